Source: an optimization exercise on an open RTL-to-GDS flow (aim: small area). Production flows keep margins and buffers that such runs may drop. At most, simulation tests tie the RTL to the original design; equivalence was not proved. Order is by start time. A run may have started before the one above it ended, and the first run may already hold edits. Some runs may be left out. An edit can pass the tests and still lose a function that they never use. For runs 5, 6, 8 and 11, only the layout was checked, not whether the RTL still works.

[design/flow/config.mk]
export PLATFORM = sky130hd
export DESIGN_NAME = additive_layer_pixel_blend_unit
export DESIGN_NICKNAME = additive_layer_pixel_blend_unit
export VERILOG_FILES = /design/flow/design.v
export SDC_FILE = /design/flow/constraint.sdc
export NUM_CORES = 4
export LEC_CHECK = 0
export CAP_MARGIN = 20
export CORE_MARGIN = 2
export CORE_UTILIZATION = 40
export SLEW_MARGIN = 20
[design/flow/constraint.sdc]
create_clock -name core_clock -period 5.5 [get_ports {clk}]
set_input_delay 1.1000 -clock core_clock [delete_from_list [all_inputs] [get_ports {clk}]]
set_output_delay 1.1000 -clock core_clock [all_outputs]
set_load 0.01 [all_outputs]
[design/flow/design.v]
`timescale 1ns / 1ps
package alpb_pkg;
  localparam int CHAN_W   = 8;
  localparam int CHAN_MAX = 255;
  localparam int PHYS_LAYERS = 4;
  localparam int CFG_INDEX_W = 3;
  localparam int CFG_DATA_W  = 24;
  localparam int COUNT_W     = 3;
  localparam logic [CFG_INDEX_W-1:0] REG_NUM_LAYERS   = 3'd0;
  localparam logic [CFG_INDEX_W-1:0] REG_LAYER0_COLOR = 3'd1;
  typedef struct packed {
    logic [CHAN_W-1:0] red;
    logic [CHAN_W-1:0] green;
    logic [CHAN_W-1:0] blue;
  } rgb_t;
  function automatic logic [CHAN_W-1:0] div255(input logic [2*CHAN_W-1:0] p);
    logic [2*CHAN_W:0] t;
    t = {1'b0, p} + {{(CHAN_W+1){1'b0}}, p[2*CHAN_W-1:CHAN_W]} + {{(2*CHAN_W){1'b0}}, 1'b1};
    div255 = t[2*CHAN_W-1:CHAN_W];
  endfunction
endpackage
`timescale 1ns / 1ps
module alpb_lane (
  input  logic                           clk,
  input  logic [3*alpb_pkg::CHAN_W-1:0]  tint,
  input  logic [alpb_pkg::CHAN_W-1:0]    level,
  input  logic                           en,
  output logic [3*alpb_pkg::CHAN_W-1:0]  quot
);
  localparam int CW = alpb_pkg::CHAN_W;
  logic [CW-1:0]   lvl;
  logic [2*CW-1:0] prod_red;
  logic [2*CW-1:0] prod_green;
  logic [2*CW-1:0] prod_blue;
  assign lvl = en ? level : '0;
  always_ff @(posedge clk) begin
    prod_red   <= tint[3*CW-1:2*CW] * lvl;
    prod_green <= tint[2*CW-1:CW]   * lvl;
    prod_blue  <= tint[CW-1:0]      * lvl;
  end
  always_ff @(posedge clk) begin
    quot[3*CW-1:2*CW] <= alpb_pkg::div255(prod_red);
    quot[2*CW-1:CW]   <= alpb_pkg::div255(prod_green);
    quot[CW-1:0]      <= alpb_pkg::div255(prod_blue);
  end
endmodule
`timescale 1ns / 1ps
module alpb_merge #(
  parameter int NUM_LANES = 4
) (
  input  logic                                     clk,
  input  logic [3*alpb_pkg::CHAN_W-1:0]            bg,
  input  logic [NUM_LANES*3*alpb_pkg::CHAN_W-1:0]  quot,
  output logic [3*alpb_pkg::CHAN_W-1:0]            pix
);
  localparam int CW    = alpb_pkg::CHAN_W;
  localparam int SUM_W = CW + $clog2(NUM_LANES + 1);
  logic [SUM_W-1:0] sum_red;
  logic [SUM_W-1:0] sum_green;
  logic [SUM_W-1:0] sum_blue;
  always_comb begin
    sum_red   = {{(SUM_W-CW){1'b0}}, bg[3*CW-1:2*CW]};
    sum_green = {{(SUM_W-CW){1'b0}}, bg[2*CW-1:CW]};
    sum_blue  = {{(SUM_W-CW){1'b0}}, bg[CW-1:0]};
    for (int i = 0; i < NUM_LANES; i++) begin
      sum_red   = sum_red   + {{(SUM_W-CW){1'b0}}, quot[3*CW*i+2*CW +: CW]};
      sum_green = sum_green + {{(SUM_W-CW){1'b0}}, quot[3*CW*i+CW   +: CW]};
      sum_blue  = sum_blue  + {{(SUM_W-CW){1'b0}}, quot[3*CW*i      +: CW]};
    end
  end
  always_ff @(posedge clk) begin
    pix[3*CW-1:2*CW] <= (sum_red   > alpb_pkg::CHAN_MAX) ? CW'(alpb_pkg::CHAN_MAX) : sum_red[CW-1:0];
    pix[2*CW-1:CW]   <= (sum_green > alpb_pkg::CHAN_MAX) ? CW'(alpb_pkg::CHAN_MAX) : sum_green[CW-1:0];
    pix[CW-1:0]      <= (sum_blue  > alpb_pkg::CHAN_MAX) ? CW'(alpb_pkg::CHAN_MAX) : sum_blue[CW-1:0];
  end
endmodule
`timescale 1ns / 1ps
module additive_layer_pixel_blend_unit #(
  parameter int MAX_LAYERS = 4
) (
  input  logic                               clk,
  input  logic                               rst,
  input  logic                               start,
  output logic                               busy,
  input  logic [7:0]                         bg_red,
  input  logic [7:0]                         bg_green,
  input  logic [7:0]                         bg_blue,
  input  logic [7:0]                         layer0_level,
  input  logic [7:0]                         layer1_level,
  input  logic [7:0]                         layer2_level,
  input  logic [7:0]                         layer3_level,
  output logic                               done,
  output logic [7:0]                         out_red,
  output logic [7:0]                         out_green,
  output logic [7:0]                         out_blue,
  input  logic                               cfg_valid,
  output logic                               cfg_ready,
  input  logic [alpb_pkg::CFG_INDEX_W-1:0]   cfg_index,
  input  logic [alpb_pkg::CFG_DATA_W-1:0]    cfg_data
);
  localparam int NUM_LANES = (MAX_LAYERS < alpb_pkg::PHYS_LAYERS) ? MAX_LAYERS : alpb_pkg::PHYS_LAYERS;
  localparam int LANE_CNT_W = alpb_pkg::COUNT_W + 1;
  logic [alpb_pkg::COUNT_W-1:0]    num_layers;
  logic [3*alpb_pkg::CHAN_W-1:0]   tint [NUM_LANES];
  logic [LANE_CNT_W-1:0] eff_count;
  logic [alpb_pkg::CHAN_W-1:0]     level_in [alpb_pkg::PHYS_LAYERS];
  logic [NUM_LANES*3*alpb_pkg::CHAN_W-1:0] quot;
  logic [3*alpb_pkg::CHAN_W-1:0]   bg_in;
  logic [3*alpb_pkg::CHAN_W-1:0]   bg_d1;
  logic [3*alpb_pkg::CHAN_W-1:0]   bg_d2;
  logic [3*alpb_pkg::CHAN_W-1:0]   pix;
  logic                  accept;
  logic                  cfg_write;
  logic                  valid_s1;
  logic                  valid_s2;
  logic                  valid_s3;
  assign busy      = 1'b0;
  assign cfg_ready = 1'b1;
  assign accept    = start && !busy;
  assign cfg_write = cfg_valid && cfg_ready;
  always_ff @(posedge clk) begin
    if (rst) begin
      num_layers <= '0;
    end else if (cfg_write && cfg_index == alpb_pkg::REG_NUM_LAYERS) begin
      num_layers <= cfg_data[alpb_pkg::COUNT_W-1:0];
    end
  end
  assign eff_count = (LANE_CNT_W'(num_layers) > LANE_CNT_W'(NUM_LANES)) ?
                     LANE_CNT_W'(NUM_LANES) : LANE_CNT_W'(num_layers);
  assign level_in[0] = layer0_level;
  assign level_in[1] = layer1_level;
  assign level_in[2] = layer2_level;
  assign level_in[3] = layer3_level;
  for (genvar i = 0; i < NUM_LANES; i++) begin : g_lane
    always_ff @(posedge clk) begin
      if (rst) begin
        tint[i] <= '0;
      end else if (cfg_write && cfg_index == alpb_pkg::REG_LAYER0_COLOR + alpb_pkg::CFG_INDEX_W'(i)) begin
        tint[i] <= cfg_data;
      end
    end
    alpb_lane u_lane (
      .clk   (clk),
      .tint  (tint[i]),
      .level (level_in[i]),
      .en    (LANE_CNT_W'(i) < eff_count),
      .quot  (quot[3*alpb_pkg::CHAN_W*i +: 3*alpb_pkg::CHAN_W])
    );
  end
  assign bg_in = {bg_red, bg_green, bg_blue};
  always_ff @(posedge clk) begin
    bg_d1 <= bg_in;
    bg_d2 <= bg_d1;
  end
  alpb_merge #(
    .NUM_LANES (NUM_LANES)
  ) u_merge (
    .clk  (clk),
    .bg   (bg_d2),
    .quot (quot),
    .pix  (pix)
  );
  always_ff @(posedge clk) begin
    if (rst) begin
      valid_s1 <= 1'b0;
      valid_s2 <= 1'b0;
      valid_s3 <= 1'b0;
    end else begin
      valid_s1 <= accept;
      valid_s2 <= valid_s1;
      valid_s3 <= valid_s2;
    end
  end
  assign done      = valid_s3;
  assign out_red   = pix[23:16];
  assign out_green = pix[15:8];
  assign out_blue  = pix[7:0];
endmodule
[design/flow/run.sh]
#!/bin/bash
# synth_recipe.tcl (not shown) runs the flow's synth.tcl, then flattens the netlist and writes it again
# the make line also repeats each setting of config.mk as NAME=value (left out here)
make -C /OpenROAD-flow-scripts/flow DESIGN_CONFIG=/design/flow/config.mk WORK_HOME=/design/flow/orfs CLKGATE_MAP_FILE= SYNTH_SCRIPT=/design/flow/synth_recipe.tcl finish
==> flow_metrics.tcl, run 1 <==
set metrics [dict create \
    regArea_um2 9250 \
    syn_avg_cell_area_um2 9.174 \
    drcViolationCount 0 \
    num_vias 31010 \
    crit_fanout 21 \
    finalSetupTns_ps 0 \
    utilization_pct 46.45 \
    timing.final.ws_setup_ps 343.8 \
    start_util_pct 40.30 \
    grt_max_degree 109 \
    synth-main-ff-cell "dfxtp_1" \
    synth_area_um2 42370 \
    synth-seq-cells 462 \
    rsz0062_at_grt "false" \
    rr_startpoint "num_layers[2]" \
    fp.dieArea_um2 108500 \
    port_buffers 111 \
    ys_warn_count 7 \
    slew_violations 0 \
    ios 114 \
    pre_cts_ws_ps -352.7 \
    synth_cell_types 66 \
    clkLatencyLatePin_ps 670 \
    async_flop_share_pct 0 \
    grt_pass1_vias 31710 \
    numCtsBuffers 56 \
    core_area_um2 105100 \
    n_antenna_cell 0 \
    synthTopCellsByArea "fa_1, dfxtp_1, ha_1" \
    final.period_utilization_pct 93.75 \
    layout_min_cycle_time_ps 5156 \
    cp.arrival_ps 5690 \
    crit_path_end_kind "register" \
    min_from "bg_d1[3]" \
    cts_tree "done" \
    fp.dieW_um 329.4 \
    synth-edff-count 0 \
    drt-vias-per-instance 4.887 \
    clkTransAtPathRegs_ps 60 \
    grt.overflow.total 0 \
    synthCells 4618 \
    status "complete, no violations" \
    synth_common_cells "inv_1, ha_1, nand2_1" \
    setup_viol 0 \
    maxSlewHeadroom_pct 35.27 \
    rows 119 \
    post_cts.repair.setup_buffers 0 \
    post-dp-hpwl_mm 81.82 \
    first_pass_iters 7 \
    fin_skew_ps 65.95 \
    drtIter0Drc 1599 \
    cts_root_buf "clkbuf_16" \
    wire_per_inst_um 15.87 \
    die_h_um 329.4 \
    grt_usage_pct 19.04 \
    area_growth_pct 15.25 \
    nFillCells 10240 \
    cap_violations 0 \
    startpoint "layer2_level[2]" \
    drt-total-wl_mm 100.7 \
    finalHoldViolations 0 \
    postCtsHoldBufs 0 \
    path_class "input port to register" \
    crit_required_ps 6040 \
    synth_top_area_cell "fa_1" \
    synth_nets 5758 \
    antenna_found_initial 3 \
    place_congestion 0.8451 \
    cts_sinks 462 \
    synth-seq-area-share_pct 21.83 \
    hold_class "register to register" \
    setup.worst_path.start_class "input port" \
    drtAntennaViolNets 0 \
    yosys.cell_count.top_type "inv_1" \
    multi_input_area_um2 29860 \
    fin_nets 6046 \
    cts_buffer_depth 3 \
    synth_top_area_share_pct 22.82 \
    tightest_slew_ps 968.3 \
    grt_pass1_wl_mm 165.7 \
    fmax_ghz 0.1939 \
    cts-htree-levels 2 \
    drive_above_1_share_pct 7.792 \
]
-- worst max-delay path, cell delays in order --
cell,delay (ps)
clkdlybuf4s50_1,480
nor2b_1,260
buf_12,200
nand2_1,90
fa_1,520
fa_1,540
inv_1,50
fa_1,470
inv_1,50
fa_1,470
inv_1,40
ha_1,300
o21a_1,120
o31a_1,110
nand2b_1,180
a211o_1,290
o31ai_1,240
xnor2_1,160
-- path summary, 6_finish.rpt --
path | cells after the start | endpoint | slack [ps]
min reg2reg | 0 | bg_d2[3] | 320
max reg2reg | 19 | g_lane[0].u_lane.prod_red[15] | 430
max | 18 | g_lane[2].u_lane.prod_red[15] | 340
min | 0 | bg_d2[3] | 320
-- registers in the layout, indices dropped and copies added (netlist names) --
| register | count |
|---|---|
| num_layers | 3 |
| bg_d1 | 24 |
| g_lane.u_lane.prod_red | 64 |
| tint | 96 |
| valid_s1 | 1 |
| valid_s3 | 1 |
| u_merge.pix | 24 |
| bg_d2 | 24 |
| g_lane.u_lane.prod_green | 64 |
| g_lane.u_lane.quot | 96 |
| g_lane.u_lane.prod_blue | 64 |
| valid_s2 | 1 |
-- area by class of cell --
type / count / area share [%]
Clock inverter: 30 / 0.9609
Sequential cell: 462 / 18.94
Tap cell: 1391 / 3.564
Inverter: 719 / 5.527
Timing Repair Buffer: 372 / 6.599
Multi-Input combinational cell: 3295 / 61.15
Clock buffer: 76 / 3.249
-- stage by stage --
| stage | cells | hold WS [ps] | area (um^2) |
|---|---|---|---|
| floorplan | 4618 | 309.6 | 42370 |
| global placement | 6238 | 311.4 | 46750 |
| detailed placement | 6238 | 312.1 | 46750 |
| CTS | 6344 | 324.4 | 48810 |
| global route | 6345 | 326.5 | 48830 |
| finish | 6345 | 320.9 | 48830 |
-- placed cells by master, fill, tap and decap left out, types with 9 or more instances in the layout --
cell	count
o21bai_1	20
buf_12	12
bufinv_16	9
buf_4	249
nand2_1	560
o21a_1	32
fa_1	483
o21ai_0	54
a221oi_1	9
a21o_1	60
o2111ai_1	11
clkbuf_16	56
xnor2_1	193
nand4_1	36
xor2_1	54
nor3_1	44
a21oi_1	209
clkbuf_1	9
mux2i_1	10
dfxtp_1	461
nand3_1	45
ha_1	570
o21ai_1	33
nor4_1	14
nor2b_1	51
and3_1	130
nor2_1	110
o211ai_1	10
clkdlybuf4s50_1	110
and2_1	431
nand2b_1	27
clkbuf_8	11
clkinv_2	10
inv_1	719
-- logic make-up (layout without fill, tap and decap cells) --
family                   count (synthesis)  count (layout)  share of synthesized area (%)
AND/OR/NAND/NOR                       1474            1474                          17.65
flip-flops                             462             462                          21.83
other                                    2               2                        0.01773
AO/OA/AOI/OAI                          508             508                          7.773
buffers and inverters                  861            1197                          7.699
XOR/XNOR                               247             247                          5.106
multiplexers                            11              11                         0.2629
adder cells (fa/ha/maj)               1053            1053                          39.66
-- layer usage --
layer | GRT usage [%] | part of all wire [%]
met2 | 31.25 | 46
met1 | 26.00 | 46
met4 | 5.919 | 3.2
met5 | 0 | 0
met3 | 2.601 | 4.5
-- repair_timing --
item | CTS | global route
resized for setup | 0 | 1
hold endpoints to repair | 0 | 0
setup endpoints to repair | 0 | 1
Power of run 1 is not shown: the default activity estimate is doubtful for this run.
==> inputs of run 2 (changes only) <==
==> design/flow/design.v (replaced) <==
`timescale 1ns / 1ps
package alpb_pkg;
  localparam int CHAN_W   = 8;
  localparam int CHAN_MAX = 255;
  localparam int PHYS_LAYERS = 4;
  localparam int CFG_INDEX_W = 3;
  localparam int CFG_DATA_W  = 24;
  localparam int COUNT_W     = 3;
  localparam logic [CFG_INDEX_W-1:0] REG_NUM_LAYERS   = 3'd0;
  localparam logic [CFG_INDEX_W-1:0] REG_LAYER0_COLOR = 3'd1;
  typedef struct packed {
    logic [CHAN_W-1:0] red;
    logic [CHAN_W-1:0] green;
    logic [CHAN_W-1:0] blue;
  } rgb_t;
  function automatic logic [CHAN_W-1:0] div255(input logic [2*CHAN_W-1:0] p);
    logic [2*CHAN_W:0] t;
    t = {1'b0, p} + {{(CHAN_W+1){1'b0}}, p[2*CHAN_W-1:CHAN_W]} + {{(2*CHAN_W){1'b0}}, 1'b1};
    div255 = t[2*CHAN_W-1:CHAN_W];
  endfunction
endpackage
`timescale 1ns / 1ps
module alpb_lane (
  input  logic [7:0] tint,
  input  logic       en,
  input  logic [7:0] l1,     
  input  logic [9:0] l3,     
  output logic [7:0] hi,
  output logic       cy
);
  logic [15:0] r [4];
  logic [15:0] s1, c1, s2, c2, p;
  logic [8:0]  cmp;
  for (genvar i = 0; i < 4; i++) begin : g_pp
    logic [1:0] d;
    logic [9:0] m;
    assign d = en ? tint[2*i +: 2] : 2'd0;
    assign m = ({10{d == 2'd1}} & {2'b00, l1}) |
               ({10{d == 2'd2}} & {1'b0, l1, 1'b0}) |
               ({10{d == 2'd3}} & l3);
    assign r[i] = 16'(m) << (2*i);
  end
  assign s1 = r[0] ^ r[1] ^ r[2];
  assign c1 = ((r[0] & r[1]) | (r[0] & r[2]) | (r[1] & r[2])) << 1;
  assign s2 = s1 ^ c1 ^ r[3];
  assign c2 = ((s1 & c1) | (s1 & r[3]) | (c1 & r[3])) << 1;
  assign p  = s2 + c2;
  assign cmp = {1'b0, p[15:8]} + {1'b0, p[7:0]} + 9'd1;
  assign hi  = p[15:8];
  assign cy  = cmp[8];
endmodule
`timescale 1ns / 1ps
module alpb_merge (
  input  logic [7:0]  bg,
  input  logic [31:0] hi,
  input  logic [3:0]  cy,
  output logic [7:0]  pix
);
  logic [10:0] sum;
  assign sum = 11'(bg) + 11'(hi[7:0]) + 11'(hi[15:8]) + 11'(hi[23:16]) + 11'(hi[31:24])
             + 11'(cy[0]) + 11'(cy[1]) + 11'(cy[2]) + 11'(cy[3]);
  assign pix = (sum[10:8] != 3'd0) ? 8'hff : sum[7:0];
endmodule
`timescale 1ns / 1ps
module additive_layer_pixel_blend_unit #(
  parameter int MAX_LAYERS = 4
) (
  input  logic                               clk,
  input  logic                               rst,
  input  logic                               start,
  output logic                               busy,
  input  logic [7:0]                         bg_red,
  input  logic [7:0]                         bg_green,
  input  logic [7:0]                         bg_blue,
  input  logic [7:0]                         layer0_level,
  input  logic [7:0]                         layer1_level,
  input  logic [7:0]                         layer2_level,
  input  logic [7:0]                         layer3_level,
  output logic                               done,
  output logic [7:0]                         out_red,
  output logic [7:0]                         out_green,
  output logic [7:0]                         out_blue,
  input  logic                               cfg_valid,
  output logic                               cfg_ready,
  input  logic [alpb_pkg::CFG_INDEX_W-1:0]   cfg_index,
  input  logic [alpb_pkg::CFG_DATA_W-1:0]    cfg_data
);
  logic [3:0]  en_n;      
  logic [3:0]  tint_ok;   
  logic [23:0] tint [4];
  logic [7:0]  lvl [4];
  logic [3:0][23:0] hi;
  logic [3:0][2:0]  cy;
  logic [3:0][23:0] hi_q;
  logic [3:0][2:0]  cy_q;
  logic [23:0] bg_q;
  logic        valid_q;
  logic [23:0] pix;
  assign busy      = 1'b0;
  assign cfg_ready = 1'b1;
  always_ff @(posedge clk) begin
    if (rst) begin
      en_n    <= '0;
      tint_ok <= '0;
    end else if (cfg_valid) begin
      if (cfg_index == 3'd0) begin
        en_n[0] <= cfg_data[2:0] > 3'd0;
        en_n[1] <= cfg_data[2:0] > 3'd1;
        en_n[2] <= cfg_data[2:0] > 3'd2;
        en_n[3] <= cfg_data[2:0] > 3'd3;
      end
      for (int k = 0; k < 4; k++)
        if (cfg_index == 3'(k + 1)) tint_ok[k] <= 1'b1;
    end
  end
  for (genvar k = 0; k < 4; k++) begin : g_tint
    always_ff @(posedge clk) begin
      if (cfg_valid && cfg_index == 3'(k + 1)) tint[k] <= cfg_data;
    end
  end
  assign lvl[0] = layer0_level;
  assign lvl[1] = layer1_level;
  assign lvl[2] = layer2_level;
  assign lvl[3] = layer3_level;
  for (genvar k = 0; k < 4; k++) begin : g_layer
    logic [9:0] l3;
    logic       en;
    assign l3 = {2'b00, lvl[k]} + {1'b0, lvl[k], 1'b0};
    assign en = en_n[k] & tint_ok[k];
    for (genvar c = 0; c < 3; c++) begin : g_ch
      alpb_lane u_lane (
        .tint (tint[k][8*c +: 8]),
        .en   (en),
        .l1   (lvl[k]),
        .l3   (l3),
        .hi   (hi[k][8*c +: 8]),
        .cy   (cy[k][c])
      );
    end
  end
  always_ff @(posedge clk) begin
    hi_q <= hi;
    cy_q <= cy;
    bg_q <= {bg_red, bg_green, bg_blue};
  end
  always_ff @(posedge clk) begin
    if (rst) valid_q <= 1'b0;
    else     valid_q <= start;
  end
  for (genvar c = 0; c < 3; c++) begin : g_merge
    alpb_merge u_merge (
      .bg  (bg_q[8*c +: 8]),
      .hi  ({hi_q[3][8*c +: 8], hi_q[2][8*c +: 8], hi_q[1][8*c +: 8], hi_q[0][8*c +: 8]}),
      .cy  ({cy_q[3][c], cy_q[2][c], cy_q[1][c], cy_q[0][c]}),
      .pix (pix[8*c +: 8])
    );
  end
  assign done      = valid_q;
  assign out_red   = pix[23:16];
  assign out_green = pix[15:8];
  assign out_blue  = pix[7:0];
endmodule
--- a/design/flow/config.mk
+++ b/design/flow/config.mk
@@ -6,4 +6,5 @@
 export NUM_CORES = 4
 export LEC_CHECK = 0
+export ABC_AREA = 1
 export CAP_MARGIN = 20
 export CORE_MARGIN = 2
==> run 2 against run 1 <==
Effect of this change:
- the layout now fails its checks (negative setup slack)
- sequential share of layout area fell by 5.5 points
- clock-buffer cell count fell by 40
- sequential cell count fell by 225
- clock skew fell by 42 ps
- fmax fell by 11%
- register-to-register slack improved by 180 ps
- cell count fell by 3.8%
- first-iteration DRC count rose by 73%
- final area fell by 13%
- worst setup slack got worse by 620 ps
- critical path type is now register to output port
==> flow_metrics.tcl, run 2 <==
set metrics [dict create \
    grt_pass1_wl_mm 169.2 \
    wl_met1_mm 47.67 \
    synth_cell_types 49 \
    path_class "register to output port" \
    drt-vias-per-instance 5.294 \
    yosys.cell_count.top_type "inv_1" \
    final.period_utilization_pct 105.0 \
    die_h_um 289.1 \
    cts_root_buf "clkbuf_16" \
    drcViolationCount 0 \
    async_flop_share_pct 0 \
    synth_area_um2 32510 \
    route.met3.wl_mm 7.988 \
    hold_end "en_n[2]" \
    drive_above_1_share_pct 23.63 \
    area_growth_pct 30.32 \
    numCtsBuffers 28 \
    cp.arrival_ps 4670 \
    wl_met2_mm 49.34 \
    setup_viol 24 \
    crit_path_end_kind "output port" \
    largestRegisters "hi_q (96), tint (96), bg_q (24)" \
    wire_per_inst_um 17.82 \
    finalHoldViolations 0 \
    fp.dieArea_um2 83560 \
    grt_pass1_vias 31090 \
    crit_required_ps 4400 \
    grt.overflow.total 0 \
    grt_usage_pct 25.51 \
    drt-total-wl_mm 108.7 \
    cts_tree "done" \
    synth_nets 5042 \
    crit_fanout 5 \
    ys_warn_count 7 \
    synthTopCellsByArea "ha_1, fa_1, inv_1" \
    fp.dieW_um 289.1 \
    clkLatencyLatePin_ps 580 \
    min_from "en_n[2]" \
    synth-main-ff-cell "dfxtp_1" \
    rrSetupSlack_ps 610 \
    synth-seq-cells 237 \
    rows 104 \
    cts_buffer_depth 3 \
    rsz0062_at_grt "true" \
    synth_common_cells "inv_1, nand2_1, ha_1" \
    maxSlewHeadroom_pct 43.87 \
    port_buffers 111 \
    synth-edff-count 96 \
    layout_min_cycle_time_ps 5775 \
    fin_skew_ps 23.83 \
    syn_avg_cell_area_um2 7.563 \
    hold_class "register to register" \
    slew_violations 0 \
    ios 114 \
    top_layer_used "met5" \
    synth-seq-area-share_pct 17.55 \
    synthCells 4298 \
    num_vias 32310 \
    setup.worst_path.start_class "register" \
    violations "negative setup slack" \
    cts-htree-levels 1 \
    timing.final.ws_setup_ps -275.0 \
    synth_top_area_cell "ha_1" \
    first_pass_iters 8 \
    r2r-end "cy_q[0]" \
    min_path_cells 2 \
    drtIter0Drc 2773 \
    final_cell_mix "inv_1, nand2_1, buf_4, ha_1, nor2_1" \
    postCtsHoldBufs 0 \
    rr_startpoint "en_n[0]" \
    core_area_um2 80550 \
    cts_sinks 237 \
    fin_nets 5759 \
    finalSetupTns_ps -3571 \
    start_util_pct 40.36 \
    status "complete, but fails checks" \
    drtAntennaViolNets 0 \
    reg2reg_depth 21 \
    tightest_slew_ps 839.3 \
    post-dp-hpwl_mm 86.39 \
    place_congestion 0.9404 \
    antenna_found_initial 12 \
    cap_violations 0 \
    grt_max_degree 26 \
    synth_top_area_share_pct 16.36 \
    clkTransAtPathRegs_ps 60 \
    fmax_ghz 0.1732 \
    final_common_cell "inv_1" \
]
-- run 2: cell types whose count changed after synthesis, moves of 58 or more --
cell      delta
nor2_1     +171
a21o_1      -58
edfxtp_1    +96
xnor2_1    -130
o21ai_0    +202
nand3_1    +159
and2_1     -431
inv_1       +68
dfxtp_1    -321
and3_1     -130
a22oi_1    +225
ha_1       -145
nand2_1    +171
fa_1       -251
-- run 2: layout make-up --
class,count,area [um^2]
tap,1060,1326
sequential,237,5713
clock buffer,36,782.0
fill,7614,38180
inverter,808,3057
clock inverter,16,111.4
antenna,6,15.01
multi-input combinational,3147,24940
timing repair buffer,793,6424
-- run 2: worst max path at each step --
stage / from / end / slack (ps) / depth (start not counted)
2_1_floorplan: layer0_level[1] / cy_q[0] / 10 / 24
3_3_place_gp: layer3_level[0] / cy_q[11] / -810 / 26
3_5_place_dp: layer3_level[0] / cy_q[10] / -830 / 26
4_1_cts: hi_q[0] / out_blue[7] / -290 / 23
5_1_grt: hi_q[0] / out_blue[7] / -440 / 23
6_report: bg_q[0] / out_blue[7] / -270 / 23
-- run 2: logic make-up after synthesis --
logic type	after synthesis	synth area share, %
AND/OR/NAND/NOR	1365	18.38
flip-flops	237	17.55
XOR/XNOR	147	3.984
buffers and inverters	914	10.95
AO/OA/AOI/OAI	976	18.46
adder cells (fa/ha/maj)	657	30.65
other	2	0.02310
-- run 2: timing repair --
action | 4_1_cts | 5_1_grt
setup endpoints to repair | 36 | 36
pin swaps | 47 | 92
resized for setup | 251 | 253
setup buffers | 20 | 22
-- run 2: worst max-delay path, stage by stage, from the launching register on --
cell and delay, ps:
dfxtp_1 330, ha_4 160, fa_2 350, nand3_2 70, nand3_2 100, a21oi_2 150, nor2_1 70, nor2_2 130
xor2_2 250, fa_1 470, inv_2 80, fa_2 450, ha_4 290, ha_4 210, nand2_4 70, inv_4 40
a21oi_2 140, nand2_1 60, nand2_1 60, nand2_2 60, nor2_4 180, buf_6 150, nand3_4 90, buf_6 130
-- run 2: metrics by stage --
stage               hold slack, ps  std cells  instance area, um^2  util [%]  worst slack [ps]
floorplan                    452.3       4298                32510         -             14.69
global placement             468.7       6004                39320     48.81            -814.8
detailed placement           473.3       6004                39320     48.81            -827.5
CTS                          483.3       6075                41060     50.98            -290.8
global route                 513.5       6097                42350     52.58            -440.7
finish                       484.7       6103                42360     52.60            -275.0
-- run 2: per-layer routing --
layer	up-vias	GRT usage [%]
met5	-	0
met4	10	7.629
met3	237	2.961
met2	1271	41.67
met1	15090	35.37
li1	15710	-
Power of run 2 is not shown: the default activity estimate is doubtful for this run.
==> inputs of run 3 (changes only) <==
--- a/design/flow/design.v
+++ b/design/flow/design.v
@@ -29,24 +29,88 @@
   output logic       cy
 );
-  logic [15:0] r [4];
-  logic [15:0] s1, c1, s2, c2, p;
-  logic [8:0]  cmp;
-  for (genvar i = 0; i < 4; i++) begin : g_pp
-    logic [1:0] d;
-    logic [9:0] m;
-    assign d = en ? tint[2*i +: 2] : 2'd0;
-    assign m = ({10{d == 2'd1}} & {2'b00, l1}) |
-               ({10{d == 2'd2}} & {1'b0, l1, 1'b0}) |
-               ({10{d == 2'd3}} & l3);
-    assign r[i] = 16'(m) << (2*i);
-  end
-  assign s1 = r[0] ^ r[1] ^ r[2];
-  assign c1 = ((r[0] & r[1]) | (r[0] & r[2]) | (r[1] & r[2])) << 1;
-  assign s2 = s1 ^ c1 ^ r[3];
-  assign c2 = ((s1 & c1) | (s1 & r[3]) | (c1 & r[3])) << 1;
-  assign p  = s2 + c2;
-  assign cmp = {1'b0, p[15:8]} + {1'b0, p[7:0]} + 9'd1;
-  assign hi  = p[15:8];
-  assign cy  = cmp[8];
+  logic [3:0] s1, s2, s3;
+  for (genvar i = 0; i < 4; i++) begin : g_sel
+    assign s1[i] = en &  tint[2*i] & ~tint[2*i+1];
+    assign s2[i] = en & ~tint[2*i] &  tint[2*i+1];
+    assign s3[i] = en &  tint[2*i] &  tint[2*i+1];
+  end
+  wire pp0 = (s1[0] & l1[0]) | (s3[0] & l3[0]);
+  wire pp1 = (s1[0] & l1[1]) | (s2[0] & l1[0]) | (s3[0] & l3[1]);
+  wire pp2 = (s1[0] & l1[2]) | (s2[0] & l1[1]) | (s3[0] & l3[2]);
+  wire pp3 = (s1[0] & l1[3]) | (s2[0] & l1[2]) | (s3[0] & l3[3]);
+  wire pp4 = (s1[0] & l1[4]) | (s2[0] & l1[3]) | (s3[0] & l3[4]);
+  wire pp5 = (s1[0] & l1[5]) | (s2[0] & l1[4]) | (s3[0] & l3[5]);
+  wire pp6 = (s1[0] & l1[6]) | (s2[0] & l1[5]) | (s3[0] & l3[6]);
+  wire pp7 = (s1[0] & l1[7]) | (s2[0] & l1[6]) | (s3[0] & l3[7]);
+  wire pp8 = (s2[0] & l1[7]) | (s3[0] & l3[8]);
+  wire pp9 = (s3[0] & l3[9]);
+  wire pp10 = (s1[1] & l1[0]) | (s3[1] & l3[0]);
+  wire pp11 = (s1[1] & l1[1]) | (s2[1] & l1[0]) | (s3[1] & l3[1]);
+  wire pp12 = (s1[1] & l1[2]) | (s2[1] & l1[1]) | (s3[1] & l3[2]);
+  wire pp13 = (s1[1] & l1[3]) | (s2[1] & l1[2]) | (s3[1] & l3[3]);
+  wire pp14 = (s1[1] & l1[4]) | (s2[1] & l1[3]) | (s3[1] & l3[4]);
+  wire pp15 = (s1[1] & l1[5]) | (s2[1] & l1[4]) | (s3[1] & l3[5]);
+  wire pp16 = (s1[1] & l1[6]) | (s2[1] & l1[5]) | (s3[1] & l3[6]);
+  wire pp17 = (s1[1] & l1[7]) | (s2[1] & l1[6]) | (s3[1] & l3[7]);
+  wire pp18 = (s2[1] & l1[7]) | (s3[1] & l3[8]);
+  wire pp19 = (s3[1] & l3[9]);
+  wire pp20 = (s1[2] & l1[0]) | (s3[2] & l3[0]);
+  wire pp21 = (s1[2] & l1[1]) | (s2[2] & l1[0]) | (s3[2] & l3[1]);
+  wire pp22 = (s1[2] & l1[2]) | (s2[2] & l1[1]) | (s3[2] & l3[2]);
+  wire pp23 = (s1[2] & l1[3]) | (s2[2] & l1[2]) | (s3[2] & l3[3]);
+  wire pp24 = (s1[2] & l1[4]) | (s2[2] & l1[3]) | (s3[2] & l3[4]);
+  wire pp25 = (s1[2] & l1[5]) | (s2[2] & l1[4]) | (s3[2] & l3[5]);
+  wire pp26 = (s1[2] & l1[6]) | (s2[2] & l1[5]) | (s3[2] & l3[6]);
+  wire pp27 = (s1[2] & l1[7]) | (s2[2] & l1[6]) | (s3[2] & l3[7]);
+  wire pp28 = (s2[2] & l1[7]) | (s3[2] & l3[8]);
+  wire pp29 = (s3[2] & l3[9]);
+  wire pp30 = (s1[3] & l1[0]) | (s3[3] & l3[0]);
+  wire pp31 = (s1[3] & l1[1]) | (s2[3] & l1[0]) | (s3[3] & l3[1]);
+  wire pp32 = (s1[3] & l1[2]) | (s2[3] & l1[1]) | (s3[3] & l3[2]);
+  wire pp33 = (s1[3] & l1[3]) | (s2[3] & l1[2]) | (s3[3] & l3[3]);
+  wire pp34 = (s1[3] & l1[4]) | (s2[3] & l1[3]) | (s3[3] & l3[4]);
+  wire pp35 = (s1[3] & l1[5]) | (s2[3] & l1[4]) | (s3[3] & l3[5]);
+  wire pp36 = (s1[3] & l1[6]) | (s2[3] & l1[5]) | (s3[3] & l3[6]);
+  wire pp37 = (s1[3] & l1[7]) | (s2[3] & l1[6]) | (s3[3] & l3[7]);
+  wire pp38 = (s2[3] & l1[7]) | (s3[3] & l3[8]);
+  wire pp39 = (s3[3] & l3[9]);
+  wire s40 = ~(~pp6 ^ pp14);
+  wire c41 = ~(~pp6 | ~pp14);
+  wire s42 = ~(~pp7 ^ pp15 ^ pp23);
+  wire c43 = ~((~pp7 & ~pp15) | (~pp7 & ~pp23) | (~pp15 & ~pp23));
+  wire s44 = ~(~pp8 ^ pp16 ^ pp24);
+  wire c45 = ~((~pp8 & ~pp16) | (~pp8 & ~pp24) | (~pp16 & ~pp24));
+  wire s46 = ~(~pp9 ^ pp17 ^ pp25);
+  wire c47 = ~((~pp9 & ~pp17) | (~pp9 & ~pp25) | (~pp17 & ~pp25));
+  wire s48 = ~(~pp18 ^ pp26);
+  wire c49 = ~(~pp18 | ~pp26);
+  wire s50 = ~(~pp19 ^ pp27);
+  wire c51 = ~(~pp19 | ~pp27);
+  wire s52 = ~(~pp4 ^ pp12);
+  wire c53 = ~(~pp4 | ~pp12);
+  wire s54 = ~(~pp5 ^ pp13 ^ pp21);
+  wire c55 = ~((~pp5 & ~pp13) | (~pp5 & ~pp21) | (~pp13 & ~pp21));
+  wire s56 = ~(~pp22 ^ pp30 ^ s40);
+  wire c57 = ~((~pp22 & ~pp30) | (~pp22 & ~s40) | (~pp30 & ~s40));
+  wire s58 = ~(~pp31 ^ c41 ^ s42);
+  wire c59 = ~((~pp31 & ~c41) | (~pp31 & ~s42) | (~c41 & ~s42));
+  wire s60 = ~(~pp32 ^ c43 ^ s44);
+  wire c61 = ~((~pp32 & ~c43) | (~pp32 & ~s44) | (~c43 & ~s44));
+  wire s62 = ~(~pp33 ^ c45 ^ s46);
+  wire c63 = ~((~pp33 & ~c45) | (~pp33 & ~s46) | (~c45 & ~s46));
+  wire s64 = ~(~pp34 ^ c47 ^ s48);
+  wire c65 = ~((~pp34 & ~c47) | (~pp34 & ~s48) | (~c47 & ~s48));
+  wire s66 = ~(~pp35 ^ c49 ^ s50);
+  wire c67 = ~((~pp35 & ~c49) | (~pp35 & ~s50) | (~c49 & ~s50));
+  wire s68 = ~(~pp28 ^ pp36 ^ c51);
+  wire c69 = ~((~pp28 & ~pp36) | (~pp28 & ~c51) | (~pp36 & ~c51));
+  wire s70 = ~(~pp29 ^ pp37);
+  wire c71 = ~(~pp29 | ~pp37);
+  wire [15:0] va72 = {pp39, pp38, c69, c67, c65, c63, c61, c59, c57, c55, c53, pp20, pp3, pp2, pp1, pp0};
+  wire [15:0] vb73 = {1'b0, c71, s70, s68, s66, s64, s62, s60, s58, s56, s54, s52, pp11, pp10, 1'b0, 1'b0};
+  wire [15:0] vs74 = va72 + vb73;
+  assign hi = {vs74[15], vs74[14], vs74[13], vs74[12], vs74[11], vs74[10], vs74[9], vs74[8]};
+  wire [8:0] cmpv = {1'b0, {vs74[15], vs74[14], vs74[13], vs74[12], vs74[11], vs74[10], vs74[9], vs74[8]}} + {1'b0, {vs74[7], vs74[6], vs74[5], vs74[4], vs74[3], vs74[2], vs74[1], vs74[0]}} + 9'd1;
+  assign cy = cmpv[8];
 endmodule
 `timescale 1ns / 1ps
@@ -57,8 +121,91 @@
   output logic [7:0]  pix
 );
-  logic [10:0] sum;
-  assign sum = 11'(bg) + 11'(hi[7:0]) + 11'(hi[15:8]) + 11'(hi[23:16]) + 11'(hi[31:24])
-             + 11'(cy[0]) + 11'(cy[1]) + 11'(cy[2]) + 11'(cy[3]);
-  assign pix = (sum[10:8] != 3'd0) ? 8'hff : sum[7:0];
+  wire s0 = ~(~bg[0] ^ hi[0] ^ hi[8]);
+  wire c1 = ~((~bg[0] & ~hi[0]) | (~bg[0] & ~hi[8]) | (~hi[0] & ~hi[8]));
+  wire s2 = ~(~hi[16] ^ hi[24]);
+  wire c3 = ~(~hi[16] | ~hi[24]);
+  wire s4 = ~(~bg[1] ^ hi[1]);
+  wire c5 = ~(~bg[1] | ~hi[1]);
+  wire s6 = ~(~cy[0] ^ cy[1] ^ cy[2]);
+  wire c7 = ~((~cy[0] & ~cy[1]) | (~cy[0] & ~cy[2]) | (~cy[1] & ~cy[2]));
+  wire s8 = ~(~hi[9] ^ hi[17] ^ hi[25]);
+  wire c9 = ~((~hi[9] & ~hi[17]) | (~hi[9] & ~hi[25]) | (~hi[17] & ~hi[25]));
+  wire s10 = ~(~c1 ^ c3);
+  wire c11 = ~(~c1 | ~c3);
+  wire s12 = ~(~bg[2] ^ hi[2] ^ hi[10]);
+  wire c13 = ~((~bg[2] & ~hi[2]) | (~bg[2] & ~hi[10]) | (~hi[2] & ~hi[10]));
+  wire s14 = ~(~hi[18] ^ hi[26] ^ c5);
+  wire c15 = ~((~hi[18] & ~hi[26]) | (~hi[18] & ~c5) | (~hi[26] & ~c5));
+  wire s16 = ~(~bg[3] ^ hi[3] ^ hi[11]);
+  wire c17 = ~((~bg[3] & ~hi[3]) | (~bg[3] & ~hi[11]) | (~hi[3] & ~hi[11]));
+  wire s18 = ~(~hi[19] ^ hi[27]);
+  wire c19 = ~(~hi[19] | ~hi[27]);
+  wire s20 = ~(~bg[4] ^ hi[4] ^ hi[12]);
+  wire c21 = ~((~bg[4] & ~hi[4]) | (~bg[4] & ~hi[12]) | (~hi[4] & ~hi[12]));
+  wire s22 = ~(~hi[20] ^ hi[28]);
+  wire c23 = ~(~hi[20] | ~hi[28]);
+  wire s24 = ~(~bg[5] ^ hi[5] ^ hi[13]);
+  wire c25 = ~((~bg[5] & ~hi[5]) | (~bg[5] & ~hi[13]) | (~hi[5] & ~hi[13]));
+  wire s26 = ~(~hi[21] ^ hi[29]);
+  wire c27 = ~(~hi[21] | ~hi[29]);
+  wire s28 = ~(~bg[6] ^ hi[6] ^ hi[14]);
+  wire c29 = ~((~bg[6] & ~hi[6]) | (~bg[6] & ~hi[14]) | (~hi[6] & ~hi[14]));
+  wire s30 = ~(~hi[22] ^ hi[30]);
+  wire c31 = ~(~hi[22] | ~hi[30]);
+  wire s32 = ~(~bg[7] ^ hi[7] ^ hi[15]);
+  wire c33 = ~((~bg[7] & ~hi[7]) | (~bg[7] & ~hi[15]) | (~hi[7] & ~hi[15]));
+  wire s34 = ~(~hi[23] ^ hi[31]);
+  wire c35 = ~(~hi[23] | ~hi[31]);
+  wire s36 = ~(~cy[3] ^ s0);
+  wire c37 = ~(~cy[3] | ~s0);
+  wire s38 = ~(~s4 ^ c7 ^ s8);
+  wire c39 = ~((~s4 & ~c7) | (~s4 & ~s8) | (~c7 & ~s8));
+  wire s40 = ~(~c9 ^ c11 ^ s12);
+  wire c41 = ~((~c9 & ~c11) | (~c9 & ~s12) | (~c11 & ~s12));
+  wire s42 = ~(~c13 ^ c15 ^ s16);
+  wire c43 = ~((~c13 & ~c15) | (~c13 & ~s16) | (~c15 & ~s16));
+  wire s44 = ~(~c17 ^ c19 ^ s20);
+  wire c45 = ~((~c17 & ~c19) | (~c17 & ~s20) | (~c19 & ~s20));
+  wire s46 = ~(~c21 ^ c23 ^ s24);
+  wire c47 = ~((~c21 & ~c23) | (~c21 & ~s24) | (~c23 & ~s24));
+  wire s48 = ~(~c25 ^ c27 ^ s28);
+  wire c49 = ~((~c25 & ~c27) | (~c25 & ~s28) | (~c27 & ~s28));
+  wire s50 = ~(~c29 ^ c31 ^ s32);
+  wire c51 = ~((~c29 & ~c31) | (~c29 & ~s32) | (~c31 & ~s32));
+  wire s52 = ~(~s2 ^ s6);
+  wire c53 = ~(~s2 | ~s6);
+  wire s54 = ~(~s10 ^ c37 ^ s38);
+  wire c55 = ~((~s10 & ~c37) | (~s10 & ~s38) | (~c37 & ~s38));
+  wire s56 = ~(~s14 ^ c39 ^ s40);
+  wire c57 = ~((~s14 & ~c39) | (~s14 & ~s40) | (~c39 & ~s40));
+  wire s58 = ~(~s18 ^ c41 ^ s42);
+  wire c59 = ~((~s18 & ~c41) | (~s18 & ~s42) | (~c41 & ~s42));
+  wire s60 = ~(~s22 ^ c43 ^ s44);
+  wire c61 = ~((~s22 & ~c43) | (~s22 & ~s44) | (~c43 & ~s44));
+  wire s62 = ~(~s26 ^ c45 ^ s46);
+  wire c63 = ~((~s26 & ~c45) | (~s26 & ~s46) | (~c45 & ~s46));
+  wire s64 = ~(~s30 ^ c47 ^ s48);
+  wire c65 = ~((~s30 & ~c47) | (~s30 & ~s48) | (~c47 & ~s48));
+  wire s66 = ~(~s34 ^ c49 ^ s50);
+  wire c67 = ~((~s34 & ~c49) | (~s34 & ~s50) | (~c49 & ~s50));
+  wire s68 = ~(~s36 ^ s52);
+  wire c69 = ~(~s36 | ~s52);
+  wire s70 = ~(~c53 ^ s54 ^ c69);
+  wire c71 = ~((~c53 & ~s54) | (~c53 & ~c69) | (~s54 & ~c69));
+  wire s72 = ~(~c55 ^ s56 ^ c71);
+  wire c73 = ~((~c55 & ~s56) | (~c55 & ~c71) | (~s56 & ~c71));
+  wire s74 = ~(~c57 ^ s58 ^ c73);
+  wire c75 = ~((~c57 & ~s58) | (~c57 & ~c73) | (~s58 & ~c73));
+  wire s76 = ~(~c59 ^ s60 ^ c75);
+  wire c77 = ~((~c59 & ~s60) | (~c59 & ~c75) | (~s60 & ~c75));
+  wire s78 = ~(~c61 ^ s62 ^ c77);
+  wire c79 = ~((~c61 & ~s62) | (~c61 & ~c77) | (~s62 & ~c77));
+  wire s80 = ~(~c63 ^ s64 ^ c79);
+  wire c81 = ~((~c63 & ~s64) | (~c63 & ~c79) | (~s64 & ~c79));
+  wire s82 = ~(~c65 ^ s66 ^ c81);
+  wire c83 = ~((~c65 & ~s66) | (~c65 & ~c81) | (~s66 & ~c81));
+  wire [7:0] low = {s82, s80, s78, s76, s74, s72, s70, s68};
+  wire over = c83 | c33 | c35 | c51 | c67;
+  assign pix = over ? 8'hff : low;
 endmodule
 `timescale 1ns / 1ps
@@ -86,15 +233,17 @@
   input  logic [alpb_pkg::CFG_DATA_W-1:0]    cfg_data
 );
-  logic [3:0]  en_n;      
-  logic [3:0]  tint_ok;   
-  logic [23:0] tint [4];
-  logic [7:0]  lvl [4];
+  logic [3:0]       en_n;      
+  logic [3:0]       tint_ok;   
+  logic [23:0]      tint [4];
+  logic [3:0][7:0]  lvl;
+  logic [23:0]      bg;
+  logic             vld;
   logic [3:0][23:0] hi;
   logic [3:0][2:0]  cy;
   logic [3:0][23:0] hi_q;
   logic [3:0][2:0]  cy_q;
-  logic [23:0] bg_q;
-  logic        valid_q;
-  logic [23:0] pix;
+  logic [23:0]      bg_q;
+  logic             vld_q;
+  logic [23:0]      pix;
   assign busy      = 1'b0;
   assign cfg_ready = 1'b1;
@@ -119,8 +268,12 @@
     end
   end
-  assign lvl[0] = layer0_level;
-  assign lvl[1] = layer1_level;
-  assign lvl[2] = layer2_level;
-  assign lvl[3] = layer3_level;
+  always_ff @(posedge clk) begin
+    lvl <= {layer3_level, layer2_level, layer1_level, layer0_level};
+    bg  <= {bg_red, bg_green, bg_blue};
+  end
+  always_ff @(posedge clk) begin
+    if (rst) vld <= 1'b0;
+    else     vld <= start;
+  end
   for (genvar k = 0; k < 4; k++) begin : g_layer
     logic [9:0] l3;
@@ -142,9 +295,9 @@
     hi_q <= hi;
     cy_q <= cy;
-    bg_q <= {bg_red, bg_green, bg_blue};
-  end
-  always_ff @(posedge clk) begin
-    if (rst) valid_q <= 1'b0;
-    else     valid_q <= start;
+    bg_q <= bg;
+  end
+  always_ff @(posedge clk) begin
+    if (rst) vld_q <= 1'b0;
+    else     vld_q <= vld;
   end
   for (genvar c = 0; c < 3; c++) begin : g_merge
@@ -156,7 +309,16 @@
     );
   end
-  assign done      = valid_q;
-  assign out_red   = pix[23:16];
-  assign out_green = pix[15:8];
-  assign out_blue  = pix[7:0];
+  logic [23:0] pix_q;
+  logic        done_q;
+  always_ff @(posedge clk) begin
+    pix_q <= pix;
+  end
+  always_ff @(posedge clk) begin
+    if (rst) done_q <= 1'b0;
+    else     done_q <= vld_q;
+  end
+  assign done      = done_q;
+  assign out_red   = pix_q[23:16];
+  assign out_green = pix_q[15:8];
+  assign out_blue  = pix_q[7:0];
 endmodule
==> run 3 against run 2 <==
Effect of this change:
- the run now finishes clean
- sequential share of layout area increased by 6.7 points
- sequential cell count increased by 82
- fmax is 11% higher
- final area fell by 14%
- core utilization fell by 6.7 points
- non-clock buffer count fell by 576
- cell count down 15%
- clock-buffer cell count is 21 higher
- synthesized area decreased by 1.2%
- critical endpoint is now pix_q[16]
- largest cell class unchanged
- highest routed layer is now met4
==> flow_metrics.tcl, run 3 <==
set metrics [dict create \
    area_growth_pct 13.32 \
    design_area_um2 36390 \
    path_class "register to register" \
    place_congestion 0.9503 \
    tightest_slew_ps 855.7 \
    numCtsBuffers 40 \
    synth_area_um2 32110 \
    min_path_cells 0 \
    ys_warn_count 3 \
    utilization_pct 45.91 \
    fmax_ghz 0.1916 \
    drt-vias-per-instance 5.445 \
    synth-seq-cells 319 \
    pre_cts_ws_ps 181.2 \
    cpPeakStageDelay_ps 540 \
    final_common_cell "nand2_1" \
    cts_sinks 319 \
    drt-total-wl_mm 98.43 \
    syn_avg_cell_area_um2 8.139 \
    place_area_um2 34880 \
    cts_buffer_depth 3 \
    synth-main-ff-cell "dfxtp_1" \
    cts_tree "done" \
    grt_max_degree 33 \
    cp.arrival_ps 5660 \
    wire_per_inst_um 18.96 \
    final.period_utilization_pct 94.88 \
    antenna_found_initial 15 \
    min_from "bg[9]" \
    drtAntennaViolNets 0 \
    crit_slowest_cell "fa_1" \
    synth-seq-area-share_pct 22.88 \
    first_pass_iters 8 \
    drive_above_1_share_pct 7.666 \
    fin_skew_ps 25.07 \
    post-dp-hpwl_mm 76.60 \
    maxSlewHeadroom_pct 42.89 \
    synthTopCellsByArea "fa_1, ha_1, dfxtp_1" \
    cap_violations 0 \
    rrSetupSlack_ps 280 \
    grt_pass1_vias 27390 \
    cts-htree-levels 2 \
    grt.overflow.total 0 \
    fp.dieArea_um2 82560 \
    cp_common_cell "fa_1" \
    dp_cells 5108 \
    top_layer_used "met4" \
    synth_common_cells "nand2_1, inv_1, ha_1" \
    wl_met2_mm 42.47 \
    synth-edff-count 96 \
    largestRegisters "hi_q (96), tint (96), lvl (32)" \
    crit_family "adder cells" \
    ios 114 \
    drcViolationCount 0 \
    clkLatencyLatePin_ps 600 \
    route.met3.wl_mm 9.140 \
    r2r-end "pix_q[16]" \
    finalHoldViolations 0 \
    start_util_pct 40.51 \
    clkTransAtPathRegs_ps 60 \
    setup_viol 0 \
    hold_class "register to register" \
    layout_min_cycle_time_ps 5218 \
    num_vias 28260 \
    hold_end "bg_q[9]" \
    path_buf_inv 0 \
    fin_nets 4799 \
    fp.dieW_um 287.3 \
    grt_pass1_wl_mm 153.6 \
    crit_chain "fa_1, fa_1, fa_1, fa_1, fa_1, fa_1, fa_1, fa_1, fa_1, fa_1, nor3b_4, nand2_1" \
    slew_violations 0 \
    yosys.cell_count.top_type "nand2_1" \
    postCtsHoldBufs 0 \
    drtIter0Drc 2705 \
    synth_cell_types 54 \
    crit_fanout 8 \
    wl_met1_mm 42.77 \
    die_h_um 287.3 \
    synthCells 3945 \
    crit_required_ps 5950 \
    reg2reg_depth 12 \
    rows 103 \
    timing.final.ws_setup_ps 281.8 \
    async_flop_share_pct 0 \
    setup.worst_path.start_class "register" \
    cts_root_buf "clkbuf_16" \
    grt_usage_pct 23.82 \
    crit_path_end_kind "register" \
    final_cell_mix "nand2_1, inv_1, ha_1, fa_1, o221ai_1" \
    port_buffers 111 \
    nFillCells 7822 \
    core_area_um2 79260 \
    rr_startpoint "cy_q[5]" \
    stdcell_count 5190 \
    synth_nets 4641 \
    status "complete, no violations" \
    synth_top_area_cell "fa_1" \
    synth_top_area_share_pct 15.21 \
]
run 3: per-stage QoR:
stage	hold WS, ps	TNS, ps
CTS	327.1	0
global placement	312.0	0
floorplan	309.6	0
detailed placement	312.8	0
global route	330.4	-2.890
finish	326.1	0
run 3: repair_timing:
action,CTS,global route
endpoints found under the setup margin,0,8
setup buffers,0,3
gates resized for setup,0,16
run 3: area by class of cell:
cell class                      count  area [um^2]  area share [%]
Timing Repair Buffer              217         1919           5.275
Tap cell                         1050         1314           3.611
Inverter                          716         2688           7.386
Clock inverter                     17        163.9          0.4505
Multi-Input combinational cell   2809        21730           59.73
Sequential cell                   319         7347           20.19
Antenna cell                        5        12.51         0.03439
Clock buffer                       57         1210           3.325
run 3: worst max path at each step:
| stage | from | end | depth (start not counted) |
|---|---|---|---|
| 6_report | cy_q[5] | pix_q[16] | 12 |
| 5_1_grt | lvl[1] | cy_q[2] | 28 |
| 4_1_cts | lvl[1] | cy_q[1] | 28 |
| 3_5_place_dp | lvl[1] | cy_q[1] | 28 |
| 3_3_place_gp | lvl[1] | cy_q[1] | 28 |
| 2_1_floorplan | hi_q[25] | pix_q[0] | 12 |
run 3: worst reg2reg max path, stage by stage, from the launching register on:
cell     delay (ps)
dfxtp_1         370
fa_1            450
fa_1            540
fa_1            430
fa_1            410
fa_1            410
fa_1            400
fa_1            400
fa_1            400
fa_1            390
fa_1            420
nor3b_4         360
nand2_1         100
run 3: logic make-up after synthesis:
logic type               synth area share (%)
AO/OA/AOI/OAI                           16.23
XOR/XNOR                                4.130
adder cells (fa/ha/maj)                 29.44
buffers and inverters                   9.792
flip-flops                              22.88
other                                 0.02339
AND/OR/NAND/NOR                         17.51
run 3: metal layers:
| layer | vias to the layer above | GRT usage (%) |
|---|---|---|
| met5 | - | 0 |
| met3 | 237 | 4.198 |
| li1 | 13560 | - |
| met4 | 0 | 9.010 |
| met2 | 1232 | 36.72 |
| met1 | 13230 | 33.21 |
Power of run 3 is not shown: the default activity estimate is doubtful for this run.
==> inputs of run 4 (changes only) <==
--- a/design/flow/config.mk
+++ b/design/flow/config.mk
@@ -10,3 +10,4 @@
 export CORE_MARGIN = 2
 export CORE_UTILIZATION = 40
+export GPL_TIMING_DRIVEN = 0
 export SLEW_MARGIN = 20
==> run 4 against run 3 <==
Effect of this change:
- still clean
- synthesized cell count stayed put
- sequential share of layout area is 0.14 points lower
- clock skew fell by 6.0 ps
- core utilization grew 0.51 points
- register-to-register slack lost 60 ps
- critical path depth rose by 16
- global-route usage is 0.95 points higher
- synthesized area stayed put
- largest cell class unchanged
==> flow_metrics.tcl, run 4 <==
set metrics [dict create \
    status "complete, no violations" \
    grt_usage_pct 24.77 \
    drt-vias-per-instance 5.475 \
    hold_ws_ps 324.1 \
    syn_avg_cell_area_um2 8.139 \
    finalSetupTns_ps 0 \
    stdcell_count 5216 \
    hold_class "register to register" \
    synthCells 3945 \
    clkTransAtPathRegs_ps 60 \
    synth-edff-count 96 \
    rsz0062_at_grt "true" \
    final.period_utilization_pct 96.04 \
    cp.arrival_ps 5710 \
    utilization_pct 46.41 \
    synth_area_um2 32110 \
    start_util_pct 40.51 \
    drtAntennaViolNets 0 \
    tightest_slew_ps 833.6 \
    clkLatencyLatePin_ps 600 \
    async_flop_share_pct 0 \
    numCtsBuffers 40 \
    finalHoldViolations 0 \
    port_buffers 111 \
    cts-htree-levels 2 \
    antenna_found_initial 10 \
    path_buf_inv 5 \
    synth_top_area_cell "fa_1" \
    cts_tree "done" \
    first_pass_iters 10 \
    synth_cell_types 54 \
    ios 114 \
    grt_max_degree 26 \
    die_h_um 287.3 \
    drive_above_1_share_pct 8.652 \
    fp.dieArea_um2 82560 \
    grt_pass1_wl_mm 157.6 \
    crit_required_ps 5930 \
    crit_family "adder cells" \
    crit_slowest_cell "xor2_1" \
    fin_nets 4826 \
    setup.worst_path.start_class "register" \
    synth-seq-cells 319 \
    postCtsHoldBufs 0 \
    cts_root_buf "clkbuf_16" \
    core_area_um2 79260 \
    synth-seq-area-share_pct 22.88 \
    post-dp-hpwl_mm 80.53 \
    cts_sinks 319 \
    grt_pass1_vias 27460 \
    layout_min_cycle_time_ps 5282 \
    final_cell_mix "nand2_1, inv_1, ha_1, fa_1, o221ai_1" \
    drtIter0Drc 2743 \
    area_growth_pct 14.57 \
    path_class "register to register" \
    drt-total-wl_mm 103.4 \
    place_congestion 0.9747 \
    cp_common_cell "nand2_1" \
    ys_warn_count 3 \
    synth_common_cells "nand2_1, inv_1, ha_1" \
    crit_path_end_kind "register" \
    synth_nets 4641 \
    slew_violations 0 \
    cts_buffer_depth 3 \
    yosys.cell_count.top_type "nand2_1" \
    grt.overflow.total 0 \
    fin_skew_ps 19.04 \
    synth-main-ff-cell "dfxtp_1" \
    wire_per_inst_um 19.82 \
    fp.dieW_um 287.3 \
    rows 103 \
    crit_fanout 7 \
    cap_violations 0 \
    num_vias 28560 \
    drcViolationCount 0 \
    dp_cells 5110 \
    maxSlewHeadroom_pct 44.25 \
    fmax_ghz 0.1893 \
    setup_viol 0 \
    synth_top_area_share_pct 15.21 \
    final_common_cell "nand2_1" \
    synthTopCellsByArea "fa_1, ha_1, dfxtp_1" \
    largestRegisters "hi_q (96), tint (96), lvl (32)" \
    cpPeakStageDelay_ps 530 \
]
[run 4: layout make-up]
type	instances	area [um^2]
inverters	716	2716
repair buffers	148	1414
flip-flops and latches	319	7376
clock buffers	49	1116
clock inverters	24	203.9
well taps	1050	1314
plain buffers	96	473.0
fillers	7845	42470
diodes	5	12.51
multi-input cells	2809	22160
[run 4: final timing paths]
path              startpoint  endpoint  slack (ps)  cells after the start
setup / recovery      lvl[9]   cy_q[5]         220                     28
hold / removal        bg[16]  bg_q[16]         320                      0
setup reg to reg      lvl[9]   cy_q[5]         220                     28
hold reg to reg       bg[16]  bg_q[16]         320                      0
[run 4: timing repair]
item | 4_1_cts | 5_1_grt
gates resized for setup | 43 | 88
endpoints found under the setup margin | 11 | 13
setup buffers | 5 | 28
pin swaps | 4 | 26
gates cloned | 0 | 0
[run 4: cells by family after synthesis]
group	count (synthesis)	share of synthesized area, %
compound gates	743	16.23
xor+xnor	148	4.130
fa+ha+maj	609	29.44
buf+inv	817	9.792
flops	319	22.88
other cells	2	0.02339
simple gates	1307	17.51
[run 4: routing by layer]
layer	wire, um	vias up	global-route usage (%)
met2	45280	1290	38.76
met3	9467	254	4.341
met5	23	-	0
met4	4576	4	9.909
met1	44030	13370	33.88
li1	-	13640	-
[run 4: metrics by stage]
stage,setup slack (ps),area (um^2)
final,217.8,36790
after global routing,-72.02,36770
after CTS,5.898,36190
after detailed placement,-776.3,34620
after floorplan,600.3,32110
after global placement,-789.5,34530
[run 4: worst register-to-register path, delay by kind of cell (launching register included)]
kind                       cells  cell delay, ps
AOI/OAI and AO/OA              4             650
xor gates and xnor gates       1             530
adders and majority gates      6            2250
buffers and inverters          5             300
DFF                            1             390
and+or+nand+nor               12            1000
Power of run 4 is not shown: the default activity estimate is doubtful for this run.
==> inputs of run 5 (changes only) <==
--- a/design/flow/design.v
+++ b/design/flow/design.v
@@ -107,10 +107,133 @@
   wire s70 = ~(~pp29 ^ pp37);
   wire c71 = ~(~pp29 | ~pp37);
-  wire [15:0] va72 = {pp39, pp38, c69, c67, c65, c63, c61, c59, c57, c55, c53, pp20, pp3, pp2, pp1, pp0};
-  wire [15:0] vb73 = {1'b0, c71, s70, s68, s66, s64, s62, s60, s58, s56, s54, s52, pp11, pp10, 1'b0, 1'b0};
-  wire [15:0] vs74 = va72 + vb73;
-  assign hi = {vs74[15], vs74[14], vs74[13], vs74[12], vs74[11], vs74[10], vs74[9], vs74[8]};
-  wire [8:0] cmpv = {1'b0, {vs74[15], vs74[14], vs74[13], vs74[12], vs74[11], vs74[10], vs74[9], vs74[8]}} + {1'b0, {vs74[7], vs74[6], vs74[5], vs74[4], vs74[3], vs74[2], vs74[1], vs74[0]}} + 9'd1;
-  assign cy = cmpv[8];
+  wire s72 = ~(~pp2 ^ pp10);
+  wire c73 = ~(~pp2 | ~pp10);
+  wire s74 = ~(~pp3 ^ pp11);
+  wire c75 = ~(~pp3 | ~pp11);
+  wire s76 = ~(~pp20 ^ s52);
+  wire c77 = ~(~pp20 | ~s52);
+  wire s78 = ~(~c53 ^ s54);
+  wire c79 = ~(~c53 | ~s54);
+  wire s80 = ~(~c55 ^ s56);
+  wire c81 = ~(~c55 | ~s56);
+  wire s82 = ~(~c57 ^ s58);
+  wire c83 = ~(~c57 | ~s58);
+  wire s84 = ~(~c59 ^ s60);
+  wire c85 = ~(~c59 | ~s60);
+  wire s86 = ~(~c61 ^ s62);
+  wire c87 = ~(~c61 | ~s62);
+  wire s88 = ~(~c63 ^ s64);
+  wire c89 = ~(~c63 | ~s64);
+  wire s90 = ~(~c65 ^ s66);
+  wire c91 = ~(~c65 | ~s66);
+  wire s92 = ~(~c67 ^ s68);
+  wire c93 = ~(~c67 | ~s68);
+  wire s94 = ~(~c69 ^ s70);
+  wire c95 = ~(~c69 | ~s70);
+  wire s96 = ~(~pp38 ^ c71);
+  wire c97 = ~(~pp38 | ~c71);
+  wire p98 = pp1 & pp0;
+  wire g99 = c75 | (s74 & c73);
+  wire p100 = s74 & s72;
+  wire g101 = c79 | (s78 & c77);
+  wire p102 = s78 & s76;
+  wire g103 = c83 | (s82 & c81);
+  wire p104 = s82 & s80;
+  wire g105 = c87 | (s86 & c85);
+  wire p106 = s86 & s84;
+  wire g107 = c91 | (s90 & c89);
+  wire p108 = s90 & s88;
+  wire g109 = c95 | (s94 & c93);
+  wire p110 = s94 & s92;
+  wire g111 = pp39 & c97;
+  wire p112 = pp39 & s96;
+  wire p113 = p100 & p98;
+  wire g114 = g103 | (p104 & g101);
+  wire p115 = p104 & p102;
+  wire g116 = g107 | (p108 & g105);
+  wire p117 = p108 & p106;
+  wire g118 = g111 | (p112 & g109);
+  wire p119 = p112 & p110;
+  wire g120 = g114 | (p115 & g99);
+  wire p121 = p115 & p113;
+  wire g122 = g118 | (p119 & g116);
+  wire p123 = p119 & p117;
+  wire g124 = g122 | (p123 & g120);
+  wire p125 = p123 & p121;
+  wire g126 = g116 | (p117 & g120);
+  wire p127 = p117 & p121;
+  wire g128 = g101 | (p102 & g99);
+  wire p129 = p102 & p113;
+  wire g130 = g105 | (p106 & g120);
+  wire p131 = p106 & p121;
+  wire g132 = g109 | (p110 & g126);
+  wire p133 = p110 & p127;
+  wire p134 = s72 & p98;
+  wire g135 = c77 | (s76 & g99);
+  wire p136 = s76 & p113;
+  wire g137 = c81 | (s80 & g128);
+  wire p138 = s80 & p129;
+  wire g139 = c85 | (s84 & g120);
+  wire p140 = s84 & p121;
+  wire g141 = c89 | (s88 & g130);
+  wire p142 = s88 & p131;
+  wire g143 = c93 | (s92 & g126);
+  wire p144 = s92 & p127;
+  wire g145 = c97 | (s96 & g132);
+  wire p146 = s96 & p133;
+  wire x147 = s74 ^ c73;
+  wire x148 = s76 ^ g99;
+  wire x149 = s78 ^ g135;
+  wire x150 = s80 ^ g128;
+  wire x151 = s82 ^ g137;
+  wire x152 = s84 ^ g120;
+  wire x153 = s86 ^ g139;
+  wire x154 = s88 ^ g130;
+  wire x155 = s90 ^ g141;
+  wire x156 = s92 ^ g126;
+  wire x157 = s94 ^ g143;
+  wire x158 = s96 ^ g132;
+  wire x159 = pp39 ^ g145;
+  wire q160 = x152 & pp0;
+  wire q161 = x152 | pp0;
+  wire q162 = x153 & pp1;
+  wire q163 = x153 | pp1;
+  wire q164 = x154 & s72;
+  wire q165 = x154 | s72;
+  wire q166 = x155 & x147;
+  wire q167 = x155 | x147;
+  wire q168 = x156 & x148;
+  wire q169 = x156 | x148;
+  wire q170 = x157 & x149;
+  wire q171 = x157 | x149;
+  wire q172 = x158 & x150;
+  wire q173 = x158 | x150;
+  wire q174 = x159 & x151;
+  wire q175 = x159 | x151;
+  wire q176 = q160 | q161;
+  wire g177 = q162 | (q163 & q176);
+  wire p178 = q163 & q161;
+  wire g179 = q166 | (q167 & q164);
+  wire p180 = q167 & q165;
+  wire g181 = q170 | (q171 & q168);
+  wire p182 = q171 & q169;
+  wire g183 = q174 | (q175 & q172);
+  wire p184 = q175 & q173;
+  wire g185 = g179 | (p180 & g177);
+  wire p186 = p180 & p178;
+  wire g187 = g183 | (p184 & g181);
+  wire p188 = p184 & p182;
+  wire g189 = g187 | (p188 & g185);
+  wire p190 = p188 & p186;
+  wire g191 = g181 | (p182 & g185);
+  wire p192 = p182 & p186;
+  wire g193 = q164 | (q165 & g177);
+  wire p194 = q165 & p178;
+  wire g195 = q168 | (q169 & g185);
+  wire p196 = q169 & p186;
+  wire g197 = q172 | (q173 & g191);
+  wire p198 = q173 & p192;
+  assign hi = {x159, x158, x157, x156, x155, x154, x153, x152};
+  assign cy = g189;
 endmodule
 `timescale 1ns / 1ps
--- a/design/flow/config.mk
+++ b/design/flow/config.mk
@@ -9,5 +9,6 @@
 export CAP_MARGIN = 20
 export CORE_MARGIN = 2
-export CORE_UTILIZATION = 40
+export CORE_UTILIZATION = 50
+export CTS_BUF_LIST = sky130_fd_sc_hd__clkbuf_4
 export GPL_TIMING_DRIVEN = 0
 export SLEW_MARGIN = 20
==> run 5 against run 4 <==
Effect of this change:
- critical path depth stayed put
- synthesized cell count decreased by 1.3%
- still clean on timing, DRC and antenna
- clock skew grew 59 ps
- cell count fell by 2.7%
- final area decreased by 0.74%
- clock-buffer cell count grew 77
- fmax is 1.2% lower
- critical endpoint is now cy_q[6]
- global-route usage grew 7.2 points
- synthesized area fell by 0.90%
- via count decreased by 2.3%
==> flow_metrics.tcl, run 5 <==
set metrics [dict create \
    regArea_um2 7380 \
    synth_common_cells "inv_1, nand2_1, fa_1" \
    crit_path_end_kind "register" \
    area_growth_pct 14.75 \
    drt-vias-per-instance 5.501 \
    wire_per_inst_um 20.62 \
    cts_buffer_depth 3 \
    synth_area_um2 31820 \
    numCtsBuffers 88 \
    slew_violations 0 \
    layout_min_cycle_time_ps 5345 \
    synth_top_area_share_pct 19.88 \
    fin_skew_ps 77.96 \
    cts_tree "done" \
    tightest_slew_ps 1028 \
    synth-seq-cells 319 \
    drive_above_1_share_pct 13.40 \
    place_congestion 0.9665 \
    crit_slowest_cell "fa_1" \
    cpPeakStageDelay_ps 550 \
    final.period_utilization_pct 97.17 \
    cap_violations 0 \
    multi_input_area_um2 21100 \
    grt_usage_pct 31.93 \
    drt-total-wl_mm 104.6 \
    fp.dieArea_um2 65670 \
    hold_class "register to register" \
    num_vias 27910 \
    ys_warn_count 3 \
    synth_cell_types 53 \
    cp_common_cell "nand2_1" \
    largestRegisters "hi_q (96), tint (96), lvl (32)" \
    setup.worst_path.start_class "register" \
    rows 92 \
    port_buffers 111 \
    postCtsHoldBufs 0 \
    status "complete, no violations" \
    ios 114 \
    fp.dieW_um 256.3 \
    cts-htree-levels 3 \
    maxSlewHeadroom_pct 31.41 \
    cts_sinks 319 \
    synth-seq-area-share_pct 23.09 \
    finalHoldViolations 0 \
    path_class "register to register" \
    finalSetupTns_ps 0 \
    nFillCells 6008 \
    grt_pass1_wl_mm 160.6 \
    synth-edff-count 96 \
    fmax_ghz 0.1871 \
    start_util_pct 50.54 \
    cp.arrival_ps 6060 \
    synth_nets 4553 \
    yosys.cell_count.top_type "inv_1" \
    syn_avg_cell_area_um2 8.174 \
    final_cell_mix "inv_1, nand2_1, fa_1, ha_1, dfxtp_1" \
    fin_nets 4811 \
    die_h_um 256.3 \
    crit_required_ps 6210 \
    grt_pass1_vias 27250 \
    grt.overflow.total 0 \
    synthCells 3893 \
    async_flop_share_pct 0 \
    synth_top_area_cell "fa_1" \
    grt_max_degree 26 \
    first_pass_iters 6 \
    crit_fanout 5 \
    cts_root_buf "clkbuf_4" \
    core_area_um2 62970 \
    drtIter0Drc 2738 \
    final_common_cell "inv_1" \
    post-dp-hpwl_mm 80.74 \
    antenna_found_initial 13 \
    clkTransAtPathRegs_ps 70 \
    clkLatencyLatePin_ps 870 \
    synth-main-ff-cell "dfxtp_1" \
    drcViolationCount 0 \
    rsz0062_at_grt "true" \
    setup_viol 0 \
    synthTopCellsByArea "fa_1, dfxtp_1, inv_1" \
    drtAntennaViolNets 0 \
]
[run 5: repair_timing]
| action | CTS | global route |
|---|---|---|
| endpoints found under the setup margin | 93 | 28 |
| pin swaps | 7 | 52 |
| resized for setup | 74 | 168 |
| setup buffers | 29 | 34 |
| gates cloned | 1 | 1 |
[run 5: logic make-up (layout without fill, tap and decap cells)]
family | count (synthesis) | after routing | synth area share, %
AND/OR/NAND/NOR | 1120 | 1120 | 16.65
buffers and inverters | 1052 | 1384 | 12.91
AO/OA/AOI/OAI | 751 | 751 | 15.14
adder cells (fa/ha/maj) | 577 | 577 | 30.11
flip-flops | 319 | 319 | 23.09
XOR/XNOR | 72 | 72 | 2.076
other | 2 | 4 | 0.02360
[run 5: cell type report]
type / instances / area share, %
Inverter: 948 / 9.858
Timing Repair Buffer: 178 / 4.657
Sequential cell: 319 / 20.21
Antenna cell: 2 / 0.01371
Clock inverter: 38 / 0.4866
Clock buffer: 126 / 2.590
Buffer: 94 / 1.504
Tap cell: 846 / 2.899
Multi-Input combinational cell: 2522 / 57.78
[run 5: layer usage]
metal / share of wire (%) / track usage (%)
met4: 3.6 / 10.64
met5: 0.072 / 0
met1: 43 / 44.51
met2: 45 / 50.38
met3: 8.9 / 5.427
[run 5: worst paths after layout]
path              startpoint        to  slack (ps)  cells past startpoint
hold / removal        bg[10]  bg_q[10]         330                      0
setup / recovery     lvl[17]   cy_q[6]         160                     28
hold reg to reg       bg[10]  bg_q[10]         330                      0
setup reg to reg     lvl[17]   cy_q[6]         160                     28
[run 5: critical path: cells and delay by family (launching register included)]
| kind | cells | cell delay, ps |
|---|---|---|
| adder cells (fa/ha/maj) | 6 | 2340 |
| AND/OR/NAND/NOR | 11 | 1070 |
| AO/OA/AOI/OAI | 4 | 560 |
| buffers and inverters | 6 | 510 |
| flip-flops | 1 | 410 |
| XOR/XNOR | 1 | 320 |
[run 5: through the flow]
step,cells,utilization [%],setup slack (ps),hold slack (ps),cell area (um^2)
after floorplan,3893,-,337.5,309.6,31820
after global placement,4850,53.98,-936.7,311.1,33990
after detailed placement,4852,54.08,-957.7,312.1,34050
after CTS,5038,56.52,4.578,327.7,35590
after global routing,5072,57.99,-66.11,331.9,36510
final,5073,57.99,155.4,325.0,36520
Power of run 5 is not shown: the default activity estimate is doubtful for this run.
==> inputs of run 6 (changes only) <==
--- a/design/flow/design.v
+++ b/design/flow/design.v
@@ -237,4 +237,56 @@
   assign cy = g189;
 endmodule
+module alpb_triple (
+  input  logic [7:0] l,
+  output logic [9:0] l3
+);
+  wire s0 = ~(~l[0] ^ l[1]);
+  wire c1 = ~(~l[0] | ~l[1]);
+  wire s2 = ~(~l[1] ^ l[2]);
+  wire c3 = ~(~l[1] | ~l[2]);
+  wire s4 = ~(~l[2] ^ l[3]);
+  wire c5 = ~(~l[2] | ~l[3]);
+  wire s6 = ~(~l[3] ^ l[4]);
+  wire c7 = ~(~l[3] | ~l[4]);
+  wire s8 = ~(~l[4] ^ l[5]);
+  wire c9 = ~(~l[4] | ~l[5]);
+  wire s10 = ~(~l[5] ^ l[6]);
+  wire c11 = ~(~l[5] | ~l[6]);
+  wire s12 = ~(~l[6] ^ l[7]);
+  wire c13 = ~(~l[6] | ~l[7]);
+  wire p14 = s0 & l[0];
+  wire g15 = c5 | (s4 & c3);
+  wire p16 = s4 & s2;
+  wire g17 = c9 | (s8 & c7);
+  wire p18 = s8 & s6;
+  wire g19 = c13 | (s12 & c11);
+  wire p20 = s12 & s10;
+  wire g21 = c3 | (s2 & c1);
+  wire p22 = s2 & p14;
+  wire g23 = g15 | (p16 & c1);
+  wire p24 = p16 & p14;
+  wire g25 = c11 | (s10 & g17);
+  wire p26 = s10 & p18;
+  wire g27 = g19 | (p20 & g17);
+  wire p28 = p20 & p18;
+  wire g29 = c7 | (s6 & g23);
+  wire p30 = s6 & p24;
+  wire g31 = g17 | (p18 & g23);
+  wire p32 = p18 & p24;
+  wire g33 = g25 | (p26 & g23);
+  wire p34 = p26 & p24;
+  wire g35 = g27 | (p28 & g23);
+  wire p36 = p28 & p24;
+  wire g37 = l[7] & g35;
+  wire p38 = l[7] & p36;
+  wire x39 = s2 ^ c1;
+  wire x40 = s4 ^ g21;
+  wire x41 = s6 ^ g23;
+  wire x42 = s8 ^ g29;
+  wire x43 = s10 ^ g31;
+  wire x44 = s12 ^ g33;
+  wire x45 = l[7] ^ g35;
+  assign l3 = {g37, x45, x44, x43, x42, x41, x40, x39, s0, l[0]};
+endmodule
 `timescale 1ns / 1ps
 module alpb_merge (
@@ -391,6 +443,16 @@
     end
   end
+  logic [3:0][9:0] l3_q;
+  logic [3:0][7:0] lvl_in;
+  assign lvl_in = {layer3_level, layer2_level, layer1_level, layer0_level};
+  for (genvar k = 0; k < 4; k++) begin : g_triple
+    logic [7:0] l;
+    logic [9:0] l3;
+    assign l = lvl_in[k];
+    alpb_triple u_triple (.l(l), .l3(l3));
+    always_ff @(posedge clk) l3_q[k] <= l3;
+  end
   always_ff @(posedge clk) begin
-    lvl <= {layer3_level, layer2_level, layer1_level, layer0_level};
+    lvl <= lvl_in;
     bg  <= {bg_red, bg_green, bg_blue};
   end
@@ -402,5 +464,5 @@
     logic [9:0] l3;
     logic       en;
-    assign l3 = {2'b00, lvl[k]} + {1'b0, lvl[k], 1'b0};
+    assign l3 = l3_q[k];
     assign en = en_n[k] & tint_ok[k];
     for (genvar c = 0; c < 3; c++) begin : g_ch
==> design/flow/flow/run.sh (new file) <==
#!/bin/bash
# Own layout flow: the standard synthesis; then netlist passes that keep
# every register (cell, name and function) and change only the logic between
# them: faflip.py removes inverters around full adders (a full adder is
# self-dual), Yosys/ABC re-maps the remaining gates for area (full adders,
# half adders and registers are kept as they are), and faflip.py runs again;
# then the standard layout steps, with the port buffers given as buf_1.
# Each tool's output goes to a log file of its own in the work folder.
set -euo pipefail
cd "$(dirname "$0")/.."
R=orfs/results/${FLOW_PLATFORM}/additive_layer_pixel_blend_unit/base
LIB=${FLOW_HOME}/platforms/${FLOW_PLATFORM}/lib/sky130_fd_sc_hd__tt_025C_1v80.lib
YOSYS=${FLOW_HOME}/../tools/install/yosys/bin/yosys
EXTRA=()
if [[ -f flow/extra.mk ]]; then
  while IFS= read -r line; do [[ -n "$line" ]] && EXTRA+=("$line"); done < flow/extra.mk
fi
bash standard.sh "${EXTRA[@]}" synth > synth.log 2>&1
cp $R/1_2_yosys.v synth_netlist.v
python3 flow/faflip.py synth_netlist.v flip1.v > faflip1.log 2>&1
sed -e "s#@LIB@#$LIB#g" -e "s#@IN@#flip1.v#" -e "s#@OUT@#remap.v#" -e "s#@TOP@#${FLOW_TOP}#g" \
    -e "s#@SCRIPT@#flow/remap.abc#" -e "s#@DONTUSE@#$(cat flow/dontuse.txt)#" flow/remap.ys.in > remap.ys
$YOSYS -q -l remap.log remap.ys > remap.out 2>&1
python3 flow/faflip.py remap.v $R/1_2_yosys.v > faflip2.log 2>&1
rm -f $R/1_synth.odb $R/1_synth.sdc
bash standard.sh "${EXTRA[@]}" finish > layout.log 2>&1
==> design/flow/flow/dontuse.txt (new file) <==
-dont_use sky130_fd_sc_hd__lpflow_bleeder_1 -dont_use sky130_fd_sc_hd__lpflow_clkbufkapwr_1 -dont_use sky130_fd_sc_hd__lpflow_clkbufkapwr_16 -dont_use sky130_fd_sc_hd__lpflow_clkbufkapwr_2 -dont_use sky130_fd_sc_hd__lpflow_clkbufkapwr_4 -dont_use sky130_fd_sc_hd__lpflow_clkbufkapwr_8 -dont_use sky130_fd_sc_hd__lpflow_clkinvkapwr_1 -dont_use sky130_fd_sc_hd__lpflow_clkinvkapwr_16 -dont_use sky130_fd_sc_hd__lpflow_clkinvkapwr_2 -dont_use sky130_fd_sc_hd__lpflow_clkinvkapwr_4 -dont_use sky130_fd_sc_hd__lpflow_clkinvkapwr_8 -dont_use sky130_fd_sc_hd__lpflow_decapkapwr_12 -dont_use sky130_fd_sc_hd__lpflow_decapkapwr_3 -dont_use sky130_fd_sc_hd__lpflow_decapkapwr_4 -dont_use sky130_fd_sc_hd__lpflow_decapkapwr_6 -dont_use sky130_fd_sc_hd__lpflow_decapkapwr_8 -dont_use sky130_fd_sc_hd__lpflow_inputiso0n_1 -dont_use sky130_fd_sc_hd__lpflow_inputiso0p_1 -dont_use sky130_fd_sc_hd__lpflow_inputiso1n_1 -dont_use sky130_fd_sc_hd__lpflow_inputiso1p_1 -dont_use sky130_fd_sc_hd__lpflow_inputisolatch_1 -dont_use sky130_fd_sc_hd__lpflow_isobufsrc_1 -dont_use sky130_fd_sc_hd__lpflow_isobufsrc_16 -dont_use sky130_fd_sc_hd__lpflow_isobufsrc_2 -dont_use sky130_fd_sc_hd__lpflow_isobufsrc_4 -dont_use sky130_fd_sc_hd__lpflow_isobufsrc_8 -dont_use sky130_fd_sc_hd__lpflow_isobufsrckapwr_16 -dont_use sky130_fd_sc_hd__lpflow_lsbuf_lh_hl_isowell_tap_1 -dont_use sky130_fd_sc_hd__lpflow_lsbuf_lh_hl_isowell_tap_2 -dont_use sky130_fd_sc_hd__lpflow_lsbuf_lh_hl_isowell_tap_4 -dont_use sky130_fd_sc_hd__lpflow_lsbuf_lh_isowell_4 -dont_use sky130_fd_sc_hd__lpflow_lsbuf_lh_isowell_tap_1 -dont_use sky130_fd_sc_hd__lpflow_lsbuf_lh_isowell_tap_2 -dont_use sky130_fd_sc_hd__lpflow_lsbuf_lh_isowell_tap_4 -dont_use sky130_fd_sc_hd__probe_p_8 -dont_use sky130_fd_sc_hd__probec_p_8 
==> design/flow/flow/extra.mk (new file) <==
BUFFER_PORTS_ARGS=-buffer_cell sky130_fd_sc_hd__buf_1
==> design/flow/flow/faflip.py (new file) <==
#!/usr/bin/env python3
"""Remove inverters around full adders in a flat sky130hd netlist.

A full adder is self-dual: complementing its three inputs complements both
outputs. For each fa cell this picks whether to use it in true or in
complemented form so that as few signals as possible need an inverter, then
rewires the netlist: inverter cells are dissolved (every load is connected to
the base signal in the polarity it needs) and one inverter is added for each
signal that some load needs complemented. Only combinational wiring changes;
every register keeps its cell, name and function.

usage: faflip.py IN.v OUT.v
"""
import re, sys, random

src = open(sys.argv[1]).read()
cell_re = re.compile(r'^(\s*)(sky130_fd_sc_hd__\w+)\s+(\S+)\s*\((.*?)\);\s*$', re.S | re.M)
pin_re = re.compile(r'\.(\w+)\s*\(\s*(.*?)\s*\)\s*(?:,|$)', re.S)

OUTS = {'X', 'Y', 'Q', 'Q_N', 'SUM', 'COUT', 'HI', 'LO'}

cells = []
for m in cell_re.finditer(src):
    typ, name, body = m.group(2), m.group(3), m.group(4)
    pins = [(p, n.strip()) for p, n in pin_re.findall(body)]
    cells.append(dict(typ=typ, name=name, pins=pins, span=m.span(), indent=m.group(1)))

# port names (bit-level nets of ports are pinned)
ports = set()
for m in re.finditer(r'^\s*(input|output|inout)\s+(\[[^\]]*\]\s*)?([^;]+);', src, re.M):
    for n in m.group(3).split(','):
        ports.add(n.strip())
def is_port(net):
    base = net.split('[')[0].strip()
    return base in ports
has_assign = re.search(r'^\s*assign\s', src, re.M) is not None
assign_nets = set()
for m in re.finditer(r'^\s*assign\s+(.*?)=(.*?);', src, re.M | re.S):
    for part in (m.group(1), m.group(2)):
        for tok in re.findall(r'(\\\S+|[A-Za-z_][\w$]*(?:\s*\[\d+\])?)', part):
            assign_nets.add(tok.strip())

def is_inv(c):
    t = c['typ']
    return re.match(r'sky130_fd_sc_hd__(clk)?inv_\d+$', t) is not None

driver = {}
for i, c in enumerate(cells):
    for p, n in c['pins']:
        if p in OUTS:
            driver[n] = (i, p)

# inverters that may be dissolved: output not a port / assign net
dissolve = set()
for i, c in enumerate(cells):
    if is_inv(c):
        y = dict(c['pins'])['Y']
        if not is_port(y) and y not in assign_nets:
            dissolve.add(i)

def lit(net):
    """(base net, parity) following dissolvable inverters."""
    par = 0
    seen = 0
    while net in driver and driver[net][0] in dissolve and seen < 100:
        c = cells[driver[net][0]]
        net = dict(c['pins'])['A']
        par ^= 1
        seen += 1
    return net, par

fa_idx = [i for i, c in enumerate(cells) if re.match(r'sky130_fd_sc_hd__fa_\d+$', c['typ'])]
fa_pos = {i: k for k, i in enumerate(fa_idx)}
flip = [0] * len(fa_idx)

# consumers: list of (base, parity, fa_k or -1) for every input pin of kept cells
consumers = []   # (cell index, pin, base, parity)
for i, c in enumerate(cells):
    if i in dissolve:
        continue
    for p, n in c['pins']:
        if p in OUTS:
            continue
        b, q = lit(n)
        consumers.append((i, p, b, q))

# physical inversion of a base net: 1 if driven by a flipped fa
def phi(b):
    d = driver.get(b)
    if d is None:
        return 0
    k = fa_pos.get(d[0])
    return flip[k] if k is not None else 0

by_base = {}
for ci, (i, p, b, q) in enumerate(consumers):
    by_base.setdefault(b, []).append(ci)

def need(ci):
    i, p, b, q = consumers[ci]
    k = fa_pos.get(i)
    f = flip[k] if k is not None else 0
    return q ^ f ^ phi(b)

def base_cost(b):
    return 1 if any(need(ci) for ci in by_base.get(b, ())) else 0

# bases touched by an fa: its input bases and its output nets
touch = []
for k, i in enumerate(fa_idx):
    bs = set()
    for p, n in cells[i]['pins']:
        if p in OUTS:
            bs.add(n)
        else:
            bs.add(lit(n)[0])
    touch.append(bs)

def total():
    return sum(base_cost(b) for b in by_base)

start_cost = total()
improved = True
rounds = 0
while improved and rounds < 50:
    improved = False
    rounds += 1
    for k in range(len(fa_idx)):
        before = sum(base_cost(b) for b in touch[k])
        flip[k] ^= 1
        after = sum(base_cost(b) for b in touch[k])
        if after < before:
            improved = True
        else:
            flip[k] ^= 1
end_cost = total()
sys.stderr.write(f'faflip: {len(fa_idx)} fa cells, {sum(flip)} flipped, {len(dissolve)} inverters dissolved, '
                 f'{start_cost} -> {end_cost} inverters\n')

# rewrite
newinv = {}
def inv_of(b):
    if b not in newinv:
        k = len(newinv)
        newinv[b] = (f'faflip_inv_{k}', f'faflip_n_{k}')
    return newinv[b][1]

conn = {}   # (cell, pin) -> net
for ci, (i, p, b, q) in enumerate(consumers):
    conn[(i, p)] = inv_of(b) if need(ci) else b

def fmt(n):
    return n + ' ' if n.startswith('\\') else n

out = []
pos = 0
for i, c in enumerate(cells):
    s, e = c['span']
    out.append(src[pos:s])
    pos = e
    if i in dissolve:
        continue
    pins = []
    for p, n in c['pins']:
        nn = conn.get((i, p), n)
        pins.append(f'{c["indent"]}    .{p}({fmt(nn)})')
    out.append(f'{c["indent"]}{c["typ"]} {c["name"]} (\n' + ',\n'.join(pins) + f'\n{c["indent"]});')
rest = src[pos:]
k = rest.rfind('endmodule')
add = []
for b, (iname, net) in newinv.items():
    add.append(f'  wire {net};\n')
for b, (iname, net) in newinv.items():
    add.append(f'  sky130_fd_sc_hd__inv_1 {iname} (\n    .A({fmt(b)}),\n    .Y({net})\n  );\n')
out.append(rest[:k] + ''.join(add) + rest[k:])
open(sys.argv[2], 'w').write(''.join(out))
==> design/flow/flow/remap.abc (new file) <==
&get -n
&st
&dch
&nf -R 1000
&put
topo
stime -c
==> design/flow/flow/remap.ys.in (new file) <==
read_liberty -lib @LIB@
read_liberty -ignore_miss_func @LIB@
read_verilog @IN@
hierarchy -top @TOP@
setattr -mod -set keep_hierarchy 1 sky130_fd_sc_hd__fa_* sky130_fd_sc_hd__ha_* sky130_fd_sc_hd__df* sky130_fd_sc_hd__edf* sky130_fd_sc_hd__sdf* sky130_fd_sc_hd__dl* sky130_fd_sc_hd__conb_1
flatten
opt_clean
select @TOP@
abc -liberty @LIB@ @DONTUSE@ -script @SCRIPT@
opt_clean -purge
select -clear
blackbox sky130_fd_sc_hd__fa_* sky130_fd_sc_hd__ha_* sky130_fd_sc_hd__df* sky130_fd_sc_hd__edf* sky130_fd_sc_hd__sdf* sky130_fd_sc_hd__dl* sky130_fd_sc_hd__conb_1
tee -o remap_stat.txt stat -liberty @LIB@ @TOP@
write_verilog -noattr -noexpr -nohex -nodec -selected @OUT@
==> design/flow/standard.sh (new file) <==
#!/bin/bash
# synth_recipe.tcl (not shown) runs the flow's synth.tcl, then flattens the netlist and writes it again
# the make line also repeats each setting of config.mk as NAME=value (left out here)
make -C /OpenROAD-flow-scripts/flow DESIGN_CONFIG=/design/flow/config.mk WORK_HOME=/design/flow/orfs CLKGATE_MAP_FILE= SYNTH_SCRIPT=/design/flow/synth_recipe.tcl "${@:-finish}"
--- a/design/flow/config.mk
+++ b/design/flow/config.mk
@@ -9,6 +9,5 @@
 export CAP_MARGIN = 20
 export CORE_MARGIN = 2
-export CORE_UTILIZATION = 50
-export CTS_BUF_LIST = sky130_fd_sc_hd__clkbuf_4
+export CORE_UTILIZATION = 40
 export GPL_TIMING_DRIVEN = 0
 export SLEW_MARGIN = 20
removed: design/flow/run.sh
==> run 6 against run 5 <==
Effect of this change:
- still clean on timing, DRC and antenna
- fmax rose by 0.99%
- critical path depth fell by 9
- hold slack improved by 1.2 ps
- synthesized area fell by 11%
- sequential cell count rose by 36
- first-iteration DRC count rose by 4.1%
- clock-buffer cell count fell by 72
- synthesized cell count fell by 28%
- core utilization fell by 13 points
- routed wire length fell by 16%
- non-clock buffer count fell by 152
- cell count fell by 22%
- highest routed layer unchanged
==> flow_metrics.tcl, run 6 <==
set metrics [dict create \
    postCtsHoldBufs 0 \
    synth_area_um2 28240 \
    fin_skew_ps 22.97 \
    final.period_utilization_pct 96.22 \
    cp.depth 19 \
    regArea_um2 8068 \
    area_growth_pct 12.25 \
    nFillCells 6618 \
    hold_class "register to register" \
    cts_buffer_depth 3 \
    grt_pass1_wl_mm 135.3 \
    n_antenna_cell 0 \
    cts_root_buf "clkbuf_16" \
    rows 97 \
    min_from "bg[12]" \
    crit_slowest_cell "fa_1" \
    grt_max_degree 49 \
    num_vias 23620 \
    cts_tree "done" \
    start_util_pct 40.33 \
    rrSetupSlack_ps 210 \
    cp_common_cell "fa_1" \
    hold_end "bg_q[12]" \
    cts-htree-levels 2 \
    setup.worst_path.start_class "register" \
    final_cell_mix "nand2_1, fa_1, inv_1, dfxtp_1, ha_1" \
    post-dp-hpwl_mm 63.42 \
    pre_cts_ws_ps -301.4 \
    post_cts.repair.setup_buffers 0 \
    ios 114 \
    drt-total-wl_mm 87.43 \
    fin_nets 3636 \
    synthCells 2807 \
    maxSlewHeadroom_pct 22.04 \
    crit_path_end_kind "register" \
    rr_startpoint "tint_ok[3]" \
    crit_fanout 48 \
    r2r-end "cy_q[9]" \
    fp.dieArea_um2 72750 \
    drt-vias-per-instance 5.985 \
    drive_above_1_share_pct 4.524 \
    grt_usage_pct 23.58 \
    crit_required_ps 5990 \
    fp.dieW_um 269.7 \
    layout_min_cycle_time_ps 5292 \
    path_class "register to register" \
    drcViolationCount 0 \
    cap_violations 0 \
    timing.final.ws_setup_ps 207.7 \
    tightest_slew_ps 1168 \
    port_buffers 111 \
    antenna_found_initial 17 \
    clkTransAtPathRegs_ps 60 \
    min_path_cells 0 \
    drtIter0Drc 2850 \
    final_common_cell "nand2_1" \
    numCtsBuffers 42 \
    cts_sinks 355 \
    crit_family "adder cells" \
    wire_per_inst_um 22.16 \
    grt.overflow.total 0 \
    finalHoldViolations 0 \
    stdcell_count 3946 \
    multi_input_area_um2 19420 \
    place_congestion 0.8980 \
    clkLatencyLatePin_ps 600 \
    die_h_um 269.7 \
    drtAntennaViolNets 0 \
    grt_pass1_vias 23440 \
    reg2reg_depth 19 \
    status "complete, no violations" \
    ys_warn_count 3 \
    rsz0062_at_grt "true" \
    syn_avg_cell_area_um2 10.06 \
    synth_nets 3471 \
    setup_viol 0 \
    dp_cells 3867 \
    first_pass_iters 10 \
    cpPeakStageDelay_ps 580 \
    cp.arrival_ps 5780 \
    path_buf_inv 3 \
    crit_chain "and2_2, buf_12, and3_2, a222oi_1, inv_1, fa_1, fa_1, ha_1, a21oi_1, nand2_1, and3_1, a31oi_2, nor2_1, a211oi_1, fa_1, inv_2, a2bb2oi_1, o211ai_1, o22ai_2" \
    slew_violations 0 \
    core_area_um2 70030 \
    hold_ws_ps 326.2 \
    fmax_ghz 0.1890 \
    largestRegisters "hi_q (96), tint (96), l3_q (36)" \
]
## run 6: stage by stage
step                util, %  setup TNS, ps  instance area, um^2
finish                45.27              0                31700
global route          45.27         -109.2                31700
CTS                   45.04              0                31540
detailed placement    42.89         -545.9                30040
floorplan                 -              0                28240
global placement      42.61         -38520                29840
## run 6: layout make-up
class | instances | share of cell area, %
Clock buffer | 54 | 3.718
Inverter | 266 | 3.149
Timing Repair Buffer | 120 | 1.811
Multi-Input combinational cell | 2187 | 61.24
Sequential cell | 355 | 25.45
Clock inverter | 24 | 0.9235
Tap cell | 940 | 3.710
## run 6: worst max path at each step
stage | start | endpoint | slack, ps
2_1_floorplan | tint_ok[1] | cy_q[3] | 270
3_3_place_gp | tint_ok[3] | cy_q[9] | -1290
3_5_place_dp | tint_ok[1] | cy_q[5] | -300
4_1_cts | tint_ok[3] | cy_q[9] | 10
5_1_grt | en_n[2] | cy_q[6] | -50
6_report | tint_ok[3] | cy_q[9] | 210
## run 6: worst register-to-register path: stages (launching register included)
cell and delay (ps):
dfxtp_1 300, and2_2 200, buf_12 170, and3_2 320, a222oi_1 320, inv_1 120
fa_1 580, fa_1 430, ha_1 340, a21oi_1 140, nand2_1 100, and3_1 210
a31oi_2 250, nor2_1 70, a211oi_1 280, fa_1 530, inv_2 160, a2bb2oi_1 210
o211ai_1 130, o22ai_2 330
## run 6: timing repair
action / CTS / global route
pin swaps: 0 / 2
gates resized for setup: 7 / 48
setup endpoints to repair: 3 / 9
gates cloned: 0 / 1
## run 6: routing by layer
metal  vias to the layer above  track usage [%]  routed length [um]
met5                         -                0                  41
met4                         6            8.026                2742
met3                       211            3.918                8848
met2                      1348            38.00               40340
met1                     11570            32.15               35460
li1                      10480                -                   -
Power of run 6 is not shown: the default activity estimate is doubtful for this run.
==> inputs of run 7 (changes only) <==
--- a/design/flow/design.v
+++ b/design/flow/design.v
@@ -443,26 +443,11 @@
     end
   end
-  logic [3:0][9:0] l3_q;
-  logic [3:0][7:0] lvl_in;
-  assign lvl_in = {layer3_level, layer2_level, layer1_level, layer0_level};
-  for (genvar k = 0; k < 4; k++) begin : g_triple
-    logic [7:0] l;
-    logic [9:0] l3;
-    assign l = lvl_in[k];
-    alpb_triple u_triple (.l(l), .l3(l3));
-    always_ff @(posedge clk) l3_q[k] <= l3;
-  end
-  always_ff @(posedge clk) begin
-    lvl <= lvl_in;
-    bg  <= {bg_red, bg_green, bg_blue};
-  end
-  always_ff @(posedge clk) begin
-    if (rst) vld <= 1'b0;
-    else     vld <= start;
-  end
+  assign lvl = {layer3_level, layer2_level, layer1_level, layer0_level};
+  assign bg  = {bg_red, bg_green, bg_blue};
+  assign vld = start;
   for (genvar k = 0; k < 4; k++) begin : g_layer
     logic [9:0] l3;
     logic       en;
-    assign l3 = l3_q[k];
+    alpb_triple u_triple (.l(lvl[k]), .l3(l3));
     assign en = en_n[k] & tint_ok[k];
     for (genvar c = 0; c < 3; c++) begin : g_ch
==> design/flow/flow/run.sh (replaced) <==
#!/bin/bash
# Own layout flow: the standard synthesis, then a netlist pass that
# removes inverters around full adders (faflip.py), then the standard
# layout steps with smaller port buffers. Each tool's output goes to a log
# file of its own in the work folder.
set -euo pipefail
cd "$(dirname "$0")/.."
R=orfs/results/${FLOW_PLATFORM}/additive_layer_pixel_blend_unit/base
EXTRA=()
if [[ -f flow/extra.mk ]]; then
  while IFS= read -r line; do [[ -n "$line" ]] && EXTRA+=("$line"); done < flow/extra.mk
fi
bash standard.sh "${EXTRA[@]}" synth > synth.log 2>&1
cp $R/1_2_yosys.v synth_netlist.v
python3 flow/faflip.py synth_netlist.v $R/1_2_yosys.v > faflip.log 2>&1
rm -f $R/1_synth.odb $R/1_synth.sdc
bash standard.sh "${EXTRA[@]}" finish > layout.log 2>&1
removed: design/flow/flow/dontuse.txt
removed: design/flow/flow/remap.abc
removed: design/flow/flow/remap.ys.in
==> run 7 against run 6 <==
Effect of this change:
- still clean
- routed wire length up 16%
- critical path depth rose by 8
- register-to-register slack got worse by 70 ps
- via count grew 8.7%
- critical endpoint is now cy_q[2]
- cell count grew 16%
- synthesized cell count is 20% higher
==> flow_metrics.tcl, run 7 <==
set metrics [dict create \
    clkLatencyLatePin_ps 560 \
    largestRegisters "hi_q (96), tint (96)" \
    final_common_cell "nand2_1" \
    crit_family "adder cells" \
    timing.final.ws_setup_ps 141.2 \
    first_pass_iters 8 \
    cpPeakStageDelay_ps 620 \
    rows 98 \
    start_util_pct 40.26 \
    fin_skew_ps 39.94 \
    place_congestion 1.042 \
    drtIter0Drc 2887 \
    clkTransAtPathRegs_ps 60 \
    grt_usage_pct 26.89 \
    syn_avg_cell_area_um2 8.494 \
    crit_required_ps 5930 \
    setup_viol 0 \
    numCtsBuffers 35 \
    slew_violations 0 \
    cap_violations 0 \
    status "complete, no violations" \
    finalHoldViolations 0 \
    stdcell_count 4571 \
    hold_class "register to register" \
    finalSetupTns_ps 0 \
    cts-htree-levels 2 \
    cts_root_buf "clkbuf_16" \
    setup.worst_path.start_class "input port" \
    crit_slowest_cell "fa_1" \
    synth_nets 4041 \
    n_antenna_cell 0 \
    drt-vias-per-instance 5.617 \
    port_buffers 110 \
    synth_area_um2 28690 \
    die_h_um 271.8 \
    rsz0062_at_grt "true" \
    final.period_utilization_pct 97.43 \
    fmax_ghz 0.1866 \
    antenna_found_initial 9 \
    drcViolationCount 0 \
    drtAntennaViolNets 0 \
    layout_min_cycle_time_ps 5359 \
    fp.dieW_um 271.8 \
    ys_warn_count 3 \
    crit_fanout 9 \
    cts_sinks 262 \
    core_area_um2 71240 \
    grt_pass1_wl_mm 151.5 \
    drive_above_1_share_pct 14.33 \
    post-dp-hpwl_mm 77.95 \
    synthCells 3377 \
    grt.overflow.total 0 \
    drt-total-wl_mm 101.1 \
    fp.dieArea_um2 73870 \
    grt_max_degree 26 \
    ios 114 \
    fin_nets 4259 \
    crit_path_end_kind "register" \
    utilization_pct 47.29 \
    maxSlewHeadroom_pct 36.61 \
    cp.arrival_ps 5790 \
    tightest_slew_ps 950.9 \
    cts_tree "done" \
    area_growth_pct 17.44 \
    cts_buffer_depth 3 \
    final_cell_mix "nand2_1, inv_1, fa_1, ha_1, a22oi_1" \
    wire_per_inst_um 22.11 \
    path_class "input port to register" \
    num_vias 25680 \
    dp_cells 4438 \
    pre_cts_ws_ps -1613 \
    grt_pass1_vias 25230 \
    path_buf_inv 7 \
]
## run 7: changes by cell type in the layout (fill, tap and decap cells not counted), moves of 74 or more
cell      before  now
a222oi_1     138    0
a22o_1        79    0
and3_1        87    0
buf_4          1   75
dfxtp_1      259  166
inv_1        263  518
nand3_1       34  110
o21ai_0       29  147
o22ai_1       13   92
## run 7: timing repair
item / 4_1_cts / 5_1_grt
pin swaps: 21 / 83
hold buffers: 0 / 0
hold endpoints to repair: 0 / 0
endpoints found under the setup margin: 67 / 12
gates cloned: 1 / 3
setup buffers: 24 / 43
resized for setup: 131 / 244
## run 7: stage by stage
step	area (um^2)	hold slack, ps
floorplan	28800	388.3
global placement	30400	389.9
detailed placement	30440	398.2
CTS	32400	406.4
global route	33690	424.2
finish	33690	404.8
## run 7: final cells by class
cell class | count | area, um^2
Sequential cell | 262 | 6206
Inverter | 535 | 2037
Buffer | 112 | 703.2
Clock buffer | 41 | 950.9
Clock inverter | 22 | 286.5
Timing Repair Buffer | 182 | 1131
Tap cell | 950 | 1189
Multi-Input combinational cell | 2467 | 21190
Fill cell | 6942 | 37550
## run 7: metal layers
metal,routed length [um],GRT usage (%),up-vias
met5,10,0,-
met2,44620,41.65,1316
li1,-,-,11800
met3,9601,5.148,260
met1,41700,36.43,12300
met4,5125,12.12,2
## run 7: worst min-delay path: cells and delay by family, from the launching register on
family / cells / cell delay (ps)
buf+inv: 1 / 40
simple gates: 1 / 30
flops: 1 / 290
## run 7: final timing paths
| path | from | end | slack, ps | cells past startpoint |
|---|---|---|---|---|
| worst max-delay path | layer0_level[1] | cy_q[2] | 140 | 27 |
| worst min-delay path | vld_q | done_q | 400 | 2 |
| worst max register to register | hi_q[41] | pix_q[23] | 140 | 12 |
| worst min register to register | vld_q | done_q | 400 | 2 |
Power of run 7 is not shown: the default activity estimate is doubtful for this run.
==> inputs of run 8 (changes only) <==
--- a/design/flow/design.v
+++ b/design/flow/design.v
@@ -109,10 +109,10 @@
   wire s72 = ~(~pp2 ^ pp10);
   wire c73 = ~(~pp2 | ~pp10);
-  wire s74 = ~(~pp3 ^ pp11);
-  wire c75 = ~(~pp3 | ~pp11);
-  wire s76 = ~(~pp20 ^ s52);
-  wire c77 = ~(~pp20 | ~s52);
-  wire s78 = ~(~c53 ^ s54);
-  wire c79 = ~(~c53 | ~s54);
+  wire s74 = ~(~pp3 ^ pp11 ^ c73);
+  wire c75 = ~((~pp3 & ~pp11) | (~pp3 & ~c73) | (~pp11 & ~c73));
+  wire s76 = ~(~pp20 ^ s52 ^ c75);
+  wire c77 = ~((~pp20 & ~s52) | (~pp20 & ~c75) | (~s52 & ~c75));
+  wire s78 = ~(~c53 ^ s54 ^ c77);
+  wire c79 = ~((~c53 & ~s54) | (~c53 & ~c77) | (~s54 & ~c77));
   wire s80 = ~(~c55 ^ s56);
   wire c81 = ~(~c55 | ~s56);
@@ -133,107 +133,75 @@
   wire s96 = ~(~pp38 ^ c71);
   wire c97 = ~(~pp38 | ~c71);
-  wire p98 = pp1 & pp0;
-  wire g99 = c75 | (s74 & c73);
-  wire p100 = s74 & s72;
-  wire g101 = c79 | (s78 & c77);
-  wire p102 = s78 & s76;
-  wire g103 = c83 | (s82 & c81);
-  wire p104 = s82 & s80;
-  wire g105 = c87 | (s86 & c85);
-  wire p106 = s86 & s84;
-  wire g107 = c91 | (s90 & c89);
-  wire p108 = s90 & s88;
-  wire g109 = c95 | (s94 & c93);
-  wire p110 = s94 & s92;
-  wire g111 = pp39 & c97;
-  wire p112 = pp39 & s96;
-  wire p113 = p100 & p98;
-  wire g114 = g103 | (p104 & g101);
-  wire p115 = p104 & p102;
-  wire g116 = g107 | (p108 & g105);
-  wire p117 = p108 & p106;
-  wire g118 = g111 | (p112 & g109);
-  wire p119 = p112 & p110;
-  wire g120 = g114 | (p115 & g99);
-  wire p121 = p115 & p113;
-  wire g122 = g118 | (p119 & g116);
-  wire p123 = p119 & p117;
-  wire g124 = g122 | (p123 & g120);
-  wire p125 = p123 & p121;
-  wire g126 = g116 | (p117 & g120);
-  wire p127 = p117 & p121;
-  wire g128 = g101 | (p102 & g99);
-  wire p129 = p102 & p113;
-  wire g130 = g105 | (p106 & g120);
-  wire p131 = p106 & p121;
-  wire g132 = g109 | (p110 & g126);
-  wire p133 = p110 & p127;
-  wire p134 = s72 & p98;
-  wire g135 = c77 | (s76 & g99);
-  wire p136 = s76 & p113;
-  wire g137 = c81 | (s80 & g128);
-  wire p138 = s80 & p129;
-  wire g139 = c85 | (s84 & g120);
-  wire p140 = s84 & p121;
-  wire g141 = c89 | (s88 & g130);
-  wire p142 = s88 & p131;
-  wire g143 = c93 | (s92 & g126);
-  wire p144 = s92 & p127;
-  wire g145 = c97 | (s96 & g132);
-  wire p146 = s96 & p133;
-  wire x147 = s74 ^ c73;
-  wire x148 = s76 ^ g99;
-  wire x149 = s78 ^ g135;
-  wire x150 = s80 ^ g128;
-  wire x151 = s82 ^ g137;
-  wire x152 = s84 ^ g120;
-  wire x153 = s86 ^ g139;
-  wire x154 = s88 ^ g130;
-  wire x155 = s90 ^ g141;
-  wire x156 = s92 ^ g126;
-  wire x157 = s94 ^ g143;
-  wire x158 = s96 ^ g132;
-  wire x159 = pp39 ^ g145;
-  wire q160 = x152 & pp0;
-  wire q161 = x152 | pp0;
-  wire q162 = x153 & pp1;
-  wire q163 = x153 | pp1;
-  wire q164 = x154 & s72;
-  wire q165 = x154 | s72;
-  wire q166 = x155 & x147;
-  wire q167 = x155 | x147;
-  wire q168 = x156 & x148;
-  wire q169 = x156 | x148;
-  wire q170 = x157 & x149;
-  wire q171 = x157 | x149;
-  wire q172 = x158 & x150;
-  wire q173 = x158 | x150;
-  wire q174 = x159 & x151;
-  wire q175 = x159 | x151;
-  wire q176 = q160 | q161;
-  wire g177 = q162 | (q163 & q176);
-  wire p178 = q163 & q161;
-  wire g179 = q166 | (q167 & q164);
-  wire p180 = q167 & q165;
-  wire g181 = q170 | (q171 & q168);
-  wire p182 = q171 & q169;
-  wire g183 = q174 | (q175 & q172);
-  wire p184 = q175 & q173;
-  wire g185 = g179 | (p180 & g177);
-  wire p186 = p180 & p178;
-  wire g187 = g183 | (p184 & g181);
-  wire p188 = p184 & p182;
-  wire g189 = g187 | (p188 & g185);
-  wire p190 = p188 & p186;
-  wire g191 = g181 | (p182 & g185);
-  wire p192 = p182 & p186;
-  wire g193 = q164 | (q165 & g177);
-  wire p194 = q165 & p178;
-  wire g195 = q168 | (q169 & g185);
-  wire p196 = q169 & p186;
-  wire g197 = q172 | (q173 & g191);
-  wire p198 = q173 & p192;
-  assign hi = {x159, x158, x157, x156, x155, x154, x153, x152};
-  assign cy = g189;
+  wire g98 = c81 | (s80 & c79);
+  wire g99 = c85 | (s84 & c83);
+  wire p100 = s84 & s82;
+  wire g101 = c89 | (s88 & c87);
+  wire p102 = s88 & s86;
+  wire g103 = c93 | (s92 & c91);
+  wire p104 = s92 & s90;
+  wire g105 = c97 | (s96 & c95);
+  wire p106 = s96 & s94;
+  wire g107 = g99 | (p100 & g98);
+  wire g108 = g103 | (p104 & g101);
+  wire p109 = p104 & p102;
+  wire g110 = g108 | (p109 & g107);
+  wire g111 = g101 | (p102 & g107);
+  wire g112 = g105 | (p106 & g110);
+  wire g113 = c83 | (s82 & g98);
+  wire g114 = c87 | (s86 & g107);
+  wire g115 = c91 | (s90 & g111);
+  wire g116 = c95 | (s94 & g110);
+  wire g117 = pp39 & g112;
+  wire x118 = s80 ^ c79;
+  wire x119 = s82 ^ g98;
+  wire x120 = s84 ^ g113;
+  wire x121 = s86 ^ g107;
+  wire x122 = s88 ^ g114;
+  wire x123 = s90 ^ g111;
+  wire x124 = s92 ^ g115;
+  wire x125 = s94 ^ g110;
+  wire x126 = s96 ^ g116;
+  wire x127 = pp39 ^ g112;
+  wire q128 = x120 & pp0;
+  wire q129 = x120 | pp0;
+  wire q130 = x121 & pp1;
+  wire q131 = x121 | pp1;
+  wire q132 = x122 & s72;
+  wire q133 = x122 | s72;
+  wire q134 = x123 & s74;
+  wire q135 = x123 | s74;
+  wire q136 = x124 & s76;
+  wire q137 = x124 | s76;
+  wire q138 = x125 & s78;
+  wire q139 = x125 | s78;
+  wire q140 = x126 & x118;
+  wire q141 = x126 | x118;
+  wire q142 = x127 & x119;
+  wire q143 = x127 | x119;
+  wire q144 = q128 | q129;
+  wire g145 = q130 | (q131 & q144);
+  wire p146 = q131 & q129;
+  wire g147 = q134 | (q135 & q132);
+  wire p148 = q135 & q133;
+  wire g149 = q138 | (q139 & q136);
+  wire p150 = q139 & q137;
+  wire g151 = q142 | (q143 & q140);
+  wire p152 = q143 & q141;
+  wire g153 = g147 | (p148 & g145);
+  wire p154 = p148 & p146;
+  wire g155 = g151 | (p152 & g149);
+  wire p156 = p152 & p150;
+  wire g157 = g155 | (p156 & g153);
+  wire p158 = p156 & p154;
+  wire g159 = g149 | (p150 & g153);
+  wire p160 = p150 & p154;
+  wire g161 = q132 | (q133 & g145);
+  wire p162 = q133 & p146;
+  wire g163 = q136 | (q137 & g153);
+  wire p164 = q137 & p154;
+  wire g165 = q140 | (q141 & g159);
+  wire p166 = q141 & p160;
+  assign hi = {x127, x126, x125, x124, x123, x122, x121, x120};
+  assign cy = g157;
 endmodule
 module alpb_triple (
@@ -243,49 +211,19 @@
   wire s0 = ~(~l[0] ^ l[1]);
   wire c1 = ~(~l[0] | ~l[1]);
-  wire s2 = ~(~l[1] ^ l[2]);
-  wire c3 = ~(~l[1] | ~l[2]);
-  wire s4 = ~(~l[2] ^ l[3]);
-  wire c5 = ~(~l[2] | ~l[3]);
-  wire s6 = ~(~l[3] ^ l[4]);
-  wire c7 = ~(~l[3] | ~l[4]);
-  wire s8 = ~(~l[4] ^ l[5]);
-  wire c9 = ~(~l[4] | ~l[5]);
-  wire s10 = ~(~l[5] ^ l[6]);
-  wire c11 = ~(~l[5] | ~l[6]);
-  wire s12 = ~(~l[6] ^ l[7]);
-  wire c13 = ~(~l[6] | ~l[7]);
-  wire p14 = s0 & l[0];
-  wire g15 = c5 | (s4 & c3);
-  wire p16 = s4 & s2;
-  wire g17 = c9 | (s8 & c7);
-  wire p18 = s8 & s6;
-  wire g19 = c13 | (s12 & c11);
-  wire p20 = s12 & s10;
-  wire g21 = c3 | (s2 & c1);
-  wire p22 = s2 & p14;
-  wire g23 = g15 | (p16 & c1);
-  wire p24 = p16 & p14;
-  wire g25 = c11 | (s10 & g17);
-  wire p26 = s10 & p18;
-  wire g27 = g19 | (p20 & g17);
-  wire p28 = p20 & p18;
-  wire g29 = c7 | (s6 & g23);
-  wire p30 = s6 & p24;
-  wire g31 = g17 | (p18 & g23);
-  wire p32 = p18 & p24;
-  wire g33 = g25 | (p26 & g23);
-  wire p34 = p26 & p24;
-  wire g35 = g27 | (p28 & g23);
-  wire p36 = p28 & p24;
-  wire g37 = l[7] & g35;
-  wire p38 = l[7] & p36;
-  wire x39 = s2 ^ c1;
-  wire x40 = s4 ^ g21;
-  wire x41 = s6 ^ g23;
-  wire x42 = s8 ^ g29;
-  wire x43 = s10 ^ g31;
-  wire x44 = s12 ^ g33;
-  wire x45 = l[7] ^ g35;
-  assign l3 = {g37, x45, x44, x43, x42, x41, x40, x39, s0, l[0]};
+  wire s2 = ~(~l[1] ^ l[2] ^ c1);
+  wire c3 = ~((~l[1] & ~l[2]) | (~l[1] & ~c1) | (~l[2] & ~c1));
+  wire s4 = ~(~l[2] ^ l[3] ^ c3);
+  wire c5 = ~((~l[2] & ~l[3]) | (~l[2] & ~c3) | (~l[3] & ~c3));
+  wire s6 = ~(~l[3] ^ l[4] ^ c5);
+  wire c7 = ~((~l[3] & ~l[4]) | (~l[3] & ~c5) | (~l[4] & ~c5));
+  wire s8 = ~(~l[4] ^ l[5] ^ c7);
+  wire c9 = ~((~l[4] & ~l[5]) | (~l[4] & ~c7) | (~l[5] & ~c7));
+  wire s10 = ~(~l[5] ^ l[6] ^ c9);
+  wire c11 = ~((~l[5] & ~l[6]) | (~l[5] & ~c9) | (~l[6] & ~c9));
+  wire s12 = ~(~l[6] ^ l[7] ^ c11);
+  wire c13 = ~((~l[6] & ~l[7]) | (~l[6] & ~c11) | (~l[7] & ~c11));
+  wire s14 = ~(~l[7] ^ c13);
+  wire c15 = ~(~l[7] | ~c13);
+  assign l3 = {c15, s14, s12, s10, s8, s6, s4, s2, s0, l[0]};
 endmodule
 `timescale 1ns / 1ps
@@ -366,20 +304,49 @@
   wire s68 = ~(~s36 ^ s52);
   wire c69 = ~(~s36 | ~s52);
-  wire s70 = ~(~c53 ^ s54 ^ c69);
-  wire c71 = ~((~c53 & ~s54) | (~c53 & ~c69) | (~s54 & ~c69));
-  wire s72 = ~(~c55 ^ s56 ^ c71);
-  wire c73 = ~((~c55 & ~s56) | (~c55 & ~c71) | (~s56 & ~c71));
-  wire s74 = ~(~c57 ^ s58 ^ c73);
-  wire c75 = ~((~c57 & ~s58) | (~c57 & ~c73) | (~s58 & ~c73));
-  wire s76 = ~(~c59 ^ s60 ^ c75);
-  wire c77 = ~((~c59 & ~s60) | (~c59 & ~c75) | (~s60 & ~c75));
-  wire s78 = ~(~c61 ^ s62 ^ c77);
-  wire c79 = ~((~c61 & ~s62) | (~c61 & ~c77) | (~s62 & ~c77));
-  wire s80 = ~(~c63 ^ s64 ^ c79);
-  wire c81 = ~((~c63 & ~s64) | (~c63 & ~c79) | (~s64 & ~c79));
-  wire s82 = ~(~c65 ^ s66 ^ c81);
-  wire c83 = ~((~c65 & ~s66) | (~c65 & ~c81) | (~s66 & ~c81));
-  wire [7:0] low = {s82, s80, s78, s76, s74, s72, s70, s68};
-  wire over = c83 | c33 | c35 | c51 | c67;
+  wire s70 = ~(~c53 ^ s54);
+  wire c71 = ~(~c53 | ~s54);
+  wire s72 = ~(~c55 ^ s56);
+  wire c73 = ~(~c55 | ~s56);
+  wire s74 = ~(~c57 ^ s58);
+  wire c75 = ~(~c57 | ~s58);
+  wire s76 = ~(~c59 ^ s60);
+  wire c77 = ~(~c59 | ~s60);
+  wire s78 = ~(~c61 ^ s62);
+  wire c79 = ~(~c61 | ~s62);
+  wire s80 = ~(~c63 ^ s64);
+  wire c81 = ~(~c63 | ~s64);
+  wire s82 = ~(~c65 ^ s66);
+  wire c83 = ~(~c65 | ~s66);
+  wire g84 = c71 | (s70 & c69);
+  wire p85 = s70 & s68;
+  wire g86 = c75 | (s74 & c73);
+  wire p87 = s74 & s72;
+  wire g88 = c79 | (s78 & c77);
+  wire p89 = s78 & s76;
+  wire g90 = c83 | (s82 & c81);
+  wire p91 = s82 & s80;
+  wire g92 = g86 | (p87 & g84);
+  wire p93 = p87 & p85;
+  wire g94 = g90 | (p91 & g88);
+  wire p95 = p91 & p89;
+  wire g96 = g94 | (p95 & g92);
+  wire p97 = p95 & p93;
+  wire g98 = g88 | (p89 & g92);
+  wire p99 = p89 & p93;
+  wire g100 = c73 | (s72 & g84);
+  wire p101 = s72 & p85;
+  wire g102 = c77 | (s76 & g92);
+  wire p103 = s76 & p93;
+  wire g104 = c81 | (s80 & g98);
+  wire p105 = s80 & p99;
+  wire x106 = s70 ^ c69;
+  wire x107 = s72 ^ g84;
+  wire x108 = s74 ^ g100;
+  wire x109 = s76 ^ g92;
+  wire x110 = s78 ^ g102;
+  wire x111 = s80 ^ g98;
+  wire x112 = s82 ^ g104;
+  wire [7:0] low = {x112, x111, x110, x109, x108, x107, x106, s68};
+  wire over = g96 | c33 | c35 | c51 | c67;
   assign pix = over ? 8'hff : low;
 endmodule
@@ -443,11 +410,26 @@
     end
   end
-  assign lvl = {layer3_level, layer2_level, layer1_level, layer0_level};
-  assign bg  = {bg_red, bg_green, bg_blue};
-  assign vld = start;
+  logic [3:0][9:0] l3_q;
+  logic [3:0][7:0] lvl_in;
+  assign lvl_in = {layer3_level, layer2_level, layer1_level, layer0_level};
+  for (genvar k = 0; k < 4; k++) begin : g_triple
+    logic [7:0] l;
+    logic [9:0] l3;
+    assign l = lvl_in[k];
+    alpb_triple u_triple (.l(l), .l3(l3));
+    always_ff @(posedge clk) l3_q[k] <= l3;
+  end
+  always_ff @(posedge clk) begin
+    lvl <= lvl_in;
+    bg  <= {bg_red, bg_green, bg_blue};
+  end
+  always_ff @(posedge clk) begin
+    if (rst) vld <= 1'b0;
+    else     vld <= start;
+  end
   for (genvar k = 0; k < 4; k++) begin : g_layer
     logic [9:0] l3;
     logic       en;
-    alpb_triple u_triple (.l(lvl[k]), .l3(l3));
+    assign l3 = l3_q[k];
     assign en = en_n[k] & tint_ok[k];
     for (genvar c = 0; c < 3; c++) begin : g_ch
@@ -479,16 +461,7 @@
     );
   end
-  logic [23:0] pix_q;
-  logic        done_q;
-  always_ff @(posedge clk) begin
-    pix_q <= pix;
-  end
-  always_ff @(posedge clk) begin
-    if (rst) done_q <= 1'b0;
-    else     done_q <= vld_q;
-  end
-  assign done      = done_q;
-  assign out_red   = pix_q[23:16];
-  assign out_green = pix_q[15:8];
-  assign out_blue  = pix_q[7:0];
+  assign done      = vld_q;
+  assign out_red   = pix[23:16];
+  assign out_green = pix[15:8];
+  assign out_blue  = pix[7:0];
 endmodule
==> design/flow/flow/run.sh (replaced) <==
#!/bin/bash
# Own layout flow: the standard synthesis; then netlist passes that keep
# every register (cell, name and function) and change only the logic between
# them: faflip.py removes inverters around full adders (a full adder is
# self-dual), Yosys/ABC re-maps the remaining gates for area (full adders,
# half adders and registers are kept as they are), and faflip.py runs again;
# then the standard layout steps, with the port buffers given as buf_1.
# Each tool's output goes to a log file of its own in the work folder.
set -euo pipefail
cd "$(dirname "$0")/.."
R=orfs/results/${FLOW_PLATFORM}/additive_layer_pixel_blend_unit/base
LIB=${FLOW_HOME}/platforms/${FLOW_PLATFORM}/lib/sky130_fd_sc_hd__tt_025C_1v80.lib
YOSYS=${FLOW_HOME}/../tools/install/yosys/bin/yosys
EXTRA=()
if [[ -f flow/extra.mk ]]; then
  while IFS= read -r line; do [[ -n "$line" ]] && EXTRA+=("$line"); done < flow/extra.mk
fi
bash standard.sh "${EXTRA[@]}" synth > synth.log 2>&1
cp $R/1_2_yosys.v synth_netlist.v
python3 flow/faflip.py synth_netlist.v flip1.v > faflip1.log 2>&1
sed -e "s#@LIB@#$LIB#g" -e "s#@IN@#flip1.v#" -e "s#@OUT@#remap.v#" -e "s#@TOP@#${FLOW_TOP}#g" \
    -e "s#@SCRIPT@#flow/remap.abc#" -e "s#@DONTUSE@#$(cat flow/dontuse.txt)#" flow/remap.ys.in > remap.ys
$YOSYS -q -l remap.log remap.ys > remap.out 2>&1
python3 flow/faflip.py remap.v $R/1_2_yosys.v > faflip2.log 2>&1
rm -f $R/1_synth.odb $R/1_synth.sdc
bash standard.sh "${EXTRA[@]}" finish > layout.log 2>&1
==> design/flow/flow/dontuse.txt (new file) <==
-dont_use sky130_fd_sc_hd__lpflow_bleeder_1 -dont_use sky130_fd_sc_hd__lpflow_clkbufkapwr_1 -dont_use sky130_fd_sc_hd__lpflow_clkbufkapwr_16 -dont_use sky130_fd_sc_hd__lpflow_clkbufkapwr_2 -dont_use sky130_fd_sc_hd__lpflow_clkbufkapwr_4 -dont_use sky130_fd_sc_hd__lpflow_clkbufkapwr_8 -dont_use sky130_fd_sc_hd__lpflow_clkinvkapwr_1 -dont_use sky130_fd_sc_hd__lpflow_clkinvkapwr_16 -dont_use sky130_fd_sc_hd__lpflow_clkinvkapwr_2 -dont_use sky130_fd_sc_hd__lpflow_clkinvkapwr_4 -dont_use sky130_fd_sc_hd__lpflow_clkinvkapwr_8 -dont_use sky130_fd_sc_hd__lpflow_decapkapwr_12 -dont_use sky130_fd_sc_hd__lpflow_decapkapwr_3 -dont_use sky130_fd_sc_hd__lpflow_decapkapwr_4 -dont_use sky130_fd_sc_hd__lpflow_decapkapwr_6 -dont_use sky130_fd_sc_hd__lpflow_decapkapwr_8 -dont_use sky130_fd_sc_hd__lpflow_inputiso0n_1 -dont_use sky130_fd_sc_hd__lpflow_inputiso0p_1 -dont_use sky130_fd_sc_hd__lpflow_inputiso1n_1 -dont_use sky130_fd_sc_hd__lpflow_inputiso1p_1 -dont_use sky130_fd_sc_hd__lpflow_inputisolatch_1 -dont_use sky130_fd_sc_hd__lpflow_isobufsrc_1 -dont_use sky130_fd_sc_hd__lpflow_isobufsrc_16 -dont_use sky130_fd_sc_hd__lpflow_isobufsrc_2 -dont_use sky130_fd_sc_hd__lpflow_isobufsrc_4 -dont_use sky130_fd_sc_hd__lpflow_isobufsrc_8 -dont_use sky130_fd_sc_hd__lpflow_isobufsrckapwr_16 -dont_use sky130_fd_sc_hd__lpflow_lsbuf_lh_hl_isowell_tap_1 -dont_use sky130_fd_sc_hd__lpflow_lsbuf_lh_hl_isowell_tap_2 -dont_use sky130_fd_sc_hd__lpflow_lsbuf_lh_hl_isowell_tap_4 -dont_use sky130_fd_sc_hd__lpflow_lsbuf_lh_isowell_4 -dont_use sky130_fd_sc_hd__lpflow_lsbuf_lh_isowell_tap_1 -dont_use sky130_fd_sc_hd__lpflow_lsbuf_lh_isowell_tap_2 -dont_use sky130_fd_sc_hd__lpflow_lsbuf_lh_isowell_tap_4 -dont_use sky130_fd_sc_hd__probe_p_8 -dont_use sky130_fd_sc_hd__probec_p_8 
==> design/flow/flow/extra.mk (replaced) <==
BUFFER_PORTS_ARGS=-buffer_cell sky130_fd_sc_hd__buf_1
CTS_ARGS=-sink_clustering_enable -repair_clock_nets -dont_use_dummy_load -sink_clustering_size 25 -sink_clustering_max_diameter 80
==> design/flow/flow/remap.abc (new file) <==
strash
dch
amap
topo
stime -c
==> design/flow/flow/remap.ys.in (new file) <==
read_liberty -lib @LIB@
read_liberty -ignore_miss_func @LIB@
read_verilog @IN@
hierarchy -top @TOP@
setattr -mod -set keep_hierarchy 1 sky130_fd_sc_hd__fa_* sky130_fd_sc_hd__ha_* sky130_fd_sc_hd__df* sky130_fd_sc_hd__edf* sky130_fd_sc_hd__sdf* sky130_fd_sc_hd__dl* sky130_fd_sc_hd__conb_1
flatten
opt_clean
select @TOP@
abc -liberty @LIB@ @DONTUSE@ -script @SCRIPT@
opt_clean -purge
select -clear
blackbox sky130_fd_sc_hd__fa_* sky130_fd_sc_hd__ha_* sky130_fd_sc_hd__df* sky130_fd_sc_hd__edf* sky130_fd_sc_hd__sdf* sky130_fd_sc_hd__dl* sky130_fd_sc_hd__conb_1
tee -o remap_stat.txt stat -liberty @LIB@ @TOP@
write_verilog -noattr -noexpr -nohex -nodec -selected @OUT@
==> run 8 against run 7 <==
Effect of this change:
- routed wire length down 9.5%
- synthesized cell count down 20%
- sequential share of layout area up 7.0 points
- critical endpoint is now cy_q[5]
- clock skew up 4.3 ps
- hold slack worse by 110 ps
- first-iteration DRC count down 5.0%
- sequential cell count up 68
- die area down 6.4%
- fmax down 0.82%
- via count down 10%
- worst setup slack worse by 45 ps
- final area down 11%
==> flow_metrics.tcl, run 8 <==
set metrics [dict create \
    timing.final.ws_setup_ps 96.61 \
    synth_nets 3339 \
    largestRegisters "hi_q (96), tint (96), l3_q (36)" \
    r2r-end "cy_q[5]" \
    cts_tree "done" \
    core_area_um2 66100 \
    grt_usage_pct 25.59 \
    cpPeakStageDelay_ps 560 \
    grt_max_degree 26 \
    drt-vias-per-instance 6.134 \
    numCtsBuffers 27 \
    crit_path_end_kind "register" \
    fp.dieArea_um2 69160 \
    antenna_found_initial 4 \
    grt_pass1_vias 22840 \
    rr_startpoint "lvl[8]" \
    layout_min_cycle_time_ps 5403 \
    drtAntennaViolNets 0 \
    final.period_utilization_pct 98.24 \
    cts_root_buf "clkbuf_16" \
    cts_sinks 330 \
    crit_required_ps 5950 \
    tightest_slew_ps 930.4 \
    maxSlewHeadroom_pct 37.32 \
    setup.worst_path.start_class "register" \
    cts-htree-levels 1 \
    wire_per_inst_um 24.38 \
    post-dp-hpwl_mm 68.54 \
    rows 94 \
    fmax_ghz 0.1851 \
    ys_warn_count 3 \
    rrSetupSlack_ps 100 \
    pre_cts_ws_ps -1172 \
    area_growth_pct 11.82 \
    drt-total-wl_mm 91.44 \
    start_util_pct 40.59 \
    cts_buffer_depth 3 \
    port_buffers 111 \
    syn_avg_cell_area_um2 9.978 \
    drtIter0Drc 2743 \
    synthCells 2689 \
    grt_pass1_wl_mm 136.8 \
    first_pass_iters 12 \
    cp_common_cell "fa_1" \
    hold_class "register to register" \
    startpoint "lvl[8]" \
    fp.dieW_um 263.0 \
    clkLatencyLatePin_ps 610 \
    crit_fanout 15 \
    setup_viol 0 \
    slew_violations 0 \
    fin_skew_ps 44.27 \
    die_h_um 263.0 \
    rsz0062_at_grt "true" \
    finalHoldViolations 0 \
    drive_above_1_share_pct 7.254 \
    nFillCells 6335 \
    cap_violations 0 \
    crit_chain "inv_1, o22a_1, o21ai_0, fa_1, fa_1, fa_1, fa_1, fa_1, nand2_1, o21ai_0, o21bai_1, a2111oi_2, nor4_1, a221o_1, a222oi_1, o21bai_1, a31oi_2" \
    path_class "register to register" \
    fin_nets 3533 \
    grt.overflow.total 0 \
    reg2reg_depth 17 \
    num_vias 23000 \
    final_cell_mix "fa_1, nor2_1, inv_1, o21ai_0, ha_1" \
    drcViolationCount 0 \
    postCtsHoldBufs 0 \
    clkTransAtPathRegs_ps 80 \
    cp.arrival_ps 5860 \
    place_congestion 0.9504 \
    crit_slowest_cell "inv_1" \
    ios 114 \
    cp-endpoint "cy_q[5]" \
    status "complete, no violations" \
    synth_area_um2 26830 \
]
## run 8: through the flow
stage	TNS (ps)	hold slack, ps	util [%]	cell area (um^2)	std cells
floorplan	0	309.6	-	26830	2689
global placement	-12200	310.3	42.86	28330	3664
detailed placement	-13400	312.1	43.02	28430	3673
CTS	0	300.8	44.30	29280	3703
global route	-305.3	298.2	45.37	29990	3745
finish	0	298.9	45.39	30000	3750
## run 8: repair_timing
action                     4_1_cts  5_1_grt
pin swaps                        2       22
setup endpoints to repair       45       36
gates resized for setup         44      119
setup buffers                    3       42
## run 8: worst min path at each step
stage | startpoint | end | depth (start not counted) | slack [ps]
2_1_floorplan | bg[0] | bg_q[0] | 0 | 310
3_3_place_gp | bg[9] | bg_q[9] | 0 | 310
3_5_place_dp | bg[6] | bg_q[6] | 0 | 310
4_1_cts | bg[0] | bg_q[0] | 0 | 300
5_1_grt | bg[0] | bg_q[0] | 0 | 300
6_report | bg[0] | bg_q[0] | 0 | 300
## run 8: cell type report
| class | count | area (um^2) | area share [%] |
|---|---|---|---|
| sequential | 330 | 7619 | 25.39 |
| tap | 864 | 1081 | 3.603 |
| multi-input combinational | 2069 | 18620 | 62.06 |
| timing repair buffer | 165 | 850.8 | 2.836 |
| clock buffer | 27 | 675.6 | 2.252 |
| inverter | 290 | 1145 | 3.816 |
| antenna | 5 | 12.51 | 0.04170 |
## run 8: routing by layer
metal | global-route usage, % | wire, um | up-vias
met2 | 40.78 | 41780 | 1307
met3 | 5.734 | 9005 | 250
met4 | 10.66 | 4243 | 2
met1 | 33.65 | 36400 | 11180
li1 | - | - | 10270
met5 | 0 | 13 | -
## run 8: worst max-delay path: cells and delay by family (launching register included)
kind,cells,cell delay (ps)
fa+ha+maj,5,2070
simple gates,2,140
flops,1,390
buf+inv,1,560
compound gates,9,2080
Power of run 8 is not shown: the default activity estimate is doubtful for this run.
==> inputs of run 9 (changes only) <==
--- a/design/flow/design.v
+++ b/design/flow/design.v
@@ -304,49 +304,20 @@
   wire s68 = ~(~s36 ^ s52);
   wire c69 = ~(~s36 | ~s52);
-  wire s70 = ~(~c53 ^ s54);
-  wire c71 = ~(~c53 | ~s54);
-  wire s72 = ~(~c55 ^ s56);
-  wire c73 = ~(~c55 | ~s56);
-  wire s74 = ~(~c57 ^ s58);
-  wire c75 = ~(~c57 | ~s58);
-  wire s76 = ~(~c59 ^ s60);
-  wire c77 = ~(~c59 | ~s60);
-  wire s78 = ~(~c61 ^ s62);
-  wire c79 = ~(~c61 | ~s62);
-  wire s80 = ~(~c63 ^ s64);
-  wire c81 = ~(~c63 | ~s64);
-  wire s82 = ~(~c65 ^ s66);
-  wire c83 = ~(~c65 | ~s66);
-  wire g84 = c71 | (s70 & c69);
-  wire p85 = s70 & s68;
-  wire g86 = c75 | (s74 & c73);
-  wire p87 = s74 & s72;
-  wire g88 = c79 | (s78 & c77);
-  wire p89 = s78 & s76;
-  wire g90 = c83 | (s82 & c81);
-  wire p91 = s82 & s80;
-  wire g92 = g86 | (p87 & g84);
-  wire p93 = p87 & p85;
-  wire g94 = g90 | (p91 & g88);
-  wire p95 = p91 & p89;
-  wire g96 = g94 | (p95 & g92);
-  wire p97 = p95 & p93;
-  wire g98 = g88 | (p89 & g92);
-  wire p99 = p89 & p93;
-  wire g100 = c73 | (s72 & g84);
-  wire p101 = s72 & p85;
-  wire g102 = c77 | (s76 & g92);
-  wire p103 = s76 & p93;
-  wire g104 = c81 | (s80 & g98);
-  wire p105 = s80 & p99;
-  wire x106 = s70 ^ c69;
-  wire x107 = s72 ^ g84;
-  wire x108 = s74 ^ g100;
-  wire x109 = s76 ^ g92;
-  wire x110 = s78 ^ g102;
-  wire x111 = s80 ^ g98;
-  wire x112 = s82 ^ g104;
-  wire [7:0] low = {x112, x111, x110, x109, x108, x107, x106, s68};
-  wire over = g96 | c33 | c35 | c51 | c67;
+  wire s70 = ~(~c53 ^ s54 ^ c69);
+  wire c71 = ~((~c53 & ~s54) | (~c53 & ~c69) | (~s54 & ~c69));
+  wire s72 = ~(~c55 ^ s56 ^ c71);
+  wire c73 = ~((~c55 & ~s56) | (~c55 & ~c71) | (~s56 & ~c71));
+  wire s74 = ~(~c57 ^ s58 ^ c73);
+  wire c75 = ~((~c57 & ~s58) | (~c57 & ~c73) | (~s58 & ~c73));
+  wire s76 = ~(~c59 ^ s60 ^ c75);
+  wire c77 = ~((~c59 & ~s60) | (~c59 & ~c75) | (~s60 & ~c75));
+  wire s78 = ~(~c61 ^ s62 ^ c77);
+  wire c79 = ~((~c61 & ~s62) | (~c61 & ~c77) | (~s62 & ~c77));
+  wire s80 = ~(~c63 ^ s64 ^ c79);
+  wire c81 = ~((~c63 & ~s64) | (~c63 & ~c79) | (~s64 & ~c79));
+  wire s82 = ~(~c65 ^ s66 ^ c81);
+  wire c83 = ~((~c65 & ~s66) | (~c65 & ~c81) | (~s66 & ~c81));
+  wire [7:0] low = {s82, s80, s78, s76, s74, s72, s70, s68};
+  wire over = c83 | c33 | c35 | c51 | c67;
   assign pix = over ? 8'hff : low;
 endmodule
@@ -461,7 +432,16 @@
     );
   end
-  assign done      = vld_q;
-  assign out_red   = pix[23:16];
-  assign out_green = pix[15:8];
-  assign out_blue  = pix[7:0];
+  logic [23:0] pix_q;
+  logic        done_q;
+  always_ff @(posedge clk) begin
+    pix_q <= pix;
+  end
+  always_ff @(posedge clk) begin
+    if (rst) done_q <= 1'b0;
+    else     done_q <= vld_q;
+  end
+  assign done      = done_q;
+  assign out_red   = pix_q[23:16];
+  assign out_green = pix_q[15:8];
+  assign out_blue  = pix_q[7:0];
 endmodule
==> run 9 against run 8 <==
Effect of this change:
- final area is 2.3% higher
- first-iteration DRC count is 3.9% lower
- cell count is 0.19% higher
- routed wire length is 6.5% higher
==> flow_metrics.tcl, run 9 <==
set metrics [dict create \
    status "complete, no violations" \
    path_class "register to register" \
    slew_violations 0 \
    drtIter0Drc 2636 \
    tightest_slew_ps 901.0 \
    clkLatencyLatePin_ps 610 \
    drt-vias-per-instance 6.132 \
    hold_end "bg_q[9]" \
    first_pass_iters 9 \
    crit_required_ps 5970 \
    largestRegisters "hi_q (96), tint (96), l3_q (36)" \
    drive_above_1_share_pct 8.203 \
    syn_avg_cell_area_um2 10.19 \
    post-dp-hpwl_mm 74.81 \
    rr_startpoint "tint[1][16]" \
    start_util_pct 40.49 \
    antenna_found_initial 10 \
    ys_warn_count 3 \
    ios 114 \
    core_area_um2 67280 \
    cp_common_cell "fa_1" \
    cts_sinks 355 \
    cp.arrival_ps 5790 \
    drtAntennaViolNets 0 \
    fmax_ghz 0.1880 \
    min_path_cells 0 \
    place_congestion 0.9858 \
    cpPeakStageDelay_ps 610 \
    setup.worst_path.start_class "register" \
    crit_family "adder cells" \
    setup_viol 0 \
    path_buf_inv 0 \
    synth_area_um2 27240 \
    fin_skew_ps 57.79 \
    final_cell_mix "fa_1, nor2_1, inv_1, o21ai_0, dfxtp_1" \
    final.period_utilization_pct 96.73 \
    hold_class "register to register" \
    grt.overflow.total 0 \
    reg2reg_depth 18 \
    clkTransAtPathRegs_ps 90 \
    crit_path_end_kind "register" \
    synthCells 2672 \
    maxSlewHeadroom_pct 39.53 \
    crit_slowest_cell "o21ai_1" \
    cts-htree-levels 1 \
    dp_cells 3659 \
    synth_nets 3316 \
    fp.dieArea_um2 70200 \
    rrSetupSlack_ps 180 \
    cts_buffer_depth 3 \
    grt_pass1_vias 23030 \
    wire_per_inst_um 25.91 \
    r2r-end "cy_q[5]" \
    grt_pass1_wl_mm 144.3 \
    min_from "bg[9]" \
    area_growth_pct 12.64 \
    finalHoldViolations 0 \
    cts_tree "done" \
    numCtsBuffers 29 \
    cap_violations 0 \
    cts_root_buf "clkbuf_16" \
    crit_chain "nand3_2, nor2_1, a22oi_1, o21ai_0, ha_1, fa_1, fa_1, fa_1, fa_1, fa_1, o21ai_1, o21bai_1, o221a_1, o41ai_1, a21oi_1, a221oi_1, o21bai_2, a31oi_4" \
    die_h_um 265.0 \
    final_common_cell "fa_1" \
    rows 95 \
    port_buffers 111 \
    crit_fanout 6 \
    grt_usage_pct 27.37 \
    drt-total-wl_mm 97.35 \
    fin_nets 3523 \
    fp.dieW_um 265.0 \
    num_vias 23040 \
    stdcell_count 3757 \
    layout_min_cycle_time_ps 5320 \
    drcViolationCount 0 \
    grt_max_degree 26 \
]
run 9: worst reg2reg max path, cell delays in order (launching register included):
cell,delay (ps)
edfxtp_1,510
nand3_2,180
nor2_1,120
a22oi_1,190
o21ai_0,130
ha_1,230
fa_1,380
fa_1,400
fa_1,410
fa_1,430
fa_1,400
o21ai_1,610
o21bai_1,230
o221a_1,200
o41ai_1,70
a21oi_1,170
a221oi_1,60
o21bai_2,240
a31oi_4,260
run 9: per-layer routing:
metal | up-vias | GRT usage, % | part of all wire, %
met3 | 226 | 4.227 | 8.8
met5 | - | 0 | 0
met1 | 11400 | 37.44 | 42
met2 | 1226 | 43.13 | 45
li1 | 10190 | - | -
met4 | 0 | 11.91 | 4.9
run 9: repair_timing:
item | 4_1_cts | 5_1_grt
pin swaps | 3 | 15
endpoints found under the setup margin | 22 | 12
setup buffers | 12 | 47
cloned | 0 | 3
hold buffers | 0 | 0
gates resized for setup | 60 | 123
run 9: worst max path at each step:
stage / start / end / slack, ps / cells past startpoint
4_1_cts: tint_ok[2] / cy_q[8] / 0.6 / 19
3_5_place_dp: tint_ok[2] / cy_q[8] / -1350 / 17
6_report: tint[1][16] / cy_q[5] / 180 / 18
3_3_place_gp: en_n[2] / cy_q[8] / -1260 / 17
5_1_grt: tint[1][0] / cy_q[3] / -30 / 20
2_1_floorplan: en_n[2] / cy_q[7] / 330 / 20
run 9: final cells by class:
cell class | instances | area [um^2]
fill | 6343 | 36590
multi-input combinational | 2053 | 18750
sequential | 355 | 8112
tap | 873 | 1092
inverter | 267 | 1059
timing repair buffer | 173 | 927.1
clock buffer | 29 | 725.7
antenna | 7 | 17.52
run 9: metrics by stage:
stage | setup slack (ps) | TNS (ps) | utilization [%] | instance area [um^2] | hold WS, ps
after floorplan | 334.3 | 0 | - | 27240 | 309.6
after global placement | -1259 | -10160 | 42.73 | 28750 | 316.2
after detailed placement | -1354 | -11280 | 42.84 | 28820 | 312.1
after CTS | 0.5973 | 0 | 44.39 | 29860 | 302.9
after global routing | -31.29 | -57.89 | 45.58 | 30670 | 301.9
final | 180.1 | 0 | 45.61 | 30680 | 300.0
Power of run 9 is not shown: the default activity estimate is doubtful for this run.
==> inputs of run 10 (changes only) <==
--- a/design/flow/design.v
+++ b/design/flow/design.v
@@ -23,5 +23,4 @@
 module alpb_lane (
   input  logic [7:0] tint,
-  input  logic       en,
   input  logic [7:0] l1,     
   input  logic [9:0] l3,     
@@ -31,7 +30,7 @@
   logic [3:0] s1, s2, s3;
   for (genvar i = 0; i < 4; i++) begin : g_sel
-    assign s1[i] = en &  tint[2*i] & ~tint[2*i+1];
-    assign s2[i] = en & ~tint[2*i] &  tint[2*i+1];
-    assign s3[i] = en &  tint[2*i] &  tint[2*i+1];
+    assign s1[i] =  tint[2*i] & ~tint[2*i+1];
+    assign s2[i] = ~tint[2*i] &  tint[2*i+1];
+    assign s3[i] =  tint[2*i] &  tint[2*i+1];
   end
   wire pp0 = (s1[0] & l1[0]) | (s3[0] & l3[0]);
@@ -304,20 +303,49 @@
   wire s68 = ~(~s36 ^ s52);
   wire c69 = ~(~s36 | ~s52);
-  wire s70 = ~(~c53 ^ s54 ^ c69);
-  wire c71 = ~((~c53 & ~s54) | (~c53 & ~c69) | (~s54 & ~c69));
-  wire s72 = ~(~c55 ^ s56 ^ c71);
-  wire c73 = ~((~c55 & ~s56) | (~c55 & ~c71) | (~s56 & ~c71));
-  wire s74 = ~(~c57 ^ s58 ^ c73);
-  wire c75 = ~((~c57 & ~s58) | (~c57 & ~c73) | (~s58 & ~c73));
-  wire s76 = ~(~c59 ^ s60 ^ c75);
-  wire c77 = ~((~c59 & ~s60) | (~c59 & ~c75) | (~s60 & ~c75));
-  wire s78 = ~(~c61 ^ s62 ^ c77);
-  wire c79 = ~((~c61 & ~s62) | (~c61 & ~c77) | (~s62 & ~c77));
-  wire s80 = ~(~c63 ^ s64 ^ c79);
-  wire c81 = ~((~c63 & ~s64) | (~c63 & ~c79) | (~s64 & ~c79));
-  wire s82 = ~(~c65 ^ s66 ^ c81);
-  wire c83 = ~((~c65 & ~s66) | (~c65 & ~c81) | (~s66 & ~c81));
-  wire [7:0] low = {s82, s80, s78, s76, s74, s72, s70, s68};
-  wire over = c83 | c33 | c35 | c51 | c67;
+  wire s70 = ~(~c53 ^ s54);
+  wire c71 = ~(~c53 | ~s54);
+  wire s72 = ~(~c55 ^ s56);
+  wire c73 = ~(~c55 | ~s56);
+  wire s74 = ~(~c57 ^ s58);
+  wire c75 = ~(~c57 | ~s58);
+  wire s76 = ~(~c59 ^ s60);
+  wire c77 = ~(~c59 | ~s60);
+  wire s78 = ~(~c61 ^ s62);
+  wire c79 = ~(~c61 | ~s62);
+  wire s80 = ~(~c63 ^ s64);
+  wire c81 = ~(~c63 | ~s64);
+  wire s82 = ~(~c65 ^ s66);
+  wire c83 = ~(~c65 | ~s66);
+  wire g84 = c71 | (s70 & c69);
+  wire p85 = s70 & s68;
+  wire g86 = c75 | (s74 & c73);
+  wire p87 = s74 & s72;
+  wire g88 = c79 | (s78 & c77);
+  wire p89 = s78 & s76;
+  wire g90 = c83 | (s82 & c81);
+  wire p91 = s82 & s80;
+  wire g92 = g86 | (p87 & g84);
+  wire p93 = p87 & p85;
+  wire g94 = g90 | (p91 & g88);
+  wire p95 = p91 & p89;
+  wire g96 = g94 | (p95 & g92);
+  wire p97 = p95 & p93;
+  wire g98 = g88 | (p89 & g92);
+  wire p99 = p89 & p93;
+  wire g100 = c73 | (s72 & g84);
+  wire p101 = s72 & p85;
+  wire g102 = c77 | (s76 & g92);
+  wire p103 = s76 & p93;
+  wire g104 = c81 | (s80 & g98);
+  wire p105 = s80 & p99;
+  wire x106 = s70 ^ c69;
+  wire x107 = s72 ^ g84;
+  wire x108 = s74 ^ g100;
+  wire x109 = s76 ^ g92;
+  wire x110 = s78 ^ g102;
+  wire x111 = s80 ^ g98;
+  wire x112 = s82 ^ g104;
+  wire [7:0] low = {x112, x111, x110, x109, x108, x107, x106, s68};
+  wire over = g96 | c33 | c35 | c51 | c67;
   assign pix = over ? 8'hff : low;
 endmodule
@@ -382,11 +410,10 @@
   end
   logic [3:0][9:0] l3_q;
-  logic [3:0][7:0] lvl_in;
-  assign lvl_in = {layer3_level, layer2_level, layer1_level, layer0_level};
+  logic [3:0][7:0] lvl_raw, lvl_in;
+  assign lvl_raw = {layer3_level, layer2_level, layer1_level, layer0_level};
   for (genvar k = 0; k < 4; k++) begin : g_triple
-    logic [7:0] l;
     logic [9:0] l3;
-    assign l = lvl_in[k];
-    alpb_triple u_triple (.l(l), .l3(l3));
+    assign lvl_in[k] = (en_n[k] & tint_ok[k]) ? lvl_raw[k] : 8'd0;
+    alpb_triple u_triple (.l(lvl_in[k]), .l3(l3));
     always_ff @(posedge clk) l3_q[k] <= l3;
   end
@@ -401,11 +428,8 @@
   for (genvar k = 0; k < 4; k++) begin : g_layer
     logic [9:0] l3;
-    logic       en;
     assign l3 = l3_q[k];
-    assign en = en_n[k] & tint_ok[k];
     for (genvar c = 0; c < 3; c++) begin : g_ch
       alpb_lane u_lane (
         .tint (tint[k][8*c +: 8]),
-        .en   (en),
         .l1   (lvl[k]),
         .l3   (l3),
@@ -432,16 +456,7 @@
     );
   end
-  logic [23:0] pix_q;
-  logic        done_q;
-  always_ff @(posedge clk) begin
-    pix_q <= pix;
-  end
-  always_ff @(posedge clk) begin
-    if (rst) done_q <= 1'b0;
-    else     done_q <= vld_q;
-  end
-  assign done      = done_q;
-  assign out_red   = pix_q[23:16];
-  assign out_green = pix_q[15:8];
-  assign out_blue  = pix_q[7:0];
+  assign done      = vld_q;
+  assign out_red   = pix[23:16];
+  assign out_green = pix[15:8];
+  assign out_blue  = pix[7:0];
 endmodule
==> run 10 against run 9 <==
Effect of this change:
- final area decreased by 3.5%
- via count fell by 2.6%
- non-clock buffer count down 34
- worst setup slack got worse by 87 ps
- critical endpoint is now out_green[5]
- highest routed layer unchanged
==> flow_metrics.tcl, run 10 <==
set metrics [dict create \
    final_common_cell "nor2_1" \
    grt_pass1_vias 22510 \
    place_congestion 0.9280 \
    min_path_cells 0 \
    reg2reg_depth 17 \
    drcViolationCount 0 \
    hold_ws_ps 308.7 \
    status "complete, no violations" \
    r2r-end "cy_q[11]" \
    rr_startpoint "lvl[27]" \
    finalSetupTns_ps 0 \
    cts_root_buf "clkbuf_16" \
    fp.dieArea_um2 69560 \
    tightest_slew_ps 1035 \
    clkLatencyLatePin_ps 630 \
    synth_nets 3425 \
    synthCells 2779 \
    min_from "bg[10]" \
    drt-vias-per-instance 5.869 \
    drive_above_1_share_pct 3.696 \
    grt_usage_pct 24.33 \
    slew_violations 0 \
    cp.arrival_ps 4310 \
    fp.dieW_um 263.7 \
    crit_chain "fa_1, fa_1, fa_1, fa_2, a21oi_2, nor2_1, nor2_1, nor2b_1, a221o_1, a21oi_2, o211ai_1, inv_1, o211ai_1, buf_2" \
    cts_buffer_depth 3 \
    ys_warn_count 3 \
    cts_tree "done" \
    grt_pass1_wl_mm 131.8 \
    path_buf_inv 2 \
    ios 114 \
    cp_common_cell "fa_1" \
    crit_required_ps 4400 \
    crit_slowest_cell "fa_1" \
    setup.worst_path.start_class "register" \
    drtIter0Drc 2242 \
    cts_sinks 330 \
    num_vias 22440 \
    largestRegisters "hi_q (96), tint (96), l3_q (36)" \
    cpPeakStageDelay_ps 570 \
    maxSlewHeadroom_pct 30.30 \
    utilization_pct 44.25 \
    grt_max_degree 26 \
    numCtsBuffers 27 \
    clkTransAtPathRegs_ps 90 \
    port_buffers 111 \
    layout_min_cycle_time_ps 5407 \
    core_area_um2 66920 \
    crit_path_end_kind "output port" \
    crit_fanout 5 \
    cp.depth 14 \
    fin_nets 3597 \
    crit_family "adder cells" \
    hold_class "register to register" \
    grt.overflow.total 0 \
    die_h_um 263.7 \
    dp_cells 3771 \
    synth_area_um2 26980 \
    stdcell_count 3824 \
    rsz0062_at_grt "true" \
    antenna_found_initial 9 \
    fin_skew_ps 101.4 \
    path_class "register to output port" \
    drt-total-wl_mm 85.45 \
    rrSetupSlack_ps 200 \
    hold_end "bg_q[10]" \
    setup_viol 0 \
    syn_avg_cell_area_um2 9.710 \
    drtAntennaViolNets 0 \
    start_util_pct 40.32 \
    rows 95 \
    first_pass_iters 9 \
    wire_per_inst_um 22.34 \
    area_growth_pct 9.742 \
    finalHoldViolations 0 \
    cap_violations 0 \
    final_cell_mix "nor2_1, fa_1, o21ai_0, inv_1, dfxtp_1" \
    fmax_ghz 0.1849 \
    cts-htree-levels 1 \
    final.period_utilization_pct 98.31 \
    post-dp-hpwl_mm 65.42 \
]
-- run 10: metrics by stage --
step	instance area (um^2)	setup WS (ps)
after global placement	28490	-494.6
after global routing	29610	-103.9
after CTS	29420	11.22
final	29610	92.89
after detailed placement	28600	-539.5
after floorplan	26980	768.1
-- run 10: routing by layer --
layer	vias to the layer above	part of all wire (%)	GRT usage [%]
li1	10270	-	-
met3	159	8.1	3.337
met5	-	0	0
met2	1043	47	40.37
met1	10970	42	33.08
met4	0	3.4	7.463
-- run 10: cell type report --
| class | instances | area, um^2 |
|---|---|---|
| Sequential cell | 330 | 7576 |
| Fill cell | 6347 | 37310 |
| Inverter | 258 | 1040 |
| Tap cell | 873 | 1092 |
| Timing Repair inverter | 4 | 22.52 |
| Antenna cell | 2 | 5.005 |
| Timing Repair Buffer | 139 | 668.1 |
| Multi-Input combinational cell | 2191 | 18530 |
| Clock buffer | 27 | 675.6 |
-- run 10: what timing repair did --
| action | 4_1_cts | 5_1_grt |
|---|---|---|
| hold buffers | 0 | 0 |
| setup buffers | 11 | 9 |
| resized for setup | 17 | 39 |
| pin swaps | 6 | 9 |
| cloned | 3 | 1 |
| setup endpoints to repair | 18 | 31 |
-- run 10: how the worst max path moves through the flow --
stage	startpoint	endpoint	slack, ps
floorplan	tint[1][0]	cy_q[3]	770
detailed placement	lvl[10]	cy_q[3]	-540
finish	hi_q[33]	out_green[5]	90
CTS	hi_q[34]	out_green[6]	10
global placement	lvl[8]	cy_q[3]	-490
global route	hi_q[32]	out_green[7]	-100
Power of run 10 is not shown: the default activity estimate is doubtful for this run.
==> inputs of run 11 (changes only) <==
--- a/design/flow/design.v
+++ b/design/flow/design.v
@@ -229,125 +229,135 @@
 module alpb_merge (
   input  logic [7:0]  bg,
+  input  logic [7:0]  ps,     
+  input  logic [7:0]  pc,     
   input  logic [31:0] hi,
   input  logic [3:0]  cy,
   output logic [7:0]  pix
 );
-  wire s0 = ~(~bg[0] ^ hi[0] ^ hi[8]);
-  wire c1 = ~((~bg[0] & ~hi[0]) | (~bg[0] & ~hi[8]) | (~hi[0] & ~hi[8]));
-  wire s2 = ~(~hi[16] ^ hi[24]);
-  wire c3 = ~(~hi[16] | ~hi[24]);
-  wire s4 = ~(~bg[1] ^ hi[1]);
-  wire c5 = ~(~bg[1] | ~hi[1]);
-  wire s6 = ~(~cy[0] ^ cy[1] ^ cy[2]);
-  wire c7 = ~((~cy[0] & ~cy[1]) | (~cy[0] & ~cy[2]) | (~cy[1] & ~cy[2]));
-  wire s8 = ~(~hi[9] ^ hi[17] ^ hi[25]);
-  wire c9 = ~((~hi[9] & ~hi[17]) | (~hi[9] & ~hi[25]) | (~hi[17] & ~hi[25]));
-  wire s10 = ~(~c1 ^ c3);
-  wire c11 = ~(~c1 | ~c3);
-  wire s12 = ~(~bg[2] ^ hi[2] ^ hi[10]);
-  wire c13 = ~((~bg[2] & ~hi[2]) | (~bg[2] & ~hi[10]) | (~hi[2] & ~hi[10]));
-  wire s14 = ~(~hi[18] ^ hi[26] ^ c5);
-  wire c15 = ~((~hi[18] & ~hi[26]) | (~hi[18] & ~c5) | (~hi[26] & ~c5));
-  wire s16 = ~(~bg[3] ^ hi[3] ^ hi[11]);
-  wire c17 = ~((~bg[3] & ~hi[3]) | (~bg[3] & ~hi[11]) | (~hi[3] & ~hi[11]));
-  wire s18 = ~(~hi[19] ^ hi[27]);
-  wire c19 = ~(~hi[19] | ~hi[27]);
-  wire s20 = ~(~bg[4] ^ hi[4] ^ hi[12]);
-  wire c21 = ~((~bg[4] & ~hi[4]) | (~bg[4] & ~hi[12]) | (~hi[4] & ~hi[12]));
-  wire s22 = ~(~hi[20] ^ hi[28]);
-  wire c23 = ~(~hi[20] | ~hi[28]);
-  wire s24 = ~(~bg[5] ^ hi[5] ^ hi[13]);
-  wire c25 = ~((~bg[5] & ~hi[5]) | (~bg[5] & ~hi[13]) | (~hi[5] & ~hi[13]));
-  wire s26 = ~(~hi[21] ^ hi[29]);
-  wire c27 = ~(~hi[21] | ~hi[29]);
-  wire s28 = ~(~bg[6] ^ hi[6] ^ hi[14]);
-  wire c29 = ~((~bg[6] & ~hi[6]) | (~bg[6] & ~hi[14]) | (~hi[6] & ~hi[14]));
-  wire s30 = ~(~hi[22] ^ hi[30]);
-  wire c31 = ~(~hi[22] | ~hi[30]);
-  wire s32 = ~(~bg[7] ^ hi[7] ^ hi[15]);
-  wire c33 = ~((~bg[7] & ~hi[7]) | (~bg[7] & ~hi[15]) | (~hi[7] & ~hi[15]));
-  wire s34 = ~(~hi[23] ^ hi[31]);
-  wire c35 = ~(~hi[23] | ~hi[31]);
-  wire s36 = ~(~cy[3] ^ s0);
-  wire c37 = ~(~cy[3] | ~s0);
-  wire s38 = ~(~s4 ^ c7 ^ s8);
-  wire c39 = ~((~s4 & ~c7) | (~s4 & ~s8) | (~c7 & ~s8));
-  wire s40 = ~(~c9 ^ c11 ^ s12);
-  wire c41 = ~((~c9 & ~c11) | (~c9 & ~s12) | (~c11 & ~s12));
-  wire s42 = ~(~c13 ^ c15 ^ s16);
-  wire c43 = ~((~c13 & ~c15) | (~c13 & ~s16) | (~c15 & ~s16));
-  wire s44 = ~(~c17 ^ c19 ^ s20);
-  wire c45 = ~((~c17 & ~c19) | (~c17 & ~s20) | (~c19 & ~s20));
-  wire s46 = ~(~c21 ^ c23 ^ s24);
-  wire c47 = ~((~c21 & ~c23) | (~c21 & ~s24) | (~c23 & ~s24));
-  wire s48 = ~(~c25 ^ c27 ^ s28);
-  wire c49 = ~((~c25 & ~c27) | (~c25 & ~s28) | (~c27 & ~s28));
-  wire s50 = ~(~c29 ^ c31 ^ s32);
-  wire c51 = ~((~c29 & ~c31) | (~c29 & ~s32) | (~c31 & ~s32));
-  wire s52 = ~(~s2 ^ s6);
-  wire c53 = ~(~s2 | ~s6);
-  wire s54 = ~(~s10 ^ c37 ^ s38);
-  wire c55 = ~((~s10 & ~c37) | (~s10 & ~s38) | (~c37 & ~s38));
-  wire s56 = ~(~s14 ^ c39 ^ s40);
-  wire c57 = ~((~s14 & ~c39) | (~s14 & ~s40) | (~c39 & ~s40));
-  wire s58 = ~(~s18 ^ c41 ^ s42);
-  wire c59 = ~((~s18 & ~c41) | (~s18 & ~s42) | (~c41 & ~s42));
-  wire s60 = ~(~s22 ^ c43 ^ s44);
-  wire c61 = ~((~s22 & ~c43) | (~s22 & ~s44) | (~c43 & ~s44));
-  wire s62 = ~(~s26 ^ c45 ^ s46);
-  wire c63 = ~((~s26 & ~c45) | (~s26 & ~s46) | (~c45 & ~s46));
-  wire s64 = ~(~s30 ^ c47 ^ s48);
-  wire c65 = ~((~s30 & ~c47) | (~s30 & ~s48) | (~c47 & ~s48));
-  wire s66 = ~(~s34 ^ c49 ^ s50);
-  wire c67 = ~((~s34 & ~c49) | (~s34 & ~s50) | (~c49 & ~s50));
-  wire s68 = ~(~s36 ^ s52);
-  wire c69 = ~(~s36 | ~s52);
-  wire s70 = ~(~c53 ^ s54);
-  wire c71 = ~(~c53 | ~s54);
-  wire s72 = ~(~c55 ^ s56);
-  wire c73 = ~(~c55 | ~s56);
-  wire s74 = ~(~c57 ^ s58);
-  wire c75 = ~(~c57 | ~s58);
-  wire s76 = ~(~c59 ^ s60);
-  wire c77 = ~(~c59 | ~s60);
-  wire s78 = ~(~c61 ^ s62);
-  wire c79 = ~(~c61 | ~s62);
-  wire s80 = ~(~c63 ^ s64);
-  wire c81 = ~(~c63 | ~s64);
-  wire s82 = ~(~c65 ^ s66);
-  wire c83 = ~(~c65 | ~s66);
-  wire g84 = c71 | (s70 & c69);
-  wire p85 = s70 & s68;
-  wire g86 = c75 | (s74 & c73);
-  wire p87 = s74 & s72;
-  wire g88 = c79 | (s78 & c77);
-  wire p89 = s78 & s76;
-  wire g90 = c83 | (s82 & c81);
-  wire p91 = s82 & s80;
-  wire g92 = g86 | (p87 & g84);
-  wire p93 = p87 & p85;
-  wire g94 = g90 | (p91 & g88);
-  wire p95 = p91 & p89;
-  wire g96 = g94 | (p95 & g92);
-  wire p97 = p95 & p93;
-  wire g98 = g88 | (p89 & g92);
-  wire p99 = p89 & p93;
-  wire g100 = c73 | (s72 & g84);
-  wire p101 = s72 & p85;
-  wire g102 = c77 | (s76 & g92);
-  wire p103 = s76 & p93;
-  wire g104 = c81 | (s80 & g98);
-  wire p105 = s80 & p99;
-  wire x106 = s70 ^ c69;
-  wire x107 = s72 ^ g84;
-  wire x108 = s74 ^ g100;
-  wire x109 = s76 ^ g92;
-  wire x110 = s78 ^ g102;
-  wire x111 = s80 ^ g98;
-  wire x112 = s82 ^ g104;
-  wire [7:0] low = {x112, x111, x110, x109, x108, x107, x106, s68};
-  wire over = g96 | c33 | c35 | c51 | c67;
+  wire s0 = ~(~bg[0] ^ ps[0]);
+  wire c1 = ~(~bg[0] | ~ps[0]);
+  wire s2 = ~(~hi[24] ^ cy[0] ^ cy[1]);
+  wire c3 = ~((~hi[24] & ~cy[0]) | (~hi[24] & ~cy[1]) | (~cy[0] & ~cy[1]));
+  wire s4 = ~(~pc[0] ^ bg[1] ^ ps[1]);
+  wire c5 = ~((~pc[0] & ~bg[1]) | (~pc[0] & ~ps[1]) | (~bg[1] & ~ps[1]));
+  wire s6 = ~(~pc[1] ^ bg[2]);
+  wire c7 = ~(~pc[1] | ~bg[2]);
+  wire s8 = ~(~pc[2] ^ bg[3]);
+  wire c9 = ~(~pc[2] | ~bg[3]);
+  wire s10 = ~(~pc[3] ^ bg[4]);
+  wire c11 = ~(~pc[3] | ~bg[4]);
+  wire s12 = ~(~pc[4] ^ bg[5]);
+  wire c13 = ~(~pc[4] | ~bg[5]);
+  wire s14 = ~(~pc[5] ^ bg[6]);
+  wire c15 = ~(~pc[5] | ~bg[6]);
+  wire s16 = ~(~pc[6] ^ bg[7]);
+  wire c17 = ~(~pc[6] | ~bg[7]);
+  wire s18 = ~(~cy[2] ^ cy[3]);
+  wire c19 = ~(~cy[2] | ~cy[3]);
+  wire s20 = ~(~hi[25] ^ c1 ^ c3);
+  wire c21 = ~((~hi[25] & ~c1) | (~hi[25] & ~c3) | (~c1 & ~c3));
+  wire s22 = ~(~ps[2] ^ hi[26] ^ c5);
+  wire c23 = ~((~ps[2] & ~hi[26]) | (~ps[2] & ~c5) | (~hi[26] & ~c5));
+  wire s24 = ~(~ps[3] ^ hi[27] ^ c7);
+  wire c25 = ~((~ps[3] & ~hi[27]) | (~ps[3] & ~c7) | (~hi[27] & ~c7));
+  wire s26 = ~(~ps[4] ^ hi[28] ^ c9);
+  wire c27 = ~((~ps[4] & ~hi[28]) | (~ps[4] & ~c9) | (~hi[28] & ~c9));
+  wire s28 = ~(~ps[5] ^ hi[29] ^ c11);
+  wire c29 = ~((~ps[5] & ~hi[29]) | (~ps[5] & ~c11) | (~hi[29] & ~c11));
+  wire s30 = ~(~ps[6] ^ hi[30] ^ c13);
+  wire c31 = ~((~ps[6] & ~hi[30]) | (~ps[6] & ~c13) | (~hi[30] & ~c13));
+  wire s32 = ~(~ps[7] ^ hi[31] ^ c15);
+  wire c33 = ~((~ps[7] & ~hi[31]) | (~ps[7] & ~c15) | (~hi[31] & ~c15));
+  wire s34 = ~(~s0 ^ s2);
+  wire c35 = ~(~s0 | ~s2);
+  wire s36 = ~(~s4 ^ c19 ^ s20);
+  wire c37 = ~((~s4 & ~c19) | (~s4 & ~s20) | (~c19 & ~s20));
+  wire s38 = ~(~s6 ^ c21 ^ s22);
+  wire c39 = ~((~s6 & ~c21) | (~s6 & ~s22) | (~c21 & ~s22));
+  wire s40 = ~(~s8 ^ c23 ^ s24);
+  wire c41 = ~((~s8 & ~c23) | (~s8 & ~s24) | (~c23 & ~s24));
+  wire s42 = ~(~s10 ^ c25 ^ s26);
+  wire c43 = ~((~s10 & ~c25) | (~s10 & ~s26) | (~c25 & ~s26));
+  wire s44 = ~(~s12 ^ c27 ^ s28);
+  wire c45 = ~((~s12 & ~c27) | (~s12 & ~s28) | (~c27 & ~s28));
+  wire s46 = ~(~s14 ^ c29 ^ s30);
+  wire c47 = ~((~s14 & ~c29) | (~s14 & ~s30) | (~c29 & ~s30));
+  wire s48 = ~(~s16 ^ c31 ^ s32);
+  wire c49 = ~((~s16 & ~c31) | (~s16 & ~s32) | (~c31 & ~s32));
+  wire s50 = ~(~s18 ^ s34);
+  wire c51 = ~(~s18 | ~s34);
+  wire s52 = ~(~c35 ^ s36);
+  wire c53 = ~(~c35 | ~s36);
+  wire s54 = ~(~c37 ^ s38);
+  wire c55 = ~(~c37 | ~s38);
+  wire s56 = ~(~c39 ^ s40);
+  wire c57 = ~(~c39 | ~s40);
+  wire s58 = ~(~c41 ^ s42);
+  wire c59 = ~(~c41 | ~s42);
+  wire s60 = ~(~c43 ^ s44);
+  wire c61 = ~(~c43 | ~s44);
+  wire s62 = ~(~c45 ^ s46);
+  wire c63 = ~(~c45 | ~s46);
+  wire s64 = ~(~c47 ^ s48);
+  wire c65 = ~(~c47 | ~s48);
+  wire g66 = c53 | (s52 & c51);
+  wire p67 = s52 & s50;
+  wire g68 = c57 | (s56 & c55);
+  wire p69 = s56 & s54;
+  wire g70 = c61 | (s60 & c59);
+  wire p71 = s60 & s58;
+  wire g72 = c65 | (s64 & c63);
+  wire p73 = s64 & s62;
+  wire g74 = g68 | (p69 & g66);
+  wire p75 = p69 & p67;
+  wire g76 = g72 | (p73 & g70);
+  wire p77 = p73 & p71;
+  wire g78 = g76 | (p77 & g74);
+  wire p79 = p77 & p75;
+  wire g80 = g70 | (p71 & g74);
+  wire p81 = p71 & p75;
+  wire g82 = c55 | (s54 & g66);
+  wire p83 = s54 & p67;
+  wire g84 = c59 | (s58 & g74);
+  wire p85 = s58 & p75;
+  wire g86 = c63 | (s62 & g80);
+  wire p87 = s62 & p81;
+  wire x88 = s52 ^ c51;
+  wire x89 = s54 ^ g66;
+  wire x90 = s56 ^ g82;
+  wire x91 = s58 ^ g74;
+  wire x92 = s60 ^ g84;
+  wire x93 = s62 ^ g80;
+  wire x94 = s64 ^ g86;
+  wire [7:0] low = {x94, x93, x92, x91, x90, x89, x88, s50};
+  wire over = g78 | pc[7] | c17 | c33 | c49;
   assign pix = over ? 8'hff : low;
 endmodule
+module alpb_csa (
+  input  logic [7:0] x,
+  input  logic [7:0] y,
+  input  logic [7:0] z,
+  output logic [7:0] s,
+  output logic [7:0] c
+);
+  wire s0 = ~(~x[0] ^ y[0] ^ z[0]);
+  wire c1 = ~((~x[0] & ~y[0]) | (~x[0] & ~z[0]) | (~y[0] & ~z[0]));
+  wire s2 = ~(~x[1] ^ y[1] ^ z[1]);
+  wire c3 = ~((~x[1] & ~y[1]) | (~x[1] & ~z[1]) | (~y[1] & ~z[1]));
+  wire s4 = ~(~x[2] ^ y[2] ^ z[2]);
+  wire c5 = ~((~x[2] & ~y[2]) | (~x[2] & ~z[2]) | (~y[2] & ~z[2]));
+  wire s6 = ~(~x[3] ^ y[3] ^ z[3]);
+  wire c7 = ~((~x[3] & ~y[3]) | (~x[3] & ~z[3]) | (~y[3] & ~z[3]));
+  wire s8 = ~(~x[4] ^ y[4] ^ z[4]);
+  wire c9 = ~((~x[4] & ~y[4]) | (~x[4] & ~z[4]) | (~y[4] & ~z[4]));
+  wire s10 = ~(~x[5] ^ y[5] ^ z[5]);
+  wire c11 = ~((~x[5] & ~y[5]) | (~x[5] & ~z[5]) | (~y[5] & ~z[5]));
+  wire s12 = ~(~x[6] ^ y[6] ^ z[6]);
+  wire c13 = ~((~x[6] & ~y[6]) | (~x[6] & ~z[6]) | (~y[6] & ~z[6]));
+  wire s14 = ~(~x[7] ^ y[7] ^ z[7]);
+  wire c15 = ~((~x[7] & ~y[7]) | (~x[7] & ~z[7]) | (~y[7] & ~z[7]));
+  assign s = {s14, s12, s10, s8, s6, s4, s2, s0};
+  assign c = {c15, c13, c11, c9, c7, c5, c3, c1};
+endmodule
 `timescale 1ns / 1ps
 module additive_layer_pixel_blend_unit #(
@@ -382,5 +392,4 @@
   logic [3:0][23:0] hi;
   logic [3:0][2:0]  cy;
-  logic [3:0][23:0] hi_q;
   logic [3:0][2:0]  cy_q;
   logic [23:0]      bg_q;
@@ -439,8 +448,16 @@
     end
   end
+  logic [2:0][7:0] ps, pc, ps_q, pc_q;
+  logic [23:0]     hi3_q;
+  for (genvar c = 0; c < 3; c++) begin : g_csa
+    alpb_csa u_csa (.x(hi[0][8*c +: 8]), .y(hi[1][8*c +: 8]), .z(hi[2][8*c +: 8]),
+                    .s(ps[c]), .c(pc[c]));
+  end
   always_ff @(posedge clk) begin
-    hi_q <= hi;
-    cy_q <= cy;
-    bg_q <= bg;
+    hi3_q   <= hi[3];
+    cy_q    <= cy;
+    ps_q    <= ps;
+    pc_q    <= pc;
+    bg_q    <= bg;
   end
   always_ff @(posedge clk) begin
@@ -451,5 +468,7 @@
     alpb_merge u_merge (
       .bg  (bg_q[8*c +: 8]),
-      .hi  ({hi_q[3][8*c +: 8], hi_q[2][8*c +: 8], hi_q[1][8*c +: 8], hi_q[0][8*c +: 8]}),
+      .ps  (ps_q[c]),
+      .pc  (pc_q[c]),
+      .hi  ({hi3_q[8*c +: 8], 24'd0}),
       .cy  ({cy_q[3][c], cy_q[2][c], cy_q[1][c], cy_q[0][c]}),
       .pix (pix[8*c +: 8])
==> design/flow/flow/extra.mk (replaced) <==
BUFFER_PORTS_ARGS=-buffer_cell sky130_fd_sc_hd__buf_1
CTS_ARGS=-sink_clustering_enable -repair_clock_nets -dont_use_dummy_load -sink_clustering_size 30 -sink_clustering_max_diameter 100
==> run 11 against run 10 <==
Effect of this change:
- still clean on timing, DRC and antenna
- hold slack better by 20 ps
- core utilization up 1.2 points
- final area rose by 1.1%
- clock-buffer cell count fell by 6
- critical path depth rose by 5
- synthesized cell count grew 1.7%
- cell count up 2.6%
- die area fell by 1.2%
- global-route usage rose by 1.1 points
- synthesized area decreased by 1.2%
- sequential share of layout area shrank 1.9 points
- critical path type is now register to register
- critical endpoint is now cy_q[3]
- highest routed layer unchanged
==> flow_metrics.tcl, run 11 <==
set metrics [dict create \
    status "complete, no violations" \
    crit_required_ps 5870 \
    slew_violations 0 \
    synth_nets 3469 \
    num_vias 22940 \
    layout_min_cycle_time_ps 5343 \
    final_cell_mix "nor2_1, fa_1, inv_1, o21ai_0, ha_1" \
    fin_skew_ps 59.92 \
    fp.dieW_um 262.2 \
    reg2reg_depth 19 \
    wire_per_inst_um 23.00 \
    dp_cells 3807 \
    ys_warn_count 3 \
    clkTransAtPathRegs_ps 110 \
    cap_violations 0 \
    finalHoldViolations 0 \
    die_h_um 262.2 \
    grt_pass1_vias 22740 \
    area_growth_pct 12.30 \
    grt_max_degree 31 \
    final.period_utilization_pct 97.14 \
    place_area_um2 28290 \
    fp.dieArea_um2 68750 \
    drtIter0Drc 2324 \
    largestRegisters "tint (96), l3_q (36), lvl (32)" \
    ios 114 \
    post-dp-hpwl_mm 68.25 \
    design_area_um2 29950 \
    nFillCells 6368 \
    grt_usage_pct 25.45 \
    fmax_ghz 0.1872 \
    rows 94 \
    min_path_cells 0 \
    postCtsHoldBufs 0 \
    synth_area_um2 26670 \
    cts_tree "done" \
    cts-htree-levels 1 \
    fin_nets 3701 \
    drcViolationCount 0 \
    clkLatencyLatePin_ps 580 \
    regMostFlops "tint" \
    cp.arrival_ps 5720 \
    setup.worst_path.start_class "register" \
    synthCells 2826 \
    maxSlewHeadroom_pct 26.89 \
    crit_path_end_kind "register" \
    numCtsBuffers 21 \
    stdcell_count 3923 \
    hold_class "register to register" \
    hold_ws_ps 328.3 \
    syn_avg_cell_area_um2 9.437 \
    first_pass_iters 9 \
    grt.overflow.total 0 \
    utilization_pct 45.47 \
    path_class "register to register" \
    largest_reg_flops 96 \
    start_util_pct 40.49 \
    port_buffers 111 \
    crit_fanout 5 \
    grt_pass1_wl_mm 136.0 \
    core_area_um2 65860 \
    cts_root_buf "clkbuf_16" \
    cts_sinks 306 \
    place_congestion 0.9665 \
    antenna_found_initial 5 \
    drive_above_1_share_pct 8.312 \
    drt-total-wl_mm 90.22 \
    drtAntennaViolNets 0 \
    drt-vias-per-instance 5.848 \
    cts_buffer_depth 3 \
    setup_viol 0 \
    final_common_cell "nor2_1" \
    tightest_slew_ps 1085 \
]
[run 11: changes by cell type in the layout (fill, tap and decap cells not counted), moves of 13 or more]
cell,before,now
fa_1,328,306
nor2_1,432,445
o22a_1,202,187
clkinvlp_4,20,43
dfxtp_1,229,200
o21ai_1,1,15
inv_1,238,293
buf_4,24,80
fa_2,4,23
[run 11: final timing paths]
kind | to | slack, ps | startpoint
setup reg to reg | cy_q[3] | 160 | tint[1][0]
hold reg to reg | bg_q[9] | 330 | bg[9]
hold / removal | bg_q[9] | 330 | bg[9]
setup / recovery | cy_q[3] | 160 | tint[1][0]
[run 11: final cells by class]
| class | count | area, um^2 | area share (%) |
|---|---|---|---|
| flip-flops and latches | 306 | 7099 | 23.70 |
| well taps | 864 | 1081 | 3.609 |
| diodes | 3 | 7.507 | 0.02507 |
| repair buffers | 196 | 1134 | 3.785 |
| inverters | 335 | 1385 | 4.625 |
| clock buffers | 21 | 525.5 | 1.755 |
| multi-input cells | 2185 | 18630 | 62.21 |
| repair inverters | 13 | 87.58 | 0.2924 |
[run 11: critical path, cell delays in order (launching register included)]
cell and delay (ps):
edfxtp_1 510, nand2_4 140, nor2_1 50, a21oi_1 120
o21ai_0 110, ha_1 220, fa_1 410, fa_1 400
fa_2 370, fa_2 360, fa_1 390, a21oi_1 410
o21ai_0 220, a221o_1 360, a222oi_1 240, nor3_1 80
a221o_1 270, a32o_1 270, nand2_1 70, a21oi_1 120
[run 11: metrics by stage]
step | TNS, ps | setup WS (ps)
after floorplan | 0 | 539.0
after global placement | -5356 | -716.0
after detailed placement | -5918 | -761.6
after CTS | -37.85 | -37.85
after global routing | -226.0 | -98.30
final | 0 | 157.4
[run 11: what timing repair did]
action,CTS,global route
endpoints found under the setup margin,24,42
gates resized for setup,65,108
setup buffers,30,49
cloned,6,7
pin swaps,4,29
[run 11: metal layers]
layer	up-vias	GRT usage [%]	part of all wire [%]
met5	-	0	0
met4	0	9.859	4.8
met3	206	4.946	9.0
met2	1153	40.15	45
met1	11130	34.53	42
li1	10450	-	-
Power of run 11 is not shown: the default activity estimate is doubtful for this run.
==> inputs of run 12 (changes only) <==
==> design/flow/design.v: back to that of run 10 <==
--- a/design/flow/config.mk
+++ b/design/flow/config.mk
@@ -10,4 +10,4 @@
 export CORE_MARGIN = 2
 export CORE_UTILIZATION = 40
-export GPL_TIMING_DRIVEN = 0
+export GPL_TIMING_DRIVEN = 1
 export SLEW_MARGIN = 20
==> run 12 against run 11 <==
Effect of this change:
- still clean on timing, DRC and antenna
- clock-buffer cell count decreased by 1
- hold slack got worse by 0.93 ps
- register-to-register slack improved by 190 ps
- synthesized area increased by 1.2%
- clock skew decreased by 2.6 ps
- core utilization decreased by 1.1 points
- first-iteration DRC count decreased by 9.5%
- fmax about the same
- via count decreased by 2.2%
- routed wire length decreased by 4.6%
- critical path type is now register to output port
==> flow_metrics.tcl, run 12 <==
set metrics [dict create \
    final.period_utilization_pct 97.15 \
    crit_fanout 2 \
    place_area_um2 29070 \
    drtIter0Drc 2104 \
    tightest_slew_ps 1156 \
    fp.dieW_um 263.7 \
    regArea_um2 7577 \
    cp.arrival_ps 4240 \
    grt_pass1_vias 22370 \
    clkTransAtPathRegs_ps 90 \
    drive_above_1_share_pct 4.143 \
    final_cell_mix "nor2_1, fa_1, o21ai_0, inv_1" \
    nFillCells 6391 \
    clkLatencyLatePin_ps 560 \
    fmax_ghz 0.1872 \
    drt-vias-per-instance 5.799 \
    hold_class "register to register" \
    place_congestion 0.9305 \
    setup.worst_path.start_class "register" \
    drt-total-wl_mm 86.10 \
    synth_nets 3425 \
    first_pass_iters 8 \
    cts_root_buf "clkbuf_16" \
    fin_skew_ps 57.28 \
    cts_tree "done" \
    grt.overflow.total 0 \
    antenna_found_initial 10 \
    layout_min_cycle_time_ps 5343 \
    port_buffers 111 \
    grt_pass1_wl_mm 132.8 \
    ios 114 \
    cts_sinks 330 \
    min_from "bg[23]" \
    area_growth_pct 9.978 \
    path_class "register to output port" \
    rr_startpoint "lvl[3]" \
    maxSlewHeadroom_pct 22.92 \
    drcViolationCount 0 \
    largestRegisters "hi_q (96), tint (96), l3_q (36)" \
    synthCells 2779 \
    syn_avg_cell_area_um2 9.710 \
    fin_nets 3641 \
    rsz0062_at_grt "true" \
    crit_required_ps 4400 \
    fp.dieArea_um2 69560 \
    multi_input_area_um2 18490 \
    grt_usage_pct 24.64 \
    postCtsHoldBufs 0 \
    crit_path_end_kind "output port" \
    wire_per_inst_um 22.25 \
    cts_buffer_depth 3 \
    post-dp-hpwl_mm 68.49 \
    core_area_um2 66920 \
    setup_viol 0 \
    cts-htree-levels 1 \
    die_h_um 263.7 \
    status "complete, no violations" \
    startpoint "bg_q[8]" \
    start_util_pct 40.32 \
    numCtsBuffers 20 \
    grt_max_degree 31 \
    final_common_cell "nor2_1" \
    ys_warn_count 3 \
    synth_area_um2 26980 \
    design_area_um2 29680 \
    slew_violations 0 \
    num_vias 22440 \
    hold_ws_ps 327.4 \
    drtAntennaViolNets 0 \
    finalHoldViolations 0 \
    rows 95 \
    cap_violations 0 \
]
run 12: area by class of cell:
class,instances,share of cell area [%]
inverters,258,3.276
well taps,873,3.681
repair buffers,194,3.512
multi-input cells,2191,62.29
flip-flops and latches,330,25.53
clock buffers,20,1.686
diodes,3,0.02530
run 12: metrics by stage:
step | instances | util [%] | setup TNS (ps) | setup slack [ps]
after floorplan | 2779 | - | 0 | 768.1
after global placement | 3838 | 43.45 | 0 | 359.2
after detailed placement | 3838 | 43.45 | 0 | 340.5
after CTS | 3861 | 44.23 | 0 | 0.3872
after global routing | 3866 | 44.34 | -200.8 | -46.67
final | 3869 | 44.35 | 0 | 156.9
run 12: worst paths after layout:
kind,to,depth (start not counted),slack (ps)
setup / recovery,out_green[6],13,160
hold / removal,bg_q[23],0,330
setup reg to reg,cy_q[0],20,350
hold reg to reg,bg_q[23],0,330
run 12: critical path: stages, from the launching register on:
cell      delay, ps
dfxtp_2         340
fa_2            380
ha_2            190
fa_1            520
fa_1            450
ha_1            330
a21oi_2         130
nor2_1           50
nor2_1          130
nor2b_1          70
a221o_1         330
fa_1            430
or2_0           200
clkbuf_2        130
run 12: repair_timing:
action	4_1_cts	5_1_grt
pin swaps	3	19
setup buffers	3	5
endpoints found under the setup margin	4	27
resized for setup	1	21
run 12: layer usage:
metal | track usage, % | routed length [um] | vias up | part of all wire (%)
met5 | 0 | 13 | - | 0.015
met4 | 9.183 | 3208 | 2 | 3.7
met3 | 3.496 | 6397 | 157 | 7.4
met2 | 39.45 | 39430 | 1000 | 46
met1 | 33.99 | 37050 | 10930 | 43
li1 | - | - | 10350 | -
Power of run 12 is not shown: the default activity estimate is doubtful for this run.
==> inputs of run 13 (changes only) <==
==> design/flow/flow/remap.abc (replaced) <==
strash
dch -f
amap
amap
topo
stime -c
--- a/design/flow/config.mk
+++ b/design/flow/config.mk
@@ -10,4 +10,4 @@
 export CORE_MARGIN = 2
 export CORE_UTILIZATION = 40
-export GPL_TIMING_DRIVEN = 1
+export GPL_TIMING_DRIVEN = 0
 export SLEW_MARGIN = 20
==> run 13 against run 12 <==
Effect of this change:
- still clean
- synthesized area fell by 1.9%
- die area fell by 1.9%
- cell count fell by 7.7%
- non-clock buffer count fell by 75
- routed wire length fell by 3.0%
- hold slack improved by 6.4 ps
- via count fell by 2.5%
- global-route usage fell by 0.23 points
- worst setup slack improved by 44 ps
- first-iteration DRC count rose by 89%
==> flow_metrics.tcl, run 13 <==
set metrics [dict create \
    status "complete, no violations" \
    ios 114 \
    area_growth_pct 8.199 \
    setup.worst_path.start_class "register" \
    grt_usage_pct 24.41 \
    cp.arrival_ps 4200 \
    start_util_pct 40.32 \
    n_antenna_cell 0 \
    finalSetupTns_ps 0 \
    largestRegisters "hi_q (96), tint (96), l3_q (36)" \
    setup_viol 0 \
    place_congestion 0.9117 \
    crit_path_end_kind "output port" \
    synth_area_um2 26460 \
    grt_pass1_vias 21800 \
    clkTransAtPathRegs_ps 110 \
    core_area_um2 65630 \
    drive_above_1_share_pct 1.846 \
    die_h_um 261.2 \
    fmax_ghz 0.1887 \
    multi_input_area_um2 17150 \
    final_cell_mix "inv_1, a222oi_1, fa_1, nor2_1, dfxtp_1" \
    grt_pass1_wl_mm 127.8 \
    postCtsHoldBufs 0 \
    clkLatencyLatePin_ps 590 \
    cap_violations 0 \
    syn_avg_cell_area_um2 10.30 \
    nFillCells 6317 \
    cts_root_buf "clkbuf_16" \
    rrSetupSlack_ps 280 \
    rsz0062_at_grt "false" \
    grt.overflow.total 0 \
    hold_ws_ps 333.8 \
    fp.dieArea_um2 68230 \
    cts-htree-levels 1 \
    synthCells 2570 \
    cts_buffer_depth 3 \
    synth_nets 3216 \
    drt-vias-per-instance 6.123 \
    path_class "register to output port" \
    cts_tree "done" \
    crit_required_ps 4400 \
    post-dp-hpwl_mm 61.87 \
    port_buffers 111 \
    maxSlewHeadroom_pct 21.50 \
    cts_sinks 330 \
    wire_per_inst_um 23.39 \
    fp.dieW_um 261.2 \
    drcViolationCount 0 \
    fin_skew_ps 75.62 \
    crit_fanout 2 \
    finalHoldViolations 0 \
    final.period_utilization_pct 96.35 \
    numCtsBuffers 20 \
    antenna_found_initial 8 \
    rows 94 \
    drt-total-wl_mm 83.56 \
    ys_warn_count 3 \
    first_pass_iters 19 \
    final_common_cell "inv_1" \
    regArea_um2 7572 \
    tightest_slew_ps 1176 \
    slew_violations 0 \
    fin_nets 3357 \
    drtIter0Drc 3985 \
    hold_class "register to register" \
    grt_max_degree 31 \
    drtAntennaViolNets 0 \
    layout_min_cycle_time_ps 5299 \
    num_vias 21880 \
]
## run 13: final timing paths
check	start	to	cells past startpoint
worst min-delay path	bg[1]	bg_q[1]	0
worst max register to register	lvl[8]	cy_q[5]	19
worst max-delay path	hi_q[33]	out_green[6]	11
worst min register to register	bg[1]	bg_q[1]	0
## run 13: cell type report
type	instances	area share (%)
Sequential cell	330	26.45
Clock buffer	20	1.748
Tap cell	864	3.776
Multi-Input combinational cell	1759	59.90
Inverter	481	6.345
Timing Repair Buffer	119	1.783
## run 13: metrics by stage
step	std cells	worst slack (ps)	util [%]	cell area [um^2]
after floorplan	2570	991.3	-	26460
after global placement	3545	-118.4	42.60	27960
after detailed placement	3553	-64.92	42.78	28080
after CTS	3573	90.19	43.55	28580
after global routing	3573	11.45	43.63	28630
final	3573	200.9	43.63	28630
## run 13: critical path: stages, from the launching register on
cell     delay (ps)
dfxtp_1         350
fa_1            560
fa_1            430
fa_1            460
fa_1            460
a21oi_1         150
nor2_1           60
nor2_1          170
o21ai_0         180
fa_1            450
or2_0           220
buf_1           130
## run 13: what timing repair did
| item | CTS | global route |
|---|---|---|
| setup buffers | 0 | 0 |
| gates resized for setup | 2 | 19 |
| endpoints found under the hold margin | 0 | 0 |
| endpoints found under the setup margin | 1 | 21 |
| pin swaps | 0 | 1 |
## run 13: layer usage
layer | up-vias | part of all wire, % | wire length (um) | global-route usage [%]
met5 | - | 0 | 0 | 0
met4 | 0 | 3.8 | 3159 | 8.728
met3 | 173 | 10 | 8341 | 4.375
met2 | 1308 | 45 | 37680 | 38.75
met1 | 10600 | 41 | 34380 | 33.52
li1 | 9800 | - | - | -
Power of run 13 is not shown: the default activity estimate is doubtful for this run.
==> inputs of run 14 (changes only) <==
--- a/design/flow/flow/faflip.py
+++ b/design/flow/flow/faflip.py
@@ -103,6 +103,24 @@
     return q ^ f ^ phi(b)
 
+ha_idx = set(i for i, c in enumerate(cells) if re.match(r'sky130_fd_sc_hd__ha_\d+$', c['typ']))
+ha_pins = {}
+for ci, (i, p, b, q) in enumerate(consumers):
+    if i in ha_idx:
+        ha_pins.setdefault(i, {})[p] = ci
+
+def ha_both(i):
+    d = ha_pins.get(i, {})
+    return len(d) == 2 and all(need(ci) for ci in d.values())
+
+def needs_inv(ci):
+    if not need(ci):
+        return False
+    i = consumers[ci][0]
+    if i in ha_idx and ha_both(i):
+        return False
+    return True
+
 def base_cost(b):
-    return 1 if any(need(ci) for ci in by_base.get(b, ())) else 0
+    return 1 if any(needs_inv(ci) for ci in by_base.get(b, ())) else 0
 
 # bases touched by an fa: its input bases and its output nets
@@ -117,23 +135,101 @@
     touch.append(bs)
 
+# an HA whose input comes from an fa also depends on its other input's base
+for k, i in enumerate(fa_idx):
+    extra = set()
+    for b in list(touch[k]):
+        for ci in by_base.get(b, ()):
+            j = consumers[ci][0]
+            if j in ha_idx:
+                for cj in ha_pins.get(j, {}).values():
+                    extra.add(consumers[cj][2])
+    touch[k] |= extra
+
 def total():
     return sum(base_cost(b) for b in by_base)
 
 start_cost = total()
-improved = True
-rounds = 0
-while improved and rounds < 50:
-    improved = False
-    rounds += 1
-    for k in range(len(fa_idx)):
-        before = sum(base_cost(b) for b in touch[k])
-        flip[k] ^= 1
-        after = sum(base_cost(b) for b in touch[k])
-        if after < before:
-            improved = True
+
+def descend():
+    improved = True
+    rounds = 0
+    while improved and rounds < 50:
+        improved = False
+        rounds += 1
+        for k in range(len(fa_idx)):
+            before = sum(base_cost(b) for b in touch[k])
+            flip[k] ^= 1
+            after = sum(base_cost(b) for b in touch[k])
+            if after < before:
+                improved = True
+            else:
+                flip[k] ^= 1
+
+# connected groups of full adders (joined through nets, inverters dissolved)
+parent = list(range(len(fa_idx)))
+def find(x):
+    while parent[x] != x:
+        parent[x] = parent[parent[x]]
+        x = parent[x]
+    return x
+owner = {}
+for k, i in enumerate(fa_idx):
+    for b in touch[k]:
+        if b in owner:
+            parent[find(k)] = find(owner[b])
         else:
+            owner[b] = k
+groups = {}
+for k in range(len(fa_idx)):
+    groups.setdefault(find(k), []).append(k)
+groups = list(groups.values())
+
+def group_moves():
+    improved = True
+    while improved:
+        improved = False
+        for g in groups:
+            bs = set()
+            for k in g:
+                bs |= touch[k]
+            before = sum(base_cost(b) for b in bs)
+            for k in g:
+                flip[k] ^= 1
+            after = sum(base_cost(b) for b in bs)
+            if after < before:
+                improved = True
+            else:
+                for k in g:
+                    flip[k] ^= 1
+
+rng = random.Random(1)
+best = None
+for trial in range(int(sys.argv[3]) if len(sys.argv) > 3 else 12):
+    if trial == 0:
+        init = [0] * len(fa_idx)
+    elif trial == 1:
+        init = [1] * len(fa_idx)
+    else:
+        init = [rng.randint(0, 1) for _ in fa_idx]
+    flip[:] = init
+    descend()
+    group_moves()
+    descend()
+    # perturb-and-descend (iterated local search)
+    cur = total(); cur_flip = list(flip)
+    for it in range(30):
+        for k in rng.sample(range(len(fa_idx)), max(1, len(fa_idx) // 20)):
             flip[k] ^= 1
+        descend()
+        c = total()
+        if c <= cur:
+            cur, cur_flip = c, list(flip)
+        else:
+            flip[:] = cur_flip
+    if best is None or cur < best[0]:
+        best = (cur, list(cur_flip))
+flip[:] = best[1]
 end_cost = total()
-sys.stderr.write(f'faflip: {len(fa_idx)} fa cells, {sum(flip)} flipped, {len(dissolve)} inverters dissolved, '
+sys.stderr.write(f'faflip: {len(groups)} groups, {len(fa_idx)} fa cells, {sum(flip)} flipped, {len(dissolve)} inverters dissolved, '
                  f'{start_cost} -> {end_cost} inverters\n')
 
@@ -147,6 +243,11 @@
 
 conn = {}   # (cell, pin) -> net
+ha_conv = set(i for i in ha_idx if ha_both(i))
 for ci, (i, p, b, q) in enumerate(consumers):
-    conn[(i, p)] = inv_of(b) if need(ci) else b
+    if i in ha_conv:
+        conn[(i, p)] = b          # complemented input, see the rewrite below
+    else:
+        conn[(i, p)] = inv_of(b) if need(ci) else b
+sys.stderr.write(f'faflip: {len(ha_conv)} half adders with both inputs complemented rebuilt as xor2 + nor2\n')
 
 def fmt(n):
@@ -160,4 +261,12 @@
     pos = e
     if i in dissolve:
+        continue
+    if i in ha_conv:
+        pd = dict(c['pins'])
+        a, b = conn[(i, 'A')], conn[(i, 'B')]
+        ind = c['indent']
+        # ~a ^ ~b = a ^ b and nor(~a, ~b) = a & b
+        out.append(f'{ind}sky130_fd_sc_hd__xor2_1 {c["name"]}_x (\n{ind}    .A({fmt(a)}),\n{ind}    .B({fmt(b)}),\n{ind}    .X({fmt(pd["SUM"])})\n{ind});\n')
+        out.append(f'{ind}sky130_fd_sc_hd__nor2_1 {c["name"]}_c (\n{ind}    .A({fmt(a)}),\n{ind}    .B({fmt(b)}),\n{ind}    .Y({fmt(pd["COUT"])})\n{ind});')
         continue
     pins = []
==> run 14 against run 13 <==
Effect of this change:
- clock-buffer cell count did not move
- first-iteration DRC count rose by 7.8%
- hold slack lost 21 ps
- cell count fell by 0.11%
- global-route usage increased by 0.40 points
- fmax fell by 0.81%
- core utilization is 0.42 points higher
- critical endpoint is now cy_q[4]
- largest cell class unchanged
==> flow_metrics.tcl, run 14 <==
set metrics [dict create \
    status "complete, no violations" \
    largestRegisters "hi_q (96), tint (96), l3_q (36)" \
    grt_pass1_wl_mm 129.0 \
    fin_skew_ps 79.11 \
    synth_nets 3151 \
    first_pass_iters 17 \
    grt_usage_pct 24.81 \
    cap_violations 0 \
    ys_warn_count 3 \
    slew_violations 0 \
    fmax_ghz 0.1872 \
    nFillCells 6169 \
    finalHoldViolations 0 \
    grt_pass1_vias 21900 \
    crit_fanout 16 \
    place_congestion 0.9087 \
    wire_per_inst_um 23.72 \
    fp.dieW_um 260.1 \
    cts_tree "done" \
    cts_root_buf "clkbuf_16" \
    hold_ws_ps 312.9 \
    cts_buffer_depth 3 \
    die_h_um 260.1 \
    syn_avg_cell_area_um2 10.23 \
    core_area_um2 64700 \
    cts_sinks 330 \
    drtAntennaViolNets 0 \
    port_buffers 111 \
    final_common_cell "inv_1" \
    final_cell_mix "inv_1, a222oi_1, nor2_1, fa_1, dfxtp_1" \
    ios 114 \
    antenna_found_initial 8 \
    layout_min_cycle_time_ps 5342 \
    num_vias 22100 \
    fin_nets 3301 \
    path_class "register to register" \
    drive_above_1_share_pct 2.691 \
    cts-htree-levels 1 \
    setup_viol 0 \
    wl_met1_mm 35.08 \
    crit_path_end_kind "register" \
    start_util_pct 40.56 \
    drtIter0Drc 4297 \
    drcViolationCount 0 \
    grt_max_degree 31 \
    post-dp-hpwl_mm 62.45 \
    drt-total-wl_mm 84.65 \
    crit_required_ps 5920 \
    wl_met2_mm 37.56 \
    hold_class "register to register" \
    clkLatencyLatePin_ps 590 \
    synth_area_um2 26240 \
    final.period_utilization_pct 97.14 \
    synthCells 2565 \
    place_area_um2 27850 \
    rows 93 \
    clkTransAtPathRegs_ps 90 \
    drt-vias-per-instance 6.193 \
    cp.arrival_ps 5760 \
    grt.overflow.total 0 \
    route.met3.wl_mm 8.620 \
    fp.dieArea_um2 67670 \
    maxSlewHeadroom_pct 27.78 \
    design_area_um2 28500 \
    tightest_slew_ps 1082 \
    numCtsBuffers 20 \
    top_layer_used "met5" \
    setup.worst_path.start_class "register" \
    area_growth_pct 8.606 \
]
run 14: final timing paths:
kind               start        to  slack (ps)  cells after the start
hold reg to reg   bg[14]  bg_q[14]         310                      0
setup reg to reg  lvl[8]   cy_q[4]         160                     21
hold / removal    bg[14]  bg_q[14]         310                      0
setup / recovery  lvl[8]   cy_q[4]         160                     21
run 14: metrics by stage:
step                setup WS [ps]  setup TNS [ps]  std cells  utilization (%)
finish                      157.5               0       3569            44.05
global route               -21.11          -38.74       3568            44.05
CTS                        0.8193               0       3561            43.87
global placement           -144.6          -144.6       3531            42.86
floorplan                   656.2               0       2565                -
detailed placement         -152.8          -152.8       3539            43.05
run 14: worst max-delay path, cell delays in order (launching register included):
cell and delay (ps):
dfxtp_1 570, inv_1 500, nor2_1 90, ha_1 210, fa_1 410, fa_1 420
fa_2 380, fa_1 420, a21oi_1 160, o22ai_1 120, nand3_1 100, nand2_1 80
nand3_1 90, nand2_1 90, fa_2 460, or2_0 270, a32o_1 260, a21oi_1 110
o21ai_0 90, o21ai_0 90, o21ai_0 110, o21a_1 170
run 14: area by class of cell:
cell class / instances / area, um^2 / area share [%]
timing repair buffer: 128 / 584.3 / 2.050
multi-input combinational: 1796 / 17110 / 60.05
tap: 855 / 1070 / 3.754
inverter: 439 / 1652 / 5.795
antenna: 1 / 2.502 / 0.008780
clock buffer: 20 / 500.5 / 1.756
sequential: 330 / 7577 / 26.59
run 14: per-layer routing:
| layer | global-route usage, % | vias to the layer above |
|---|---|---|
| li1 | - | 9795 |
| met1 | 34.60 | 10790 |
| met2 | 38.59 | 1332 |
| met3 | 4.425 | 184 |
| met4 | 9.063 | 4 |
| met5 | 0 | - |
run 14: repair_timing:
item	4_1_cts	5_1_grt
setup endpoints to repair	10	26
hold buffers	0	0
gates resized for setup	8	29
pin swaps	2	6
setup buffers	2	7
Power of run 14 is not shown: the default activity estimate is doubtful for this run.

[re-timing with driven ports]
The results above use ideal ports. As a check the final layouts listed here were re-extracted and re-timed, cells and wires unchanged.
Step 1 sets driving cells, clkbuf_16 on the clock port and buf_2 on the other inputs (assumed; they add their load-dependent delay and slew).
Step 2, shift: input delay + t, output delay - t, t = (earliest + latest rising clock arrival at the registers) / 2. This alone moves slack from input paths to output paths.
a / b / c = ideal ports / drivers / drivers and shift; a / b = the first two.
run	t (ns)	setup slack, ns	hold WS [ns]
run 1	0.707	0.344 / 0.379 / -0.328	0.321 / 0.321 / 0.321
run 2	0.619	-0.275 / -0.329 / -0.340	0.485 / 0.485 / 0.485
run 3	0.653	0.282 / 0.282 / 0.282	0.326 / 0.326 / 0.326
run 4	0.655	0.218 / 0.218 / 0.218	0.324 / 0.324 / 0.324
run 5	0.893	0.155 / 0.155 / 0.155	0.325 / 0.325 / 0.325
run 6	0.655	0.208 / 0.208 / 0.208	0.326 / 0.326 / 0.326
run 7	0.606	0.141 / 0.145 / -0.435	0.405 / 0.405 / 0.405
run 8	0.640	0.097 / 0.097 / 0.097	0.299 / 0.299 / 0.299
run 9	0.651	0.180 / 0.180 / 0.180	0.300 / 0.300 / 0.300
run 10	0.641	0.093 / 0.035 / 0.196	0.309 / 0.309 / 0.309
run 11	0.615	0.157 / 0.143 / 0.157	0.328 / 0.328 / 0.328
run 12	0.599	0.157 / 0.094 / 0.353	0.327 / 0.327 / 0.327
run 13	0.613	0.201 / 0.138 / 0.285	0.334 / 0.334 / 0.334
run 14	0.609	0.158 / 0.103 / 0.158	0.313 / 0.313 / 0.313
Met with ideal ports but missed after step 2: setup timing in run 1 and run 7. For run 1, which loses most, drivers alone change the setup slack by +0.035 ns; drivers and shift together by -0.672 ns.
